Background: an optimization exercise with open tools, aiming at small area and a short achievable clock period. Do not read the settings as production practice.
At most, simulation tests tie the RTL to the original design; equivalence was not proved.
Order is by start time. A run may have started before the one above it ended, and the first run may already hold edits.
The series may have gaps, and a smaller design here may also do less where the tests do not look.
Function not checked in runs 2 and 3: the RTL went through the layout flow alone.
No activity file was given, so power comes from the tool's default toggle rates.

==> flow/design.v <==
`timescale 1ns/1ps
`default_nettype none
module pipe_delay #(
    parameter int width = 8,
    parameter int depth = 4
) (
    input  logic             clk,
    input  logic             rst,
    input  logic [width-1:0] din,
    output logic [width-1:0] dout
);
    logic [width-1:0] stages [depth];
    always_ff @(posedge clk or posedge rst) begin
        if (rst) begin
            for (int i = 0; i < depth; i++) begin
                stages[i] <= '0;
            end
        end else begin
            stages[0] <= din;
            for (int i = 1; i < depth; i++) begin
                stages[i] <= stages[i-1];
            end
        end
    end
    assign dout = stages[depth-1];
endmodule
`default_nettype wire
`timescale 1ns/1ps
`default_nettype none
module transmission_estimator (
    input  logic                      clk,
    input  logic                      rst,
    input  logic                      in_valid,
    input  logic [9*3*8-1:0] window,
    input  logic [3*16-1:0]    inv_light,
    output logic                      est_valid,
    output logic [16-1:0]      est_inv_t
);
    localparam int sum_w = 8 + 4;
    function automatic logic [8-1:0] scaled_mean(input logic [sum_w-1:0] sum);
        logic [sum_w+5:0] prod;
        prod = {6'd0, sum} * 57;
        scaled_mean = prod[9 +: 8];
    endfunction
    function automatic logic [16-1:0] recip_entry(input logic [7:0] idx);
        logic [31:0] den;
        logic [31:0] quo;
        den = ({24'd0, idx} << 8) + 32'd128;
        quo = 32'h1000_0000 / den;
        if (quo > 32'd65535) begin
            recip_entry = 16'hFFFF;
        end else begin
            recip_entry = quo[16-1:0];
        end
    endfunction
    logic [sum_w-1:0]      sum_r;
    logic [sum_w-1:0]      sum_g;
    logic [sum_w-1:0]      sum_b;
    logic [8-1:0] mean_r_q;
    logic [8-1:0] mean_g_q;
    logic [8-1:0] mean_b_q;
    logic [16-1:0]  inv_r_q;
    logic [16-1:0]  inv_g_q;
    logic [16-1:0]  inv_b_q;
    logic                  valid_s1;
    always_comb begin
        sum_r = '0;
        sum_g = '0;
        sum_b = '0;
        for (int k = 0; k < 9; k++) begin
            sum_r = sum_r + {4'd0, window[24*k+16 +: 8]};
            sum_g = sum_g + {4'd0, window[24*k+8 +: 8]};
            sum_b = sum_b + {4'd0, window[24*k +: 8]};
        end
    end
    always_ff @(posedge clk or posedge rst) begin
        if (rst) begin
            mean_r_q <= '0;
            mean_g_q <= '0;
            mean_b_q <= '0;
            inv_r_q  <= '0;
            inv_g_q  <= '0;
            inv_b_q  <= '0;
            valid_s1 <= 1'b0;
        end else begin
            mean_r_q <= scaled_mean(sum_r);
            mean_g_q <= scaled_mean(sum_g);
            mean_b_q <= scaled_mean(sum_b);
            inv_r_q  <= inv_light[47:32];
            inv_g_q  <= inv_light[31:16];
            inv_b_q  <= inv_light[15:0];
            valid_s1 <= in_valid;
        end
    end
    logic [8-1:0] min_mean;
    logic [16-1:0]  min_inv;
    logic [8-1:0] min_mean_q;
    logic [16-1:0]  min_inv_q;
    logic                  valid_s2;
    always_comb begin
        if (mean_r_q <= mean_g_q && mean_r_q <= mean_b_q) begin
            min_mean = mean_r_q;
            min_inv  = inv_r_q;
        end else if (mean_g_q <= mean_b_q) begin
            min_mean = mean_g_q;
            min_inv  = inv_g_q;
        end else begin
            min_mean = mean_b_q;
            min_inv  = inv_b_q;
        end
    end
    always_ff @(posedge clk or posedge rst) begin
        if (rst) begin
            min_mean_q <= '0;
            min_inv_q  <= '0;
            valid_s2   <= 1'b0;
        end else begin
            min_mean_q <= min_mean;
            min_inv_q  <= min_inv;
            valid_s2   <= valid_s1;
        end
    end
    logic [8+16-1:0] dark_prod;
    logic [16-1:0]            dark_sat;
    logic [16-1:0]            t_raw;
    logic [16-1:0]            t_q;
    logic                            valid_s3;
    assign dark_prod = min_mean_q * min_inv_q;
    assign dark_sat  = (|dark_prod[8+16-1:16]) ?
                       16'hFFFF : dark_prod[16-1:0];
    assign t_raw     = 16'hFFFF - dark_sat;
    always_ff @(posedge clk or posedge rst) begin
        if (rst) begin
            t_q      <= '0;
            valid_s3 <= 1'b0;
        end else begin
            t_q      <= (t_raw < 16'd6554) ? 16'd6554 : t_raw;
            valid_s3 <= valid_s2;
        end
    end
    logic [16-1:0] recip_rom [256];
    logic [16-1:0] inv_t_q;
    logic                 valid_s4;
    for (genvar k = 0; k < 256; k++) begin : g_recip
        assign recip_rom[k] = recip_entry(k);
    end
    always_ff @(posedge clk or posedge rst) begin
        if (rst) begin
            inv_t_q  <= '0;
            valid_s4 <= 1'b0;
        end else begin
            inv_t_q  <= recip_rom[t_q[16-1:16-8]];
            valid_s4 <= valid_s3;
        end
    end
    assign est_inv_t = inv_t_q;
    assign est_valid = valid_s4;
endmodule
`default_nettype wire
`timescale 1ns/1ps
`default_nettype none
module scene_recovery (
    input  logic                    clk,
    input  logic                    rst,
    input  logic                    rec_valid,
    input  logic [16-1:0]    rec_inv_t,
    input  logic [3*8-1:0] rec_pixel,
    input  logic [3*8-1:0] rec_light,
    output logic [3*8-1:0] pixel_out,
    output logic                    out_valid
);
    function automatic logic [8-1:0] scale_diff(input logic [8-1:0] pix,
                                                          input logic [8-1:0] light,
                                                          input logic [16-1:0]  inv_t);
        logic [8-1:0]           d;
        logic [8+16-1:0] prod;
        logic [8+16-1:0] shifted;
        d       = (pix >= light) ? (pix - light) : (light - pix);
        prod    = d * inv_t;
        shifted = prod >> 12;
        scale_diff = (shifted > 255) ? 8'hFF : shifted[8-1:0];
    endfunction
    function automatic logic [8-1:0] recover_chan(input logic [8-1:0] light,
                                                            input logic [8-1:0] q,
                                                            input logic                  up);
        logic [8:0] sum;
        sum = {1'b0, light} + {1'b0, q};
        if (up) begin
            recover_chan = sum[8] ? 8'hFF : sum[8-1:0];
        end else begin
            recover_chan = (light >= q) ? (light - q) : 8'h00;
        end
    endfunction
    logic [3*8-1:0] q_q;
    logic [3*8-1:0] light_q;
    logic [2:0]              up_q;
    logic                    valid_s1;
    always_ff @(posedge clk or posedge rst) begin
        if (rst) begin
            q_q      <= '0;
            light_q  <= '0;
            up_q     <= '0;
            valid_s1 <= 1'b0;
        end else begin
            q_q[23:16] <= scale_diff(rec_pixel[23:16], rec_light[23:16], rec_inv_t);
            q_q[15:8]  <= scale_diff(rec_pixel[15:8],  rec_light[15:8],  rec_inv_t);
            q_q[7:0]   <= scale_diff(rec_pixel[7:0],   rec_light[7:0],   rec_inv_t);
            up_q       <= {rec_pixel[23:16] >= rec_light[23:16],
                           rec_pixel[15:8]  >= rec_light[15:8],
                           rec_pixel[7:0]   >= rec_light[7:0]};
            light_q    <= rec_light;
            valid_s1   <= rec_valid;
        end
    end
    always_ff @(posedge clk or posedge rst) begin
        if (rst) begin
            pixel_out <= '0;
            out_valid <= 1'b0;
        end else begin
            pixel_out[23:16] <= recover_chan(light_q[23:16], q_q[23:16], up_q[2]);
            pixel_out[15:8]  <= recover_chan(light_q[15:8],  q_q[15:8],  up_q[1]);
            pixel_out[7:0]   <= recover_chan(light_q[7:0],   q_q[7:0],   up_q[0]);
            out_valid        <= valid_s1;
        end
    end
endmodule
`default_nettype wire
`timescale 1ns/1ps
`default_nettype none
module dehaze_top #(
    parameter int image_pixels = (512 * 512)
) (
    input  logic         clk,
    input  logic         rst,
    input  logic         in_valid,
    input  logic [215:0] window,
    input  logic [23:0]  light,
    input  logic [47:0]  inv_light,
    output logic [23:0]  pixel_out,
    output logic         out_valid,
    output logic         done
);
    localparam int est_latency = 4;
    localparam int cnt_w       = $clog2(image_pixels + 1);
    logic [cnt_w-1:0] pixel_count;
    always_ff @(posedge clk or posedge rst) begin
        if (rst) begin
            pixel_count <= '0;
            done        <= 1'b0;
        end else begin
            if (in_valid && pixel_count != image_pixels[cnt_w-1:0]) begin
                pixel_count <= pixel_count + 1'b1;
            end
            if (pixel_count == image_pixels[cnt_w-1:0]) begin
                done <= 1'b1;
            end
        end
    end
    logic         rec_valid;
    logic [15:0]  rec_inv_t;
    logic [23:0]  rec_pixel;
    logic [23:0]  rec_light;
    transmission_estimator est_i (
        .clk       (clk),
        .rst       (rst),
        .in_valid  (in_valid),
        .window    (window),
        .inv_light (inv_light),
        .est_valid (rec_valid),
        .est_inv_t (rec_inv_t)
    );
    pipe_delay #(
        .width (24),
        .depth (est_latency)
    ) pixel_delay_i (
        .clk  (clk),
        .rst  (rst),
        .din  (window[4*24 +: 24]),
        .dout (rec_pixel)
    );
    pipe_delay #(
        .width (24),
        .depth (est_latency)
    ) light_delay_i (
        .clk  (clk),
        .rst  (rst),
        .din  (light),
        .dout (rec_light)
    );
    scene_recovery rec_i (
        .clk       (clk),
        .rst       (rst),
        .rec_valid (rec_valid),
        .rec_inv_t (rec_inv_t),
        .rec_pixel (rec_pixel),
        .rec_light (rec_light),
        .pixel_out (pixel_out),
        .out_valid (out_valid)
    );
endmodule
`default_nettype wire
==> flow/run.sh <==
#!/bin/bash
# synth_recipe.tcl (not shown) runs the flow's synth.tcl, then flattens the netlist and writes it again
# the make line also repeats each setting of config.mk as NAME=value (left out here)
make -C /OpenROAD-flow-scripts/flow DESIGN_CONFIG=/design/flow/config.mk WORK_HOME=/design/flow/orfs CLKGATE_MAP_FILE= SYNTH_SCRIPT=/design/flow/synth_recipe.tcl finish
==> flow/config.mk <==
export PLATFORM = sky130hd
export DESIGN_NAME = dehaze_top
export DESIGN_NICKNAME = dehaze_top
export VERILOG_FILES = /design/flow/design.v
export SDC_FILE = /design/flow/constraint.sdc
export NUM_CORES = 4
export LEC_CHECK = 0
export CAP_MARGIN = 20
export CORE_MARGIN = 2
export CORE_UTILIZATION = 40
export SLEW_MARGIN = 20
==> flow/constraint.sdc <==
create_clock -name core_clock -period 9.0 [get_ports {clk}]
set_input_delay 1.8000 -clock core_clock [delete_from_list [all_inputs] [get_ports {clk}]]
set_output_delay 1.8000 -clock core_clock [all_outputs]
set_load 0.01 [all_outputs]
==> results_dict.tcl, run 1 <==
set metrics [dict create \
    outcome "no timing/DRC/antenna violations" \
    max_freq_ghz 0.116 \
    cp-end-kind "register" \
    worstPathMaxFanout 3 \
    post_dp_cell_area_um2 50400 \
    dieArea_um2 114000 \
    ctsHoldBuffers 0 \
    rrSetupSlack_ps 840 \
    hold_start "pixel_delay_i.stages[1][15]$_DFF_PP0_" \
    rows 122 \
    synth_fp_nets 6083 \
    finalNetCount 6448 \
    worstSetupStartpointType "input pin" \
    yosys_warnings 6 \
    ff2ff_path_depth 31 \
    worst_pin_slew_ps 1130 \
    fin_crit_sh_pct 95.5 \
    critPathKind "in2reg" \
    hold_viol_final 0 \
    drive_above_1_share_pct 6.32 \
    grt_max_degree 168 \
    portBuffers 316 \
    root_buffer "clkbuf_16" \
    cts_num_sinks 413 \
    netlist_instances 4816 \
    final-setup-viol-count 0 \
    tns_ps 0 \
    synth_top_flop_cell "dfrtp_1" \
    syn_to_final_growth_pct 17.0 \
    drc 0 \
    detail-route-antenna-nets 0 \
    dr.pass1.iters 6 \
    antenna_found_initial 6 \
    worst_slack_ps 408 \
    vias_per_cell 5.22 \
    wire_per_inst_um 19.4 \
    first_global_vias 36263 \
    io_pins 317 \
    dp_slack_ps -567 \
    overflow 0 \
    clock_skew_ps 28.7 \
    grt_pass1_wl_um 209000 \
    max-cap-violations 0 \
    whs_path_depth 0 \
    die_h_um 338 \
    slew_violations 0 \
    cts_tree "done" \
    grt_usage_pct 23.2 \
    dieWidth_um 338 \
    final_area_um2 52200 \
    max_slew_margin_pct 24.8 \
    coreArea_um2 111000 \
    synth.largest_area_cell "fa_1" \
    r2r_start "pixel_delay_i.stages[3][0]$_DFF_PP0_" \
    insertedDiodeCount 0 \
    cts_buffer_depth 3 \
    htree_levels 2 \
    gp_congestion 1.05 \
    via_count 35004 \
    clk_latency_ps 650 \
    syn-cell-area_um2 44700 \
    hpwlAfterDp_um 102000 \
    synth_seq_cells 413 \
    hold-path-endpoint "pixel_delay_i.stages[2][15]$_DFF_PP0_" \
    syn_avg_cell_area_um2 9.27 \
    initial_utilization_pct 40.4 \
    yosysMostFrequentCell "inv_1" \
    worstPathArrival_ps 9120 \
    cts_buffers 50 \
    synth-edff-count 0 \
    yosysUniqueCellTypes 83 \
    critical-path-max-stage-delay_ps 540 \
    cts.clk_slew.worst_paths_ps 60 \
    drt_iter0_markers 2176 \
    yosysTopAreaCellShare_pct 24.3 \
    ys_top_cells_by_count "inv_1 (880), fa_1 (543), ha_1 (433)" \
    r2r_end "rec_i.q_q[6]$_DFF_PP0_" \
    synth-async-reset-ratio_pct 100 \
    hp-class "reg2reg" \
    crit_top_cell "fa_1" \
    period_minus_slack_ps 8590 \
    seq_area_frac_synth_pct 23.1 \
    whs_ps 338 \
    synth_area_leaders "fa_1 (24%), dfrtp_1 (23%), ha_1 (12%), inv_1 (7.4%), and2_1 (3.9%)" \
    cp_data_required_time_ps 9530 \
    wl_um 130000 \
    worst_path_max_delay_cell "fa_1" \
]
## layout by cell type, fill, tap and decap left out, types with 10 or more instances in the layout
| cell | n |
|---|---|
| o22ai_1 | 37 |
| nor2_1 | 189 |
| o31ai_1 | 21 |
| xor2_1 | 43 |
| nand2b_1 | 49 |
| a22oi_1 | 10 |
| xnor2_1 | 95 |
| a211oi_1 | 32 |
| nor3_1 | 54 |
| a21o_1 | 64 |
| and2_1 | 282 |
| a221oi_1 | 14 |
| a2111oi_0 | 13 |
| and3_1 | 16 |
| clkbuf_16 | 51 |
| fa_1 | 542 |
| mux2i_1 | 40 |
| nor4_1 | 15 |
| o21ai_0 | 190 |
| buf_4 | 174 |
| o211ai_1 | 37 |
| nand4_1 | 44 |
| nand3_1 | 82 |
| a31oi_1 | 26 |
| nand2_1 | 323 |
| ha_1 | 432 |
| clkdlybuf4s50_1 | 316 |
| inv_1 | 877 |
| o21bai_1 | 49 |
| o21a_1 | 21 |
| a21oi_2 | 11 |
| nor2b_1 | 174 |
| dfrtp_1 | 409 |
| a21oi_1 | 249 |
## area by class of cell
| cell class | count | area (µm²) |
|---|---|---|
| Fill cell | 10591 | 58400 |
| Inverter | 882 | 3310 |
| Timing Repair Buffer | 492 | 4510 |
| Sequential cell | 413 | 10300 |
| Clock buffer | 62 | 1370 |
| Clock inverter | 32 | 365 |
| Tap cell | 1488 | 1860 |
| Multi-Input combinational cell | 3342 | 30500 |
## cell families after synthesis
group	share of synthesized area [%]
buffers and inverters	8.92
AND/OR/NAND/NOR	14.9
XOR/XNOR	2.78
flip-flops	23.1
multiplexers	1.10
adder cells (fa/ha/maj)	36.5
AO/OA/AOI/OAI	12.7
## how the worst max path moves through the flow
stage,startpoint,endpoint,cells past startpoint
4_1_cts,window[0],est_i.mean_b_q[6]$_DFF_PP0_,34
3_5_place_dp,window[0],est_i.mean_b_q[7]$_DFF_PP0_,34
6_report,window[1],est_i.mean_b_q[7]$_DFF_PP0_,30
3_3_place_gp,window[0],est_i.mean_b_q[7]$_DFF_PP0_,34
2_1_floorplan,window[0],est_i.mean_b_q[7]$_DFF_PP0_,33
5_1_grt,window[1],est_i.mean_b_q[7]$_DFF_PP0_,31
## through the flow
stage          util, %  cells
2_1_floorplan        -   4816
3_3_place_gp      45.6   6616
3_5_place_dp      45.6   6616
4_1_cts           47.1   6710
5_1_grt           47.2   6711
6_report          47.2   6711
## flip-flops by register name, indices dropped and copies added, names as in the netlist, 16 cells and up
register	cells
est_i.inv_b_q	16
est_i.inv_g_q	16
est_i.inv_r_q	16
est_i.inv_t_q	16
est_i.min_inv_q	16
light_delay_i.stages	96
pixel_count	19
pixel_delay_i.stages	96
rec_i.light_q	24
rec_i.pixel_out	24
rec_i.q_q	24
## critical path: cells and delay by family
| family | cells | cell delay [ps] |
|---|---|---|
| fa+ha+maj | 10 | 4260 |
| buf+inv | 6 | 820 |
| xor+xnor | 3 | 410 |
| simple gates | 2 | 340 |
| compound gates | 9 | 1460 |
## layer usage
metal	global-route usage, %	part of all wire, %
met1	31.6	44
met2	37.0	45
met3	4.33	6.7
met4	7.75	3.5
met5	0	0.039
## timing repair
item,CTS,global route
endpoints found under the setup margin,0,14
resized for setup,0,26
setup buffers,0,1
Power of run 1 is left out: the tool's default activity adds up to more than one toggle a clock period on the data nets, which glitch-free logic cannot reach.
--- run 2: outline of the changes from run 1 ---
flow/design.v: 301 -> 1415 lines; modules unchanged: 0
  pipe_delay: edited, 24 -> 16 lines
  recip_table: new, 24 lines
  recover_chan: new, 10 lines
  dehaze_top: edited, 71 -> 1353 lines, shown in part
  removed: transmission_estimator, scene_recovery
==> module pipe_delay as of run 2 <==
module pipe_delay #(
    parameter int width = 8,
    parameter bit en    = 1'b1
) (
    input  logic             clk,
    input  logic [width-1:0] din,
    output logic [width-1:0] dout
);
    if (en) begin : g_reg
        always_ff @(posedge clk) begin
            dout <= din;
        end
    end else begin : g_wire
        assign dout = din;
    end
endmodule
==> module recip_table as of run 2 <==
module recip_table (
    input  logic [7:0]  s,
    output logic [15:0] r,
    output logic [17:0] r3
);
    function automatic logic [15:0] recip_entry(input logic [7:0] idx);
        logic [31:0] th;
        logic [31:0] den;
        logic [31:0] quo;
        th  = 32'd255 - {24'd0, idx};
        if (th < 32'd25) th = 32'd25;
        den = (th << 8) + 32'd128;
        quo = 32'h1000_0000 / den;
        recip_entry = (quo > 32'd65535) ? 16'hFFFF : quo[15:0];
    endfunction
    logic [15:0] rom [256];
    logic [17:0] rom3 [256];
    for (genvar k = 0; k < 256; k++) begin : g_rom
        assign rom[k]  = recip_entry(k);
        assign rom3[k] = 18'd3 * {2'b00, recip_entry(k)};
    end
    assign r  = rom[s];
    assign r3 = rom3[s];
endmodule
==> module recover_chan as of run 2 <==
module recover_chan (
    input  logic [7:0] a,
    input  logic [7:0] q,
    input  logic       up,
    output logic [7:0] y
);
    logic [8:0] sum;
    assign sum = {1'b0, a} + {1'b0, q};
    assign y = up ? (sum[8] ? 8'hFF : sum[7:0]) : ((a >= q) ? (a - q) : 8'h00);
endmodule
==> module dehaze_top, changes in run 2, first 55 of 1380 lines <==
@@ -11,8 +11,1270 @@
     output logic         out_valid,
     output logic         done
 );
-    localparam int est_latency = 4;
-    localparam int cnt_w       = $clog2(image_pixels + 1);
+    localparam bit c_sum  = 1'b1;    
+    localparam bit c_mean = 1'b0;   
+    localparam bit c_sel  = 1'b1;    
+    localparam bit c_dark = 1'b1;   
+    localparam bit c_rom  = 1'b1;    
+    localparam bit c_q    = 1'b1;      
+    localparam bit c_out  = 1'b1;    
+    localparam int lat = c_sum + c_mean + c_sel + c_dark + c_rom + c_q + c_out;
+    localparam int cnt_w = $clog2(image_pixels + 1);
+    logic [11:0] sum_r1, sum_g1, sum_b1;
+    logic [47:0] il1, il2;
+    logic [23:0] p1, a1, p2, a2, p3, a3, p4, a4, a5, a6;
+    logic [7:0]  mean_r2, mean_g2, mean_b2;
+    logic [7:0]  m3;
+    logic [15:0] il3;
+    logic [7:0]  s, s4;
+    logic [15:0] r, r5;
+    logic [17:0] r3, r35;
+    logic [23:0] d, d5;
+    logic [2:0]  up, up5, up6;
+    logic [23:0] q, q6;
+    logic [23:0] y;
+    logic [3:0]  h0_0, h0_1, h0_2, h0_3, h1_0, h1_1, h1_2, h1_3, h2_0, h2_1, h2_2, h2_3;
+    logic s9r_1, s9r_2;
+    logic s9r_3, s9r_4;
+    logic s9r_5, s9r_6;
+    logic s9r_7, s9r_8;
+    logic s9r_9, s9r_10;
+    logic s9r_11, s9r_12;
+    logic s9r_13, s9r_14;
+    logic s9r_15, s9r_16;
+    logic s9r_17, s9r_18;
+    logic s9r_19, s9r_20;
+    logic s9r_21, s9r_22;
+    logic s9r_23, s9r_24;
+    logic s9r_25, s9r_26;
+    logic s9r_27, s9r_28;
+    logic s9r_29, s9r_30;
+    logic s9r_31, s9r_32;
+    logic s9r_33, s9r_34;
+    logic s9r_35, s9r_36;
+    logic s9r_37, s9r_38;
+    logic s9r_39, s9r_40;
+    logic s9r_41, s9r_42;
+    logic s9r_43, s9r_44;
+    logic s9r_45, s9r_46;
+    logic s9r_47, s9r_48;
+    logic s9r_49, s9r_50;
+    logic s9r_51, s9r_52;
==> run 2 against run 1 <==
  * Critical path type unchanged
  * Critical path depth down 12
  * Critical endpoint is now r_sum.dout[130]$_DFF_P_
  * Maximum frequency up 34%
  * Design area down 10%
  * Core utilization down 0.30 points
  * Still clean on timing, DRC and antenna
  * Flip-flop and latch count up 31
  * Non-clock buffer count down 64
  * Die area down 9.1%
==> results_dict.tcl, run 2 <==
set metrics [dict create \
    cp-end-kind "register" \
    vias_per_cell 5.99 \
    cts_setup_buffers 0 \
    portBuffers 316 \
    worstPathArrival_ps 6930 \
    clock_skew_ps 61.1 \
    yosysUniqueCellTypes 91 \
    critPathKind "in2reg" \
    ctsHoldBuffers 0 \
    detail-route-antenna-nets 0 \
    max_slew_margin_pct 8.61 \
    reg_top3 "r_sum.dout (132), r_rom.dout (83), r_sel.dout (72)" \
    worst_slack_ps 2580 \
    final_area_um2 47000 \
    syn_avg_cell_area_um2 8.74 \
    outcome "no timing/DRC/antenna violations" \
    worstSetupStartpointType "input pin" \
    worst_path_max_delay_cell "a21oi_1" \
    finalNetCount 5796 \
    dieWidth_um 322 \
    htree_levels 2 \
    seq_area_frac_synth_pct 22.2 \
    ff2ff_path_depth 18 \
    synth_seq_cells 444 \
    initial_utilization_pct 40.4 \
    worst_pin_slew_ps 1370 \
    period_minus_slack_ps 6420 \
    drive_above_1_share_pct 10.0 \
    cts_tree "done" \
    hp-class "reg2reg" \
    cp_top_family "adder cells" \
    die_h_um 322 \
    critical-path-max-stage-delay_ps 780 \
    rsz0062_at_grt "false" \
    netlist_instances 4639 \
    coreArea_um2 100000 \
    regMostFlops "r_sum.dout" \
    drc 0 \
    syn-cell-area_um2 40500 \
    final-setup-viol-count 0 \
    synth-async-reset-ratio_pct 5.86 \
    worstPathMaxFanout 2 \
    dr.pass1.iters 13 \
    ys_top_cells_by_count "inv_1 (683), dfxtp_1 (418), fa_1 (344)" \
    rows 116 \
    yosysTopAreaCellShare_pct 20.6 \
    path_cells "clkdlybuf4s50_1 > inv_1 > fa_1 > inv_1 > fa_1 > inv_1 > fa_1 > fa_1 > inv_1 > fa_1 > a21o_1 > a21oi_1 > o21bai_1 > a21oi_1 > o21bai_1 > a21oi_1 > mux2i_1 > nand3_1" \
    crit_top_cell "fa_1" \
    whs_ps 305 \
    fin_crit_sh_pct 71.3 \
    hpwlAfterDp_um 115000 \
    layout_commonest_cell "inv_1" \
    synth_area_leaders "dfxtp_1 (21%), fa_1 (17%), ha_1 (10%), inv_1 (6.3%), mux2_2 (6.3%)" \
    largest_reg_flops 132 \
    cp_data_required_time_ps 9520 \
    cp_num_cells 18 \
    synth-edff-count 0 \
    grt_usage_pct 30.4 \
    tns_ps 0 \
    dieArea_um2 104000 \
    antenna_found_initial 12 \
    post_dp_cell_area_um2 45200 \
    cp_num_buf_inv 5 \
    cts_buffers 51 \
    root_buffer "clkbuf_16" \
    cts_num_sinks 444 \
    hold_viol_final 0 \
    synth.largest_area_cell "dfxtp_1" \
    clk_latency_ps 650 \
    max_freq_ghz 0.156 \
    dp_slack_ps 2120 \
    drt_iter0_markers 4555 \
    grt_pass1_wl_um 237000 \
    io_pins 317 \
    gp_congestion 1.13 \
    overflow 0 \
    first_global_vias 37025 \
    wl_um 159000 \
    yosysMostFrequentCell "inv_1" \
    max-cap-violations 0 \
    syn_to_final_growth_pct 16.0 \
    wire_per_inst_um 25.5 \
    cts.clk_slew.worst_paths_ps 60 \
    cts-resized-gates 0 \
    via_count 37351 \
    whs_path_depth 0 \
    slew_violations 0 \
    cts_buffer_depth 3 \
    yosys_warnings 10 \
    synth_fp_nets 5598 \
    final_cell_mix "inv_1 (682), dfxtp_1 (413), fa_1 (344), ha_1 (324), clkdlybuf4s50_1 (316)" \
    synth_top_flop_cell "dfxtp_1" \
    grt_max_degree 71 \
]
-- run 2: cell count changes after synthesis, sizes merged, moves of 175 or more --
cell	previous run	this run
dfxtp	0	418
dfrtp	413	26
fa	543	344
inv	880	684
mux2	7	226
and2	282	107
-- run 2: path summary, 6_finish.rpt --
path                                          endpoint  slack, ps                   start
min in group asynchronous             done$_DFFE_PP0P_       1570                     rst
max                            r_sum.dout[130]$_DFF_P_       2580              window[17]
min reg2reg                     r_sel.dout[41]$_DFF_P_        300  r_sum.dout[41]$_DFF_P_
min                             r_sel.dout[41]$_DFF_P_        300  r_sum.dout[41]$_DFF_P_
max in group asynchronous  pixel_count[12]$_DFFE_PP0P_       7010                     rst
max reg2reg                 r_dark.dout[48]$_SDFF_PP1_       3120  r_sel.dout[66]$_DFF_P_
-- run 2: per-layer routing --
layer | track usage, % | vias to the layer above | share of wire, %
li1 | - | 16450 | -
met1 | 39.0 | 17920 | 41
met2 | 44.3 | 2291 | 41
met3 | 12.4 | 684 | 12
met4 | 14.1 | 6 | 6.1
met5 | 0 | - | 0.024
-- run 2: cell families (layout without fill, tap and decap cells) --
kind of cell             count (synthesis)  in the layout  share of synthesized area [%]
AND/OR/NAND/NOR                       1017           1017                           12.7
multiplexers                           257            257                           7.04
XOR/XNOR                               112            112                           2.44
flip-flops                             444            444                           22.2
other                                    0              3                              0
AO/OA/AOI/OAI                         1173           1173                           19.4
adder cells (fa/ha/maj)                668            668                           27.0
buffers and inverters                  968           1206                           9.17
-- run 2: layout make-up --
cell class / count / area (µm²)
antenna: 3 / 7.51
clock buffer: 69 / 1500
clock inverter: 24 / 293
fill: 9831 / 53200
inverter: 685 / 2570
multi-input combinational: 3227 / 27900
sequential: 444 / 9030
tap: 1357 / 1700
timing repair buffer: 428 / 4000
-- run 2: worst reg2reg max path, stage by stage (launching register included) --
cell and delay, ps:
dfxtp_1 510, and2_1 280, fa_1 530, inv_1 60
fa_1 520, inv_1 50, fa_1 540, inv_1 50
fa_1 490, inv_1 40, ha_1 350, a21o_1 210
o21bai_1 180, a211oi_1 310, a21oi_1 190, a21o_1 230
o31a_1 250, nor4b_2 630, nand4b_1 260
-- run 2: metrics by stage --
stage / utilization, % / cells
after floorplan: - / 4639
after global placement: 45.1 / 6141
after detailed placement: 45.1 / 6141
after CTS: 46.9 / 6234
after global routing: 46.9 / 6234
final: 46.9 / 6237
Power of run 2 is not shown: the default activity estimate is doubtful for this run.
==> inputs of run 3 (changes only) <==
--- a/flow/design.v
+++ b/flow/design.v
@@ -76,9 +76,9 @@
     localparam bit c_mean = 1'b0;   
     localparam bit c_sel  = 1'b1;    
     localparam bit c_dark = 1'b1;   
-    localparam bit c_rom  = 1'b1;    
+    localparam bit c_rom  = 1'b0;    
     localparam bit c_q    = 1'b1;      
-    localparam bit c_out  = 1'b1;    
+    localparam bit c_out  = 1'b0;    
     localparam int lat = c_sum + c_mean + c_sel + c_dark + c_rom + c_q + c_out;
     localparam int cnt_w = $clog2(image_pixels + 1);
     logic [11:0] sum_r1, sum_g1, sum_b1;
==> run 3 against run 2 <==
  * Still clean
  * Sequential share of layout area decreased by 4.5 points
  * Flip-flop and latch count decreased by 109
  * First-iteration DRC count increased by 14%
  * Register-to-register slack got worse by 2700 ps
  * Clock-buffer cell count decreased by 19
  * Final cell count increased by 5.0%
  * Largest cell class unchanged
==> results_dict.tcl, run 3 <==
set metrics [dict create \
    syn_to_final_growth_pct 20.3 \
    cts_num_sinks 335 \
    synth.largest_area_cell "fa_1" \
    cts_buffers 40 \
    max_freq_ghz 0.117 \
    cp_data_required_time_ps 9520 \
    drive_above_1_share_pct 9.94 \
    synth_seq_cells 335 \
    root_buffer "clkbuf_16" \
    gp_congestion 1.22 \
    cp-end-kind "register" \
    dp_slack_ps 961 \
    max-cap-violations 0 \
    regArea_um2 6840 \
    portBuffers 316 \
    yosysUniqueCellTypes 105 \
    final_cell_mix "inv_1 (694), a21oi_1 (401), fa_1 (344), buf_4 (342), nand2_1 (337)" \
    vias_per_cell 6.06 \
    power_density_nw_per_um2 431 \
    vdd_drop_max_mv 0.947 \
    netlist_instances 4861 \
    layout_commonest_cell "inv_1" \
    drc 0 \
    ys_top_cells_by_count "inv_1 (694), a21oi_1 (401), fa_1 (344)" \
    cts_tree "done" \
    synth_area_leaders "fa_1 (18%), dfxtp_1 (16%), ha_1 (10%), inv_1 (6.7%), a21oi_1 (5.2%)" \
    worstPathMaxFanout 35 \
    worst_slack_ps 439 \
    cts.clk_slew.worst_paths_ps 60 \
    multi_input_area_um2 28300 \
    dr.pass1.iters 11 \
    hpwlAfterDp_um 136000 \
    final-setup-viol-count 0 \
    reg_top3 "r_sum.dout (132), r_sel.dout (72), r_dark.dout (56)" \
    antenna_found_initial 17 \
    rsz0062_at_grt "false" \
    drt_iter0_markers 5181 \
    io_pins 317 \
    synth_fp_nets 5820 \
    rows 114 \
    slew_violations 0 \
    p_leak_nw 22.2 \
    synth-async-reset-ratio_pct 7.16 \
    wire_per_inst_um 27.1 \
    wl_um 178000 \
    grt_usage_pct 35.3 \
    first_global_vias 38714 \
    largest_reg_flops 132 \
    yosysTopAreaCellShare_pct 17.7 \
    cts-resized-gates 0 \
    worst_pin_slew_ps 1340 \
    syn_avg_cell_area_um2 7.99 \
    worstSetupStartpointType "register" \
    n_fill_cell 9459 \
    coreArea_um2 96400 \
    cts_buffer_depth 3 \
    dieWidth_um 316 \
    regMostFlops "r_sum.dout" \
    yosys_warnings 8 \
    synth-edff-count 0 \
    seq_area_frac_synth_pct 17.6 \
    synth_top_flop_cell "dfxtp_1" \
    htree_levels 2 \
    tns_ps 0 \
    critical-path-max-stage-delay_ps 870 \
    clk_latency_ps 640 \
    critPathKind "reg2reg" \
    worst_path_max_delay_cell "dfxtp_2" \
    dieArea_um2 99600 \
    via_count 39713 \
    die_h_um 316 \
    outcome "no timing/DRC/antenna violations" \
    hp-class "reg2reg" \
    syn-cell-area_um2 38800 \
    yosysMostFrequentCell "inv_1" \
    detail-route-antenna-nets 0 \
    ctsHoldBuffers 0 \
    fin_crit_sh_pct 95.1 \
    finalNetCount 6202 \
    max_slew_margin_pct 10.7 \
    clock_skew_ps 28.3 \
    worstPathArrival_ps 9080 \
    hold_viol_final 0 \
    overflow 0 \
    cts_setup_buffers 0 \
    grt_max_degree 64 \
    initial_utilization_pct 40.3 \
    period_minus_slack_ps 8560 \
    grt_pass1_wl_um 259000 \
]
==> run 3: changes by cell type in the layout (fill, tap and decap cells not counted), moves of 84 or more <==
| cell | delta |
|---|---|
| dfxtp_1 | -110 |
| a22o_1 | -84 |
| mux2_2 | -214 |
| nor2_1 | +123 |
| a21oi_1 | +131 |
| buf_4 | +230 |
==> run 3: area by class of cell <==
class,count,area share (%)
repair buffers,667,12.7
clock inverters,22,0.811
clock buffers,50,2.39
inverters,695,5.58
flip-flops and latches,335,14.6
well taps,1276,3.42
multi-input cells,3504,60.5
diodes,2,0.0107
==> run 3: through the flow <==
step | cells | hold slack, ps | power, mW | instance area (µm²) | util [%]
after global placement | 6474 | 310 | 17.8 | 45200 | 46.8
final | 6551 | 304 | 20.1 | 46700 | 48.5
after floorplan | 4861 | 310 | 14.0 | 38800 | -
after CTS | 6546 | 311 | 20.0 | 46700 | 48.4
after detailed placement | 6474 | 312 | 18.1 | 45200 | 46.8
after global routing | 6549 | 323 | 22.5 | 46700 | 48.5
==> run 3: worst paths after layout <==
check	from	to	slack, ps	depth (start not counted)
min reg2reg	r_sel.dout[14]$_DFF_P_	r_dark.dout[14]$_DFF_P_	300	0
min	r_sel.dout[14]$_DFF_P_	r_dark.dout[14]$_DFF_P_	300	0
max in group asynchronous	rst	vpipe[2]$_DFF_PP0_	6780	2
max reg2reg	r_dark.dout[52]$_SDFF_PP1_	r_q.dout[42]$_SDFF_PP1_	440	28
max	r_dark.dout[52]$_SDFF_PP1_	r_q.dout[42]$_SDFF_PP1_	440	28
min in group asynchronous	rst	pixel_count[5]$_DFFE_PP0P_	1680	2
==> run 3: per-layer routing <==
layer	part of all wire (%)	vias up	wire [µm]	GRT usage (%)
met1	39	18887	70100	44.2
met2	41	2572	72500	51.4
met5	0.16	-	293	1.14
li1	-	17493	-	-
met3	13	741	22600	14.4
met4	6.9	20	12300	19.4
==> run 3: where the power goes <==
part	leakage [nW]	internal, mW	switching, mW
clock network	0.735	1.12	0.728
registers	2.92	1.86	0.326
logic	18.5	6.97	9.14
==> run 3: kinds of logic after synthesis <==
kind of cell	after synthesis	synth area share [%]
AOI/OAI and AO/OA	1375	22.6
xor gates and xnor gates	119	2.72
adders and majority gates	668	28.2
buffers and inverters	1022	10.4
DFF	335	17.6
muxes	65	1.71
and+or+nand+nor	1277	16.8
==> run 3: worst max-delay path, delay by kind of cell (launching register included) <==
kind | cells | cell delay, ps
compound gates | 11 | 1820
fa+ha+maj | 3 | 1200
buf+inv | 4 | 760
flops | 1 | 870
simple gates | 10 | 3740
==> inputs of run 4 (changes only) <==
--- a/flow/design.v
+++ b/flow/design.v
@@ -21,27 +21,27 @@
 `default_nettype none
 module recip_table (
     input  logic [7:0]  s,
-    output logic [15:0] r,
-    output logic [17:0] r3
+    output logic [15:0] r
 );
-    function automatic logic [15:0] recip_entry(input logic [7:0] idx);
-        logic [31:0] th;
-        logic [31:0] den;
-        logic [31:0] quo;
-        th  = 32'd255 - {24'd0, idx};
-        if (th < 32'd25) th = 32'd25;
-        den = (th << 8) + 32'd128;
-        quo = 32'h1000_0000 / den;
-        recip_entry = (quo > 32'd65535) ? 16'hFFFF : quo[15:0];
-    endfunction
-    logic [15:0] rom [256];
-    logic [17:0] rom3 [256];
-    for (genvar k = 0; k < 256; k++) begin : g_rom
-        assign rom[k]  = recip_entry(k);
-        assign rom3[k] = 18'd3 * {2'b00, recip_entry(k)};
-    end
-    assign r  = rom[s];
-    assign r3 = rom3[s];
+    localparam logic [256*16-1:0] table_bits = {
+        256'ha000a000a000a000a000a000a000a000a000a000a000a000a000a000a000a000,
+        256'ha000a000a000a000a000a000a000a000a000a0009a8094f08f808ac086608200,
+        256'h7e007a4076b8736070006d386a6467b0652062b060005e285c005a005800563c,
+        256'h547452c0511c4f884e004c904b2849cc487e473c460044d843b4429a41884080,
+        256'h3f803e883d983cb03bcc3af03a183948387e37ba36fa3640358a34da342e3384,
+        256'h32e0324131a6310d307a2fe02f5c2ed02e482dc42d422cc32c472bce2b582ae2,
+        256'h2a722a002998292828c0285a27f02794273226d32676261a25c02568251124bc,
+        256'h2468241623c42376232822dc2290224821fc21b6216f212a20e620a320612000,
+        256'h1fe01fa11f631f251ee91eae1e741e3c1e001dca1d921d5c1d271cf21cbe1c8b,
+        256'h1c581c261bf51bc41b951b651b371b091adb1ab01a821a571a2c1a0019d819ae,
+        256'h1985195c1934190d18e418bf18991874184f182a180017e217be179b17781756,
+        256'h1734171316f216d116b11691167116521633161415f615d815ba159d15801563,
+        256'h1547152a150f14f314d814bd14a21488146d1453143a1420140713ee13d513bd,
+        256'h13a5138c1375135d1346132f1318130012eb12d512be12a81293127d12681253,
+        256'h123e122a1215120011ec11d811c511b1119e118a117711641151113f112c111a,
+        256'h110710f510e410d210c010af109d108c107b106a105910491038102810181000
+    };
+    assign r = table_bits[16*s +: 16];
 endmodule
 `default_nettype wire
 `timescale 1ns/1ps
@@ -76,7 +76,7 @@
     localparam bit c_mean = 1'b0;   
     localparam bit c_sel  = 1'b1;    
     localparam bit c_dark = 1'b1;   
-    localparam bit c_rom  = 1'b0;    
+    localparam bit c_rom  = 1'b1;    
     localparam bit c_q    = 1'b1;      
     localparam bit c_out  = 1'b0;    
     localparam int lat = c_sum + c_mean + c_sel + c_dark + c_rom + c_q + c_out;
@@ -1379,7 +1379,8 @@
     pipe_delay #(.width(8+48), .en(c_dark)) r_dark (.clk(clk),
         .din({s, p3, a3}),
         .dout({s4, p4, a4}));
-    recip_table rt (.s(s4), .r(r), .r3(r3));
+    recip_table rt (.s(s4), .r(r));
+    assign r3 = {2'b00, r} + {1'b0, r, 1'b0};
     for (genvar c = 0; c < 3; c++) begin : g_diff
         assign up[c] = p4[8*c +: 8] >= a4[8*c +: 8];
         assign d[8*c +: 8] = up[c] ? (p4[8*c +: 8] - a4[8*c +: 8]) : (a4[8*c +: 8] - p4[8*c +: 8]);
==> run 4 against run 3 <==
  * Core utilization decreased by 1.8 points
  * Worst hold slack got worse by 7.3 ps
  * Non-clock buffer count decreased by 307
  * Clock-buffer cell count increased by 10
  * Critical path depth decreased by 14
  * Via count decreased by 27%
  * Global-route usage decreased by 14 points
==> results_dict.tcl, run 4 <==
set metrics [dict create \
    clock_skew_ps 32.9 \
    hold_viol_final 0 \
    slew_violations 0 \
    fin_cells 5578 \
    synth.largest_area_cell "dfxtp_1" \
    yosysTopAreaCellShare_pct 21.2 \
    rsz0062_at_grt "false" \
    cts_buffers 49 \
    wl_um 101000 \
    cts_buffer_depth 3 \
    portBuffers 316 \
    htree_levels 2 \
    layout_commonest_cell "inv_1" \
    syn_to_final_growth_pct 16.2 \
    cts.clk_slew.worst_paths_ps 70 \
    synth_seq_cells 420 \
    cp_data_required_time_ps 7200 \
    rrSetupSlack_ps 2920 \
    syn_avg_cell_area_um2 9.17 \
    cts_setup_buffers 0 \
    largest_reg_flops 132 \
    worstPathArrival_ps 4410 \
    cts-resized-gates 0 \
    antenna_found_initial 3 \
    hp-class "reg2reg" \
    r2r_end "r_rom.dout[68]$_DFF_P_" \
    worst_pin_slew_ps 1150 \
    tns_ps 0 \
    outcome "no timing/DRC/antenna violations" \
    yosysUniqueCellTypes 89 \
    drt_iter0_markers 2009 \
    io_pins 317 \
    first_global_vias 29239 \
    drive_above_1_share_pct 8.19 \
    yosysMostFrequentCell "inv_1" \
    dr.pass1.iters 5 \
    period_minus_slack_ps 6210 \
    ctsHoldBuffers 0 \
    synth_top_flop_cell "dfxtp_1" \
    r2r_start "r_dark.dout[48]$_SDFF_PP1_" \
    reg_top3 "r_sum.dout (132), r_rom.dout (84), r_sel.dout (72)" \
    initial_utilization_pct 40.1 \
    hpwlAfterDp_um 77000 \
    netlist_instances 4070 \
    clk_latency_ps 640 \
    cts_tree "done" \
    insertedDiodeCount 0 \
    worstSetupStartpointType "register" \
    synth-async-reset-ratio_pct 5.95 \
    final-setup-viol-count 0 \
    rows 112 \
    root_buffer "clkbuf_16" \
    die_h_um 309 \
    coreArea_um2 92900 \
    dieWidth_um 309 \
    cp-end-kind "output port" \
    fin_crit_sh_pct 69.0 \
    hold_start "r_rom.dout[1]$_DFF_P_" \
    ys_top_cells_by_count "inv_1 (701), dfxtp_1 (395), ha_1 (371)" \
    detail-route-antenna-nets 0 \
    via_count 29137 \
    cts_num_sinks 420 \
    ff2ff_path_depth 22 \
    drc 0 \
    regMostFlops "r_sum.dout" \
    whs_path_depth 0 \
    overflow 0 \
    worstPathMaxFanout 13 \
    synth_fp_nets 5083 \
    max_slew_margin_pct 23.0 \
    dp_slack_ps 2470 \
    placed_cells 5485 \
    final_cell_mix "inv_1 (701), dfxtp_1 (391), ha_1 (371), fa_1 (351), clkdlybuf4s50_1 (316)" \
    max-cap-violations 0 \
    critPathKind "reg2out" \
    dieArea_um2 95700 \
    grt_pass1_wl_um 159000 \
    synth-edff-count 0 \
    vias_per_cell 5.22 \
    grt_usage_pct 21.0 \
    grt_max_degree 89 \
    worst_slack_ps 2790 \
    syn-cell-area_um2 37300 \
    gp_congestion 0.971 \
    max_freq_ghz 0.161 \
    seq_area_frac_synth_pct 22.9 \
    finalNetCount 5296 \
    synth_area_leaders "dfxtp_1 (21%), fa_1 (19%), ha_1 (12%), inv_1 (7.1%), mux2_2 (5.6%)" \
    yosys_warnings 6 \
    wire_per_inst_um 18.0 \
    hold-path-endpoint "r_q.dout[4]$_DFF_P_" \
]
==> run 4: changes by cell type after synthesis, moves of 47 or more <==
cell      delta
a21oi_1    -198
a22o_1      +72
clkbuf_1    -54
dfxtp_1     +84
ha_1        +47
mux2_2     +175
nand2_1    -112
nor2_1     -192
o21ai_0    -109
o22ai_1    -108
==> run 4: how the worst max path moves through the flow <==
| stage | startpoint | to | slack (ps) |
|---|---|---|---|
| final | r_q.dout[11]$_DFF_P_ | pixel_out[14] | 2790 |
| after detailed placement | window[17] | r_sum.dout[130]$_DFF_P_ | 2470 |
| after global routing | r_q.dout[11]$_DFF_P_ | pixel_out[14] | 2370 |
| after global placement | window[17] | r_sum.dout[130]$_DFF_P_ | 2490 |
| after CTS | r_q.dout[11]$_DFF_P_ | pixel_out[14] | 2700 |
| after floorplan | window[1] | r_sum.dout[106]$_DFF_P_ | 3270 |
==> run 4: area by class of cell <==
type                       count  area, µm²
tap                         1254       1570
clock buffer                  60       1340
inverter                     707       2650
timing repair buffer         360       3500
fill                        9015      49600
multi-input combinational   2745      25400
clock inverter                32        379
sequential                   420       8540
==> run 4: cells by family after synthesis <==
family / after synthesis / synth area share (%)
AO/OA/AOI/OAI: 885 / 16.0
XOR/XNOR: 128 / 3.01
adder cells (fa/ha/maj): 722 / 31.3
buffers and inverters: 905 / 9.12
flip-flops: 420 / 22.9
multiplexers: 251 / 7.61
AND/OR/NAND/NOR: 759 / 10.1
==> run 4: per-layer routing <==
metal / global-route usage, % / wire length [µm]
met4: 6.69 / 3060
met3: 3.80 / 7140
met2: 34.1 / 45900
met1: 28.2 / 44500
met5: 0 / 21
==> run 4: metrics by stage <==
step / hold slack [ps] / cell area, µm² / util (%)
floorplan: 310 / 37300 / -
global placement: 310 / 41600 / 44.8
detailed placement: 312 / 41600 / 44.8
CTS: 298 / 43300 / 46.6
global route: 301 / 43300 / 46.7
finish: 297 / 43300 / 46.7
==> run 4: critical path, cell delays in order (launching register included) <==
cell and delay, ps:
dfxtp_1 410, inv_1 100, ha_1 140, inv_1 60, fa_1 430, a21o_1 220, a21o_1 190, a21oi_1 150
o21bai_1 110, a211o_1 320, a21oi_1 680, nor2_1 110, a211oi_1 240, o21ai_1 80, clkdlybuf4s50_1 530
Power of run 4 is not shown: the default activity estimate is doubtful for this run.
==> inputs of run 5 (changes only) <==
--- a/flow/config.mk
+++ b/flow/config.mk
@@ -8,4 +8,5 @@
 export CAP_MARGIN = 20
 export CORE_MARGIN = 2
 export CORE_UTILIZATION = 40
+export SETUP_SLACK_MARGIN = 3.3
 export SLEW_MARGIN = 20
==> run 5 against run 4 <==
  * Still clean on timing, DRC and antenna
  * Die area unchanged
  * Setup slack improved by 690 ps
  * Final cell count rose by 0.22%
  * First-iteration DRC count up 2.0%
  * Design area increased by 0.52%
  * Via count is 0.70% lower
  * Global-route usage is 0.38 points lower
  * Sequential share of layout area down 0.077 points
  * Worst hold slack better by 25 ps
  * Clock-buffer cell count increased by 1
  * Critical path type unchanged
==> results_dict.tcl, run 5 <==
set metrics [dict create \
    outcome "no timing/DRC/antenna violations" \
    wl_um 97500 \
    syn_to_final_growth_pct 16.8 \
    synth_fp_nets 5083 \
    worstPathMaxFanout 5 \
    largest_reg_flops 132 \
    met2WireLength_um 45300 \
    critical-path-max-stage-delay_ps 510 \
    netlist_instances 4070 \
    layout_commonest_cell "inv_1" \
    period_minus_slack_ps 5520 \
    synth_area_leaders "dfxtp_1 (21%), fa_1 (19%), ha_1 (12%), inv_1 (7.1%), mux2_2 (5.6%)" \
    rows 112 \
    io_pins 317 \
    die_h_um 309 \
    portBuffers 316 \
    synth_seq_cells 420 \
    yosysTopAreaCellShare_pct 21.2 \
    max_freq_ghz 0.181 \
    yosysUniqueCellTypes 89 \
    antenna_found_initial 1 \
    met1Wirelength_um 44300 \
    finalNetCount 5308 \
    syn-cell-area_um2 37300 \
    synth.largest_area_cell "dfxtp_1" \
    worst_pin_slew_ps 1060 \
    initial_utilization_pct 40.1 \
    highest_layer "met4" \
    ctsHoldBuffers 0 \
    final_area_um2 43600 \
    detail-route-antenna-nets 0 \
    syn_avg_cell_area_um2 9.17 \
    drive_above_1_share_pct 9.46 \
    synth-edff-count 0 \
    rsz0062_at_grt "true" \
    post-route-util_pct 46.9 \
    hpwlAfterDp_um 75100 \
    wire_per_inst_um 17.4 \
    tns_ps 0 \
    via_count 28934 \
    hp-class "reg2reg" \
    first_global_vias 29315 \
    ys_top_cells_by_count "inv_1 (701), dfxtp_1 (395), ha_1 (371)" \
    yosys_warnings 6 \
    cp_data_required_time_ps 7200 \
    worstSetupStartpointType "register" \
    yosysMostFrequentCell "inv_1" \
    grt_usage_pct 20.6 \
    gp_congestion 0.983 \
    regMostFlops "r_sum.dout" \
    cts.clk_slew.worst_paths_ps 60 \
    htree_levels 2 \
    max-cap-violations 0 \
    max_slew_margin_pct 29.4 \
    root_buffer "clkbuf_16" \
    synth_top_flop_cell "dfxtp_1" \
    dieArea_um2 95700 \
    clock_skew_ps 19.2 \
    seq_area_frac_synth_pct 22.9 \
    reg_top3 "r_sum.dout (132), r_rom.dout (84), r_sel.dout (72)" \
    cp-end-kind "output port" \
    critPathKind "reg2out" \
    drc 0 \
    dr.pass1.iters 6 \
    overflow 0 \
    final-setup-viol-count 0 \
    post_dp_cell_area_um2 41500 \
    placed_cells 5474 \
    final_cell_mix "inv_1 (696), dfxtp_1 (384), ha_1 (369), fa_1 (348), clkdlybuf4s50_1 (298)" \
    coreArea_um2 92900 \
    worst_path_max_delay_cell "clkdlybuf4s50_1" \
    clk_latency_ps 620 \
    cts_buffers 49 \
    ff2ff_path_depth 20 \
    synth-async-reset-ratio_pct 5.95 \
    whs_path_depth 0 \
    drt_iter0_markers 2050 \
    fin_cells 5590 \
    cts_buffer_depth 3 \
    dieWidth_um 309 \
    grt_pass1_wl_um 158000 \
    cts_tree "done" \
    wl_met3_um 5220 \
    worstPathArrival_ps 3720 \
    hold_viol_final 0 \
    cts_num_sinks 420 \
    path_cells "inv_1 > ha_1 > inv_1 > fa_1 > a21o_1 > a21o_1 > a21oi_1 > o21bai_1 > a211o_1 > a21oi_4 > buf_4 > o311a_1 > o21ai_0 > clkdlybuf4s50_1" \
    vias_per_cell 5.18 \
    slew_violations 0 \
    grt_max_degree 90 \
    fin_crit_sh_pct 61.4 \
]
## run 5: cell counts after synthesis
No cell type changed its count.
## run 5: logic make-up (layout without fill, tap and decap cells)
group	Yosys count	in the layout	synth area share [%]
AO/OA/AOI/OAI	885	887	16.0
XOR/XNOR	128	128	3.01
multiplexers	251	251	7.61
buffers and inverters	905	1168	9.12
other	0	1	0
adder cells (fa/ha/maj)	722	722	31.3
flip-flops	420	420	22.9
AND/OR/NAND/NOR	759	759	10.1
## run 5: routing by layer
layer | global-route usage [%] | vias to the layer above
met5 | 0 | -
met3 | 3.11 | 178
met4 | 5.79 | 0
met2 | 33.9 | 815
met1 | 28.0 | 13867
li1 | - | 14074
## run 5: timing repair
action / 4_1_cts / 5_1_grt
gates cloned: 1 / 1
endpoints found under the setup margin: 35 / 52
pin swaps: 9 / 39
gates resized for setup: 20 / 48
setup buffers: 4 / 18
## run 5: worst max-delay path, delay by kind of cell, from the launching register on
kind	cells	cell delay (ps)
buffers and inverters	4	760
flip-flops	1	310
AO/OA/AOI/OAI	8	1460
adder cells (fa/ha/maj)	2	570
## run 5: final timing paths
path	slack [ps]	end	from
min reg2reg	320	r_sel.dout[3]$_DFF_P_	r_sum.dout[3]$_DFF_P_
max	3480	pixel_out[12]	r_q.dout[11]$_DFF_P_
min	320	r_sel.dout[3]$_DFF_P_	r_sum.dout[3]$_DFF_P_
min in group asynchronous	1710	vpipe[4]$_DFF_PP0_	rst
max in group asynchronous	6720	pixel_count[14]$_DFFE_PP0P_	rst
max reg2reg	3570	r_rom.dout[68]$_DFF_P_	r_dark.dout[48]$_SDFF_PP1_
## run 5: metrics by stage
step | hold slack, ps | worst slack [ps]
6_report | 322 | 3480
5_1_grt | 329 | 3280
4_1_cts | 321 | 3310
3_5_place_dp | 312 | 2460
3_3_place_gp | 310 | 2450
2_1_floorplan | 310 | 3310
## run 5: cell type report
type / instances / area, µm²
fill: 9010 / 49300
clock buffer: 61 / 1350
multi-input combinational: 2747 / 25500
sequential: 420 / 8550
antenna: 1 / 2.50
tap: 1254 / 1570
inverter: 707 / 2660
clock inverter: 30 / 294
timing repair buffer: 370 / 3610
Power of run 5 is not shown: the default activity estimate is doubtful for this run.
--- run 6: outline of the changes from run 5 ---
flow/design.v: 1416 -> 1257 lines; modules unchanged: 1
  pipe_delay: edited, 16 -> 11 lines
  recip_table: edited, 24 -> 52 lines
  dehaze_top: edited, 1354 -> 1172 lines, shown in part
==> module pipe_delay as of run 6 <==
module pipe_delay #(
    parameter int width = 8
) (
    input  logic             clk,
    input  logic [width-1:0] din,
    output logic [width-1:0] dout
);
    always_ff @(posedge clk) begin
        dout <= din;
    end
endmodule
==> module recip_table as of run 6 <==
module recip_table (
    input  logic [7:0]  s,
    output logic [15:0] r,
    output logic [17:0] r3
);
    localparam logic [256*20-1:0] table_r = {
        256'h0a0000a0000a0000a0000a0000a0000a0000a0000a0000a0000a0000a0000a00,
        256'h00a0000a0000a0000a0000a0000a0000a0000a0000a0000a0000a0000a0000a0,
        256'h0009a80094f008f8008ac0086600820007e0007a40076b8073600700006d3806,
        256'ha64067b006520062b00600005e2805c0005a00058000563c05474052c00511c0,
        256'h4f8804e0004c9004b28049cc0487e0473c04600044d8043b40429a0418804080,
        256'h03f8003e8803d9803cb003bcc03af003a18039480387e037ba036fa036400358,
        256'ha034da0342e03384032e003241031a60310d0307a02fe002f5c02ed002e4802d,
        256'hc402d4202cc302c4702bce02b5802ae202a7202a000299802928028c00285a02,
        256'h7f00279402732026d3026760261a025c00256802511024bc0246802416023c40,
        256'h237602328022dc0229002248021fc021b60216f0212a020e6020a30206102000,
        256'h01fe001fa101f6301f2501ee901eae01e7401e3c01e0001dca01d9201d5c01d2,
        256'h701cf201cbe01c8b01c5801c2601bf501bc401b9501b6501b3701b0901adb01a,
        256'hb001a8201a5701a2c01a00019d8019ae019850195c019340190d018e4018bf01,
        256'h899018740184f0182a01800017e2017be0179b01778017560173401713016f20,
        256'h16d1016b10169101671016520163301614015f6015d8015ba0159d0158001563,
        256'h015470152a0150f014f3014d8014bd014a2014880146d014530143a014200140,
        256'h7013ee013d5013bd013a50138c013750135d013460132f0131801300012eb012,
        256'hd5012be012a8012930127d01268012530123e0122a0121501200011ec011d801,
        256'h1c5011b10119e0118a0117701164011510113f0112c0111a01107010f5010e40,
        256'h10d2010c0010af0109d0108c0107b0106a010590104901038010280101801000
    };
    localparam logic [256*20-1:0] table_r3 = {
        256'h1e0001e0001e0001e0001e0001e0001e0001e0001e0001e0001e0001e0001e00,
        256'h01e0001e0001e0001e0001e0001e0001e0001e0001e0001e0001e0001e0001e0,
        256'h001cf801bed01ae801a040193201860017a0016ec01642815a2015000147a813,
        256'hf2c1371012f60128101200011a781140010e0010800102b40fd5c0f8400f3540,
        256'hee980ea000e5b00e1780dd640d97a0d5b40d2000ce880cb1c0c7ce0c4980c180,
        256'h0be800bb980b8c80b6100b3640b0d00ae480abd80a97a0a72e0a4ee0a2c00a09,
        256'he09e8e09c8a09a8c098a0096c3094f2093270916e08fa008e1408c7008ad8089,
        256'h4c087c608649084d50836a08208080a607f5607e0007cc807b7807a400790e07,
        256'h7d0076bc0759607479073620724e071400703806f3306e3406d3806c4206b4c0,
        256'h6a620697806894067b0066d8065f4065220644d0637e062b2061e90612306000,
        256'h05fa005ee305e2905d6f05cbb05c0a05b5c05ab405a000595e058b6058140577,
        256'h5056d60563a055a10550805472053df0534c052bf0522f051a50511b05091050,
        256'h1004f8604f0504e8404e0004d8804d0a04c8f04c1404b9c04b2704aac04a3d04,
        256'h9cb0495c048ed0487e04800047a60473a046d104668046020459c04539044d60,
        256'h447304413043b304353042f6042990423c041e2041880412e040d70408004029,
        256'h03fd503f7e03f2d03ed903e8803e3703de603d9803d4703cf903cae03c6003c1,
        256'h503bca03b7f03b3703aef03aa403a5f03a17039d20398d0394803900038c1038,
        256'h7f0383a037f8037b90377703738036f9036ba0367e0363f03600035c40358803,
        256'h54f03513034da0349e034650342c033f3033bd033840334e03315032df032ac0,
        256'h3276032400320d031d7031a4031710313e0310b030db030a8030780304803000
    };
    assign r  = table_r[20*s +: 16];
    assign r3 = table_r3[20*s +: 18];
endmodule
==> module dehaze_top, changes in run 6, first 51 of 1123 lines <==
@@ -11,29 +11,24 @@
     output logic         out_valid,
     output logic         done
 );
-    localparam bit c_sum  = 1'b1;    
-    localparam bit c_mean = 1'b0;   
-    localparam bit c_sel  = 1'b1;    
-    localparam bit c_dark = 1'b1;   
-    localparam bit c_rom  = 1'b1;    
-    localparam bit c_q    = 1'b1;      
-    localparam bit c_out  = 1'b0;    
-    localparam int lat = c_sum + c_mean + c_sel + c_dark + c_rom + c_q + c_out;
+    localparam int lat   = 7;
     localparam int cnt_w = $clog2(image_pixels + 1);
-    logic [11:0] sum_r1, sum_g1, sum_b1;
-    logic [47:0] il1, il2;
-    logic [23:0] p1, a1, p2, a2, p3, a3, p4, a4, a5, a6;
-    logic [7:0]  mean_r2, mean_g2, mean_b2;
-    logic [7:0]  m3;
-    logic [15:0] il3;
-    logic [7:0]  s, s4;
-    logic [15:0] r, r5;
-    logic [17:0] r3, r35;
-    logic [23:0] d, d5;
-    logic [2:0]  up, up5, up6;
-    logic [23:0] q, q6;
+    logic [11:0] sa_r2, sb_r2, sa_g2, sb_g2, sa_b2, sb_b2;
+    logic [11:0] sum_r, sum_g, sum_b;
+    logic [47:0] il2, il3;
+    logic [23:0] p2, a2, p3, a3, p4, a4, p5, a5, a6, a7;
+    logic [7:0]  mean_r3, mean_g3, mean_b3;
+    logic [15:0] il4;
+    logic [17:0] il34;
+    logic [7:0]  s5;
+    logic [15:0] r, r6;
+    logic [17:0] r3, r36;
+    logic [23:0] d;
+    logic [2:0]  up, up6, up7;
+    logic [23:0] q, q7;
     logic [23:0] y;
-    logic [3:0]  h0_0, h0_1, h0_2, h0_3, h1_0, h1_1, h1_2, h1_3, h2_0, h2_1, h2_2, h2_3;
+    logic [3:0]  hm0, hm1, hm2, hm3;
+    logic [3:0]  hd0_0, hd0_1, hd0_2, hd0_3, hd1_0, hd1_1, hd1_2, hd1_3, hd2_0, hd2_1, hd2_2, hd2_3;
     logic s9r_1, s9r_2;
     logic s9r_3, s9r_4;
     logic s9r_5, s9r_6;
@@ -92,7 +87,7 @@
     logic s9r_111, s9r_112;
     logic s9r_113, s9r_114;
     logic s9r_115, s9r_116;
-    logic [11:0] sum_r;
--- a/flow/config.mk
+++ b/flow/config.mk
@@ -5,8 +5,10 @@
 export SDC_FILE = /design/flow/constraint.sdc
 export NUM_CORES = 4
 export LEC_CHECK = 0
+export ABC_AREA = 1
 export CAP_MARGIN = 20
 export CORE_MARGIN = 2
-export CORE_UTILIZATION = 40
-export SETUP_SLACK_MARGIN = 3.3
+export CORE_UTILIZATION = 55
+export PLACE_DENSITY = 0.8
+export SETUP_SLACK_MARGIN = 5
 export SLEW_MARGIN = 20
==> run 6 against run 5 <==
  * Area after synthesis rose by 19%
  * Flip-flop and latch count is 205 higher
  * Clock skew increased by 17 ps
  * Core utilization is 17 points higher
  * Final cell count is 28% higher
  * Clock-buffer cell count rose by 17
  * Worst hold slack got worse by 13 ps
  * Critical path depth shrank 5
  * Sequential share of layout area rose by 5.4 points
  * Global-route usage is 19 points higher
  * Non-clock buffer count is 14 lower
  * Highest routed layer is now met5
==> results_dict.tcl, run 6 <==
set metrics [dict create \
    portBuffers 316 \
    cts_tree "done" \
    yosys_warnings 8 \
    cp-end-kind "register" \
    synth_top_flop_cell "dfxtp_1" \
    coreArea_um2 80200 \
    hold_viol_final 0 \
    overflow 0 \
    final-setup-viol-count 0 \
    rrSetupSlack_ps 4970 \
    wl_met3_um 18500 \
    clock_skew_ps 36.0 \
    wire_per_inst_um 23.6 \
    layout_commonest_cell "nand2_1" \
    fin_crit_sh_pct 44.8 \
    regMostFlops "r1.dout" \
    whs_path_depth 0 \
    hold-path-endpoint "r2.dout[16]$_DFF_P_" \
    reg_top3 "r1.dout (159), r2.dout (120), r5.dout (95)" \
    whs_ps 309 \
    worst_path_max_delay_cell "o31ai_1" \
    synth-async-reset-ratio_pct 4.32 \
    die_h_um 288 \
    worstSetupStartpointType "register" \
    worstPathArrival_ps 4500 \
    crit_start "r4.dout[51]$_SDFF_PP1_" \
    cts.clk_slew.worst_paths_ps 70 \
    grt_usage_pct 40.0 \
    drt_iter0_markers 4469 \
    seq_area_frac_synth_pct 28.5 \
    synth-edff-count 0 \
    synth_seq_cells 625 \
    via_count 42218 \
    yosysTopAreaCellShare_pct 27.0 \
    r2r_end "r5.dout[78]$_DFF_P_" \
    netlist_instances 5820 \
    detail-route-antenna-nets 0 \
    critical-path-max-stage-delay_ps 640 \
    drc 0 \
    cts_buffer_depth 3 \
    first_global_vias 42001 \
    root_buffer "clkbuf_16" \
    largest_reg_flops 159 \
    ctsHoldBuffers 0 \
    slew_violations 0 \
    wl_um 169000 \
    ys_top_cells_by_count "nand2_1 (1373), inv_1 (861), dfxtp_1 (598)" \
    rows 104 \
    syn_to_final_growth_pct 14.9 \
    hpwlAfterDp_um 128000 \
    antenna_found_initial 10 \
    outcome "no timing/DRC/antenna violations" \
    syn_avg_cell_area_um2 7.62 \
    io_pins 317 \
    n_fill_cell 6720 \
    ff2ff_path_depth 9 \
    cts_num_sinks 625 \
    dieWidth_um 288 \
    hold_start "r1.dout[16]$_DFF_P_" \
    period_minus_slack_ps 4030 \
    clk_latency_ps 640 \
    synth_area_leaders "dfxtp_1 (27%), fa_1 (13%), nand2_1 (12%), ha_1 (11%), inv_1 (7.3%)" \
    grt_pass1_wl_um 250000 \
    vias_per_cell 5.90 \
    syn-cell-area_um2 44400 \
    worst_pin_slew_ps 1120 \
    met1Wirelength_um 63400 \
    worstPathMaxFanout 47 \
    htree_levels 3 \
    synth_fp_nets 6774 \
    yosysMostFrequentCell "nand2_1" \
    synth.largest_area_cell "dfxtp_1" \
    max_freq_ghz 0.248 \
    r2r_start "r4.dout[51]$_SDFF_PP1_" \
    tns_ps 0 \
    post_dp_cell_area_um2 48200 \
    critPathKind "reg2reg" \
    met2WireLength_um 74500 \
    final_area_um2 50900 \
    max_slew_margin_pct 25.5 \
    finalNetCount 6990 \
    grt_max_degree 52 \
    rsz0062_at_grt "true" \
    initial_utilization_pct 55.3 \
    dr.pass1.iters 9 \
    gp_congestion 1.06 \
    cts_buffers 66 \
    path_cells "buf_4 > clkinv_2 > buf_4 > nand2_1 > nor2_1 > o21ai_1 > nand2_1 > o31ai_1 > nand3_1" \
    post-route-util_pct 63.6 \
    cp_data_required_time_ps 9470 \
    yosysUniqueCellTypes 68 \
    drive_above_1_share_pct 5.86 \
    hp-class "reg2reg" \
    final_cell_mix "nand2_1 (1373), inv_1 (852), dfxtp_1 (543), a21oi_1 (401), ha_1 (372)" \
    max-cap-violations 0 \
    highest_layer "met5" \
    dieArea_um2 82900 \
]
## run 6: cell families after synthesis
group / count (synthesis) / synth area share [%]
AOI/OAI and AO/OA: 1030 / 13.9
xor gates and xnor gates: 152 / 3.02
adders and majority gates: 663 / 23.6
buffers and inverters: 1095 / 9.63
DFF: 625 / 28.5
muxes: 2 / 0.0508
and+or+nand+nor: 2253 / 21.3
## run 6: what timing repair did
item / in CTS / in global routing
pin swaps: 0 / 19
setup endpoints to repair: 37 / 54
setup buffers: 1 / 4
cloned: 1 / 0
gates resized for setup: 19 / 105
## run 6: how the worst max path moves through the flow
stage | to | slack, ps | cells after the start
floorplan | r1.dout[121]$_DFF_P_ | 5000 | 8
global placement | r1.dout[121]$_DFF_P_ | 4360 | 9
detailed placement | r1.dout[121]$_DFF_P_ | 4380 | 9
CTS | r6r.dout[29]$_SDFF_PP1_ | 5000 | 14
global route | r6r.dout[46]$_SDFF_PP1_ | 4970 | 18
finish | r5.dout[78]$_DFF_P_ | 4970 | 9
## run 6: metrics by stage
step	worst slack, ps	instances
floorplan	5000	5820
global placement	4360	7022
detailed placement	4380	7022
CTS	5000	7145
global route	4970	7152
finish	4970	7155
## run 6: area by class of cell
class,count,area (µm²),share of cell area (%)
Tap cell,1060,1330,2.60
Timing Repair Buffer,356,3500,6.87
Timing Repair inverter,1,5.00,0.00982
Clock inverter,43,661,1.30
Antenna cell,6,15.0,0.0295
Clock buffer,78,1760,3.45
Inverter,886,3350,6.57
Sequential cell,625,12700,25.0
Multi-Input combinational cell,4100,27600,54.2
## run 6: metal layers
metal / global-route usage, % / vias to the layer above
met1: 48.8 / 19793
li1: - / 19202
met3: 11.0 / 689
met4: 24.5 / 6
met5: 0 / -
met2: 62.9 / 2528
## run 6: critical path, delay by kind of cell (launching register included)
kind | cells | cell delay [ps]
buf+inv | 3 | 1570
flops | 1 | 320
simple gates | 4 | 1050
compound gates | 2 | 860
Power of run 6 is not shown: the default activity estimate is doubtful for this run.
==> inputs of run 7 (changes only) <==
--- a/flow/design.v
+++ b/flow/design.v
@@ -16,55 +16,27 @@
 `default_nettype none
 module recip_table (
     input  logic [7:0]  s,
-    output logic [15:0] r,
-    output logic [17:0] r3
+    output logic [15:0] r
 );
-    localparam logic [256*20-1:0] table_r = {
-        256'h0a0000a0000a0000a0000a0000a0000a0000a0000a0000a0000a0000a0000a00,
-        256'h00a0000a0000a0000a0000a0000a0000a0000a0000a0000a0000a0000a0000a0,
-        256'h0009a80094f008f8008ac0086600820007e0007a40076b8073600700006d3806,
-        256'ha64067b006520062b00600005e2805c0005a00058000563c05474052c00511c0,
-        256'h4f8804e0004c9004b28049cc0487e0473c04600044d8043b40429a0418804080,
-        256'h03f8003e8803d9803cb003bcc03af003a18039480387e037ba036fa036400358,
-        256'ha034da0342e03384032e003241031a60310d0307a02fe002f5c02ed002e4802d,
-        256'hc402d4202cc302c4702bce02b5802ae202a7202a000299802928028c00285a02,
-        256'h7f00279402732026d3026760261a025c00256802511024bc0246802416023c40,
-        256'h237602328022dc0229002248021fc021b60216f0212a020e6020a30206102000,
-        256'h01fe001fa101f6301f2501ee901eae01e7401e3c01e0001dca01d9201d5c01d2,
-        256'h701cf201cbe01c8b01c5801c2601bf501bc401b9501b6501b3701b0901adb01a,
-        256'hb001a8201a5701a2c01a00019d8019ae019850195c019340190d018e4018bf01,
-        256'h899018740184f0182a01800017e2017be0179b01778017560173401713016f20,
-        256'h16d1016b10169101671016520163301614015f6015d8015ba0159d0158001563,
-        256'h015470152a0150f014f3014d8014bd014a2014880146d014530143a014200140,
-        256'h7013ee013d5013bd013a50138c013750135d013460132f0131801300012eb012,
-        256'hd5012be012a8012930127d01268012530123e0122a0121501200011ec011d801,
-        256'h1c5011b10119e0118a0117701164011510113f0112c0111a01107010f5010e40,
-        256'h10d2010c0010af0109d0108c0107b0106a010590104901038010280101801000
+    localparam logic [256*16-1:0] table_r = {
+        256'ha000a000a000a000a000a000a000a000a000a000a000a000a000a000a000a000,
+        256'ha000a000a000a000a000a000a000a000a000a0009a8094f08f808ac086608200,
+        256'h7e007a4076b8736070006d386a6467b0652062b060005e285c005a005800563c,
+        256'h547452c0511c4f884e004c904b2849cc487e473c460044d843b4429a41884080,
+        256'h3f803e883d983cb03bcc3af03a183948387e37ba36fa3640358a34da342e3384,
+        256'h32e0324131a6310d307a2fe02f5c2ed02e482dc42d422cc32c472bce2b582ae2,
+        256'h2a722a002998292828c0285a27f02794273226d32676261a25c02568251124bc,
+        256'h2468241623c42376232822dc2290224821fc21b6216f212a20e620a320612000,
+        256'h1fe01fa11f631f251ee91eae1e741e3c1e001dca1d921d5c1d271cf21cbe1c8b,
+        256'h1c581c261bf51bc41b951b651b371b091adb1ab01a821a571a2c1a0019d819ae,
+        256'h1985195c1934190d18e418bf18991874184f182a180017e217be179b17781756,
+        256'h1734171316f216d116b11691167116521633161415f615d815ba159d15801563,
+        256'h1547152a150f14f314d814bd14a21488146d1453143a1420140713ee13d513bd,
+        256'h13a5138c1375135d1346132f1318130012eb12d512be12a81293127d12681253,
+        256'h123e122a1215120011ec11d811c511b1119e118a117711641151113f112c111a,
+        256'h110710f510e410d210c010af109d108c107b106a105910491038102810181000
     };
-    localparam logic [256*20-1:0] table_r3 = {
-        256'h1e0001e0001e0001e0001e0001e0001e0001e0001e0001e0001e0001e0001e00,
-        256'h01e0001e0001e0001e0001e0001e0001e0001e0001e0001e0001e0001e0001e0,
-        256'h001cf801bed01ae801a040193201860017a0016ec01642815a2015000147a813,
-        256'hf2c1371012f60128101200011a781140010e0010800102b40fd5c0f8400f3540,
-        256'hee980ea000e5b00e1780dd640d97a0d5b40d2000ce880cb1c0c7ce0c4980c180,
-        256'h0be800bb980b8c80b6100b3640b0d00ae480abd80a97a0a72e0a4ee0a2c00a09,
-        256'he09e8e09c8a09a8c098a0096c3094f2093270916e08fa008e1408c7008ad8089,
-        256'h4c087c608649084d50836a08208080a607f5607e0007cc807b7807a400790e07,
-        256'h7d0076bc0759607479073620724e071400703806f3306e3406d3806c4206b4c0,
-        256'h6a620697806894067b0066d8065f4065220644d0637e062b2061e90612306000,
-        256'h05fa005ee305e2905d6f05cbb05c0a05b5c05ab405a000595e058b6058140577,
-        256'h5056d60563a055a10550805472053df0534c052bf0522f051a50511b05091050,
-        256'h1004f8604f0504e8404e0004d8804d0a04c8f04c1404b9c04b2704aac04a3d04,
-        256'h9cb0495c048ed0487e04800047a60473a046d104668046020459c04539044d60,
-        256'h447304413043b304353042f6042990423c041e2041880412e040d70408004029,
-        256'h03fd503f7e03f2d03ed903e8803e3703de603d9803d4703cf903cae03c6003c1,
-        256'h503bca03b7f03b3703aef03aa403a5f03a17039d20398d0394803900038c1038,
-        256'h7f0383a037f8037b90377703738036f9036ba0367e0363f03600035c40358803,
-        256'h54f03513034da0349e034650342c033f3033bd033840334e03315032df032ac0,
-        256'h3276032400320d031d7031a4031710313e0310b030db030a8030780304803000
-    };
-    assign r  = table_r[20*s +: 16];
-    assign r3 = table_r3[20*s +: 18];
+    assign r  = table_r[16*s +: 16];
 endmodule
 `default_nettype wire
 `timescale 1ns/1ps
@@ -98,7 +70,6 @@
     localparam int lat   = 7;
     localparam int cnt_w = $clog2(image_pixels + 1);
     logic [11:0] sa_r2, sb_r2, sa_g2, sb_g2, sa_b2, sb_b2;
-    logic [11:0] sum_r, sum_g, sum_b;
     logic [47:0] il2, il3;
     logic [23:0] p2, a2, p3, a3, p4, a4, p5, a5, a6, a7;
     logic [7:0]  mean_r3, mean_g3, mean_b3;
@@ -107,7 +78,7 @@
     logic [7:0]  s5;
     logic [15:0] r, r6;
     logic [17:0] r3, r36;
-    logic [23:0] d;
+    logic [23:0] d, d6;
     logic [2:0]  up, up6, up7;
     logic [23:0] q, q7;
     logic [23:0] y;
@@ -305,6 +276,38 @@
     logic mur_25, mur_26;
     logic mur_27, mur_28;
     logic mur_29, mur_30;
+    logic mur_31, mur_32;
+    logic mur_33, mur_34;
+    logic mur_35, mur_36;
+    logic mur_37, mur_38;
+    logic mur_39, mur_40;
+    logic mur_41, mur_42;
+    logic mur_43, mur_44;
+    logic mur_45, mur_46;
+    logic mur_47, mur_48;
+    logic mur_49, mur_50;
+    logic mur_51, mur_52;
+    logic mur_53, mur_54;
+    logic mur_55, mur_56;
+    logic mur_57, mur_58;
+    logic mur_59, mur_60;
+    logic mur_61, mur_62;
+    logic mur_63, mur_64;
+    logic mur_65, mur_66;
+    logic mur_67, mur_68;
+    logic mur_69, mur_70;
+    logic mur_71, mur_72;
+    logic mur_73, mur_74;
+    logic mur_75, mur_76;
+    logic mur_77, mur_78;
+    logic mur_79, mur_80;
+    logic mur_81, mur_82;
+    logic mur_83, mur_84;
+    logic mur_85, mur_86;
+    logic mur_87, mur_88;
+    logic mur_89, mur_90;
+    logic mur_91, mur_92;
+    logic mur_93, mur_94;
     logic [17:0] m57_r;
     logic mug_1, mug_2;
     logic mug_3, mug_4;
@@ -321,6 +324,38 @@
     logic mug_25, mug_26;
     logic mug_27, mug_28;
     logic mug_29, mug_30;
+    logic mug_31, mug_32;
+    logic mug_33, mug_34;
+    logic mug_35, mug_36;
+    logic mug_37, mug_38;
+    logic mug_39, mug_40;
+    logic mug_41, mug_42;
+    logic mug_43, mug_44;
+    logic mug_45, mug_46;
+    logic mug_47, mug_48;
+    logic mug_49, mug_50;
+    logic mug_51, mug_52;
+    logic mug_53, mug_54;
+    logic mug_55, mug_56;
+    logic mug_57, mug_58;
+    logic mug_59, mug_60;
+    logic mug_61, mug_62;
+    logic mug_63, mug_64;
+    logic mug_65, mug_66;
+    logic mug_67, mug_68;
+    logic mug_69, mug_70;
+    logic mug_71, mug_72;
+    logic mug_73, mug_74;
+    logic mug_75, mug_76;
+    logic mug_77, mug_78;
+    logic mug_79, mug_80;
+    logic mug_81, mug_82;
+    logic mug_83, mug_84;
+    logic mug_85, mug_86;
+    logic mug_87, mug_88;
+    logic mug_89, mug_90;
+    logic mug_91, mug_92;
+    logic mug_93, mug_94;
     logic [17:0] m57_g;
     logic mub_1, mub_2;
     logic mub_3, mub_4;
@@ -337,6 +372,38 @@
     logic mub_25, mub_26;
     logic mub_27, mub_28;
     logic mub_29, mub_30;
+    logic mub_31, mub_32;
+    logic mub_33, mub_34;
+    logic mub_35, mub_36;
+    logic mub_37, mub_38;
+    logic mub_39, mub_40;
+    logic mub_41, mub_42;
+    logic mub_43, mub_44;
+    logic mub_45, mub_46;
+    logic mub_47, mub_48;
+    logic mub_49, mub_50;
+    logic mub_51, mub_52;
+    logic mub_53, mub_54;
+    logic mub_55, mub_56;
+    logic mub_57, mub_58;
+    logic mub_59, mub_60;
+    logic mub_61, mub_62;
+    logic mub_63, mub_64;
+    logic mub_65, mub_66;
+    logic mub_67, mub_68;
+    logic mub_69, mub_70;
+    logic mub_71, mub_72;
+    logic mub_73, mub_74;
+    logic mub_75, mub_76;
+    logic mub_77, mub_78;
+    logic mub_79, mub_80;
+    logic mub_81, mub_82;
+    logic mub_83, mub_84;
+    logic mub_85, mub_86;
+    logic mub_87, mub_88;
+    logic mub_89, mub_90;
+    logic mub_91, mub_92;
+    logic mub_93, mub_94;
     logic [17:0] m57_b;
     logic dp_1, dp_2;
     logic dp_3, dp_4;
@@ -824,99 +891,291 @@
     assign s9b_116 = s9b_96 & s9b_78;
     assign sa_b = {1'b0, s9b_116, s9b_114, s9b_112, s9b_110, s9b_108, s9b_106, s9b_104, s9b_102, s9b_100, s9b_98, s9b_97};
     assign sb_b = {1'b0, 1'b0, s9b_115, s9b_113, s9b_111, s9b_109, s9b_107, s9b_105, s9b_103, s9b_101, s9b_99, window[192]};
-    assign mur_1 = ~sum_r[0] ^ sum_r[3];
-    assign mur_2 = ~sum_r[0] & sum_r[3];
-    assign mur_3 = ~sum_r[1] ^ sum_r[4];
-    assign mur_4 = ~sum_r[1] & sum_r[4];
-    assign mur_5 = ~sum_r[2] ^ sum_r[5];
-    assign mur_6 = ~sum_r[2] & sum_r[5];
-    assign mur_7 = sum_r[0] ^ ~sum_r[3] ^ sum_r[6];
-    assign mur_8 = (sum_r[0] & ~sum_r[3]) | (sum_r[0] & sum_r[6]) | (~sum_r[3] & sum_r[6]);
-    assign mur_9 = sum_r[1] ^ ~sum_r[4] ^ sum_r[7];
-    assign mur_10 = (sum_r[1] & ~sum_r[4]) | (sum_r[1] & sum_r[7]) | (~sum_r[4] & sum_r[7]);
-    assign mur_11 = sum_r[2] ^ ~sum_r[5] ^ sum_r[8];
-    assign mur_12 = (sum_r[2] & ~sum_r[5]) | (sum_r[2] & sum_r[8]) | (~sum_r[5] & sum_r[8]);
-    assign mur_13 = sum_r[3] ^ ~sum_r[6] ^ sum_r[9];
-    assign mur_14 = (sum_r[3] & ~sum_r[6]) | (sum_r[3] & sum_r[9]) | (~sum_r[6] & sum_r[9]);
-    assign mur_15 = sum_r[4] ^ ~sum_r[7] ^ sum_r[10];
-    assign mur_16 = (sum_r[4] & ~sum_r[7]) | (sum_r[4] & sum_r[10]) | (~sum_r[7] & sum_r[10]);
-    assign mur_17 = sum_r[5] ^ ~sum_r[8] ^ sum_r[11];
-    assign mur_18 = (sum_r[5] & ~sum_r[8]) | (sum_r[5] & sum_r[11]) | (~sum_r[8] & sum_r[11]);
-    assign mur_19 = sum_r[6] ^ ~sum_r[9];
-    assign mur_20 = sum_r[6] & ~sum_r[9];
-    assign mur_21 = sum_r[7] ^ ~sum_r[10];
-    assign mur_22 = sum_r[7] & ~sum_r[10];
-    assign mur_23 = sum_r[8] ^ ~sum_r[11];
-    assign mur_24 = sum_r[8] & ~sum_r[11];
-    assign mur_25 = sum_r[9] ^ 1'b1;
-    assign mur_26 = sum_r[9] & 1'b1;
-    assign mur_27 = sum_r[10] ^ 1'b1;
-    assign mur_28 = sum_r[10] & 1'b1;
-    assign mur_29 = sum_r[11] ^ 1'b1;
-    assign mur_30 = sum_r[11] & 1'b1;
-    assign m57_r = {mur_28, mur_26, mur_24, mur_22, mur_20, mur_18, mur_16, mur_14, mur_12, mur_10, mur_8, mur_6, mur_4, mur_2, mur_1, sum_r[2], sum_r[1], sum_r[0]} + {mur_29, mur_27, mur_25, mur_23, mur_21, mur_19, mur_17, mur_15, mur_13, mur_11, mur_9, mur_7, mur_5, mur_3, 1'b1, 1'b0, 1'b0, 1'b0};
-    assign mug_1 = ~sum_g[0] ^ sum_g[3];
-    assign mug_2 = ~sum_g[0] & sum_g[3];
-    assign mug_3 = ~sum_g[1] ^ sum_g[4];
-    assign mug_4 = ~sum_g[1] & sum_g[4];
-    assign mug_5 = ~sum_g[2] ^ sum_g[5];
-    assign mug_6 = ~sum_g[2] & sum_g[5];
-    assign mug_7 = sum_g[0] ^ ~sum_g[3] ^ sum_g[6];
-    assign mug_8 = (sum_g[0] & ~sum_g[3]) | (sum_g[0] & sum_g[6]) | (~sum_g[3] & sum_g[6]);
-    assign mug_9 = sum_g[1] ^ ~sum_g[4] ^ sum_g[7];
-    assign mug_10 = (sum_g[1] & ~sum_g[4]) | (sum_g[1] & sum_g[7]) | (~sum_g[4] & sum_g[7]);
-    assign mug_11 = sum_g[2] ^ ~sum_g[5] ^ sum_g[8];
-    assign mug_12 = (sum_g[2] & ~sum_g[5]) | (sum_g[2] & sum_g[8]) | (~sum_g[5] & sum_g[8]);
-    assign mug_13 = sum_g[3] ^ ~sum_g[6] ^ sum_g[9];
-    assign mug_14 = (sum_g[3] & ~sum_g[6]) | (sum_g[3] & sum_g[9]) | (~sum_g[6] & sum_g[9]);
-    assign mug_15 = sum_g[4] ^ ~sum_g[7] ^ sum_g[10];
-    assign mug_16 = (sum_g[4] & ~sum_g[7]) | (sum_g[4] & sum_g[10]) | (~sum_g[7] & sum_g[10]);
-    assign mug_17 = sum_g[5] ^ ~sum_g[8] ^ sum_g[11];
-    assign mug_18 = (sum_g[5] & ~sum_g[8]) | (sum_g[5] & sum_g[11]) | (~sum_g[8] & sum_g[11]);
-    assign mug_19 = sum_g[6] ^ ~sum_g[9];
-    assign mug_20 = sum_g[6] & ~sum_g[9];
-    assign mug_21 = sum_g[7] ^ ~sum_g[10];
-    assign mug_22 = sum_g[7] & ~sum_g[10];
-    assign mug_23 = sum_g[8] ^ ~sum_g[11];
-    assign mug_24 = sum_g[8] & ~sum_g[11];
-    assign mug_25 = sum_g[9] ^ 1'b1;
-    assign mug_26 = sum_g[9] & 1'b1;
-    assign mug_27 = sum_g[10] ^ 1'b1;
-    assign mug_28 = sum_g[10] & 1'b1;
-    assign mug_29 = sum_g[11] ^ 1'b1;
-    assign mug_30 = sum_g[11] & 1'b1;
-    assign m57_g = {mug_28, mug_26, mug_24, mug_22, mug_20, mug_18, mug_16, mug_14, mug_12, mug_10, mug_8, mug_6, mug_4, mug_2, mug_1, sum_g[2], sum_g[1], sum_g[0]} + {mug_29, mug_27, mug_25, mug_23, mug_21, mug_19, mug_17, mug_15, mug_13, mug_11, mug_9, mug_7, mug_5, mug_3, 1'b1, 1'b0, 1'b0, 1'b0};
-    assign mub_1 = ~sum_b[0] ^ sum_b[3];
-    assign mub_2 = ~sum_b[0] & sum_b[3];
-    assign mub_3 = ~sum_b[1] ^ sum_b[4];
-    assign mub_4 = ~sum_b[1] & sum_b[4];
-    assign mub_5 = ~sum_b[2] ^ sum_b[5];
-    assign mub_6 = ~sum_b[2] & sum_b[5];
-    assign mub_7 = sum_b[0] ^ ~sum_b[3] ^ sum_b[6];
-    assign mub_8 = (sum_b[0] & ~sum_b[3]) | (sum_b[0] & sum_b[6]) | (~sum_b[3] & sum_b[6]);
-    assign mub_9 = sum_b[1] ^ ~sum_b[4] ^ sum_b[7];
-    assign mub_10 = (sum_b[1] & ~sum_b[4]) | (sum_b[1] & sum_b[7]) | (~sum_b[4] & sum_b[7]);
-    assign mub_11 = sum_b[2] ^ ~sum_b[5] ^ sum_b[8];
-    assign mub_12 = (sum_b[2] & ~sum_b[5]) | (sum_b[2] & sum_b[8]) | (~sum_b[5] & sum_b[8]);
-    assign mub_13 = sum_b[3] ^ ~sum_b[6] ^ sum_b[9];
-    assign mub_14 = (sum_b[3] & ~sum_b[6]) | (sum_b[3] & sum_b[9]) | (~sum_b[6] & sum_b[9]);
-    assign mub_15 = sum_b[4] ^ ~sum_b[7] ^ sum_b[10];
-    assign mub_16 = (sum_b[4] & ~sum_b[7]) | (sum_b[4] & sum_b[10]) | (~sum_b[7] & sum_b[10]);
-    assign mub_17 = sum_b[5] ^ ~sum_b[8] ^ sum_b[11];
-    assign mub_18 = (sum_b[5] & ~sum_b[8]) | (sum_b[5] & sum_b[11]) | (~sum_b[8] & sum_b[11]);
-    assign mub_19 = sum_b[6] ^ ~sum_b[9];
-    assign mub_20 = sum_b[6] & ~sum_b[9];
-    assign mub_21 = sum_b[7] ^ ~sum_b[10];
-    assign mub_22 = sum_b[7] & ~sum_b[10];
-    assign mub_23 = sum_b[8] ^ ~sum_b[11];
-    assign mub_24 = sum_b[8] & ~sum_b[11];
-    assign mub_25 = sum_b[9] ^ 1'b1;
-    assign mub_26 = sum_b[9] & 1'b1;
-    assign mub_27 = sum_b[10] ^ 1'b1;
-    assign mub_28 = sum_b[10] & 1'b1;
-    assign mub_29 = sum_b[11] ^ 1'b1;
-    assign mub_30 = sum_b[11] & 1'b1;
-    assign m57_b = {mub_28, mub_26, mub_24, mub_22, mub_20, mub_18, mub_16, mub_14, mub_12, mub_10, mub_8, mub_6, mub_4, mub_2, mub_1, sum_b[2], sum_b[1], sum_b[0]} + {mub_29, mub_27, mub_25, mub_23, mub_21, mub_19, mub_17, mub_15, mub_13, mub_11, mub_9, mub_7, mub_5, mub_3, 1'b1, 1'b0, 1'b0, 1'b0};
+    assign mur_1 = ~sa_r2[1] ^ sa_r2[4];
+    assign mur_2 = ~sa_r2[1] & sa_r2[4];
+    assign mur_3 = ~sa_r2[2] ^ sa_r2[5];
+    assign mur_4 = ~sa_r2[2] & sa_r2[5];
+    assign mur_5 = sa_r2[0] ^ ~sa_r2[3] ^ sa_r2[6];
+    assign mur_6 = (sa_r2[0] & ~sa_r2[3]) | (sa_r2[0] & sa_r2[6]) | (~sa_r2[3] & sa_r2[6]);
+    assign mur_7 = sb_r2[0] ^ ~sb_r2[3];
+    assign mur_8 = sb_r2[0] & ~sb_r2[3];
+    assign mur_9 = sa_r2[1] ^ ~sa_r2[4] ^ sa_r2[7];
+    assign mur_10 = (sa_r2[1] & ~sa_r2[4]) | (sa_r2[1] & sa_r2[7]) | (~sa_r2[4] & sa_r2[7]);
+    assign mur_11 = sb_r2[1] ^ ~sb_r2[4] ^ sb_r2[7];
+    assign mur_12 = (sb_r2[1] & ~sb_r2[4]) | (sb_r2[1] & sb_r2[7]) | (~sb_r2[4] & sb_r2[7]);
+    assign mur_13 = sa_r2[2] ^ ~sa_r2[5] ^ sa_r2[8];
+    assign mur_14 = (sa_r2[2] & ~sa_r2[5]) | (sa_r2[2] & sa_r2[8]) | (~sa_r2[5] & sa_r2[8]);
+    assign mur_15 = sb_r2[2] ^ ~sb_r2[5] ^ sb_r2[8];
+    assign mur_16 = (sb_r2[2] & ~sb_r2[5]) | (sb_r2[2] & sb_r2[8]) | (~sb_r2[5] & sb_r2[8]);
+    assign mur_17 = sa_r2[3] ^ ~sa_r2[6] ^ sa_r2[9];
+    assign mur_18 = (sa_r2[3] & ~sa_r2[6]) | (sa_r2[3] & sa_r2[9]) | (~sa_r2[6] & sa_r2[9]);
+    assign mur_19 = sb_r2[3] ^ ~sb_r2[6] ^ sb_r2[9];
+    assign mur_20 = (sb_r2[3] & ~sb_r2[6]) | (sb_r2[3] & sb_r2[9]) | (~sb_r2[6] & sb_r2[9]);
+    assign mur_21 = sa_r2[4] ^ ~sa_r2[7] ^ sa_r2[10];
+    assign mur_22 = (sa_r2[4] & ~sa_r2[7]) | (sa_r2[4] & sa_r2[10]) | (~sa_r2[7] & sa_r2[10]);
+    assign mur_23 = sb_r2[4] ^ ~sb_r2[7] ^ sb_r2[10];
+    assign mur_24 = (sb_r2[4] & ~sb_r2[7]) | (sb_r2[4] & sb_r2[10]) | (~sb_r2[7] & sb_r2[10]);
+    assign mur_25 = sa_r2[5] ^ ~sa_r2[8] ^ sa_r2[11];
+    assign mur_26 = (sa_r2[5] & ~sa_r2[8]) | (sa_r2[5] & sa_r2[11]) | (~sa_r2[8] & sa_r2[11]);
+    assign mur_27 = sb_r2[5] ^ ~sb_r2[8] ^ sb_r2[11];
+    assign mur_28 = (sb_r2[5] & ~sb_r2[8]) | (sb_r2[5] & sb_r2[11]) | (~sb_r2[8] & sb_r2[11]);
+    assign mur_29 = sa_r2[6] ^ ~sa_r2[9] ^ sb_r2[6];
+    assign mur_30 = (sa_r2[6] & ~sa_r2[9]) | (sa_r2[6] & sb_r2[6]) | (~sa_r2[9] & sb_r2[6]);
+    assign mur_31 = sa_r2[7] ^ ~sa_r2[10];
+    assign mur_32 = sa_r2[7] & ~sa_r2[10];
+    assign mur_33 = sa_r2[8] ^ ~sa_r2[11];
+    assign mur_34 = sa_r2[8] & ~sa_r2[11];
+    assign mur_35 = ~sa_r2[0] ^ sa_r2[3];
+    assign mur_36 = ~sa_r2[0] & sa_r2[3];
+    assign mur_37 = mur_1 ^ ~sb_r2[1] ^ sb_r2[4];
+    assign mur_38 = (mur_1 & ~sb_r2[1]) | (mur_1 & sb_r2[4]) | (~sb_r2[1] & sb_r2[4]);
+    assign mur_39 = mur_2 ^ mur_3 ^ ~sb_r2[2];
+    assign mur_40 = (mur_2 & mur_3) | (mur_2 & ~sb_r2[2]) | (mur_3 & ~sb_r2[2]);
+    assign mur_41 = mur_4 ^ mur_5 ^ mur_7;
+    assign mur_42 = (mur_4 & mur_5) | (mur_4 & mur_7) | (mur_5 & mur_7);
+    assign mur_43 = mur_6 ^ mur_8 ^ mur_9;
+    assign mur_44 = (mur_6 & mur_8) | (mur_6 & mur_9) | (mur_8 & mur_9);
+    assign mur_45 = mur_10 ^ mur_12 ^ mur_13;
+    assign mur_46 = (mur_10 & mur_12) | (mur_10 & mur_13) | (mur_12 & mur_13);
+    assign mur_47 = mur_14 ^ mur_16 ^ mur_17;
+    assign mur_48 = (mur_14 & mur_16) | (mur_14 & mur_17) | (mur_16 & mur_17);
+    assign mur_49 = mur_18 ^ mur_20 ^ mur_21;
+    assign mur_50 = (mur_18 & mur_20) | (mur_18 & mur_21) | (mur_20 & mur_21);
+    assign mur_51 = mur_22 ^ mur_24 ^ mur_25;
+    assign mur_52 = (mur_22 & mur_24) | (mur_22 & mur_25) | (mur_24 & mur_25);
+    assign mur_53 = mur_26 ^ mur_28 ^ mur_29;
+    assign mur_54 = (mur_26 & mur_28) | (mur_26 & mur_29) | (mur_28 & mur_29);
+    assign mur_55 = mur_30 ^ mur_31 ^ sb_r2[7];
+    assign mur_56 = (mur_30 & mur_31) | (mur_30 & sb_r2[7]) | (mur_31 & sb_r2[7]);
+    assign mur_57 = mur_32 ^ mur_33 ^ sb_r2[8];
+    assign mur_58 = (mur_32 & mur_33) | (mur_32 & sb_r2[8]) | (mur_33 & sb_r2[8]);
+    assign mur_59 = mur_34 ^ sa_r2[9];
+    assign mur_60 = mur_34 & sa_r2[9];
+    assign mur_61 = sa_r2[10] ^ sb_r2[10];
+    assign mur_62 = sa_r2[10] & sb_r2[10];
+    assign mur_63 = sa_r2[11] ^ sb_r2[11];
+    assign mur_64 = sa_r2[11] & sb_r2[11];
+    assign mur_65 = mur_35 ^ ~sb_r2[0];
+    assign mur_66 = mur_35 & ~sb_r2[0];
+    assign mur_67 = mur_36 ^ mur_37 ^ 1'b1;
+    assign mur_68 = (mur_36 & mur_37) | (mur_36 & 1'b1) | (mur_37 & 1'b1);
+    assign mur_69 = mur_38 ^ mur_39 ^ sb_r2[5];
+    assign mur_70 = (mur_38 & mur_39) | (mur_38 & sb_r2[5]) | (mur_39 & sb_r2[5]);
+    assign mur_71 = mur_40 ^ mur_41 ^ sb_r2[6];
+    assign mur_72 = (mur_40 & mur_41) | (mur_40 & sb_r2[6]) | (mur_41 & sb_r2[6]);
+    assign mur_73 = mur_42 ^ mur_43 ^ mur_11;
+    assign mur_74 = (mur_42 & mur_43) | (mur_42 & mur_11) | (mur_43 & mur_11);
+    assign mur_75 = mur_44 ^ mur_45 ^ mur_15;
+    assign mur_76 = (mur_44 & mur_45) | (mur_44 & mur_15) | (mur_45 & mur_15);
+    assign mur_77 = mur_46 ^ mur_47 ^ mur_19;
+    assign mur_78 = (mur_46 & mur_47) | (mur_46 & mur_19) | (mur_47 & mur_19);
+    assign mur_79 = mur_48 ^ mur_49 ^ mur_23;
+    assign mur_80 = (mur_48 & mur_49) | (mur_48 & mur_23) | (mur_49 & mur_23);
+    assign mur_81 = mur_50 ^ mur_51 ^ mur_27;
+    assign mur_82 = (mur_50 & mur_51) | (mur_50 & mur_27) | (mur_51 & mur_27);
+    assign mur_83 = mur_52 ^ mur_53 ^ ~sb_r2[9];
+    assign mur_84 = (mur_52 & mur_53) | (mur_52 & ~sb_r2[9]) | (mur_53 & ~sb_r2[9]);
+    assign mur_85 = mur_54 ^ mur_55 ^ ~sb_r2[10];
+    assign mur_86 = (mur_54 & mur_55) | (mur_54 & ~sb_r2[10]) | (mur_55 & ~sb_r2[10]);
+    assign mur_87 = mur_56 ^ mur_57 ^ ~sb_r2[11];
+    assign mur_88 = (mur_56 & mur_57) | (mur_56 & ~sb_r2[11]) | (mur_57 & ~sb_r2[11]);
+    assign mur_89 = mur_58 ^ mur_59 ^ sb_r2[9];
+    assign mur_90 = (mur_58 & mur_59) | (mur_58 & sb_r2[9]) | (mur_59 & sb_r2[9]);
+    assign mur_91 = mur_60 ^ mur_61 ^ 1'b1;
+    assign mur_92 = (mur_60 & mur_61) | (mur_60 & 1'b1) | (mur_61 & 1'b1);
+    assign mur_93 = mur_62 ^ mur_63 ^ 1'b1;
+    assign mur_94 = (mur_62 & mur_63) | (mur_62 & 1'b1) | (mur_63 & 1'b1);
+    assign m57_r = {mur_92, mur_90, mur_88, mur_86, mur_84, mur_82, mur_80, mur_78, mur_76, mur_74, mur_72, mur_70, mur_68, mur_66, mur_65, sa_r2[2], sa_r2[1], sa_r2[0]} + {mur_93, mur_91, mur_89, mur_87, mur_85, mur_83, mur_81, mur_79, mur_77, mur_75, mur_73, mur_71, mur_69, mur_67, sb_r2[3], sb_r2[2], sb_r2[1], sb_r2[0]};
+    assign mug_1 = ~sa_g2[1] ^ sa_g2[4];
+    assign mug_2 = ~sa_g2[1] & sa_g2[4];
+    assign mug_3 = ~sa_g2[2] ^ sa_g2[5];
+    assign mug_4 = ~sa_g2[2] & sa_g2[5];
+    assign mug_5 = sa_g2[0] ^ ~sa_g2[3] ^ sa_g2[6];
+    assign mug_6 = (sa_g2[0] & ~sa_g2[3]) | (sa_g2[0] & sa_g2[6]) | (~sa_g2[3] & sa_g2[6]);
+    assign mug_7 = sb_g2[0] ^ ~sb_g2[3];
+    assign mug_8 = sb_g2[0] & ~sb_g2[3];
+    assign mug_9 = sa_g2[1] ^ ~sa_g2[4] ^ sa_g2[7];
+    assign mug_10 = (sa_g2[1] & ~sa_g2[4]) | (sa_g2[1] & sa_g2[7]) | (~sa_g2[4] & sa_g2[7]);
+    assign mug_11 = sb_g2[1] ^ ~sb_g2[4] ^ sb_g2[7];
+    assign mug_12 = (sb_g2[1] & ~sb_g2[4]) | (sb_g2[1] & sb_g2[7]) | (~sb_g2[4] & sb_g2[7]);
+    assign mug_13 = sa_g2[2] ^ ~sa_g2[5] ^ sa_g2[8];
+    assign mug_14 = (sa_g2[2] & ~sa_g2[5]) | (sa_g2[2] & sa_g2[8]) | (~sa_g2[5] & sa_g2[8]);
+    assign mug_15 = sb_g2[2] ^ ~sb_g2[5] ^ sb_g2[8];
+    assign mug_16 = (sb_g2[2] & ~sb_g2[5]) | (sb_g2[2] & sb_g2[8]) | (~sb_g2[5] & sb_g2[8]);
+    assign mug_17 = sa_g2[3] ^ ~sa_g2[6] ^ sa_g2[9];
+    assign mug_18 = (sa_g2[3] & ~sa_g2[6]) | (sa_g2[3] & sa_g2[9]) | (~sa_g2[6] & sa_g2[9]);
+    assign mug_19 = sb_g2[3] ^ ~sb_g2[6] ^ sb_g2[9];
+    assign mug_20 = (sb_g2[3] & ~sb_g2[6]) | (sb_g2[3] & sb_g2[9]) | (~sb_g2[6] & sb_g2[9]);
+    assign mug_21 = sa_g2[4] ^ ~sa_g2[7] ^ sa_g2[10];
+    assign mug_22 = (sa_g2[4] & ~sa_g2[7]) | (sa_g2[4] & sa_g2[10]) | (~sa_g2[7] & sa_g2[10]);
+    assign mug_23 = sb_g2[4] ^ ~sb_g2[7] ^ sb_g2[10];
+    assign mug_24 = (sb_g2[4] & ~sb_g2[7]) | (sb_g2[4] & sb_g2[10]) | (~sb_g2[7] & sb_g2[10]);
+    assign mug_25 = sa_g2[5] ^ ~sa_g2[8] ^ sa_g2[11];
+    assign mug_26 = (sa_g2[5] & ~sa_g2[8]) | (sa_g2[5] & sa_g2[11]) | (~sa_g2[8] & sa_g2[11]);
+    assign mug_27 = sb_g2[5] ^ ~sb_g2[8] ^ sb_g2[11];
+    assign mug_28 = (sb_g2[5] & ~sb_g2[8]) | (sb_g2[5] & sb_g2[11]) | (~sb_g2[8] & sb_g2[11]);
+    assign mug_29 = sa_g2[6] ^ ~sa_g2[9] ^ sb_g2[6];
+    assign mug_30 = (sa_g2[6] & ~sa_g2[9]) | (sa_g2[6] & sb_g2[6]) | (~sa_g2[9] & sb_g2[6]);
+    assign mug_31 = sa_g2[7] ^ ~sa_g2[10];
+    assign mug_32 = sa_g2[7] & ~sa_g2[10];
+    assign mug_33 = sa_g2[8] ^ ~sa_g2[11];
+    assign mug_34 = sa_g2[8] & ~sa_g2[11];
+    assign mug_35 = ~sa_g2[0] ^ sa_g2[3];
+    assign mug_36 = ~sa_g2[0] & sa_g2[3];
+    assign mug_37 = mug_1 ^ ~sb_g2[1] ^ sb_g2[4];
+    assign mug_38 = (mug_1 & ~sb_g2[1]) | (mug_1 & sb_g2[4]) | (~sb_g2[1] & sb_g2[4]);
+    assign mug_39 = mug_2 ^ mug_3 ^ ~sb_g2[2];
+    assign mug_40 = (mug_2 & mug_3) | (mug_2 & ~sb_g2[2]) | (mug_3 & ~sb_g2[2]);
+    assign mug_41 = mug_4 ^ mug_5 ^ mug_7;
+    assign mug_42 = (mug_4 & mug_5) | (mug_4 & mug_7) | (mug_5 & mug_7);
+    assign mug_43 = mug_6 ^ mug_8 ^ mug_9;
+    assign mug_44 = (mug_6 & mug_8) | (mug_6 & mug_9) | (mug_8 & mug_9);
+    assign mug_45 = mug_10 ^ mug_12 ^ mug_13;
+    assign mug_46 = (mug_10 & mug_12) | (mug_10 & mug_13) | (mug_12 & mug_13);
+    assign mug_47 = mug_14 ^ mug_16 ^ mug_17;
+    assign mug_48 = (mug_14 & mug_16) | (mug_14 & mug_17) | (mug_16 & mug_17);
+    assign mug_49 = mug_18 ^ mug_20 ^ mug_21;
+    assign mug_50 = (mug_18 & mug_20) | (mug_18 & mug_21) | (mug_20 & mug_21);
+    assign mug_51 = mug_22 ^ mug_24 ^ mug_25;
+    assign mug_52 = (mug_22 & mug_24) | (mug_22 & mug_25) | (mug_24 & mug_25);
+    assign mug_53 = mug_26 ^ mug_28 ^ mug_29;
+    assign mug_54 = (mug_26 & mug_28) | (mug_26 & mug_29) | (mug_28 & mug_29);
+    assign mug_55 = mug_30 ^ mug_31 ^ sb_g2[7];
+    assign mug_56 = (mug_30 & mug_31) | (mug_30 & sb_g2[7]) | (mug_31 & sb_g2[7]);
+    assign mug_57 = mug_32 ^ mug_33 ^ sb_g2[8];
+    assign mug_58 = (mug_32 & mug_33) | (mug_32 & sb_g2[8]) | (mug_33 & sb_g2[8]);
+    assign mug_59 = mug_34 ^ sa_g2[9];
+    assign mug_60 = mug_34 & sa_g2[9];
+    assign mug_61 = sa_g2[10] ^ sb_g2[10];
+    assign mug_62 = sa_g2[10] & sb_g2[10];
+    assign mug_63 = sa_g2[11] ^ sb_g2[11];
+    assign mug_64 = sa_g2[11] & sb_g2[11];
+    assign mug_65 = mug_35 ^ ~sb_g2[0];
+    assign mug_66 = mug_35 & ~sb_g2[0];
+    assign mug_67 = mug_36 ^ mug_37 ^ 1'b1;
+    assign mug_68 = (mug_36 & mug_37) | (mug_36 & 1'b1) | (mug_37 & 1'b1);
+    assign mug_69 = mug_38 ^ mug_39 ^ sb_g2[5];
+    assign mug_70 = (mug_38 & mug_39) | (mug_38 & sb_g2[5]) | (mug_39 & sb_g2[5]);
+    assign mug_71 = mug_40 ^ mug_41 ^ sb_g2[6];
+    assign mug_72 = (mug_40 & mug_41) | (mug_40 & sb_g2[6]) | (mug_41 & sb_g2[6]);
+    assign mug_73 = mug_42 ^ mug_43 ^ mug_11;
+    assign mug_74 = (mug_42 & mug_43) | (mug_42 & mug_11) | (mug_43 & mug_11);
+    assign mug_75 = mug_44 ^ mug_45 ^ mug_15;
+    assign mug_76 = (mug_44 & mug_45) | (mug_44 & mug_15) | (mug_45 & mug_15);
+    assign mug_77 = mug_46 ^ mug_47 ^ mug_19;
+    assign mug_78 = (mug_46 & mug_47) | (mug_46 & mug_19) | (mug_47 & mug_19);
+    assign mug_79 = mug_48 ^ mug_49 ^ mug_23;
+    assign mug_80 = (mug_48 & mug_49) | (mug_48 & mug_23) | (mug_49 & mug_23);
+    assign mug_81 = mug_50 ^ mug_51 ^ mug_27;
+    assign mug_82 = (mug_50 & mug_51) | (mug_50 & mug_27) | (mug_51 & mug_27);
+    assign mug_83 = mug_52 ^ mug_53 ^ ~sb_g2[9];
+    assign mug_84 = (mug_52 & mug_53) | (mug_52 & ~sb_g2[9]) | (mug_53 & ~sb_g2[9]);
+    assign mug_85 = mug_54 ^ mug_55 ^ ~sb_g2[10];
+    assign mug_86 = (mug_54 & mug_55) | (mug_54 & ~sb_g2[10]) | (mug_55 & ~sb_g2[10]);
+    assign mug_87 = mug_56 ^ mug_57 ^ ~sb_g2[11];
+    assign mug_88 = (mug_56 & mug_57) | (mug_56 & ~sb_g2[11]) | (mug_57 & ~sb_g2[11]);
+    assign mug_89 = mug_58 ^ mug_59 ^ sb_g2[9];
+    assign mug_90 = (mug_58 & mug_59) | (mug_58 & sb_g2[9]) | (mug_59 & sb_g2[9]);
+    assign mug_91 = mug_60 ^ mug_61 ^ 1'b1;
+    assign mug_92 = (mug_60 & mug_61) | (mug_60 & 1'b1) | (mug_61 & 1'b1);
+    assign mug_93 = mug_62 ^ mug_63 ^ 1'b1;
+    assign mug_94 = (mug_62 & mug_63) | (mug_62 & 1'b1) | (mug_63 & 1'b1);
+    assign m57_g = {mug_92, mug_90, mug_88, mug_86, mug_84, mug_82, mug_80, mug_78, mug_76, mug_74, mug_72, mug_70, mug_68, mug_66, mug_65, sa_g2[2], sa_g2[1], sa_g2[0]} + {mug_93, mug_91, mug_89, mug_87, mug_85, mug_83, mug_81, mug_79, mug_77, mug_75, mug_73, mug_71, mug_69, mug_67, sb_g2[3], sb_g2[2], sb_g2[1], sb_g2[0]};
+    assign mub_1 = ~sa_b2[1] ^ sa_b2[4];
+    assign mub_2 = ~sa_b2[1] & sa_b2[4];
+    assign mub_3 = ~sa_b2[2] ^ sa_b2[5];
+    assign mub_4 = ~sa_b2[2] & sa_b2[5];
+    assign mub_5 = sa_b2[0] ^ ~sa_b2[3] ^ sa_b2[6];
+    assign mub_6 = (sa_b2[0] & ~sa_b2[3]) | (sa_b2[0] & sa_b2[6]) | (~sa_b2[3] & sa_b2[6]);
+    assign mub_7 = sb_b2[0] ^ ~sb_b2[3];
+    assign mub_8 = sb_b2[0] & ~sb_b2[3];
+    assign mub_9 = sa_b2[1] ^ ~sa_b2[4] ^ sa_b2[7];
+    assign mub_10 = (sa_b2[1] & ~sa_b2[4]) | (sa_b2[1] & sa_b2[7]) | (~sa_b2[4] & sa_b2[7]);
+    assign mub_11 = sb_b2[1] ^ ~sb_b2[4] ^ sb_b2[7];
+    assign mub_12 = (sb_b2[1] & ~sb_b2[4]) | (sb_b2[1] & sb_b2[7]) | (~sb_b2[4] & sb_b2[7]);
+    assign mub_13 = sa_b2[2] ^ ~sa_b2[5] ^ sa_b2[8];
+    assign mub_14 = (sa_b2[2] & ~sa_b2[5]) | (sa_b2[2] & sa_b2[8]) | (~sa_b2[5] & sa_b2[8]);
+    assign mub_15 = sb_b2[2] ^ ~sb_b2[5] ^ sb_b2[8];
+    assign mub_16 = (sb_b2[2] & ~sb_b2[5]) | (sb_b2[2] & sb_b2[8]) | (~sb_b2[5] & sb_b2[8]);
+    assign mub_17 = sa_b2[3] ^ ~sa_b2[6] ^ sa_b2[9];
+    assign mub_18 = (sa_b2[3] & ~sa_b2[6]) | (sa_b2[3] & sa_b2[9]) | (~sa_b2[6] & sa_b2[9]);
+    assign mub_19 = sb_b2[3] ^ ~sb_b2[6] ^ sb_b2[9];
+    assign mub_20 = (sb_b2[3] & ~sb_b2[6]) | (sb_b2[3] & sb_b2[9]) | (~sb_b2[6] & sb_b2[9]);
+    assign mub_21 = sa_b2[4] ^ ~sa_b2[7] ^ sa_b2[10];
+    assign mub_22 = (sa_b2[4] & ~sa_b2[7]) | (sa_b2[4] & sa_b2[10]) | (~sa_b2[7] & sa_b2[10]);
+    assign mub_23 = sb_b2[4] ^ ~sb_b2[7] ^ sb_b2[10];
+    assign mub_24 = (sb_b2[4] & ~sb_b2[7]) | (sb_b2[4] & sb_b2[10]) | (~sb_b2[7] & sb_b2[10]);
+    assign mub_25 = sa_b2[5] ^ ~sa_b2[8] ^ sa_b2[11];
+    assign mub_26 = (sa_b2[5] & ~sa_b2[8]) | (sa_b2[5] & sa_b2[11]) | (~sa_b2[8] & sa_b2[11]);
+    assign mub_27 = sb_b2[5] ^ ~sb_b2[8] ^ sb_b2[11];
+    assign mub_28 = (sb_b2[5] & ~sb_b2[8]) | (sb_b2[5] & sb_b2[11]) | (~sb_b2[8] & sb_b2[11]);
+    assign mub_29 = sa_b2[6] ^ ~sa_b2[9] ^ sb_b2[6];
+    assign mub_30 = (sa_b2[6] & ~sa_b2[9]) | (sa_b2[6] & sb_b2[6]) | (~sa_b2[9] & sb_b2[6]);
+    assign mub_31 = sa_b2[7] ^ ~sa_b2[10];
+    assign mub_32 = sa_b2[7] & ~sa_b2[10];
+    assign mub_33 = sa_b2[8] ^ ~sa_b2[11];
+    assign mub_34 = sa_b2[8] & ~sa_b2[11];
+    assign mub_35 = ~sa_b2[0] ^ sa_b2[3];
+    assign mub_36 = ~sa_b2[0] & sa_b2[3];
+    assign mub_37 = mub_1 ^ ~sb_b2[1] ^ sb_b2[4];
+    assign mub_38 = (mub_1 & ~sb_b2[1]) | (mub_1 & sb_b2[4]) | (~sb_b2[1] & sb_b2[4]);
+    assign mub_39 = mub_2 ^ mub_3 ^ ~sb_b2[2];
+    assign mub_40 = (mub_2 & mub_3) | (mub_2 & ~sb_b2[2]) | (mub_3 & ~sb_b2[2]);
+    assign mub_41 = mub_4 ^ mub_5 ^ mub_7;
+    assign mub_42 = (mub_4 & mub_5) | (mub_4 & mub_7) | (mub_5 & mub_7);
+    assign mub_43 = mub_6 ^ mub_8 ^ mub_9;
+    assign mub_44 = (mub_6 & mub_8) | (mub_6 & mub_9) | (mub_8 & mub_9);
+    assign mub_45 = mub_10 ^ mub_12 ^ mub_13;
+    assign mub_46 = (mub_10 & mub_12) | (mub_10 & mub_13) | (mub_12 & mub_13);
+    assign mub_47 = mub_14 ^ mub_16 ^ mub_17;
+    assign mub_48 = (mub_14 & mub_16) | (mub_14 & mub_17) | (mub_16 & mub_17);
+    assign mub_49 = mub_18 ^ mub_20 ^ mub_21;
+    assign mub_50 = (mub_18 & mub_20) | (mub_18 & mub_21) | (mub_20 & mub_21);
+    assign mub_51 = mub_22 ^ mub_24 ^ mub_25;
+    assign mub_52 = (mub_22 & mub_24) | (mub_22 & mub_25) | (mub_24 & mub_25);
+    assign mub_53 = mub_26 ^ mub_28 ^ mub_29;
+    assign mub_54 = (mub_26 & mub_28) | (mub_26 & mub_29) | (mub_28 & mub_29);
+    assign mub_55 = mub_30 ^ mub_31 ^ sb_b2[7];
+    assign mub_56 = (mub_30 & mub_31) | (mub_30 & sb_b2[7]) | (mub_31 & sb_b2[7]);
+    assign mub_57 = mub_32 ^ mub_33 ^ sb_b2[8];
+    assign mub_58 = (mub_32 & mub_33) | (mub_32 & sb_b2[8]) | (mub_33 & sb_b2[8]);
+    assign mub_59 = mub_34 ^ sa_b2[9];
+    assign mub_60 = mub_34 & sa_b2[9];
+    assign mub_61 = sa_b2[10] ^ sb_b2[10];
+    assign mub_62 = sa_b2[10] & sb_b2[10];
+    assign mub_63 = sa_b2[11] ^ sb_b2[11];
+    assign mub_64 = sa_b2[11] & sb_b2[11];
+    assign mub_65 = mub_35 ^ ~sb_b2[0];
+    assign mub_66 = mub_35 & ~sb_b2[0];
+    assign mub_67 = mub_36 ^ mub_37 ^ 1'b1;
+    assign mub_68 = (mub_36 & mub_37) | (mub_36 & 1'b1) | (mub_37 & 1'b1);
+    assign mub_69 = mub_38 ^ mub_39 ^ sb_b2[5];
+    assign mub_70 = (mub_38 & mub_39) | (mub_38 & sb_b2[5]) | (mub_39 & sb_b2[5]);
+    assign mub_71 = mub_40 ^ mub_41 ^ sb_b2[6];
+    assign mub_72 = (mub_40 & mub_41) | (mub_40 & sb_b2[6]) | (mub_41 & sb_b2[6]);
+    assign mub_73 = mub_42 ^ mub_43 ^ mub_11;
+    assign mub_74 = (mub_42 & mub_43) | (mub_42 & mub_11) | (mub_43 & mub_11);
+    assign mub_75 = mub_44 ^ mub_45 ^ mub_15;
+    assign mub_76 = (mub_44 & mub_45) | (mub_44 & mub_15) | (mub_45 & mub_15);
+    assign mub_77 = mub_46 ^ mub_47 ^ mub_19;
+    assign mub_78 = (mub_46 & mub_47) | (mub_46 & mub_19) | (mub_47 & mub_19);
+    assign mub_79 = mub_48 ^ mub_49 ^ mub_23;
+    assign mub_80 = (mub_48 & mub_49) | (mub_48 & mub_23) | (mub_49 & mub_23);
+    assign mub_81 = mub_50 ^ mub_51 ^ mub_27;
+    assign mub_82 = (mub_50 & mub_51) | (mub_50 & mub_27) | (mub_51 & mub_27);
+    assign mub_83 = mub_52 ^ mub_53 ^ ~sb_b2[9];
+    assign mub_84 = (mub_52 & mub_53) | (mub_52 & ~sb_b2[9]) | (mub_53 & ~sb_b2[9]);
+    assign mub_85 = mub_54 ^ mub_55 ^ ~sb_b2[10];
+    assign mub_86 = (mub_54 & mub_55) | (mub_54 & ~sb_b2[10]) | (mub_55 & ~sb_b2[10]);
+    assign mub_87 = mub_56 ^ mub_57 ^ ~sb_b2[11];
+    assign mub_88 = (mub_56 & mub_57) | (mub_56 & ~sb_b2[11]) | (mub_57 & ~sb_b2[11]);
+    assign mub_89 = mub_58 ^ mub_59 ^ sb_b2[9];
+    assign mub_90 = (mub_58 & mub_59) | (mub_58 & sb_b2[9]) | (mub_59 & sb_b2[9]);
+    assign mub_91 = mub_60 ^ mub_61 ^ 1'b1;
+    assign mub_92 = (mub_60 & mub_61) | (mub_60 & 1'b1) | (mub_61 & 1'b1);
+    assign mub_93 = mub_62 ^ mub_63 ^ 1'b1;
+    assign mub_94 = (mub_62 & mub_63) | (mub_62 & 1'b1) | (mub_63 & 1'b1);
+    assign m57_b = {mub_92, mub_90, mub_88, mub_86, mub_84, mub_82, mub_80, mub_78, mub_76, mub_74, mub_72, mub_70, mub_68, mub_66, mub_65, sa_b2[2], sa_b2[1], sa_b2[0]} + {mub_93, mub_91, mub_89, mub_87, mub_85, mub_83, mub_81, mub_79, mub_77, mub_75, mub_73, mub_71, mub_69, mub_67, sb_b2[3], sb_b2[2], sb_b2[1], sb_b2[0]};
     assign dp_1 = ((hm0[1] & il4[6]) | (hm0[2] & il4[5]) | (hm0[3] & il34[6])) ^ ((hm1[1] & il4[4]) | (hm1[2] & il4[3]) | (hm1[3] & il34[4]));
     assign dp_2 = ((hm0[1] & il4[6]) | (hm0[2] & il4[5]) | (hm0[3] & il34[6])) & ((hm1[1] & il4[4]) | (hm1[2] & il4[3]) | (hm1[3] & il34[4]));
     assign dp_3 = ((hm0[1] & il4[7]) | (hm0[2] & il4[6]) | (hm0[3] & il34[7])) ^ ((hm1[1] & il4[5]) | (hm1[2] & il4[4]) | (hm1[3] & il34[5])) ^ ((hm2[1] & il4[3]) | (hm2[2] & il4[2]) | (hm2[3] & il34[3]));
@@ -1178,17 +1437,15 @@
     assign sc2_64 = ((hd2_2[3] & r36[17])) & ((hd2_3[1] & r6[15]) | (hd2_3[2] & r6[14]) | (hd2_3[3] & r36[15]));
     assign xprod2 = {((hd2_3[3] & r36[17])), sc2_64, sc2_62, sc2_60, sc2_58, sc2_56, sc2_54, sc2_52, sc2_50, sc2_48, sc2_46, sc2_44, sc2_42, sc2_40, sc2_38, sc2_36, sc2_34, sc2_32, sc2_30, sc2_29, ((hd2_0[1] & r6[3]) | (hd2_0[2] & r6[2]) | (hd2_0[3] & r36[3])), ((hd2_0[1] & r6[2]) | (hd2_0[2] & r6[1]) | (hd2_0[3] & r36[2])), ((hd2_0[1] & r6[1]) | (hd2_0[2] & r6[0]) | (hd2_0[3] & r36[1])), ((hd2_0[1] & r6[0]) | (hd2_0[3] & r36[0]))} + {1'b0, ((hd2_3[2] & r6[15]) | (hd2_3[3] & r36[16])), sc2_63, sc2_61, sc2_59, sc2_57, sc2_55, sc2_53, sc2_51, sc2_49, sc2_47, sc2_45, sc2_43, sc2_41, sc2_39, sc2_37, sc2_35, sc2_33, sc2_31, ((hd2_2[1] & r6[0]) | (hd2_2[3] & r36[0])), ((hd2_1[1] & r6[1]) | (hd2_1[2] & r6[0]) | (hd2_1[3] & r36[1])), ((hd2_1[1] & r6[0]) | (hd2_1[3] & r36[0])), 1'b0, 1'b0};
     logic [cnt_w-1:0] pixel_count;
+    logic             at_limit;
+    assign at_limit = pixel_count == image_pixels[cnt_w-1:0];
     always_ff @(posedge clk or posedge rst) begin
         if (rst) begin
             pixel_count <= '0;
             done        <= 1'b0;
         end else begin
-            if (in_valid && pixel_count != image_pixels[cnt_w-1:0]) begin
-                pixel_count <= pixel_count + 1'b1;
-            end
-            if (pixel_count == image_pixels[cnt_w-1:0]) begin
-                done <= 1'b1;
-            end
+            pixel_count <= pixel_count + {{(cnt_w-1){1'b0}}, in_valid && !at_limit};
+            done        <= at_limit;
         end
     end
     logic [lat-1:0] vpipe;
@@ -1203,9 +1460,6 @@
     pipe_delay #(.width(72+48+48)) r1 (.clk(clk),
         .din({sa_r, sb_r, sa_g, sb_g, sa_b, sb_b, inv_light, window[4*24 +: 24], light}),
         .dout({sa_r2, sb_r2, sa_g2, sb_g2, sa_b2, sb_b2, il2, p2, a2}));
-    assign sum_r = sa_r2 + sb_r2;
-    assign sum_g = sa_g2 + sb_g2;
-    assign sum_b = sa_b2 + sb_b2;
     pipe_delay #(.width(24+48+48)) r2 (.clk(clk),
         .din({m57_r[16:9], m57_g[16:9], m57_b[16:9], il2, p2, a2}),
         .dout({mean_r3, mean_g3, mean_b3, il3, p3, a3}));
@@ -1228,21 +1482,25 @@
     pipe_delay #(.width(8+48)) r4 (.clk(clk),
         .din({(|dark_prod[23:16]) ? 8'hFF : dark_prod[15:8], p4, a4}),
         .dout({s5, p5, a5}));
-    recip_table rt (.s(s5), .r(r), .r3(r3));
-    logic [47:0] d_digits;
+    recip_table rt (.s(s5), .r(r));
+    assign r3 = {2'b00, r} + {1'b0, r, 1'b0};
     for (genvar c = 0; c < 3; c++) begin : g_diff
         assign up[c] = p5[8*c +: 8] >= a5[8*c +: 8];
         assign d[8*c +: 8] = up[c] ? (p5[8*c +: 8] - a5[8*c +: 8]) : (a5[8*c +: 8] - p5[8*c +: 8]);
+    end
+    pipe_delay #(.width(16+18+24+3+24)) r5 (.clk(clk),
+        .din({r, r3, d, up, a5}),
+        .dout({r6, r36, d6, up6, a6}));
+    logic [47:0] d_digits;
+    for (genvar c = 0; c < 3; c++) begin : g_digit_c
         for (genvar i = 0; i < 4; i++) begin : g_digit
             for (genvar v = 0; v < 4; v++) begin : g_val
-                assign d_digits[16*c+4*i+v] = d[8*c+2*i +: 2] == v[1:0];
+                assign d_digits[16*c+4*i+v] = d6[8*c+2*i +: 2] == v[1:0];
             end
         end
     end
-    pipe_delay #(.width(16+18+48+3+24)) r5 (.clk(clk),
-        .din({r, r3, d_digits, up, a5}),
-        .dout({r6, r36, hd2_3, hd2_2, hd2_1, hd2_0, hd1_3, hd1_2, hd1_1, hd1_0,
-               hd0_3, hd0_2, hd0_1, hd0_0, up6, a6}));
+    assign {hd2_3, hd2_2, hd2_1, hd2_0, hd1_3, hd1_2, hd1_1, hd1_0,
+            hd0_3, hd0_2, hd0_1, hd0_0} = d_digits;
     assign q[7:0]   = (|xprod0[23:20]) ? 8'hFF : xprod0[19:12];
     assign q[15:8]  = (|xprod1[23:20]) ? 8'hFF : xprod1[19:12];
     assign q[23:16] = (|xprod2[23:20]) ? 8'hFF : xprod2[19:12];
==> flow/flow/run.sh (new file) <==
#!/bin/bash
# The standard layout (standard.sh) with three changes to how the layout is made:
# 1. Synthesis is the standard flow's script with -noabc added to Yosys's synth command, so its quick ABC
#    pass does not remap the written-out adder trees before extract_fa turns them into full and
#    half adders (fewer inverters). Registers come out with the same count, names and cells.
# 2. Setup repair keeps improving paths until 5.5 ns of slack at the design's 9 ns clock.
# 3. The buffer on every input and output port is buf_1 instead of the default choice.
# The clock, the constraints and all the other steps are the standard ones.
set -euo pipefail
sed 's/yosys synth -nofsm -noshare /yosys synth -nofsm -noshare -noabc /' synth_recipe.tcl > own_synth.tcl
grep -q -- '-noabc' own_synth.tcl
bash standard.sh SYNTH_SCRIPT="$PWD/own_synth.tcl" SETUP_SLACK_MARGIN=5.5 \
    "BUFFER_PORTS_ARGS=-buffer_cell sky130_fd_sc_hd__buf_1" finish > standard_flow.log 2>&1
==> flow/standard.sh (new file) <==
#!/bin/bash
# synth_recipe.tcl (not shown) runs the flow's synth.tcl, then flattens the netlist and writes it again
# the make line also repeats each setting of config.mk as NAME=value (left out here)
make -C /OpenROAD-flow-scripts/flow DESIGN_CONFIG=/design/flow/config.mk WORK_HOME=/design/flow/orfs CLKGATE_MAP_FILE= SYNTH_SCRIPT=/design/flow/synth_recipe.tcl "${@:-finish}"
--- a/flow/config.mk
+++ b/flow/config.mk
@@ -10,5 +10,4 @@
 export CORE_MARGIN = 2
 export CORE_UTILIZATION = 55
 export PLACE_DENSITY = 0.8
-export SETUP_SLACK_MARGIN = 5
 export SLEW_MARGIN = 20
removed: flow/run.sh
==> run 7 against run 6 <==
  * Area after synthesis shrank 5.6%
  * Global-route usage shrank 5.5 points
  * Sequential share of layout area shrank 1.5 points
  * Non-clock buffer count grew 291
  * First-iteration DRC count grew 11%
  * Setup slack gained 100 ps
  * Final cell count shrank 8.3%
  * Critical path type unchanged
  * Design area grew 5.7%
  * Routed wire length shrank 10%
  * Critical endpoint is now r6r.dout[43]$_SDFF_PP1_
==> results_dict.tcl, run 7 <==
set metrics [dict create \
    outcome "no timing/DRC/antenna violations" \
    final_cell_mix "nand2_1 (990), inv_1 (553), dfxtp_1 (505), buf_1 (316), ha_1 (299)" \
    hold_start "r1.dout[81]$_DFF_P_" \
    dp_slack_ps 4180 \
    cts_buffer_depth 3 \
    rsz0062_at_grt "true" \
    synth_seq_cells 614 \
    via_count 40866 \
    hold-path-endpoint "r2.dout[81]$_DFF_P_" \
    overflow 0 \
    synth-async-reset-ratio_pct 4.40 \
    synth_fp_nets 6013 \
    worstPathArrival_ps 4430 \
    post-route-util_pct 71.3 \
    cp_num_buf_inv 2 \
    htree_levels 3 \
    max_freq_ghz 0.255 \
    die_h_um 280 \
    cts_num_sinks 614 \
    cts.clk_slew.worst_paths_ps 60 \
    synth_top_flop_cell "dfxtp_1" \
    regArea_um2 12700 \
    seq_area_frac_synth_pct 29.7 \
    drc 0 \
    regMostFlops "r1.dout" \
    tns_ps 0 \
    critical-path-max-stage-delay_ps 640 \
    cts_buffers 67 \
    drt_iter0_markers 4967 \
    rows 101 \
    first_global_vias 39586 \
    hpwlAfterDp_um 94000 \
    dieArea_um2 78300 \
    clock_skew_ps 47.9 \
    netlist_instances 4974 \
    syn_avg_cell_area_um2 8.41 \
    cp-end-kind "register" \
    grt_usage_pct 34.5 \
    cp_top_family "adder cells" \
    period_minus_slack_ps 3930 \
    cp_num_cells 19 \
    crit_top_cell "nand2_1" \
    layout_commonest_cell "nand2_1" \
    grt_pass1_wl_um 212000 \
    ff2ff_path_depth 19 \
    wire_per_inst_um 23.1 \
    yosysTopAreaCellShare_pct 28.1 \
    dr.pass1.iters 23 \
    synth_area_leaders "dfxtp_1 (28%), fa_1 (17%), ha_1 (12%), nand2_1 (10%), inv_1 (5.6%)" \
    antenna_found_initial 3 \
    wl_um 152000 \
    syn-cell-area_um2 41800 \
    yosysMostFrequentCell "nand2_1" \
    reg_top3 "r1.dout (159), r2.dout (120), r3r.dout (93)" \
    portBuffers 316 \
    hp-class "reg2reg" \
    cts_tree "done" \
    worst_pin_slew_ps 741 \
    path_cells "inv_2 > nor2_4 > buf_12 > nand2_1 > o221ai_2 > fa_1 > fa_1 > ha_4 > nand2_2 > o21ai_1 > nand2_1 > a21oi_2 > nor2_2 > nand2_1 > nand2_1 > nand2_2 > nand3_2 > nor2_4 > nand2_1" \
    vias_per_cell 6.23 \
    syn_to_final_growth_pct 28.7 \
    clk_latency_ps 670 \
    n_fill_cell 5172 \
    whs_path_depth 0 \
    multi_input_area_um2 30600 \
    io_pins 317 \
    synth.largest_area_cell "dfxtp_1" \
    gp_congestion 1.02 \
    worstPathMaxFanout 9 \
    ctsHoldBuffers 0 \
    rrSetupSlack_ps 5070 \
    yosys_warnings 8 \
    worstSetupStartpointType "register" \
    final_area_um2 53900 \
    worst_slack_ps 5070 \
    r2r_start "r5.dout[47]$_DFF_P_" \
    largest_reg_flops 159 \
    detail-route-antenna-nets 0 \
    yosysUniqueCellTypes 68 \
    initial_utilization_pct 55.4 \
    grt_max_degree 49 \
    root_buffer "clkbuf_16" \
    ys_top_cells_by_count "nand2_1 (1121), inv_1 (629), dfxtp_1 (587)" \
    finalNetCount 6570 \
    fin_crit_sh_pct 43.6 \
    dieWidth_um 280 \
    post_dp_cell_area_um2 43900 \
    max_slew_margin_pct 50.4 \
    synth-edff-count 0 \
    hold_viol_final 0 \
    cp_data_required_time_ps 9510 \
    coreArea_um2 75600 \
    final-setup-viol-count 0 \
    drive_above_1_share_pct 23.6 \
    max-cap-violations 0 \
    worst_path_max_delay_cell "fa_1" \
    slew_violations 0 \
    critPathKind "reg2reg" \
    r2r_end "r6r.dout[43]$_SDFF_PP1_" \
]
-- run 7: layout make-up --
class                           instances  share of cell area, %
Tap cell                              978                   2.27
Timing Repair inverter                  5                 0.0697
Clock buffer                           84                   3.38
Timing Repair Buffer                  647                   8.13
Sequential cell                       614                   23.5
Inverter                              636                   4.77
Multi-Input combinational cell       3560                   56.8
Clock inverter                         37                   1.05
Antenna cell                            1                0.00465
-- run 7: routing by layer --
metal | GRT usage [%] | part of all wire (%)
met1 | 40.9 | 35
met2 | 57.0 | 46
met3 | 8.43 | 11
met4 | 19.9 | 8.5
met5 | 0.250 | 0.038
-- run 7: logic make-up (layout without fill, tap and decap cells) --
logic type | Yosys count | in the layout | share of synthesized area [%]
and+or+nand+nor | 1791 | 1792 | 17.8
other | 0 | 1 | 0
DFF | 614 | 614 | 29.7
adders and majority gates | 748 | 748 | 28.9
buffers and inverters | 801 | 1409 | 7.33
AOI/OAI and AO/OA | 864 | 864 | 13.0
muxes | 10 | 10 | 0.248
xor gates and xnor gates | 146 | 146 | 3.06
-- run 7: through the flow --
stage          instances  hold WS (ps)
6_report            6562           314
3_5_place_dp        6114           312
2_1_floorplan       4974           310
3_3_place_gp        6114           310
4_1_cts             6407           311
5_1_grt             6561           322
-- run 7: repair_timing --
action	in CTS	in global routing
endpoints found under the hold margin	0	0
gates resized for setup	532	577
setup endpoints to repair	71	66
cloned	12	6
pin swaps	117	251
setup buffers	160	148
-- run 7: worst max path at each step --
stage	startpoint	endpoint	slack [ps]
2_1_floorplan	window[9]	r1.dout[121]$_DFF_P_	5200
3_3_place_gp	r4.dout[51]$_SDFF_PP1_	r5.dout[64]$_DFF_P_	4120
3_5_place_dp	r4.dout[51]$_SDFF_PP1_	r5.dout[67]$_DFF_P_	4180
4_1_cts	r4.dout[49]$_SDFF_PP1_	r5.dout[67]$_DFF_P_	5450
5_1_grt	r5.dout[47]$_DFF_P_	r6r.dout[43]$_SDFF_PP1_	4920
6_report	r5.dout[47]$_DFF_P_	r6r.dout[43]$_SDFF_PP1_	5070
Power of run 7 is not shown: default switching activity piles up to over one toggle a cycle in this logic, so the estimate is an artifact.
==> inputs of run 8 (changes only) <==
==> flow/flow/run.sh (replaced) <==
#!/bin/bash
# The standard layout (standard.sh, with config.mk's settings) with two changes to how the
# layout is made:
# 1. Synthesis is the standard flow's script with -noabc added to Yosys's synth command, so its quick ABC
#    pass does not remap the written-out adder trees before extract_fa turns them into full and
#    half adders (fewer inverters). Registers come out with the same count, names and cells.
# 2. The buffer on every input and output port is buf_1 instead of the default choice.
# The clock, the constraints and all the other steps are the standard ones.
set -euo pipefail
sed 's/yosys synth -nofsm -noshare /yosys synth -nofsm -noshare -noabc /' synth_recipe.tcl > own_synth.tcl
grep -q -- '-noabc' own_synth.tcl
bash standard.sh SYNTH_SCRIPT="$PWD/own_synth.tcl" \
    "BUFFER_PORTS_ARGS=-buffer_cell sky130_fd_sc_hd__buf_1" finish > standard_flow.log 2>&1
--- a/flow/config.mk
+++ b/flow/config.mk
@@ -10,4 +10,5 @@
 export CORE_MARGIN = 2
 export CORE_UTILIZATION = 55
 export PLACE_DENSITY = 0.8
+export SETUP_SLACK_MARGIN = 5
 export SLEW_MARGIN = 20
==> run 8 against run 7 <==
  * Register-to-register slack hardly changed
  * Setup slack got worse by 8.2 ps
  * Largest cell class unchanged
  * Design area fell by 11%
  * Maximum frequency is 0.21% lower
  * Via count is 10% lower
  * Area after synthesis is the same
  * Die area unchanged
  * First-iteration DRC count shrank 27%
  * Worst hold slack worse by 2.2 ps
  * Non-clock buffer count decreased by 229
  * Sequential share of layout area rose by 2.7 points
==> results_dict.tcl, run 8 <==
set metrics [dict create \
    outcome "no timing/DRC/antenna violations" \
    grt_max_degree 49 \
    wire_per_inst_um 19.8 \
    grt_usage_pct 31.5 \
    worstSetupStartpointType "register" \
    worstPathMaxFanout 19 \
    hpwlAfterDp_um 94900 \
    highest_layer "met5" \
    synth_top_flop_cell "dfxtp_1" \
    syn_to_final_growth_pct 14.1 \
    max_freq_ghz 0.254 \
    rsz0062_at_grt "true" \
    regMostFlops "r1.dout" \
    yosysUniqueCellTypes 68 \
    final_cell_mix "nand2_1 (1091), inv_1 (602), dfxtp_1 (552), ha_1 (382), fa_1 (362)" \
    slew_violations 0 \
    final-setup-viol-count 0 \
    synth_seq_cells 614 \
    first_global_vias 36531 \
    antenna_found_initial 4 \
    max_slew_margin_pct 20.8 \
    hold_viol_final 0 \
    layout_commonest_cell "nand2_1" \
    grt_pass1_wl_um 195000 \
    cts_buffers 67 \
    yosys_warnings 8 \
    synth_area_leaders "dfxtp_1 (28%), fa_1 (17%), ha_1 (12%), nand2_1 (10%), inv_1 (5.6%)" \
    yosysTopAreaCellShare_pct 28.1 \
    cp_data_required_time_ps 9500 \
    post-route-util_pct 63.2 \
    critPathKind "reg2reg" \
    via_count 36793 \
    cts.clk_slew.worst_paths_ps 70 \
    cts_num_sinks 614 \
    wl_met3_um 10500 \
    finalNetCount 6335 \
    worstPathArrival_ps 4440 \
    drt_iter0_markers 3644 \
    reg_top3 "r1.dout (159), r2.dout (120), r3r.dout (93)" \
    worst_pin_slew_ps 1180 \
    clock_skew_ps 38.2 \
    synth-async-reset-ratio_pct 4.40 \
    dieWidth_um 280 \
    met1Wirelength_um 49600 \
    root_buffer "clkbuf_16" \
    syn-cell-area_um2 41800 \
    drive_above_1_share_pct 8.23 \
    fin_crit_sh_pct 43.7 \
    max-cap-violations 0 \
    worst_slack_ps 5060 \
    yosysMostFrequentCell "nand2_1" \
    gp_congestion 1.01 \
    rows 101 \
    portBuffers 316 \
    met2WireLength_um 58100 \
    io_pins 317 \
    syn_avg_cell_area_um2 8.41 \
    whs_ps 312 \
    hp-class "reg2reg" \
    seq_area_frac_synth_pct 29.7 \
    overflow 0 \
    period_minus_slack_ps 3940 \
    die_h_um 280 \
    dieArea_um2 78300 \
    cts_tree "done" \
    cts_buffer_depth 3 \
    netlist_instances 4974 \
    ys_top_cells_by_count "nand2_1 (1121), inv_1 (629), dfxtp_1 (587)" \
    synth.largest_area_cell "dfxtp_1" \
    insertedDiodeCount 0 \
    detail-route-antenna-nets 0 \
    synth_fp_nets 6013 \
    cp-end-kind "register" \
    htree_levels 3 \
    largest_reg_flops 159 \
    dp_slack_ps 4420 \
    vias_per_cell 5.82 \
    tns_ps 0 \
    clk_latency_ps 650 \
    dr.pass1.iters 9 \
    wl_um 126000 \
    initial_utilization_pct 55.4 \
    coreArea_um2 75600 \
    n_fill_cell 6326 \
    synth-edff-count 0 \
    drc 0 \
]
-- run 8: area by class of cell --
class	count	area, µm²	share of cell area (%)
Multi-Input combinational cell	3559	27000	56.6
Sequential cell	614	12500	26.2
Tap cell	978	1220	2.56
Inverter	636	2490	5.21
Clock inverter	36	495	1.04
Clock buffer	86	1870	3.92
Timing Repair Buffer	418	2150	4.51
-- run 8: logic make-up (layout without fill, tap and decap cells) --
| logic type | count (synthesis) | after routing | share of synthesized area (%) |
|---|---|---|---|
| and+or+nand+nor | 1791 | 1791 | 17.8 |
| AOI/OAI and AO/OA | 864 | 864 | 13.0 |
| buffers and inverters | 801 | 1176 | 7.33 |
| adders and majority gates | 748 | 748 | 28.9 |
| DFF | 614 | 614 | 29.7 |
| xor gates and xnor gates | 146 | 146 | 3.06 |
| muxes | 10 | 10 | 0.248 |
-- run 8: worst max-delay path, cell delays in order, from the launching register on --
cell and delay [ps]:
dfxtp_2 420, buf_12 210, clkinvlp_4 150, buf_12 180
nand2_2 160, inv_1 120, nand2_1 110, o21ai_0 150
a32o_1 290, nand2_1 150, o21ai_1 110, ha_1 270
fa_1 420, nand3_1 110, nand2_1 90, a21oi_2 200
o21ai_1 110, a21boi_1 220, o21ai_0 130, xor2_1 160
-- run 8: repair_timing --
action	CTS	global route
cloned	0	2
hold buffers	0	0
setup buffers	15	73
endpoints found under the setup margin	43	50
pin swaps	0	20
gates resized for setup	66	191
-- run 8: path summary, 6_finish.rpt --
path / start / slack [ps] / cells after the start / end
worst min-delay path: r5.dout[17]$_DFF_P_ / 310 / 0 / r6r.dout[17]$_DFF_P_
worst max register to register: r4.dout[51]$_SDFF_PP1_ / 5060 / 19 / r5.dout[64]$_DFF_P_
max in group asynchronous: rst / 7390 / 2 / pixel_count[11]$_DFF_PP0_
min in group asynchronous: rst / 1230 / 2 / vpipe[1]$_DFF_PP0_
worst max-delay path: r4.dout[51]$_SDFF_PP1_ / 5060 / 19 / r5.dout[64]$_DFF_P_
worst min register to register: r5.dout[17]$_DFF_P_ / 310 / 0 / r6r.dout[17]$_DFF_P_
-- run 8: layer usage --
metal	track usage, %	vias up
met1	40.0	17387
li1	-	17104
met2	51.7	1797
met3	5.67	497
met5	0	-
met4	15.4	8
-- run 8: metrics by stage --
stage                     cell area (µm²)  instances
final                               47700       6327
after global routing                47700       6327
after CTS                           46300       6252
after detailed placement            43700       6115
after global placement              43700       6114
after floorplan                     41800       4974
Power of run 8 is not shown: the default activity estimate is doubtful for this run.
==> inputs of run 9 (changes only) <==
--- a/flow/config.mk
+++ b/flow/config.mk
@@ -8,7 +8,7 @@
 export ABC_AREA = 1
 export CAP_MARGIN = 20
 export CORE_MARGIN = 2
-export CORE_UTILIZATION = 55
-export PLACE_DENSITY = 0.8
+export CORE_UTILIZATION = 50
+export PLACE_DENSITY = 0.7
 export SETUP_SLACK_MARGIN = 5
 export SLEW_MARGIN = 20
==> run 9 against run 8 <==
  * Critical path depth shrank 1
  * First-iteration DRC count shrank 10%
  * Die area grew 9.9%
  * Still clean on timing, DRC and antenna
  * Largest cell class unchanged
  * Register-to-register slack gained 20 ps
  * Area after synthesis is the same
==> results_dict.tcl, run 9 <==
set metrics [dict create \
    drive_above_1_share_pct 8.45 \
    cts_tree "done" \
    synth_fp_nets 6013 \
    dr.pass1.iters 6 \
    cts_buffer_depth 3 \
    whs_path_depth 0 \
    wire_per_inst_um 18.9 \
    synth-edff-count 0 \
    overflow 0 \
    worstSetupStartpointType "register" \
    rows 106 \
    yosys_warnings 8 \
    ys_top_cells_by_count "nand2_1 (1121), inv_1 (629), dfxtp_1 (587)" \
    die_h_um 293 \
    hold_viol_final 0 \
    ff2ff_path_depth 18 \
    synth-async-reset-ratio_pct 4.40 \
    grt_pass1_wl_um 191000 \
    htree_levels 3 \
    clock_skew_ps 37.2 \
    via_count 35862 \
    r2r_start "r4.dout[51]$_SDFF_PP1_" \
    max-cap-violations 0 \
    worst_pin_slew_ps 946 \
    worstPathMaxFanout 11 \
    slew_violations 0 \
    coreArea_um2 83300 \
    dieArea_um2 86000 \
    final-setup-viol-count 0 \
    max_freq_ghz 0.255 \
    antenna_found_initial 3 \
    hp-class "reg2reg" \
    fin_crit_sh_pct 43.5 \
    critPathKind "reg2reg" \
    outcome "no timing/DRC/antenna violations" \
    path_cells "buf_12 > clkinvlp_4 > buf_4 > nand2_2 > inv_1 > nand2_1 > nand4_1 > a311oi_2 > a21oi_4 > ha_1 > fa_1 > nand3_1 > nand2_1 > a21oi_4 > o21ai_1 > a21boi_1 > o21ai_0 > xor2_1" \
    synth.largest_area_cell "dfxtp_1" \
    layout_commonest_cell "nand2_1" \
    final_cell_mix "nand2_1 (1093), inv_1 (600), dfxtp_1 (553), ha_1 (378), fa_1 (362)" \
    syn-cell-area_um2 41800 \
    max_slew_margin_pct 36.8 \
    yosysTopAreaCellShare_pct 28.1 \
    syn_to_final_growth_pct 14.9 \
    worst_path_max_delay_cell "dfxtp_2" \
    detail-route-antenna-nets 0 \
    grt_max_degree 49 \
    drt_iter0_markers 3281 \
    root_buffer "clkbuf_16" \
    cts_buffers 68 \
    syn_avg_cell_area_um2 8.41 \
    hpwlAfterDp_um 92900 \
    first_global_vias 35424 \
    cts_num_sinks 614 \
    netlist_instances 4974 \
    critical-path-max-stage-delay_ps 420 \
    crit_start "r4.dout[51]$_SDFF_PP1_" \
    vias_per_cell 5.57 \
    rrSetupSlack_ps 5080 \
    synth_area_leaders "dfxtp_1 (28%), fa_1 (17%), ha_1 (12%), nand2_1 (10%), inv_1 (5.6%)" \
    period_minus_slack_ps 3920 \
    wl_um 122000 \
    clk_latency_ps 650 \
    whs_ps 314 \
    finalNetCount 6345 \
    portBuffers 316 \
    drc 0 \
    cp_data_required_time_ps 9490 \
    hold_start "r1.dout[68]$_DFF_P_" \
    rsz0062_at_grt "true" \
    dieWidth_um 293 \
    seq_area_frac_synth_pct 29.7 \
    cp-end-kind "register" \
    grt_usage_pct 28.0 \
    largest_reg_flops 159 \
    synth_top_flop_cell "dfxtp_1" \
    yosysMostFrequentCell "nand2_1" \
    synth_seq_cells 614 \
    io_pins 317 \
    regMostFlops "r1.dout" \
    initial_utilization_pct 50.2 \
    gp_congestion 1.01 \
    cts.clk_slew.worst_paths_ps 70 \
    worstPathArrival_ps 4410 \
    yosysUniqueCellTypes 68 \
    tns_ps 0 \
    reg_top3 "r1.dout (159), r2.dout (120), r3r.dout (93)" \
]
-- run 9: cell counts after synthesis --
Identical to the previous run, type by type.
-- run 9: critical path, delay by kind of cell (launching register included) --
family | cells | cell delay, ps
XOR/XNOR | 1 | 160
buffers and inverters | 4 | 600
AO/OA/AOI/OAI | 6 | 1150
flip-flops | 1 | 420
adder cells (fa/ha/maj) | 2 | 640
AND/OR/NAND/NOR | 5 | 760
-- run 9: layer usage --
metal,GRT usage (%),up-vias,routed length [µm]
met4,10.9,4,5270
met2,46.2,1453,56900
met3,4.69,334,8670
met1,36.9,16958,51100
li1,-,17113,-
met5,0,-,33
-- run 9: cell type report --
cell class                      instances  area (µm²)
Fill cell                            7473       35200
Antenna cell                            1        2.50
Tap cell                             1080        1350
Clock buffer                           87        1870
Clock inverter                         37         526
Inverter                              636        2490
Sequential cell                       614       12500
Timing Repair Buffer                  427        2220
Multi-Input combinational cell       3559       27100
-- run 9: cells by family after synthesis --
family	Yosys count	synth area share (%)
AO/OA/AOI/OAI	864	13.0
multiplexers	10	0.248
XOR/XNOR	146	3.06
AND/OR/NAND/NOR	1791	17.8
buffers and inverters	801	7.33
flip-flops	614	29.7
adder cells (fa/ha/maj)	748	28.9
-- run 9: repair_timing --
action / in CTS / in global routing
gates resized for setup: 87 / 177
hold buffers: 0 / 0
endpoints found under the setup margin: 46 / 49
pin swaps: 1 / 23
cloned: 0 / 1
setup buffers: 17 / 81
-- run 9: final timing paths --
path / end
worst max-delay path: r5.dout[64]$_DFF_P_
worst min-delay path: r2.dout[68]$_DFF_P_
worst max register to register: r5.dout[64]$_DFF_P_
worst min register to register: r2.dout[68]$_DFF_P_
max in group asynchronous: pixel_count[16]$_DFF_PP0_
min in group asynchronous: vpipe[6]$_DFF_PP0_
-- run 9: per-stage QoR --
stage	setup WS (ps)	util, %	instance area (µm²)	instances
after detailed placement	4330	52.6	43800	6217
final	5080	57.7	48100	6441
after floorplan	5190	-	41800	4974
after global routing	4920	57.7	48100	6441
after global placement	4180	52.6	43800	6217
after CTS	4950	55.9	46600	6358
Power of run 9 is not shown: the default activity estimate is doubtful for this run.
==> inputs of run 10 (changes only) <==
--- a/flow/design.v
+++ b/flow/design.v
@@ -78,7 +78,7 @@
     logic [7:0]  s5;
     logic [15:0] r, r6;
     logic [17:0] r3, r36;
-    logic [23:0] d, d6;
+    logic [23:0] d;
     logic [2:0]  up, up6, up7;
     logic [23:0] q, q7;
     logic [23:0] y;
@@ -1484,23 +1484,20 @@
         .dout({s5, p5, a5}));
     recip_table rt (.s(s5), .r(r));
     assign r3 = {2'b00, r} + {1'b0, r, 1'b0};
+    logic [47:0] d_digits;
     for (genvar c = 0; c < 3; c++) begin : g_diff
         assign up[c] = p5[8*c +: 8] >= a5[8*c +: 8];
         assign d[8*c +: 8] = up[c] ? (p5[8*c +: 8] - a5[8*c +: 8]) : (a5[8*c +: 8] - p5[8*c +: 8]);
-    end
-    pipe_delay #(.width(16+18+24+3+24)) r5 (.clk(clk),
-        .din({r, r3, d, up, a5}),
-        .dout({r6, r36, d6, up6, a6}));
-    logic [47:0] d_digits;
-    for (genvar c = 0; c < 3; c++) begin : g_digit_c
         for (genvar i = 0; i < 4; i++) begin : g_digit
             for (genvar v = 0; v < 4; v++) begin : g_val
-                assign d_digits[16*c+4*i+v] = d6[8*c+2*i +: 2] == v[1:0];
+                assign d_digits[16*c+4*i+v] = d[8*c+2*i +: 2] == v[1:0];
             end
         end
     end
-    assign {hd2_3, hd2_2, hd2_1, hd2_0, hd1_3, hd1_2, hd1_1, hd1_0,
-            hd0_3, hd0_2, hd0_1, hd0_0} = d_digits;
+    pipe_delay #(.width(16+18+48+3+24)) r5 (.clk(clk),
+        .din({r, r3, d_digits, up, a5}),
+        .dout({r6, r36, hd2_3, hd2_2, hd2_1, hd2_0, hd1_3, hd1_2, hd1_1, hd1_0,
+               hd0_3, hd0_2, hd0_1, hd0_0, up6, a6}));
     assign q[7:0]   = (|xprod0[23:20]) ? 8'hFF : xprod0[19:12];
     assign q[15:8]  = (|xprod1[23:20]) ? 8'hFF : xprod1[19:12];
     assign q[23:16] = (|xprod2[23:20]) ? 8'hFF : xprod2[19:12];
--- a/flow/config.mk
+++ b/flow/config.mk
@@ -8,7 +8,7 @@
 export ABC_AREA = 1
 export CAP_MARGIN = 20
 export CORE_MARGIN = 2
-export CORE_UTILIZATION = 50
-export PLACE_DENSITY = 0.7
+export CORE_UTILIZATION = 55
+export PLACE_DENSITY = 0.8
 export SETUP_SLACK_MARGIN = 5
 export SLEW_MARGIN = 20
==> run 10 against run 9 <==
  * Still clean
  * Setup slack better by 36 ps
  * Clock skew fell by 6.1 ps
  * Clock-buffer cell count shrank 7
  * Sequential share of layout area grew 0.60 points
  * Flip-flop and latch count rose by 12
  * Maximum frequency grew 0.93%
  * Design area is 0.59% lower
  * Non-clock buffer count is 83 lower
  * Final cell count is 4.0% higher
  * First-iteration DRC count up 3.9%
  * Area after synthesis is 3.5% higher
  * Global-route usage up 0.91 points
  * Critical endpoint is now r5.dout[90]$_DFF_P_
==> results_dict.tcl, run 10 <==
set metrics [dict create \
    final_cell_mix "nand2_1 (1425), inv_1 (633), dfxtp_1 (565), nand3_1 (417), ha_1 (386)" \
    drive_above_1_share_pct 5.82 \
    gp_congestion 1.07 \
    worstPathArrival_ps 4450 \
    vias_per_cell 5.58 \
    ys_top_cells_by_count "nand2_1 (1431), inv_1 (640), dfxtp_1 (599)" \
    max_slew_margin_pct 34.8 \
    rows 102 \
    cts_buffers 67 \
    htree_levels 3 \
    reg_top3 "r1.dout (159), r2.dout (120), r5.dout (96)" \
    drc 0 \
    path_cells "buf_4 > inv_2 > nor2_4 > nand2_2 > clkinvlp_4 > o21ai_0 > o22ai_1 > a31oi_1 > nand3_1 > nand2_1 > nand2_1 > ha_1 > fa_1 > nand3_1 > nand3_1 > nand3_1 > nand2_1 > a21oi_1 > xor2_1" \
    critical-path-max-stage-delay_ps 460 \
    hold_viol_final 0 \
    synth_seq_cells 626 \
    io_pins 317 \
    grt_pass1_wl_um 191000 \
    dieWidth_um 285 \
    worst_pin_slew_ps 976 \
    wl_um 118000 \
    cts_num_sinks 626 \
    drt_iter0_markers 3408 \
    first_global_vias 37459 \
    root_buffer "clkbuf_16" \
    grt_max_degree 43 \
    max-cap-violations 0 \
    dr.pass1.iters 8 \
    insertedDiodeCount 0 \
    ctsHoldBuffers 0 \
    synth_top_flop_cell "dfxtp_1" \
    via_count 37346 \
    period_minus_slack_ps 3880 \
    largest_reg_flops 159 \
    synth_fp_nets 6417 \
    fin_crit_sh_pct 43.1 \
    crit_top_cell "nand3_1" \
    hpwlAfterDp_um 89600 \
    cts.clk_slew.worst_paths_ps 70 \
    critPathKind "reg2reg" \
    initial_utilization_pct 55.8 \
    n_fill_cell 6620 \
    cp_data_required_time_ps 9560 \
    overflow 0 \
    layout_commonest_cell "nand2_1" \
    coreArea_um2 77700 \
    final-setup-viol-count 0 \
    portBuffers 316 \
    dieArea_um2 81000 \
    fin_cells 6696 \
    synth_area_leaders "dfxtp_1 (28%), fa_1 (17%), nand2_1 (12%), ha_1 (11%), inv_1 (5.5%)" \
    finalNetCount 6644 \
    syn-cell-area_um2 43300 \
    regArea_um2 12700 \
    post-route-util_pct 61.5 \
    clk_latency_ps 640 \
    yosysUniqueCellTypes 65 \
    antenna_found_initial 0 \
    tns_ps 0 \
    syn_avg_cell_area_um2 8.06 \
    worst_path_max_delay_cell "fa_1" \
    yosysMostFrequentCell "nand2_1" \
    synth.largest_area_cell "dfxtp_1" \
    yosysTopAreaCellShare_pct 27.7 \
    cts_buffer_depth 3 \
    slew_violations 0 \
    worstSetupStartpointType "register" \
    wire_per_inst_um 17.6 \
    yosys_warnings 8 \
    hp-class "reg2reg" \
    regMostFlops "r1.dout" \
    synth-async-reset-ratio_pct 4.31 \
    die_h_um 285 \
    multi_input_area_um2 27400 \
    detail-route-antenna-nets 0 \
    max_freq_ghz 0.258 \
    placed_cells 6559 \
    outcome "no timing/DRC/antenna violations" \
    clock_skew_ps 31.1 \
    netlist_instances 5378 \
    cp-end-kind "register" \
    cts_tree "done" \
    syn_to_final_growth_pct 10.3 \
    rsz0062_at_grt "true" \
    grt_usage_pct 28.9 \
    worstPathMaxFanout 12 \
    seq_area_frac_synth_pct 29.2 \
    synth-edff-count 0 \
]
[run 10: critical path, delay by kind of cell (launching register included)]
family / cells / cell delay, ps
buf+inv: 3 / 760
flops: 1 / 310
fa+ha+maj: 2 / 730
xor+xnor: 1 / 190
compound gates: 4 / 660
simple gates: 9 / 1160
[run 10: path summary, 6_finish.rpt]
path                            slack (ps)                   start  depth (start not counted)                         to
min in group asynchronous             1230                     rst                          2         vpipe[1]$_DFF_PP0_
worst min-delay path                   300     r1.dout[58]$_DFF_P_                          0        r2.dout[58]$_DFF_P_
max in group asynchronous             7350                     rst                          2  pixel_count[18]$_DFF_PP0_
worst max-delay path                  5120  r4.dout[54]$_SDFF_PP1_                         19        r5.dout[90]$_DFF_P_
worst max register to register        5120  r4.dout[54]$_SDFF_PP1_                         19        r5.dout[90]$_DFF_P_
worst min register to register         300     r1.dout[58]$_DFF_P_                          0        r2.dout[58]$_DFF_P_
[run 10: logic make-up (layout without fill, tap and decap cells)]
family,Yosys count,after routing,share of synthesized area (%)
simple gates,2294,2294,22.6
flops,626,626,29.2
compound gates,709,709,9.45
mux,1,1,0.0231
fa+ha+maj,748,748,27.9
xor+xnor,154,154,3.13
buf+inv,846,1124,7.65
[run 10: routing by layer]
metal  GRT usage (%)  vias to the layer above  part of all wire, %
li1                -                    17758                    -
met1            36.3                    17462                   40
met2            49.5                     1709                   48
met3            5.15                      417                  7.7
met4            11.2                        0                  4.3
met5               0                        -                    0
[run 10: final cells by class]
type | instances | area share, %
multi-input cells | 3906 | 57.4
repair buffers | 344 | 3.08
well taps | 1040 | 2.72
inverters | 660 | 5.26
flip-flops and latches | 626 | 26.6
clock inverters | 40 | 1.10
clock buffers | 80 | 3.83
[run 10: timing repair]
action / CTS / global route
pin swaps: 0 / 1
setup buffers: 3 / 13
setup endpoints to repair: 25 / 49
gates cloned: 0 / 1
gates resized for setup: 10 / 77
[run 10: through the flow]
| step | hold slack, ps | cell area, µm² | setup WS (ps) |
|---|---|---|---|
| after floorplan | 310 | 43300 | 5190 |
| after global placement | 310 | 45100 | 4830 |
| after detailed placement | 312 | 45100 | 4890 |
| after CTS | 289 | 47500 | 5000 |
| after global routing | 301 | 47800 | 4970 |
| final | 303 | 47800 | 5120 |
Power of run 10 is left out: the tool's default activity adds up to more than one toggle a clock period on the data nets, which glitch-free logic cannot reach.
==> inputs of run 11 (changes only) <==
==> flow/flow/run.sh (replaced) <==
#!/bin/bash
# The standard layout (standard.sh, with config.mk's settings) with three changes to how the
# layout is made:
# 1. Synthesis is the standard flow's script with -noabc added to Yosys's synth command, so its quick ABC
#    pass does not remap the written-out adder trees before extract_fa turns them into full and
#    half adders (fewer inverters). Registers come out with the same count, names and cells.
# 2. The buffer on every input and output port is buf_1 instead of the default choice.
# 3. Setup repair keeps improving paths until 5.25 ns of slack at the design's 9 ns clock.
# The clock, the constraints and all the other steps are the standard ones.
set -euo pipefail
sed 's/yosys synth -nofsm -noshare /yosys synth -nofsm -noshare -noabc /' synth_recipe.tcl > own_synth.tcl
grep -q -- '-noabc' own_synth.tcl
bash standard.sh SYNTH_SCRIPT="$PWD/own_synth.tcl" SETUP_SLACK_MARGIN=5.25 \
    "BUFFER_PORTS_ARGS=-buffer_cell sky130_fd_sc_hd__buf_1" finish > standard_flow.log 2>&1
--- a/flow/config.mk
+++ b/flow/config.mk
@@ -10,5 +10,4 @@
 export CORE_MARGIN = 2
 export CORE_UTILIZATION = 55
 export PLACE_DENSITY = 0.8
-export SETUP_SLACK_MARGIN = 5
 export SLEW_MARGIN = 20
==> run 11 against run 10 <==
  * Design area is 1.3% higher
  * Critical endpoint is now r2.dout[117]$_DFF_P_
  * Register-to-register slack better by 280 ps
  * Global-route usage is 0.13 points lower
  * Via count is 0.12% higher
  * First-iteration DRC count is 4.1% higher
  * Clock-buffer cell count is 1 lower
  * Maximum frequency is 7.7% higher
  * Synthesized cell count stayed put
==> results_dict.tcl, run 11 <==
set metrics [dict create \
    outcome "no timing/DRC/antenna violations" \
    synth_fp_nets 6417 \
    synth_top_flop_cell "dfxtp_1" \
    grt_usage_pct 28.8 \
    final-setup-viol-count 0 \
    layout_commonest_cell "nand2_1" \
    n_fill_cell 6532 \
    cp-end-kind "register" \
    insertedDiodeCount 0 \
    r2r_start "r1.dout[150]$_DFF_P_" \
    initial_utilization_pct 55.8 \
    yosysMostFrequentCell "nand2_1" \
    cts_tree "done" \
    portBuffers 316 \
    cp_top_family "adder cells" \
    yosysTopAreaCellShare_pct 27.7 \
    htree_levels 3 \
    rows 102 \
    seq_area_frac_synth_pct 29.2 \
    hp-class "reg2reg" \
    worst_pin_slew_ps 1020 \
    critical-path-max-stage-delay_ps 540 \
    first_global_vias 37386 \
    gp_congestion 1.06 \
    syn_avg_cell_area_um2 8.06 \
    max_slew_margin_pct 32.1 \
    root_buffer "clkbuf_16" \
    fin_crit_sh_pct 40.1 \
    synth_seq_cells 626 \
    yosys_warnings 8 \
    critPathKind "reg2reg" \
    cts.clk_slew.worst_paths_ps 60 \
    worstPathArrival_ps 4140 \
    reg_top3 "r1.dout (159), r2.dout (120), r5.dout (96)" \
    coreArea_um2 77700 \
    drt_iter0_markers 3549 \
    antenna_found_initial 0 \
    post-route-util_pct 62.3 \
    hold_start "r1.dout[19]$_DFF_P_" \
    cts_num_sinks 626 \
    regArea_um2 12800 \
    clk_latency_ps 630 \
    tns_ps 0 \
    hpwlAfterDp_um 89800 \
    via_count 37391 \
    cts_buffer_depth 3 \
    die_h_um 285 \
    synth.largest_area_cell "dfxtp_1" \
    worst_path_max_delay_cell "fa_1" \
    drc 0 \
    dieWidth_um 285 \
    regMostFlops "r1.dout" \
    wire_per_inst_um 17.7 \
    ys_top_cells_by_count "nand2_1 (1431), inv_1 (640), dfxtp_1 (599)" \
    netlist_instances 5378 \
    multi_input_area_um2 27800 \
    rsz0062_at_grt "true" \
    hold_viol_final 0 \
    io_pins 317 \
    crit_top_cell "inv_1" \
    synth-edff-count 0 \
    ctsHoldBuffers 0 \
    worstPathMaxFanout 4 \
    worstSetupStartpointType "register" \
    period_minus_slack_ps 3610 \
    max-cap-violations 0 \
    synth_area_leaders "dfxtp_1 (28%), fa_1 (17%), nand2_1 (12%), ha_1 (11%), inv_1 (5.5%)" \
    syn_to_final_growth_pct 11.8 \
    cp_data_required_time_ps 9530 \
    crit_start "r1.dout[150]$_DFF_P_" \
    dieArea_um2 81000 \
    vias_per_cell 5.57 \
    cp_num_buf_inv 4 \
    drive_above_1_share_pct 7.95 \
    slew_violations 0 \
    overflow 0 \
    syn-cell-area_um2 43300 \
    final_cell_mix "nand2_1 (1421), inv_1 (632), dfxtp_1 (520), nand3_1 (413), ha_1 (377)" \
    synth-async-reset-ratio_pct 4.31 \
    grt_pass1_wl_um 190000 \
    largest_reg_flops 159 \
    grt_max_degree 50 \
    yosysUniqueCellTypes 65 \
    detail-route-antenna-nets 0 \
    dr.pass1.iters 8 \
    max_freq_ghz 0.277 \
    finalNetCount 6658 \
    path_cells "inv_1 > fa_1 > inv_1 > fa_1 > inv_1 > fa_1 > inv_1 > ha_1 > nand2_1 > nor2_1 > nand4_1 > o21ai_1 > xor2_2" \
    wl_um 119000 \
    clock_skew_ps 29.5 \
    cts_buffers 66 \
]
-- run 11: cell counts after synthesis --
No cell type changed its count.
-- run 11: layer usage --
metal | wire (µm) | vias to the layer above | track usage (%)
met5 | 0 | - | 0
met1 | 47300 | 17511 | 36.0
met4 | 5500 | 0 | 12.0
met3 | 8430 | 394 | 4.41
li1 | - | 17774 | -
met2 | 57400 | 1712 | 49.5
-- run 11: final timing paths --
path	cells past startpoint	slack (ps)	endpoint
min in group asynchronous	2	1100	pixel_count[13]$_DFF_PP0_
min	0	310	r2.dout[19]$_DFF_P_
max reg2reg	13	5390	r2.dout[117]$_DFF_P_
max	13	5390	r2.dout[117]$_DFF_P_
max in group asynchronous	3	7480	pixel_count[5]$_DFF_PP0_
min reg2reg	0	310	r2.dout[19]$_DFF_P_
-- run 11: cell type report --
type / count / area share (%)
Multi-Input combinational cell: 3906 / 57.4
Sequential cell: 626 / 26.5
Inverter: 660 / 5.19
Clock buffer: 79 / 3.63
Timing Repair Buffer: 359 / 3.34
Tap cell: 1040 / 2.69
Clock inverter: 41 / 1.28
-- run 11: cell families after synthesis --
group / synth area share (%)
buf+inv: 7.65
simple gates: 22.6
compound gates: 9.45
xor+xnor: 3.13
flops: 29.2
mux: 0.0231
fa+ha+maj: 27.9
-- run 11: stage by stage --
| stage | cells | worst slack (ps) | cell area [µm²] | hold slack, ps |
|---|---|---|---|---|
| floorplan | 5378 | 5200 | 43400 | 310 |
| global placement | 6555 | 4710 | 45100 | 310 |
| detailed placement | 6555 | 4570 | 45100 | 312 |
| CTS | 6681 | 5230 | 47700 | 319 |
| global route | 6711 | 5170 | 48400 | 322 |
| finish | 6711 | 5390 | 48400 | 314 |
-- run 11: repair_timing --
action | 4_1_cts | 5_1_grt
setup buffers | 6 | 27
cloned | 0 | 2
gates resized for setup | 53 | 163
pin swaps | 0 | 13
setup endpoints to repair | 56 | 55
Power of run 11 is left out for the same reason.
==> inputs of run 12 (changes only) <==
==> flow/flow/run.sh (replaced) <==
#!/bin/bash
# The standard layout (standard.sh, with config.mk's settings) with three changes to how the
# layout is made:
# 1. Synthesis is the standard flow's script with -noabc added to Yosys's synth command, so its quick ABC
#    pass does not remap the written-out adder trees before extract_fa turns them into full and
#    half adders (fewer inverters). Registers come out with the same count, names and cells.
# 2. The buffer on every input and output port is buf_1 instead of the default choice.
# 3. Setup repair keeps improving paths until 5.4 ns of slack at the design's 9 ns clock.
# The clock, the constraints and all the other steps are the standard ones.
set -euo pipefail
sed 's/yosys synth -nofsm -noshare /yosys synth -nofsm -noshare -noabc /' synth_recipe.tcl > own_synth.tcl
grep -q -- '-noabc' own_synth.tcl
bash standard.sh SYNTH_SCRIPT="$PWD/own_synth.tcl" SETUP_SLACK_MARGIN=5.4 \
    "BUFFER_PORTS_ARGS=-buffer_cell sky130_fd_sc_hd__buf_1" finish > standard_flow.log 2>&1
==> run 12 against run 11 <==
  * Critical path type unchanged
  * Clock skew increased by 3.2 ps
  * Routed wire length increased by 5.1%
  * Register-to-register slack got worse by 80 ps
  * Via count increased by 2.0%
  * Critical path depth increased by 5
  * Clock-buffer cell count increased by 7
  * First-iteration DRC count decreased by 3.8%
  * Highest routed layer unchanged
  * Critical endpoint is now r5.dout[92]$_DFF_P_
  * Flip-flop and latch count unchanged
  * Synthesized cell count unchanged
  * Worst hold slack got worse by 11 ps
  * Largest cell class unchanged
  * Global-route usage increased by 0.55 points
==> results_dict.tcl, run 12 <==
set metrics [dict create \
    outcome "no timing/DRC/antenna violations" \
    wl_um 125000 \
    grt_usage_pct 29.4 \
    clock_skew_ps 32.7 \
    grt_max_degree 43 \
    ctsHoldBuffers 0 \
    detail-route-antenna-nets 0 \
    clk_latency_ps 630 \
    largest_reg_flops 159 \
    met1Wirelength_um 48300 \
    seq_area_frac_synth_pct 29.2 \
    whs_path_depth 0 \
    max-cap-violations 0 \
    layout_commonest_cell "nand2_1" \
    dieWidth_um 285 \
    synth.largest_area_cell "dfxtp_1" \
    first_global_vias 37655 \
    synthAdderAreaFrac_pct 27.9 \
    hp-class "reg2reg" \
    wire_per_inst_um 18.4 \
    rsz0062_at_grt "true" \
    overflow 0 \
    hold_viol_final 0 \
    synth-async-reset-ratio_pct 4.31 \
    reg_top3 "r1.dout (159), r2.dout (120), r5.dout (96)" \
    cts_tree "done" \
    worstPathArrival_ps 4190 \
    n_fill_cell 6265 \
    io_pins 317 \
    cp-end-kind "register" \
    syn-cell-area_um2 43300 \
    yosysTopAreaCellShare_pct 27.7 \
    drive_above_1_share_pct 12.8 \
    tns_ps 0 \
    period_minus_slack_ps 3690 \
    cts_buffer_depth 3 \
    synth_compound_area_share_pct 9.45 \
    dr.pass1.iters 9 \
    yosys_warnings 8 \
    critPathKind "reg2reg" \
    met2WireLength_um 59600 \
    max_slew_margin_pct 47.3 \
    synthMuxAreaShare_pct 0.0231 \
    syn_to_final_growth_pct 16.0 \
    post-route-util_pct 64.7 \
    via_count 38140 \
    synth_comb_area_leader "adder cells" \
    synth_top_flop_cell "dfxtp_1" \
    ys_top_cells_by_count "nand2_1 (1431), inv_1 (640), dfxtp_1 (599)" \
    hpwlAfterDp_um 89600 \
    yosysUniqueCellTypes 65 \
    cp_data_required_time_ps 9510 \
    regArea_um2 12900 \
    rrSetupSlack_ps 5310 \
    synth-simple-area-share_pct 22.6 \
    max_freq_ghz 0.271 \
    wl_met3_um 10600 \
    vias_per_cell 5.62 \
    cts_buffers 67 \
    finalNetCount 6739 \
    synth_seq_cells 626 \
    syn_avg_cell_area_um2 8.06 \
    slew_violations 0 \
    die_h_um 285 \
    worstSetupStartpointType "register" \
    antenna_found_initial 2 \
    final_cell_mix "nand2_1 (1403), inv_1 (628), dfxtp_1 (503), nand3_1 (408), ha_1 (335)" \
    netlist_instances 5378 \
    coreArea_um2 77700 \
    rows 102 \
    htree_levels 3 \
    yosysMostFrequentCell "nand2_1" \
    portBuffers 316 \
    yosys.area_share.xor_xnor_pct 3.13 \
    synth_area_leaders "dfxtp_1 (28%), fa_1 (17%), nand2_1 (12%), ha_1 (11%), inv_1 (5.5%)" \
    drc 0 \
    root_buffer "clkbuf_16" \
    ff2ff_path_depth 18 \
    worst_pin_slew_ps 789 \
    multi_input_area_um2 28800 \
    synth-edff-count 0 \
    synth_fp_nets 6417 \
    drt_iter0_markers 3413 \
    regMostFlops "r1.dout" \
    dieArea_um2 81000 \
    highest_layer "met4" \
    worstPathMaxFanout 10 \
    cts_num_sinks 626 \
    fin_crit_sh_pct 41.0 \
    grt_pass1_wl_um 193000 \
    insertedDiodeCount 0 \
    cts.clk_slew.worst_paths_ps 70 \
    gp_congestion 1.04 \
    initial_utilization_pct 55.8 \
    final-setup-viol-count 0 \
]
==> run 12: changes by cell type in the layout (fill, tap and decap cells not counted), moves of 17 or more <==
cell	previous run	this run
dfxtp_1	520	503
ha_1	377	335
nand2_1	1421	1403
fa_1	324	278
ha_4	8	39
o21ai_0	174	150
a21oi_1	277	250
buf_4	34	90
nand2_2	31	48
dfxtp_4	27	55
a21oi_2	2	28
fa_2	38	84
==> run 12: what timing repair did <==
item                                    in CTS  in global routing
setup buffers                               19                 89
endpoints found under the setup margin      65                 68
pin swaps                                    7                 60
gates cloned                                 2                  2
resized for setup                          132                331
endpoints found under the hold margin        0                  0
==> run 12: worst paths after layout <==
check	from	to
max	r4.dout[49]$_SDFF_PP1_	r5.dout[92]$_DFF_P_
min	r1.dout[91]$_DFF_P_	r2.dout[91]$_DFF_P_
max reg2reg	r4.dout[49]$_SDFF_PP1_	r5.dout[92]$_DFF_P_
min reg2reg	r1.dout[91]$_DFF_P_	r2.dout[91]$_DFF_P_
max in group asynchronous	rst	pixel_count[7]$_DFF_PP0_
min in group asynchronous	rst	vpipe[6]$_DFF_PP0_
==> run 12: area by class of cell <==
| class | instances | share of cell area [%] |
|---|---|---|
| multi-input combinational | 3907 | 57.3 |
| sequential | 626 | 25.7 |
| inverter | 660 | 5.02 |
| timing repair buffer | 438 | 4.81 |
| clock buffer | 86 | 3.74 |
| tap | 1040 | 2.59 |
| clock inverter | 34 | 0.814 |
==> run 12: per-stage QoR <==
step                instance area, µm²  std cells  hold slack (ps)  setup WS, ps
finish                           50300       6791              303          5310
global route                     50300       6791              314          5080
CTS                              48100       6699              293          5390
detailed placement               45300       6558              312          4640
global placement                 45300       6558              310          4680
floorplan                        43500       5378              310          5200
==> run 12: critical path, stage by stage (launching register included) <==
cell and delay [ps]:
dfxtp_4 380, clkbuf_4 190, buf_4 150, nand2_4 160, inv_2 100, nand2_2 130
a21oi_1 90, nor4_2 590, and3_4 340, a31oi_4 60, ha_4 310, nand2_1 100
a21oi_1 60, a211oi_1 200, nand3_1 180, nand3_1 110, nand2_1 100, a21oi_2 180
o21ai_0 100
==> run 12: routing by layer <==
metal / global-route usage (%) / up-vias
met5: 0 / -
met4: 12.0 / 0
met3: 5.45 / 493
met2: 50.4 / 1902
met1: 36.3 / 17788
li1: - / 17957
==> run 12: kinds of logic after synthesis <==
| logic type | Yosys count |
|---|---|
| multiplexers | 1 |
| AND/OR/NAND/NOR | 2294 |
| flip-flops | 626 |
| adder cells (fa/ha/maj) | 748 |
| AO/OA/AOI/OAI | 709 |
| buffers and inverters | 846 |
| XOR/XNOR | 154 |
Power of run 12 is left out for the same reason.
==> inputs of run 13 (changes only) <==
==> flow/flow/run.sh (replaced) <==
#!/bin/bash
# The standard layout (standard.sh, with config.mk's settings) with three changes to how the
# layout is made:
# 1. Synthesis is the standard flow's script with -noabc added to Yosys's synth command, so its quick ABC
#    pass does not remap the written-out adder trees before extract_fa turns them into full and
#    half adders (fewer inverters). Registers come out with the same count, names and cells.
# 2. The buffer on every input and output port is buf_1 instead of the default choice.
# 3. Setup repair keeps improving paths until 5.6 ns of slack at the design's 9 ns clock.
# The clock, the constraints and all the other steps are the standard ones.
set -euo pipefail
sed 's/yosys synth -nofsm -noshare /yosys synth -nofsm -noshare -noabc /' synth_recipe.tcl > own_synth.tcl
grep -q -- '-noabc' own_synth.tcl
bash standard.sh SYNTH_SCRIPT="$PWD/own_synth.tcl" SETUP_SLACK_MARGIN=5.6 \
    "BUFFER_PORTS_ARGS=-buffer_cell sky130_fd_sc_hd__buf_1" finish > standard_flow.log 2>&1
==> run 13 against run 12 <==
  * Still clean
  * Clock-buffer cell count is 6 lower
  * Sequential share of layout area is 1.2 points lower
  * Worst hold slack better by 19 ps
  * Clock skew is 0.73 ps higher
  * Critical endpoint is now r5.dout[90]$_DFF_P_
  * Largest cell class unchanged
==> results_dict.tcl, run 13 <==
set metrics [dict create \
    outcome "no timing/DRC/antenna violations" \
    drive_above_1_share_pct 19.6 \
    hp-class "reg2reg" \
    via_count 39865 \
    worst_pin_slew_ps 906 \
    vias_per_cell 5.79 \
    yosysTopAreaCellShare_pct 27.7 \
    cts.clk_slew.worst_paths_ps 70 \
    cp-end-kind "register" \
    rsz0062_at_grt "true" \
    synth_top_flop_cell "dfxtp_1" \
    synth_fp_nets 6417 \
    yosys_warnings 8 \
    rrSetupSlack_ps 5470 \
    max_slew_margin_pct 39.2 \
    final_cell_mix "nand2_1 (1336), inv_1 (606), dfxtp_1 (488), nand3_1 (361), buf_1 (310)" \
    period_minus_slack_ps 3530 \
    grt_max_degree 43 \
    syn-cell-area_um2 43300 \
    initial_utilization_pct 55.8 \
    die_h_um 285 \
    grt_pass1_wl_um 196000 \
    max_freq_ghz 0.283 \
    netlist_instances 5378 \
    clock_skew_ps 33.4 \
    dr.pass1.iters 12 \
    insertedDiodeCount 0 \
    layout_commonest_cell "nand2_1" \
    gp_congestion 1.08 \
    cts_num_sinks 626 \
    synth_area_leaders "dfxtp_1 (28%), fa_1 (17%), nand2_1 (12%), ha_1 (11%), inv_1 (5.5%)" \
    max-cap-violations 0 \
    whs_path_depth 0 \
    drc 0 \
    ff2ff_path_depth 16 \
    worstSetupStartpointType "register" \
    cts_buffers 66 \
    synth.largest_area_cell "dfxtp_1" \
    portBuffers 316 \
    yosysUniqueCellTypes 65 \
    r2r_start "r4.dout[53]$_SDFF_PP1_" \
    critPathKind "reg2reg" \
    tns_ps 0 \
    fin_crit_sh_pct 39.2 \
    worstPathMaxFanout 11 \
    yosysMostFrequentCell "nand2_1" \
    overflow 0 \
    htree_levels 3 \
    synth_seq_cells 626 \
    syn_avg_cell_area_um2 8.06 \
    drt_iter0_markers 4444 \
    finalNetCount 6829 \
    wl_um 133000 \
    slew_violations 0 \
    io_pins 317 \
    dieWidth_um 285 \
    ys_top_cells_by_count "nand2_1 (1431), inv_1 (640), dfxtp_1 (599)" \
    coreArea_um2 77700 \
    antenna_found_initial 1 \
    crit_start "r4.dout[53]$_SDFF_PP1_" \
    reg_top3 "r1.dout (159), r2.dout (120), r5.dout (96)" \
    cts_tree "done" \
    grt_usage_pct 29.8 \
    worstPathArrival_ps 4080 \
    synth-async-reset-ratio_pct 4.31 \
    dieArea_um2 81000 \
    worst_slack_ps 5470 \
    synth-edff-count 0 \
    first_global_vias 38375 \
    clk_latency_ps 630 \
    regMostFlops "r1.dout" \
    syn_to_final_growth_pct 22.4 \
    dp_slack_ps 4730 \
    cts_buffer_depth 3 \
    detail-route-antenna-nets 0 \
    cp_data_required_time_ps 9550 \
    hold_start "r3r.dout[24]$_DFF_P_" \
    largest_reg_flops 159 \
    seq_area_frac_synth_pct 29.2 \
    ctsHoldBuffers 0 \
    hpwlAfterDp_um 89000 \
    root_buffer "clkbuf_16" \
    final-setup-viol-count 0 \
    rows 102 \
    hold_viol_final 0 \
    wire_per_inst_um 19.4 \
]
-- run 13: cell families after synthesis --
| group | share of synthesized area [%] |
|---|---|
| adder cells (fa/ha/maj) | 27.9 |
| flip-flops | 29.2 |
| buffers and inverters | 7.65 |
| XOR/XNOR | 3.13 |
| multiplexers | 0.0231 |
| AND/OR/NAND/NOR | 22.6 |
| AO/OA/AOI/OAI | 9.45 |
-- run 13: through the flow --
stage	hold slack [ps]	std cells	area (µm²)	util [%]
after floorplan	310	5378	43500	-
after global placement	310	6556	45300	58.2
after detailed placement	312	6556	45300	58.2
after CTS	323	6729	49100	63.2
after global routing	327	6882	53000	68.3
final	322	6882	53000	68.3
-- run 13: path summary, 6_finish.rpt --
path | endpoint
min reg2reg | r4.dout[24]$_DFF_P_
max in group asynchronous | pixel_count[6]$_DFF_PP0_
min | r4.dout[24]$_DFF_P_
max | r5.dout[90]$_DFF_P_
max reg2reg | r5.dout[90]$_DFF_P_
min in group asynchronous | vpipe[4]$_DFF_PP0_
-- run 13: critical path: stages, from the launching register on --
cell and delay, ps:
dfxtp_1 350, buf_8 200, clkinvlp_4 170, buf_12 160
nor2_2 380, nand3_1 290, and3_4 260, a31oi_4 240
ha_1 330, nand2_1 110, a21oi_1 50, a211oi_1 210
nand3_1 170, nand3_1 110, nand2_1 90, a21oi_2 160
xor2_1 140
-- run 13: metal layers --
layer / global-route usage, % / vias up / share of wire, %
met3: 6.26 / 713 / 9.2
met5: 0 / - / 0
met4: 13.3 / 0 / 6.2
met1: 36.5 / 18726 / 37
met2: 50.3 / 2302 / 47
li1: - / 18124 / -
-- run 13: what timing repair did --
item                                    4_1_cts  5_1_grt
gates resized for setup                     302      631
pin swaps                                    35      236
endpoints found under the setup margin       80       74
setup buffers                                49      148
cloned                                        4        5
-- run 13: area by class of cell --
type / count / area (µm²)
clock buffer: 80 / 1830
clock inverter: 40 / 507
fill: 5713 / 24700
inverter: 660 / 2570
multi-input combinational: 3906 / 30500
sequential: 626 / 13000
tap: 1040 / 1300
timing repair buffer: 530 / 3370
Power of run 13 is left out for the same reason.
==> inputs of run 14 (changes only) <==
==> flow/flow/run.sh (replaced) <==
#!/bin/bash
# The standard layout (standard.sh, with config.mk's settings) with three changes to how the
# layout is made:
# 1. Synthesis is the standard flow's script with -noabc added to Yosys's synth command, so its quick ABC
#    pass does not remap the written-out adder trees before extract_fa turns them into full and
#    half adders (fewer inverters). Registers come out with the same count, names and cells.
# 2. The buffer on every input and output port is buf_1 instead of the default choice.
# 3. Setup repair keeps improving paths until 5.25 ns of slack at the design's 9 ns clock.
# The clock, the constraints and all the other steps are the standard ones.
set -euo pipefail
sed 's/yosys synth -nofsm -noshare /yosys synth -nofsm -noshare -noabc /' synth_recipe.tcl > own_synth.tcl
grep -q -- '-noabc' own_synth.tcl
bash standard.sh SYNTH_SCRIPT="$PWD/own_synth.tcl" SETUP_SLACK_MARGIN=5.25 \
    "BUFFER_PORTS_ARGS=-buffer_cell sky130_fd_sc_hd__buf_1" finish > standard_flow.log 2>&1
--- a/flow/config.mk
+++ b/flow/config.mk
@@ -8,6 +8,6 @@
 export ABC_AREA = 1
 export CAP_MARGIN = 20
 export CORE_MARGIN = 2
-export CORE_UTILIZATION = 55
-export PLACE_DENSITY = 0.8
+export CORE_UTILIZATION = 50
+export PLACE_DENSITY = 0.7
 export SLEW_MARGIN = 20
==> run 14 against run 13 <==
  * Core utilization shrank 11 points
  * Via count decreased by 7.8%
  * First-iteration DRC count fell by 35%
  * Flip-flop and latch count unchanged
  * Area after synthesis is the same
  * Die area increased by 9.9%
  * Critical path depth up 4
  * Synthesized cell count is the same
  * Register-to-register slack worse by 120 ps
  * Global-route usage shrank 3.6 points
==> results_dict.tcl, run 14 <==
set metrics [dict create \
    worstSetupStartpointType "register" \
    cts_buffers 69 \
    overflow 0 \
    fin_crit_sh_pct 40.5 \
    period_minus_slack_ps 3650 \
    layout_commonest_cell "nand2_1" \
    final-setup-viol-count 0 \
    max-cap-violations 0 \
    netlist_instances 5378 \
    synth_fp_nets 6417 \
    rsz0062_at_grt "true" \
    post-route-util_pct 56.9 \
    vias_per_cell 5.37 \
    finalNetCount 6683 \
    cts_num_sinks 626 \
    initial_utilization_pct 50.7 \
    detail-route-antenna-nets 0 \
    synth-async-reset-ratio_pct 4.31 \
    coreArea_um2 85500 \
    worstPathMaxFanout 12 \
    largest_reg_flops 159 \
    hp-class "reg2reg" \
    gp_congestion 1.03 \
    io_pins 317 \
    hold_viol_final 0 \
    reg_top3 "r1.dout (159), r2.dout (120), r5.dout (96)" \
    cts_tree "done" \
    outcome "no timing/DRC/antenna violations" \
    via_count 36775 \
    clk_latency_ps 660 \
    yosys_warnings 8 \
    synth_seq_cells 626 \
    root_buffer "clkbuf_16" \
    regMostFlops "r1.dout" \
    drc 0 \
    final_area_um2 48700 \
    rrSetupSlack_ps 5350 \
    synth_area_leaders "dfxtp_1 (28%), fa_1 (17%), nand2_1 (12%), ha_1 (11%), inv_1 (5.5%)" \
    crit_top_cell "nand2_1" \
    dieWidth_um 298 \
    hold_start "r2.dout[34]$_DFF_P_" \
    critical-path-max-stage-delay_ps 380 \
    critPathKind "reg2reg" \
    seq_area_frac_synth_pct 29.2 \
    grt_pass1_wl_um 189000 \
    synth.largest_area_cell "dfxtp_1" \
    post_dp_cell_area_um2 45300 \
    first_global_vias 36311 \
    grt_usage_pct 26.2 \
    wl_um 118000 \
    max_freq_ghz 0.274 \
    r2r_end "r5.dout[90]$_DFF_P_" \
    fin_cells 6844 \
    whs_path_depth 0 \
    antenna_found_initial 1 \
    worst_pin_slew_ps 810 \
    yosysTopAreaCellShare_pct 27.7 \
    insertedDiodeCount 0 \
    syn_to_final_growth_pct 12.4 \
    ys_top_cells_by_count "nand2_1 (1431), inv_1 (640), dfxtp_1 (599)" \
    cp-end-kind "register" \
    worst_path_max_delay_cell "dfxtp_4" \
    htree_levels 3 \
    synth-edff-count 0 \
    portBuffers 316 \
    path_cells "buf_4 > nand2_4 > inv_4 > nor2_4 > inv_2 > nor2_1 > o21ai_1 > nand2_1 > nand2_1 > and3_1 > a31oi_1 > ha_1 > nand2_1 > a21oi_1 > a211oi_1 > nand3_1 > nand3_1 > nand2_1 > a21oi_1 > xor2_1" \
    synth_top_flop_cell "dfxtp_1" \
    slew_violations 0 \
    die_h_um 298 \
    hpwlAfterDp_um 89200 \
    dieArea_um2 89000 \
    yosysUniqueCellTypes 65 \
    worstPathArrival_ps 4220 \
    cp_data_required_time_ps 9580 \
    max_slew_margin_pct 45.3 \
    syn_avg_cell_area_um2 8.06 \
    clock_skew_ps 45.2 \
    placed_cells 6659 \
    wire_per_inst_um 17.2 \
    cts_buffer_depth 3 \
    r2r_start "r4.dout[49]$_SDFF_PP1_" \
    syn-cell-area_um2 43300 \
    grt_max_degree 51 \
    hold-path-endpoint "r3r.dout[34]$_DFF_P_" \
    ctsHoldBuffers 0 \
    tns_ps 0 \
    cts.clk_slew.worst_paths_ps 60 \
    drt_iter0_markers 2910 \
    drive_above_1_share_pct 8.40 \
    dr.pass1.iters 8 \
    final_cell_mix "nand2_1 (1424), inv_1 (634), dfxtp_1 (524), nand3_1 (416), ha_1 (381)" \
    yosysMostFrequentCell "nand2_1" \
    ff2ff_path_depth 20 \
    rows 107 \
]
[run 14: cell counts after synthesis]
No cell type changed its count.
[run 14: what timing repair did]
action	4_1_cts	5_1_grt
setup buffers	11	45
endpoints found under the hold margin	0	0
gates resized for setup	66	154
pin swaps	2	19
gates cloned	0	2
endpoints found under the setup margin	59	59
[run 14: final cells by class]
class	instances	area [µm²]
Multi-Input combinational cell	3907	27700
Clock buffer	83	1820
Inverter	660	2520
Clock inverter	44	556
Fill cell	7839	36800
Sequential cell	626	12900
Timing Repair Buffer	380	1790
Tap cell	1144	1430
[run 14: logic make-up after synthesis]
logic type	share of synthesized area [%]
xor gates and xnor gates	3.13
AOI/OAI and AO/OA	9.45
buffers and inverters	7.65
and+or+nand+nor	22.6
adders and majority gates	27.9
DFF	29.2
muxes	0.0231
[run 14: worst max path at each step]
stage                            to  cells after the start  slack (ps)              startpoint
6_report        r5.dout[90]$_DFF_P_                     20        5350  r4.dout[49]$_SDFF_PP1_
3_5_place_dp    r5.dout[89]$_DFF_P_                     17        4620  r4.dout[51]$_SDFF_PP1_
2_1_floorplan  r1.dout[121]$_DFF_P_                      4        5200               window[9]
3_3_place_gp    r5.dout[89]$_DFF_P_                     17        4490  r4.dout[51]$_SDFF_PP1_
5_1_grt         r5.dout[89]$_DFF_P_                     18        5150  r4.dout[54]$_SDFF_PP1_
4_1_cts         r5.dout[89]$_DFF_P_                     18        5250  r4.dout[54]$_SDFF_PP1_
[run 14: metal layers]
| layer | wire (µm) | GRT usage [%] |
|---|---|---|
| met2 | 56300 | 44.2 |
| met4 | 4410 | 9.24 |
| met3 | 8910 | 4.93 |
| met5 | 13 | 0 |
| met1 | 48300 | 33.5 |
[run 14: worst max-delay path: cells and delay by family (launching register included)]
family / cells / cell delay [ps]
simple gates: 10 / 1490
compound gates: 5 / 840
flops: 1 / 380
buf+inv: 3 / 380
fa+ha+maj: 1 / 350
xor+xnor: 1 / 160
[run 14: metrics by stage]
stage	worst slack (ps)	hold WS [ps]
floorplan	5200	310
global placement	4490	310
detailed placement	4620	312
CTS	5250	318
global route	5150	328
finish	5350	320
Power of run 14 is left out for the same reason.

## port drivers added, routing unchanged
The flow's constraints put no driver on any port. The routed layouts listed below were extracted and timed again, unchanged, in two steps.
Step 1: set_driving_cell puts a clkbuf_16 on clk and a buf_2 on each other input, an assumption about the parent block.
Step 2 also shifts input and output timing later by t, the mid clock arrival at the registers, as if the neighbouring blocks saw the same clock.
Slacks: ideal ports / drivers / drivers and shift; pairs: ideal ports / drivers.
| run | shift t [ns] | setup slack, ns | hold WS [ns] | worst setup path at the end | worst data-port slew with drivers (ns) |
|---|---|---|---|---|---|
| run 1 | 0.710 | 0.408 / 0.447 / -0.263 | 0.338 / 0.338 / 0.338 | input to register | 0.13 |
| run 2 | 0.694 | 2.583 / 2.630 / 1.936 | 0.305 / 0.305 / 0.305 | input to register | 0.09 |
| run 3 | 0.700 | 0.439 / 0.439 / 0.439 | 0.304 / 0.304 / 0.304 | register to register | 0.08 |
| run 4 | 0.694 | 2.787 / 2.721 / 2.493 | 0.297 / 0.297 / 0.297 | input to register | 0.09 |
| run 5 | 0.677 | 3.476 / 3.410 / 2.845 | 0.322 / 0.322 / 0.322 | input to register | 0.13 |
| run 6 | 0.698 | 4.969 / 4.969 / 4.387 | 0.309 / 0.309 / 0.309 | input to register | 0.13 |
| run 7 | 0.718 | 5.072 / 5.072 / 4.882 | 0.314 / 0.314 / 0.314 | input to register | 0.07 |
| run 8 | 0.703 | 5.063 / 5.063 / 4.740 | 0.312 / 0.312 / 0.312 | input to register | 0.14 |
| run 9 | 0.683 | 5.081 / 5.081 / 4.784 | 0.314 / 0.314 / 0.314 | input to register | 0.12 |
| run 10 | 0.696 | 5.117 / 5.117 / 4.962 | 0.303 / 0.303 / 0.303 | input to register | 0.06 |
| run 11 | 0.679 | 5.394 / 5.394 / 4.990 | 0.314 / 0.314 / 0.314 | input to register | 0.11 |
| run 12 | 0.674 | 5.314 / 5.314 / 4.964 | 0.303 / 0.303 / 0.303 | input to register | 0.06 |
| run 13 | 0.688 | 5.471 / 5.471 / 4.904 | 0.322 / 0.322 / 0.322 | input to register | 0.11 |
| run 14 | 0.708 | 5.353 / 5.353 / 4.952 | 0.320 / 0.320 / 0.320 | input to register | 0.05 |
With both steps, setup timing fails in run 1, where it was met with ideal ports. For run 1, which loses most, drivers alone change the setup slack by +0.039 ns; drivers and shift together by -0.671 ns.
